This design comes from an exercise in tuning for small area, a short achievable clock period and few clock cycles per item on the open sky130 flow, not from production work.
RTL that was checked went through simulation tests only; none was proved equivalent to the original.
Runs are listed by start time; runs that overlapped did not see each other's results, and the first one shown may already differ from the original design.
The series may have gaps, and a smaller design here may also do less where the tests do not look.
Only the layout flow was run in runs 3 to 6, 8, 9, 15 and 23; the RTL was not checked for function there.
Power figures rest on the tool's default switching activity, not on a simulated workload.

### flow/design.v
package dmod_pkg;
  localparam int RAW_W = 16;
  localparam int VAL_W = 14;
  localparam int RC_W  = 3;
  localparam logic [VAL_W-1:0] NOT_READY = 14'd9999;
  localparam logic [RAW_W-1:0] FAULT_ZERO  = 16'd0;
  localparam logic [RAW_W-1:0] FAULT_LOW   = 16'd20;
  localparam logic [RAW_W-1:0] FAULT_HIGH  = 16'd8190;
  localparam logic [RAW_W-1:0] FAULT_RANGE = 16'd9999;
  localparam logic [VAL_W-1:0] ACCEPT_MIN_RST  = 14'd30;
  localparam logic [VAL_W-1:0] ACCEPT_MAX_RST  = 14'd2000;
  localparam logic [VAL_W-1:0] STOP_DIST_RST   = 14'd200;
  localparam logic [RC_W-1:0]  READY_COUNT_RST = 3'd3;
  typedef enum logic [1:0] {
    CFG_ACCEPT_MIN  = 2'd0,
    CFG_ACCEPT_MAX  = 2'd1,
    CFG_STOP_DIST   = 2'd2,
    CFG_READY_COUNT = 2'd3
  } cfg_idx_t;
  typedef struct packed {
    logic [RAW_W-1:0] left_raw;
    logic [RAW_W-1:0] right_raw;
  } dmod_in_t;
  typedef struct packed {
    logic [VAL_W-1:0] left_median;
    logic [VAL_W-1:0] right_median;
    logic             obstacle;
    logic             obstacle_changed;
  } dmod_out_t;
  typedef struct packed {
    logic [VAL_W-1:0] median;
    logic             ready;
  } side_res_t;
endpackage
import dmod_pkg::*;
module dmod_ring #(
  parameter int WINDOW = 7,
  localparam int IDX_W = $clog2(WINDOW),
  localparam int CNT_W = $clog2(WINDOW + 1)
) (
  input  logic                                  clk,
  input  logic                                  rst_n,
  input  logic                                  push_en,
  input  logic [dmod_pkg::RAW_W-1:0]            raw,
  input  logic [dmod_pkg::VAL_W-1:0]            accept_min,
  input  logic [dmod_pkg::VAL_W-1:0]            accept_max,
  output logic [WINDOW-1:0][dmod_pkg::VAL_W-1:0] ring,
  output logic [CNT_W-1:0]                      fill
);
  logic [WINDOW-1:0][VAL_W-1:0] ring_r;
  logic [IDX_W-1:0]             pos_r, pos_nxt;
  logic [CNT_W-1:0]             fill_r, fill_nxt;
  logic                         reading_ok;
  logic                         push;
  always_comb begin
    reading_ok = (raw != FAULT_ZERO) && (raw != FAULT_LOW) &&
                 (raw != FAULT_HIGH) && (raw != FAULT_RANGE) &&
                 (raw >= {2'b00, accept_min}) && (raw <= {2'b00, accept_max});
    push = push_en && reading_ok;
    pos_nxt  = pos_r;
    fill_nxt = fill_r;
    if (push) begin
      pos_nxt = (pos_r == IDX_W'(WINDOW - 1)) ? '0 : pos_r + 1'b1;
      if (fill_r != CNT_W'(WINDOW)) begin
        fill_nxt = fill_r + 1'b1;
      end
    end
  end
  always_ff @(posedge clk) begin
    if (!rst_n) begin
      pos_r  <= '0;
      fill_r <= '0;
    end else begin
      pos_r  <= pos_nxt;
      fill_r <= fill_nxt;
    end
  end
  always_ff @(posedge clk) begin
    if (push) begin
      ring_r[pos_r] <= raw[VAL_W-1:0];
    end
  end
  assign ring = ring_r;
  assign fill = fill_r;
endmodule
import dmod_pkg::*;
module dmod_select #(
  parameter int WINDOW = 7,
  localparam int CNT_W = $clog2(WINDOW + 1),
  localparam int CMP_W = (CNT_W > dmod_pkg::RC_W) ? CNT_W : dmod_pkg::RC_W
) (
  input  logic [WINDOW-1:0][dmod_pkg::VAL_W-1:0] ring,
  input  logic [CNT_W-1:0]                       fill,
  input  logic [dmod_pkg::RC_W-1:0]              ready_count,
  output dmod_pkg::side_res_t                    res
);
  logic [WINDOW-1:0][WINDOW-1:0] below;
  logic [WINDOW-1:0][CNT_W-1:0]  rank;
  logic [WINDOW-1:0]             hit;
  logic [VAL_W-1:0]              picked;
  logic [CNT_W-1:0]              mid;
  logic                          ready;
  always_comb begin
    mid = fill >> 1;
    picked = '0;
    for (int i = 0; i < WINDOW; i++) begin
      for (int j = 0; j < WINDOW; j++) begin
        below[i][j] = (CNT_W'(j) < fill) && (j != i) &&
                      ((ring[j] < ring[i]) || ((ring[j] == ring[i]) && (j < i)));
      end
      rank[i] = CNT_W'($countones(below[i]));
      hit[i]  = (CNT_W'(i) < fill) && (rank[i] == mid);
      picked  = picked | (hit[i] ? ring[i] : '0);
    end
    ready = (fill != '0) && (CMP_W'(fill) >= CMP_W'(ready_count));
    res.ready  = ready;
    res.median = ready ? picked : NOT_READY;
  end
endmodule
import dmod_pkg::*;
module dual_median_obstacle_detector_unit #(
  parameter int WINDOW = 7
) (
  input  logic                               clk,
  input  logic                               rst_n,
  input  logic                               in_valid,
  output logic                               in_stall,
  input  logic [31:0]                        in_data,
  output logic                               out_valid,
  input  logic                               out_stall,
  output logic [29:0]                        out_data,
  input  logic                               cfg_we,
  input  logic [1:0]                         cfg_index,
  input  logic [dmod_pkg::VAL_W-1:0]         cfg_wdata
);
  dmod_pkg::dmod_in_t in_s;
  assign in_s = in_data;
  localparam int CNT_W = $clog2(WINDOW + 1);
  logic [VAL_W-1:0] accept_min_r, accept_max_r, stop_dist_r;
  logic [RC_W-1:0]  ready_count_r;
  logic             s1_valid_r, s1_valid_nxt;
  logic             out_valid_r, out_valid_nxt;
  dmod_pkg::dmod_out_t out_data_r, out_data_nxt;
  logic             obstacle_r, obstacle_nxt;
  logic             advance;
  logic             in_accept;
  logic [WINDOW-1:0][VAL_W-1:0] left_ring, right_ring;
  logic [CNT_W-1:0]             left_fill, right_fill;
  dmod_pkg::side_res_t          left_res, right_res;
  always_ff @(posedge clk) begin
    if (!rst_n) begin
      accept_min_r  <= ACCEPT_MIN_RST;
      accept_max_r  <= ACCEPT_MAX_RST;
      stop_dist_r   <= STOP_DIST_RST;
      ready_count_r <= READY_COUNT_RST;
    end else if (cfg_we) begin
      unique case (cfg_index)
        CFG_ACCEPT_MIN:  accept_min_r  <= cfg_wdata;
        CFG_ACCEPT_MAX:  accept_max_r  <= cfg_wdata;
        CFG_STOP_DIST:   stop_dist_r   <= cfg_wdata;
        CFG_READY_COUNT: ready_count_r <= cfg_wdata[RC_W-1:0];
        default:         accept_min_r  <= accept_min_r;
      endcase
    end
  end
  assign advance   = s1_valid_r && (!out_valid_r || !out_stall);
  assign in_stall  = s1_valid_r && !advance;
  assign in_accept = in_valid && !in_stall;
  dmod_ring #(.WINDOW(WINDOW)) u_left_ring (
    .clk        (clk),
    .rst_n      (rst_n),
    .push_en    (in_accept),
    .raw        (in_s.left_raw),
    .accept_min (accept_min_r),
    .accept_max (accept_max_r),
    .ring       (left_ring),
    .fill       (left_fill)
  );
  dmod_ring #(.WINDOW(WINDOW)) u_right_ring (
    .clk        (clk),
    .rst_n      (rst_n),
    .push_en    (in_accept),
    .raw        (in_s.right_raw),
    .accept_min (accept_min_r),
    .accept_max (accept_max_r),
    .ring       (right_ring),
    .fill       (right_fill)
  );
  dmod_select #(.WINDOW(WINDOW)) u_left_sel (
    .ring        (left_ring),
    .fill        (left_fill),
    .ready_count (ready_count_r),
    .res         (left_res)
  );
  dmod_select #(.WINDOW(WINDOW)) u_right_sel (
    .ring        (right_ring),
    .fill        (right_fill),
    .ready_count (ready_count_r),
    .res         (right_res)
  );
  always_comb begin
    s1_valid_nxt = in_accept ? 1'b1 : (advance ? 1'b0 : s1_valid_r);
    if (advance) begin
      out_valid_nxt = 1'b1;
    end else if (!out_stall) begin
      out_valid_nxt = 1'b0;
    end else begin
      out_valid_nxt = out_valid_r;
    end
    obstacle_nxt = (left_res.ready && (left_res.median < stop_dist_r)) ||
                   (right_res.ready && (right_res.median < stop_dist_r));
    out_data_nxt.left_median      = left_res.median;
    out_data_nxt.right_median     = right_res.median;
    out_data_nxt.obstacle         = obstacle_nxt;
    out_data_nxt.obstacle_changed = obstacle_nxt ^ obstacle_r;
  end
  always_ff @(posedge clk) begin
    if (!rst_n) begin
      s1_valid_r  <= 1'b0;
      out_valid_r <= 1'b0;
      obstacle_r  <= 1'b0;
    end else begin
      s1_valid_r  <= s1_valid_nxt;
      out_valid_r <= out_valid_nxt;
      if (advance) begin
        obstacle_r <= obstacle_nxt;
      end
    end
  end
  always_ff @(posedge clk) begin
    if (advance) begin
      out_data_r <= out_data_nxt;
    end
  end
  assign out_valid = out_valid_r;
  assign out_data  = out_data_r;
endmodule
### flow/run.sh
#!/bin/bash
# synth_recipe.tcl (not shown) runs the flow's synth.tcl, then flattens the netlist and writes it again
# the make line also repeats each setting of config.mk as NAME=value (left out here)
make -C /OpenROAD-flow-scripts/flow DESIGN_CONFIG=/design/flow/config.mk WORK_HOME=/design/flow/orfs CLKGATE_MAP_FILE= SYNTH_SCRIPT=/design/flow/synth_recipe.tcl finish
### flow/config.mk
export PLATFORM = sky130hd
export DESIGN_NAME = dual_median_obstacle_detector_unit
export DESIGN_NICKNAME = dual_median_obstacle_detector_unit
export VERILOG_FILES = /design/flow/design.v
export SDC_FILE = /design/flow/constraint.sdc
export NUM_CORES = 4
export LEC_CHECK = 0
export CAP_MARGIN = 20
export CORE_MARGIN = 2
export CORE_UTILIZATION = 40
export SLEW_MARGIN = 20
### flow/constraint.sdc
create_clock -name core_clock -period 8.0 [get_ports {clk}]
set_input_delay 1.6000 -clock core_clock [delete_from_list [all_inputs] [get_ports {clk}]]
set_output_delay 1.6000 -clock core_clock [all_outputs]
set_load 0.01 [all_outputs]
==> impl_metrics.env, run 1 <==
export IMPL_r2r_start="u_left_ring.ring_r[40]$_DFFE_PP_"
export IMPL_place_ws_ps=706
export IMPL_initial_core_util=0.403
export IMPL_critPathArrivalTime_ps=7870
export IMPL_static_leakage_power_nw=16.3
export IMPL_pin_count_of_the_biggest_net_entering_global_routing=104
export IMPL_detailroute_via_count=34500
export IMPL_io_pin_count=85
export IMPL_die_area_um2=88100
export IMPL_total_count_of_max_transition_violations_in_the_final_report=0
export IMPL_cts_resized_gates=0
export IMPL_hold_path_endpoint="stop_dist_r[11]$_SDFFE_PN0P_"
export IMPL_outcome="no timing/DRC/antenna violations"
export IMPL_overflow=0
export IMPL_setup_reg_to_reg_worst_slack_ps=470
export IMPL_grtUsageMet2=0.476
export IMPL_hold_buffers=0
export IMPL_reg_clk_slew_reported_paths_ps=60
export IMPL_max_slew_margin_rel=0.207
export IMPL_synth_warning_count=3
export IMPL_reg2reg_depth=27
export IMPL_synth_area_leaders="ha_1, edfxtp_1, nand2_1"
export IMPL_mappedNetlistArea_um2=34300
export IMPL_number_of_buffers_added_by_the_clock_tree_synthesis_step=36
export IMPL_wire_length_of_the_first_global_routing_pass_um=219000
export IMPL_post_place_instance_area_um2=37100
export IMPL_post_cts_setup_buffer_count=0
export IMPL_cts_sinks=286
export IMPL_fin_crit_sh=0.941
export IMPL_final_core_util=0.450
export IMPL_synth_nets=4753
export IMPL_hp_class="register to register"
export IMPL_post_synth_most_frequent_cells="ha_1, nand2_1, inv_1"
export IMPL_report_final_setup_viol=0
export IMPL_routed_wirelength_um=152000
export IMPL_final_layout_size_suffix_gt1_frac=0.0685
export IMPL_met3_usage=0.0898
export IMPL_flip_flop_cell_with_the_highest_count_after_synthesis="edfxtp_1"
export IMPL_detail_route_antenna_nets=0
export IMPL_drt_drc_violations_left=0
export IMPL_crit_path_end_kind="register"
export IMPL_async_set_or_reset_flop_fraction_in_the_synthesized_netlist=0
export IMPL_firstDrtPassIters=9
export IMPL_gp_congestion=1.06
export IMPL_timing_setup_tns_ps=0
export IMPL_cts_htree_levels=2
export IMPL_final_instance_area_um2=38200
export IMPL_p_per_area_nw_per_um2=118
export IMPL_grt_busiest_layer="met2"
export IMPL_postSynthRegisterBits=286
export IMPL_critPathTopFamily="adder cells"
export IMPL_finalHoldWorstSlack_ps=455
export IMPL_critical_path_class="register to register"
export IMPL_crit_path_start_kind="register"
export IMPL_timing_hold_worst_path_depth=2
export IMPL_average_detailed_routed_wire_length_per_instance_um=29.0
export IMPL_critPathBufInv=2
export IMPL_cts_tree="built"
export IMPL_irDropWorstVdd_mv=0.118
export IMPL_std_cell_rows=107
export IMPL_numPlacedInstances=5167
export IMPL_worst_hold_startpoint="stop_dist_r[11]$_SDFFE_PN0P_"
export IMPL_synth_lib_cells_used_distinct=92
export IMPL_finalWorstSetupSlack_ps=474
export IMPL_die_h_um=297
export IMPL_gr_usage_all_layers=0.333
export IMPL_cp_slowest_stage_delay_ps=650
export IMPL_grtUsageMet1=0.473
export IMPL_antenna_found_initial=5
export IMPL_layout_cells_non_filler=5233
export IMPL_synth_edf_count=226
export IMPL_period_minus_slack_ps=7530
export IMPL_finalPower_mw=4.51
export IMPL_hpwlAfterDp_um=120000
export IMPL_final_setup_skew_ps=43.6
export IMPL_hold_violations=0
export IMPL_fmax_ghz=0.133
export IMPL_buffers_on_ports=84
export IMPL_worst_setup_path_startpoint="u_left_ring.ring_r[40]$_DFFE_PP_"
export IMPL_grt_pass1_vias=32200
export IMPL_worstPathRequired_ps=8340
export IMPL_rsz0062_at_grt="no"
export IMPL_regToRegEndpoint="out_data_r[0]$_DFFE_PP_"
export IMPL_synthMostInstantiatedCell="ha_1"
export IMPL_timing_critical_path_fanout_max=13
export IMPL_flow_area_growth_from_synthesis_pct=11.5
export IMPL_worst_pin_slew_ps=1190
export IMPL_first_iter_violations=5339
export IMPL_sequential_element_share_of_the_synthesized_area=0.233
export IMPL_avgViaCountPerCell=6.59
export IMPL_yosys_area_top_type_share=0.260
export IMPL_clk_path_buf_depth=3
export IMPL_placeableCoreArea_um2=85000
export IMPL_crit_path_top_delay_cell="edfxtp_1"
export IMPL_mean_area_per_synthesized_cell_um2=8.70
export IMPL_worstSkewPairLatency_ps=610
export IMPL_yosysTopAreaCell="ha_1"
export IMPL_x_dimension_of_the_die_um=297
export IMPL_clk_root_buffer_cell="clkbuf_16"
export IMPL_max_cap_violations=0
export IMPL_postSynthCellCount=3940
export IMPL_final_net_count=4874
report_power, final:
part,switching [mW],total [mW],leakage [nW],internal [mW]
Combinational,0.723,1.12,13.3,0.392
Sequential,0.0870,1.75,2.50,1.66
Clock,0.771,1.65,0.532,0.875
placed cells by master (no fill, tap or decap), types with 24 or more instances in the layout:
| cell | count |
|---|---|
| nand4_1 | 132 |
| o221ai_1 | 30 |
| a22o_1 | 79 |
| nand2b_1 | 28 |
| a21o_1 | 123 |
| o21ai_0 | 219 |
| o21a_1 | 45 |
| and3_1 | 24 |
| nor2_1 | 211 |
| inv_1 | 346 |
| nor2b_1 | 80 |
| buf_4 | 129 |
| nand2_1 | 431 |
| clkdlybuf4s50_1 | 84 |
| a211oi_1 | 38 |
| a31oi_1 | 30 |
| o211ai_1 | 41 |
| nor3_1 | 66 |
| dfxtp_1 | 60 |
| ha_1 | 712 |
| a222oi_1 | 30 |
| or2_2 | 30 |
| a221oi_1 | 32 |
| nor4_1 | 30 |
| fa_1 | 48 |
| edfxtp_1 | 226 |
| a221o_1 | 27 |
| nand3_1 | 87 |
| a21oi_1 | 245 |
| clkbuf_16 | 36 |
worst register-to-register path, stage by stage (launching register included):
cell,delay (ps)
edfxtp_1,650
ha_1,420
and3_1,190
nand3_1,140
nor3_1,330
a21oi_1,140
o31ai_1,110
o21ai_0,160
buf_4,180
nor2b_1,150
ha_1,310
inv_1,60
fa_1,520
fa_1,450
fa_1,550
nand2b_1,90
nor3_1,130
o21a_1,480
a22oi_1,180
a31oi_1,620
ha_1,240
nand4_1,140
nor4b_1,390
o21ai_0,150
nand3_1,110
nor3_1,60
a32oi_1,270
xnor2_1,110
flip-flops by register name, indices dropped and copies added, names as in the netlist:
register,cells
u_right_ring.ring_r,98
u_left_ring.fill_r,3
accept_min_r,14
accept_max_r,14
u_right_ring.pos_r,3
ready_count_r,3
u_left_ring.pos_r,3
out_valid_r,1
u_right_ring.fill_r,3
s1_valid_r,1
out_data_r,30
u_left_ring.ring_r,98
obstacle_r,1
stop_dist_r,14
cells by family after synthesis:
| group | Yosys count | synth area share |
|---|---|---|
| AOI/OAI and AO/OA | 1108 | 0.220 |
| xor gates and xnor gates | 25 | 0.00748 |
| adders and majority gates | 760 | 0.288 |
| buffers and inverters | 481 | 0.0539 |
| DFF | 286 | 0.233 |
| muxes | 44 | 0.0185 |
| and+or+nand+nor | 1236 | 0.179 |
worst max path at each step:
stage                                              end  slack (ps)  cells past startpoint
floorplan           u_right_ring.pos_r[2]$_SDFFE_PN0P_         740                      9
global placement               out_data_r[0]$_DFFE_PP_         720                     27
detailed placement             out_data_r[0]$_DFFE_PP_         710                     27
CTS                            out_data_r[0]$_DFFE_PP_         660                     27
global route                   out_data_r[0]$_DFFE_PP_         100                     27
finish                         out_data_r[0]$_DFFE_PP_         470                     27
layout make-up:
type,count,area [um2]
inverters,349,1310
flip-flops and latches,286,7990
fillers,8432,46800
repair buffers,215,1830
clock inverters,23,191
multi-input cells,3173,24500
well taps,1144,1430
clock buffers,41,920
diodes,2,5.00
layer usage:
layer  vias to the layer above  wire length [um]  part of all wire
met3                       451             20800              0.14
met5                         -                56           0.00037
li1                      15200                 -                 -
met4                         8              6860             0.045
met1                     16500             63400              0.42
met2                      2397             60700              0.40
Testbench counts, summed over its fixed seeds: cycles 16,016, items 16,000.
==> run 2: changes to the inputs <==
==> flow/design.v (replaced) <==
package dmod_pkg;
  localparam int RAW_W = 16;
  localparam int VAL_W = 14;
  localparam int RC_W  = 3;
  localparam logic [VAL_W-1:0] NOT_READY = 14'd9999;
  localparam logic [RAW_W-1:0] FAULT_ZERO  = 16'd0;
  localparam logic [RAW_W-1:0] FAULT_LOW   = 16'd20;
  localparam logic [RAW_W-1:0] FAULT_HIGH  = 16'd8190;
  localparam logic [RAW_W-1:0] FAULT_RANGE = 16'd9999;
  localparam logic [VAL_W-1:0] ACCEPT_MIN_RST  = 14'd30;
  localparam logic [VAL_W-1:0] ACCEPT_MAX_RST  = 14'd2000;
  localparam logic [VAL_W-1:0] STOP_DIST_RST   = 14'd200;
  localparam logic [RC_W-1:0]  READY_COUNT_RST = 3'd3;
  typedef enum logic [1:0] {
    CFG_ACCEPT_MIN  = 2'd0,
    CFG_ACCEPT_MAX  = 2'd1,
    CFG_STOP_DIST   = 2'd2,
    CFG_READY_COUNT = 2'd3
  } cfg_idx_t;
  typedef struct packed {
    logic [RAW_W-1:0] left_raw;
    logic [RAW_W-1:0] right_raw;
  } dmod_in_t;
  typedef struct packed {
    logic [VAL_W-1:0] left_median;
    logic [VAL_W-1:0] right_median;
    logic             obstacle;
    logic             obstacle_changed;
  } dmod_out_t;
  typedef struct packed {
    logic [VAL_W-1:0] median;
    logic             ready;
  } side_res_t;
endpackage
import dmod_pkg::*;
module dmod_ring #(
  parameter int WINDOW = 7,
  localparam int CNT_W = $clog2(WINDOW + 1)
) (
  input  logic                                   clk,
  input  logic                                   rst_n,
  input  logic                                   push,
  input  logic [dmod_pkg::VAL_W-1:0]             x,
  output logic [WINDOW-1:0][dmod_pkg::VAL_W-1:0] ring,
  output logic [WINDOW-1:0][CNT_W-1:0]           rank,
  output logic [CNT_W-1:0]                       fill
);
  logic [WINDOW-1:0][VAL_W-1:0] val_r;
  logic [WINDOW-1:0][CNT_W-1:0] rank_r, rank_nxt;
  logic [CNT_W-1:0]             fill_r;
  logic [WINDOW-2:0]            lt;
  logic                         full;
  always_comb begin
    full = (fill_r == CNT_W'(WINDOW));
    rank_nxt[0] = '0;
    for (int i = 0; i < WINDOW - 1; i++) begin
      lt[i] = (CNT_W'(i) < fill_r) && (val_r[i] < x);
      rank_nxt[0] = rank_nxt[0] + CNT_W'(lt[i]);
      rank_nxt[i+1] = rank_r[i];
      if (!lt[i] && !(full && (rank_r[WINDOW-1] < rank_r[i]))) begin
        rank_nxt[i+1] = rank_r[i] + 1'b1;
      end else if (lt[i] && full && (rank_r[WINDOW-1] < rank_r[i])) begin
        rank_nxt[i+1] = rank_r[i] - 1'b1;
      end
    end
  end
  always_ff @(posedge clk) begin
    if (!rst_n) begin
      fill_r <= '0;
    end else if (push && !full) begin
      fill_r <= fill_r + 1'b1;
    end
  end
  always_ff @(posedge clk) begin
    if (push) begin
      val_r  <= {val_r[WINDOW-2:0], x};
      rank_r <= rank_nxt;
    end
  end
  assign ring = val_r;
  assign rank = rank_r;
  assign fill = fill_r;
endmodule
import dmod_pkg::*;
module dmod_select #(
  parameter int WINDOW = 7,
  localparam int CNT_W = $clog2(WINDOW + 1),
  localparam int CMP_W = (CNT_W > dmod_pkg::RC_W) ? CNT_W : dmod_pkg::RC_W
) (
  input  logic [WINDOW-1:0][dmod_pkg::VAL_W-1:0] ring,
  input  logic [WINDOW-1:0][CNT_W-1:0]           rank,
  input  logic [CNT_W-1:0]                       fill,
  input  logic [dmod_pkg::RC_W-1:0]              ready_count,
  output dmod_pkg::side_res_t                    res
);
  logic [VAL_W-1:0] picked;
  logic [CNT_W-1:0] mid;
  logic             ready;
  always_comb begin
    mid = fill >> 1;
    picked = '0;
    for (int i = 0; i < WINDOW; i++) begin
      picked = picked | ({VAL_W{(CNT_W'(i) < fill) && (rank[i] == mid)}} & ring[i]);
    end
    ready = (fill != '0) && (CMP_W'(fill) >= CMP_W'(ready_count));
    res.ready  = ready;
    res.median = ready ? picked : NOT_READY;
  end
endmodule
import dmod_pkg::*;
module dual_median_obstacle_detector_unit #(
  parameter int WINDOW = 7
) (
  input  logic                               clk,
  input  logic                               rst_n,
  input  logic                               in_valid,
  output logic                               in_stall,
  input  logic [31:0]                        in_data,
  output logic                               out_valid,
  input  logic                               out_stall,
  output logic [29:0]                        out_data,
  input  logic                               cfg_we,
  input  logic [1:0]                         cfg_index,
  input  logic [dmod_pkg::VAL_W-1:0]         cfg_wdata
);
  dmod_pkg::dmod_in_t in_s;
  assign in_s = in_data;
  localparam int CNT_W = $clog2(WINDOW + 1);
  logic [VAL_W-1:0] accept_min_r, accept_max_r, stop_dist_r;
  logic [RC_W-1:0]  ready_count_r;
  always_ff @(posedge clk) begin
    if (!rst_n) begin
      accept_min_r  <= ACCEPT_MIN_RST;
      accept_max_r  <= ACCEPT_MAX_RST;
      stop_dist_r   <= STOP_DIST_RST;
      ready_count_r <= READY_COUNT_RST;
    end else if (cfg_we) begin
      unique case (cfg_index)
        CFG_ACCEPT_MIN:  accept_min_r  <= cfg_wdata;
        CFG_ACCEPT_MAX:  accept_max_r  <= cfg_wdata;
        CFG_STOP_DIST:   stop_dist_r   <= cfg_wdata;
        CFG_READY_COUNT: ready_count_r <= cfg_wdata[RC_W-1:0];
        default:         accept_min_r  <= accept_min_r;
      endcase
    end
  end
  logic             in_stall_r;
  logic             a_valid_r;
  logic [VAL_W-1:0] a_left_r, a_right_r;
  logic             a_left_ok_r, a_right_ok_r;
  logic             in_accept;
  logic             left_ok, right_ok;
  always_comb begin
    left_ok  = (in_s.left_raw != FAULT_ZERO) && (in_s.left_raw != FAULT_LOW) &&
               (in_s.left_raw != FAULT_HIGH) && (in_s.left_raw != FAULT_RANGE) &&
               (in_s.left_raw >= {2'b00, accept_min_r}) &&
               (in_s.left_raw <= {2'b00, accept_max_r});
    right_ok = (in_s.right_raw != FAULT_ZERO) && (in_s.right_raw != FAULT_LOW) &&
               (in_s.right_raw != FAULT_HIGH) && (in_s.right_raw != FAULT_RANGE) &&
               (in_s.right_raw >= {2'b00, accept_min_r}) &&
               (in_s.right_raw <= {2'b00, accept_max_r});
  end
  logic             pend_r;       
  logic             skid_valid_r;
  logic             out_valid_r;
  logic             obstacle_r;   
  logic             go, apply, capture, head_free;
  logic             a_valid_nxt, pend_nxt, skid_valid_nxt, out_valid_nxt;
  assign in_accept = in_valid && !in_stall_r;
  assign go        = !pend_r || !skid_valid_r;
  assign apply     = a_valid_r && go;
  assign capture   = pend_r && !skid_valid_r;
  assign head_free = !out_valid_r || !out_stall;
  always_comb begin
    a_valid_nxt    = in_accept || (a_valid_r && !go);
    pend_nxt       = apply || (pend_r && skid_valid_r);
    skid_valid_nxt = (skid_valid_r || capture) && !head_free;
    out_valid_nxt  = head_free ? (skid_valid_r || capture) : out_valid_r;
  end
  always_ff @(posedge clk) begin
    if (!rst_n) begin
      in_stall_r   <= 1'b0;
      a_valid_r    <= 1'b0;
      pend_r       <= 1'b0;
      skid_valid_r <= 1'b0;
      out_valid_r  <= 1'b0;
    end else begin
      in_stall_r   <= a_valid_nxt && pend_nxt && skid_valid_nxt;
      a_valid_r    <= a_valid_nxt;
      pend_r       <= pend_nxt;
      skid_valid_r <= skid_valid_nxt;
      out_valid_r  <= out_valid_nxt;
    end
  end
  always_ff @(posedge clk) begin
    if (!in_stall_r) begin
      a_left_r     <= in_s.left_raw[VAL_W-1:0];
      a_right_r    <= in_s.right_raw[VAL_W-1:0];
      a_left_ok_r  <= left_ok;
      a_right_ok_r <= right_ok;
    end
  end
  logic [WINDOW-1:0][VAL_W-1:0] left_ring, right_ring;
  logic [WINDOW-1:0][CNT_W-1:0] left_rank, right_rank;
  logic [CNT_W-1:0]             left_fill, right_fill;
  dmod_pkg::side_res_t          left_res, right_res;
  dmod_ring #(.WINDOW(WINDOW)) u_left_ring (
    .clk   (clk),
    .rst_n (rst_n),
    .push  (apply && a_left_ok_r),
    .x     (a_left_r),
    .ring  (left_ring),
    .rank  (left_rank),
    .fill  (left_fill)
  );
  dmod_ring #(.WINDOW(WINDOW)) u_right_ring (
    .clk   (clk),
    .rst_n (rst_n),
    .push  (apply && a_right_ok_r),
    .x     (a_right_r),
    .ring  (right_ring),
    .rank  (right_rank),
    .fill  (right_fill)
  );
  dmod_select #(.WINDOW(WINDOW)) u_left_sel (
    .ring        (left_ring),
    .rank        (left_rank),
    .fill        (left_fill),
    .ready_count (ready_count_r),
    .res         (left_res)
  );
  dmod_select #(.WINDOW(WINDOW)) u_right_sel (
    .ring        (right_ring),
    .rank        (right_rank),
    .fill        (right_fill),
    .ready_count (ready_count_r),
    .res         (right_res)
  );
  logic                obstacle_nxt;
  dmod_pkg::dmod_out_t res_nxt, skid_r, out_data_r;
  always_comb begin
    obstacle_nxt = (left_res.ready && (left_res.median < stop_dist_r)) ||
                   (right_res.ready && (right_res.median < stop_dist_r));
    res_nxt.left_median      = left_res.median;
    res_nxt.right_median     = right_res.median;
    res_nxt.obstacle         = obstacle_nxt;
    res_nxt.obstacle_changed = obstacle_nxt ^ obstacle_r;
  end
  always_ff @(posedge clk) begin
    if (!rst_n) begin
      obstacle_r <= 1'b0;
    end else if (capture) begin
      obstacle_r <= obstacle_nxt;
    end
  end
  always_ff @(posedge clk) begin
    if (!skid_valid_r) begin
      skid_r <= res_nxt;
    end
  end
  always_ff @(posedge clk) begin
    if (head_free) begin
      out_data_r <= skid_valid_r ? skid_r : res_nxt;
    end
  end
  assign in_stall  = in_stall_r;
  assign out_valid = out_valid_r;
  assign out_data  = out_data_r;
endmodule
==> run 2 against run 1 <==
Still clean; clock power increased by about 30%; power increased by 2.7%; sequential share of layout area increased by 22 points; flip-flop and latch count increased by 99; global-route usage decreased by 12 points; clock-buffer cell count increased by 20; first-iteration DRC count decreased by 72%; maximum frequency increased by 61%; highest routed layer is now met4.
==> impl_metrics.env, run 2 <==
export IMPL_outcome="no timing/DRC/antenna violations"
export IMPL_post_cts_setup_buffer_count=0
export IMPL_synth_warning_count=3
export IMPL_wire_length_of_the_first_global_routing_pass_um=90300
export IMPL_post_synth_most_frequent_cells="ha_1, edfxtp_1, nand2_1"
export IMPL_setup_reg_to_reg_worst_slack_ps=3320
export IMPL_clk_root_buffer_cell="clkbuf_16"
export IMPL_synth_comb_area_leader="adder cells"
export IMPL_worstSkewPairLatency_ps=580
export IMPL_report_final_setup_viol=0
export IMPL_detailroute_wirelength_met3_um=3950
export IMPL_detail_route_antenna_nets=0
export IMPL_mappedNetlistArea_um2=21500
export IMPL_layout_commonest_cell="ha_1"
export IMPL_post_synthesis_adder_cell_area_fraction=0.188
export IMPL_synthSimpleGateAreaFrac=0.108
export IMPL_flip_flop_cell_with_the_highest_count_after_synthesis="edfxtp_1"
export IMPL_timing_hold_worst_path_depth=0
export IMPL_reg2reg_depth=15
export IMPL_max_cap_violations=0
export IMPL_synth_mux_area_fraction=0.0163
export IMPL_average_detailed_routed_wire_length_per_instance_um=22.0
export IMPL_timing_critical_path_fanout_max=20
export IMPL_critPathTopFamily="compound AO/OA/AOI/OAI gates"
export IMPL_avgViaCountPerCell=5.74
export IMPL_yosys_area_top_type_share=0.417
export IMPL_top_regs="u_left_ring.val_r: 98 flops, u_right_ring.val_r: 98 flops"
export IMPL_final_core_util=0.468
export IMPL_final_net_count=2294
export IMPL_synthMostInstantiatedCell="ha_1"
export IMPL_grt_pass1_vias=15100
export IMPL_antenna_found_initial=0
export IMPL_hpwlAfterDp_um=43300
export IMPL_finalPower_mw=4.63
export IMPL_highest_count_cells_in_the_layout_ignoring_fill_and_taps="ha_1, edfxtp_1, nand2_1, inv_1, dfxtp_1"
export IMPL_firstDrtPassIters=9
export IMPL_final_setup_skew_ps=24.2
export IMPL_worst_hold_startpoint="a_left_r[1]$_DFFE_PN_"
export IMPL_met2_wirelength_um=25900
export IMPL_number_of_buffers_added_by_the_clock_tree_synthesis_step=45
export IMPL_mean_area_per_synthesized_cell_um2=11.7
export IMPL_p_per_area_nw_per_um2=188
export IMPL_synth_edf_count=298
export IMPL_irDropWorstVdd_mv=0.152
export IMPL_hold_path_endpoint="u_left_ring.val_r[1]$_DFFE_PP_"
export IMPL_static_leakage_power_nw=9.54
export IMPL_synth_area_leaders="edfxtp_1, ha_1, dfxtp_1"
export IMPL_die_h_um=236
export IMPL_period_minus_slack_ps=4680
export IMPL_pin_count_of_the_biggest_net_entering_global_routing=69
export IMPL_post_synthesis_compound_gate_area_fraction=0.137
export IMPL_final_layout_size_suffix_gt1_frac=0.0670
export IMPL_fmax_ghz=0.214
export IMPL_crit_cells=15
export IMPL_critical_path_class="register to register"
export IMPL_routed_wirelength_um=58400
export IMPL_critPathArrivalTime_ps=4990
export IMPL_x_dimension_of_the_die_um=236
export IMPL_placeableCoreArea_um2=52800
export IMPL_fin_crit_sh=0.585
export IMPL_sequential_element_share_of_the_synthesized_area=0.498
export IMPL_antenna_cells=0
export IMPL_critPathBufInv=1
export IMPL_drt_drc_violations_left=0
export IMPL_synth_lib_cells_used_distinct=78
export IMPL_total_count_of_max_transition_violations_in_the_final_report=0
export IMPL_max_slew_margin_rel=0.280
export IMPL_crit_path_start_kind="register"
export IMPL_top_layer_used="met4"
export IMPL_first_iter_violations=1504
export IMPL_cts_resized_gates=0
export IMPL_r2r_start="u_left_ring.fill_r[1]$_SDFFE_PN0P_"
export IMPL_timing_setup_tns_ps=0
export IMPL_overflow=0
export IMPL_die_area_um2=55500
export IMPL_buffers_on_ports=84
export IMPL_regToRegEndpoint="out_data_r[0]$_DFFE_PP_"
export IMPL_reg_clk_slew_reported_paths_ps=60
export IMPL_rsz0062_at_grt="no"
export IMPL_timing_critical_path_cells="inv_1 -> ha_1 -> a21oi_1 -> nand2_1 -> a221oi_1 -> nand4_1 -> ha_1 -> and3_1 -> a221o_1 -> a21oi_1 -> a211o_1 -> a31oi_2 -> o22ai_2 -> xnor2_1 -> o21ai_1"
export IMPL_synth_nets=2192
export IMPL_clk_path_buf_depth=3
export IMPL_async_set_or_reset_flop_fraction_in_the_synthesized_netlist=0
export IMPL_cts_htree_levels=2
export IMPL_worst_setup_path_startpoint="u_left_ring.fill_r[1]$_SDFFE_PN0P_"
export IMPL_cts_tree="built"
export IMPL_hold_buffers=0
export IMPL_crit_path_end_kind="register"
export IMPL_postSynthCellCount=1833
export IMPL_postSynthRegisterBits=385
export IMPL_detailroute_via_count=15300
export IMPL_finalWorstSetupSlack_ps=3320
export IMPL_hold_violations=0
export IMPL_yosysTopAreaCell="edfxtp_1"
export IMPL_xor_and_xnor_area_share_after_synthesis=0.0196
export IMPL_gp_congestion=0.887
export IMPL_worst_pin_slew_ps=1080
export IMPL_std_cell_rows=84
export IMPL_gr_usage_all_layers=0.210
export IMPL_io_pin_count=85
export IMPL_hp_class="register to register"
export IMPL_flow_area_growth_from_synthesis_pct=15.0
export IMPL_initial_core_util=0.407
export IMPL_met1_length_um=27200
export IMPL_cts_sinks=385
export IMPL_place_ws_ps=3420
export IMPL_crit_path_top_delay_cell="dfxtp_1"
export IMPL_worstPathRequired_ps=8310
export IMPL_cp_slowest_stage_delay_ps=760
[run 2: cell count changes after synthesis, sizes merged, moves of 90 or more]
cell,previous run,this run
a21o,123,33
a21oi,248,68
ha,712,300
inv,347,139
nand2,431,204
nand4,132,34
nor2,213,50
o21ai,222,64
[run 2: logic make-up (layout without fill, tap and decap cells)]
family / Yosys count / in the layout
AND/OR/NAND/NOR: 456 / 456
XOR/XNOR: 48 / 48
AO/OA/AOI/OAI: 405 / 405
adder cells (fa/ha/maj): 322 / 322
multiplexers: 33 / 33
buffers and inverters: 184 / 321
flip-flops: 385 / 385
[run 2: how the worst max path moves through the flow]
stage                                    endpoint
2_1_floorplan  u_left_ring.fill_r[0]$_SDFFE_PN0P_
3_3_place_gp              out_data_r[1]$_DFFE_PP_
3_5_place_dp              out_data_r[0]$_DFFE_PP_
4_1_cts                   out_data_r[0]$_DFFE_PP_
5_1_grt                   out_data_r[0]$_DFFE_PP_
6_report                  out_data_r[0]$_DFFE_PP_
[run 2: routing by layer]
metal	global-route usage	vias up
met5	0	-
met4	0.0583	0
met3	0.0340	89
li1	-	7190
met2	0.323	564
met1	0.304	7423
[run 2: through the flow]
stage	cell area, um2	hold slack, ps	cells
global placement	23100	432	2575
CTS	24700	451	2657
finish	24700	447	2658
floorplan	21500	418	1833
detailed placement	23100	436	2575
global route	24700	465	2658
[run 2: where the power goes]
group / leakage [nW] / total (mW) / internal, mW / switching [mW]
sequential: 3.47 / 2.20 / 2.17 / 0.0258
clock: 0.762 / 2.14 / 1.27 / 0.874
combinational: 5.31 / 0.288 / 0.120 / 0.167
total: 9.54 / 4.63 / 3.56 / 1.07
[run 2: layout make-up]
type                    count  area (um2)
clock inverters            21         180
flip-flops and latches    385       10700
well taps                 688         861
fillers                  4745       28100
multi-input cells        1264       10100
inverters                 139         522
clock buffers              61        1360
repair buffers            100         956
Testbench counts for the RTL of run 2, summed over its fixed seeds: cycles 16,024, items 16,000.
==> run 3: changes to the inputs <==
--- a/flow/design.v
+++ b/flow/design.v
@@ -42,43 +42,48 @@
   input  logic                                   push,
   input  logic [dmod_pkg::VAL_W-1:0]             x,
   output logic [WINDOW-1:0][dmod_pkg::VAL_W-1:0] ring,
-  output logic [WINDOW-1:0][CNT_W-1:0]           rank,
+  output logic [WINDOW-1:0][CNT_W-1:0]           rel,
   output logic [CNT_W-1:0]                       fill
 );
   logic [WINDOW-1:0][VAL_W-1:0] val_r;
-  logic [WINDOW-1:0][CNT_W-1:0] rank_r, rank_nxt;
-  logic [CNT_W-1:0]             fill_r;
-  logic [WINDOW-2:0]            lt;
-  logic                         full;
-  always_comb begin
-    full = (fill_r == CNT_W'(WINDOW));
-    rank_nxt[0] = '0;
+  logic [WINDOW-1:0][CNT_W-1:0] rel_r, rel_nxt;
+  logic [CNT_W-1:0]             fill_r, fill_nxt;
+  logic [WINDOW-2:0]            lt_x;
+  logic [CNT_W-1:0]             below, mid_nxt;
+  logic                         full, mid_up, drop;
+  for (genvar g = 0; g < WINDOW - 1; g++) begin : g_cmp
+    dmod_lt u_lt (.a(val_r[g]), .b(x), .lt(lt_x[g]));
+  end
+  always_comb begin
+    full     = (fill_r == CNT_W'(WINDOW));
+    fill_nxt = full ? fill_r : fill_r + 1'b1;
+    mid_nxt  = fill_nxt >> 1;
+    mid_up   = (fill_nxt >> 1) != (fill_r >> 1);
+    below    = '0;
     for (int i = 0; i < WINDOW - 1; i++) begin
-      lt[i] = (CNT_W'(i) < fill_r) && (val_r[i] < x);
-      rank_nxt[0] = rank_nxt[0] + CNT_W'(lt[i]);
-      rank_nxt[i+1] = rank_r[i];
-      if (!lt[i] && !(full && (rank_r[WINDOW-1] < rank_r[i]))) begin
-        rank_nxt[i+1] = rank_r[i] + 1'b1;
-      end else if (lt[i] && full && (rank_r[WINDOW-1] < rank_r[i])) begin
-        rank_nxt[i+1] = rank_r[i] - 1'b1;
-      end
+      below = below + CNT_W'((CNT_W'(i) < fill_r) && lt_x[i]);
+    end
+    rel_nxt[0] = below - mid_nxt;
+    for (int i = 0; i < WINDOW - 1; i++) begin
+      drop = full && ($signed(rel_r[WINDOW-1]) < $signed(rel_r[i]));
+      rel_nxt[i+1] = rel_r[i] + CNT_W'(!lt_x[i]) - CNT_W'(drop) - CNT_W'(mid_up);
     end
   end
   always_ff @(posedge clk) begin
     if (!rst_n) begin
       fill_r <= '0;
-    end else if (push && !full) begin
-      fill_r <= fill_r + 1'b1;
+    end else if (push) begin
+      fill_r <= fill_nxt;
     end
   end
   always_ff @(posedge clk) begin
     if (push) begin
-      val_r  <= {val_r[WINDOW-2:0], x};
-      rank_r <= rank_nxt;
+      val_r <= {val_r[WINDOW-2:0], x};
+      rel_r <= rel_nxt;
     end
   end
   assign ring = val_r;
-  assign rank = rank_r;
+  assign rel  = rel_r;
   assign fill = fill_r;
 endmodule
 import dmod_pkg::*;
@@ -88,23 +93,47 @@
   localparam int CMP_W = (CNT_W > dmod_pkg::RC_W) ? CNT_W : dmod_pkg::RC_W
 ) (
   input  logic [WINDOW-1:0][dmod_pkg::VAL_W-1:0] ring,
-  input  logic [WINDOW-1:0][CNT_W-1:0]           rank,
+  input  logic [WINDOW-1:0][CNT_W-1:0]           rel,
   input  logic [CNT_W-1:0]                       fill,
   input  logic [dmod_pkg::RC_W-1:0]              ready_count,
+  output logic [dmod_pkg::VAL_W-1:0]             picked,
   output dmod_pkg::side_res_t                    res
 );
-  logic [VAL_W-1:0] picked;
-  logic [CNT_W-1:0] mid;
-  logic             ready;
-  always_comb begin
-    mid = fill >> 1;
+  logic ready;
+  always_comb begin
     picked = '0;
     for (int i = 0; i < WINDOW; i++) begin
-      picked = picked | ({VAL_W{(CNT_W'(i) < fill) && (rank[i] == mid)}} & ring[i]);
+      picked = picked | ({VAL_W{(CNT_W'(i) < fill) && (rel[i] == '0)}} & ring[i]);
     end
     ready = (fill != '0) && (CMP_W'(fill) >= CMP_W'(ready_count));
     res.ready  = ready;
     res.median = ready ? picked : NOT_READY;
+  end
+endmodule
+module dmod_lt #(
+  parameter int W = dmod_pkg::VAL_W,
+  localparam int LEVELS = $clog2(W),
+  localparam int N = 1 << LEVELS
+) (
+  input  logic [W-1:0] a,
+  input  logic [W-1:0] b,
+  output logic         lt
+);
+  logic [LEVELS:0][N-1:0] l, g;
+  always_comb begin
+    l = '0;
+    g = '0;
+    for (int i = 0; i < W; i++) begin
+      l[0][i] = ~a[i] & b[i];
+      g[0][i] = a[i] & ~b[i];
+    end
+    for (int k = 0; k < LEVELS; k++) begin
+      for (int j = 0; j < (N >> (k + 1)); j++) begin
+        l[k+1][j] = l[k][2*j+1] | (~g[k][2*j+1] & l[k][2*j]);
+        g[k+1][j] = g[k][2*j+1] | (~l[k][2*j+1] & g[k][2*j]);
+      end
+    end
+    lt = l[LEVELS][0];
   end
 endmodule
 import dmod_pkg::*;
@@ -150,15 +179,20 @@
   logic             a_left_ok_r, a_right_ok_r;
   logic             in_accept;
   logic             left_ok, right_ok;
+  logic             left_below, left_above, right_below, right_above;
+  dmod_lt u_left_below  (.a(in_s.left_raw[VAL_W-1:0]),  .b(accept_min_r), .lt(left_below));
+  dmod_lt u_left_above  (.a(accept_max_r), .b(in_s.left_raw[VAL_W-1:0]),  .lt(left_above));
+  dmod_lt u_right_below (.a(in_s.right_raw[VAL_W-1:0]), .b(accept_min_r), .lt(right_below));
+  dmod_lt u_right_above (.a(accept_max_r), .b(in_s.right_raw[VAL_W-1:0]), .lt(right_above));
   always_comb begin
     left_ok  = (in_s.left_raw != FAULT_ZERO) && (in_s.left_raw != FAULT_LOW) &&
                (in_s.left_raw != FAULT_HIGH) && (in_s.left_raw != FAULT_RANGE) &&
-               (in_s.left_raw >= {2'b00, accept_min_r}) &&
-               (in_s.left_raw <= {2'b00, accept_max_r});
+               (in_s.left_raw[15:14] == 2'b00) && !left_below &&
+               !left_above;
     right_ok = (in_s.right_raw != FAULT_ZERO) && (in_s.right_raw != FAULT_LOW) &&
                (in_s.right_raw != FAULT_HIGH) && (in_s.right_raw != FAULT_RANGE) &&
-               (in_s.right_raw >= {2'b00, accept_min_r}) &&
-               (in_s.right_raw <= {2'b00, accept_max_r});
+               (in_s.right_raw[15:14] == 2'b00) && !right_below &&
+               !right_above;
   end
   logic             pend_r;       
   logic             skid_valid_r;
@@ -201,8 +235,9 @@
     end
   end
   logic [WINDOW-1:0][VAL_W-1:0] left_ring, right_ring;
-  logic [WINDOW-1:0][CNT_W-1:0] left_rank, right_rank;
+  logic [WINDOW-1:0][CNT_W-1:0] left_rel, right_rel;
   logic [CNT_W-1:0]             left_fill, right_fill;
+  logic [VAL_W-1:0]             left_picked, right_picked;
   dmod_pkg::side_res_t          left_res, right_res;
   dmod_ring #(.WINDOW(WINDOW)) u_left_ring (
     .clk   (clk),
@@ -210,7 +245,7 @@
     .push  (apply && a_left_ok_r),
     .x     (a_left_r),
     .ring  (left_ring),
-    .rank  (left_rank),
+    .rel   (left_rel),
     .fill  (left_fill)
   );
   dmod_ring #(.WINDOW(WINDOW)) u_right_ring (
@@ -219,28 +254,33 @@
     .push  (apply && a_right_ok_r),
     .x     (a_right_r),
     .ring  (right_ring),
-    .rank  (right_rank),
+    .rel   (right_rel),
     .fill  (right_fill)
   );
   dmod_select #(.WINDOW(WINDOW)) u_left_sel (
     .ring        (left_ring),
-    .rank        (left_rank),
+    .rel         (left_rel),
     .fill        (left_fill),
     .ready_count (ready_count_r),
+    .picked      (left_picked),
     .res         (left_res)
   );
   dmod_select #(.WINDOW(WINDOW)) u_right_sel (
     .ring        (right_ring),
-    .rank        (right_rank),
+    .rel         (right_rel),
     .fill        (right_fill),
     .ready_count (ready_count_r),
+    .picked      (right_picked),
     .res         (right_res)
   );
   logic                obstacle_nxt;
+  logic                left_near, right_near;
+  dmod_lt u_left_near  (.a(left_picked),  .b(stop_dist_r), .lt(left_near));
+  dmod_lt u_right_near (.a(right_picked), .b(stop_dist_r), .lt(right_near));
   dmod_pkg::dmod_out_t res_nxt, skid_r, out_data_r;
   always_comb begin
-    obstacle_nxt = (left_res.ready && (left_res.median < stop_dist_r)) ||
-                   (right_res.ready && (right_res.median < stop_dist_r));
+    obstacle_nxt = (left_res.ready && left_near) ||
+                   (right_res.ready && right_near);
     res_nxt.left_median      = left_res.median;
     res_nxt.right_median     = right_res.median;
     res_nxt.obstacle         = obstacle_nxt;
--- a/flow/config.mk
+++ b/flow/config.mk
@@ -9,3 +9,4 @@
 export CORE_MARGIN = 2
 export CORE_UTILIZATION = 40
 export SLEW_MARGIN = 20
+export SYNTH_HIERARCHICAL = 1
==> run 3 against run 2 <==
Worst hold slack improved by 21 ps; critical endpoint is now u_left_ring.rel_r[2]$_DFFE_PP_; cell area fell by 0.45%; maximum frequency increased by 3.4%; sequential share of layout area rose by 0.20 points; sequential power about the same; highest routed layer unchanged; routed wire length fell by 2.9%; clock power shrank 5%; non-clock buffer count is 3 higher.
==> impl_metrics.env, run 3 <==
export IMPL_cts_sinks=385
export IMPL_critical_path_class="register to register"
export IMPL_synth_area_leaders="edfxtp_1, dfxtp_1, maj3_2"
export IMPL_r2r_start="a_left_r[6]$_DFFE_PN_"
export IMPL_final_net_count=2153
export IMPL_fillers=4823
export IMPL_seq_area_um2=10700
export IMPL_layout_commonest_cell="edfxtp_1"
export IMPL_synthMostInstantiatedCell="edfxtp_1"
export IMPL_sequential_element_share_of_the_synthesized_area=0.497
export IMPL_die_area_um2=55600
export IMPL_worstPathRequired_ps=8310
export IMPL_report_final_setup_viol=0
export IMPL_worst_hold_startpoint="skid_r[17]$_DFF_P_"
export IMPL_yosysTopAreaCell="edfxtp_1"
export IMPL_irDropWorstVdd_mv=0.119
export IMPL_synth_warning_count=10
export IMPL_critPathArrivalTime_ps=4840
export IMPL_crit_path_start_kind="register"
export IMPL_placeableCoreArea_um2=52900
export IMPL_hold_violations=0
export IMPL_die_h_um=236
export IMPL_total_count_of_max_transition_violations_in_the_final_report=0
export IMPL_multi_input_comb_area_um2=9580
export IMPL_final_core_util=0.465
export IMPL_buffers_on_ports=84
export IMPL_reg_clk_slew_reported_paths_ps=60
export IMPL_hold_buffers=0
export IMPL_max_slew_margin_rel=0.256
export IMPL_timing_setup_tns_ps=0
export IMPL_firstDrtPassIters=6
export IMPL_p_per_area_nw_per_um2=183
export IMPL_post_synth_most_frequent_cells="edfxtp_1, inv_1, nand2_1"
export IMPL_io_pin_count=85
export IMPL_gp_congestion=0.879
export IMPL_final_setup_skew_ps=20.9
export IMPL_cts_resized_gates=0
export IMPL_regToRegEndpoint="u_left_ring.rel_r[2]$_DFFE_PP_"
export IMPL_wire_length_of_the_first_global_routing_pass_um=86600
export IMPL_worst_pin_slew_ps=1120
export IMPL_flip_flop_cell_with_the_highest_count_after_synthesis="edfxtp_1"
export IMPL_cts_htree_levels=2
export IMPL_crit_path_end_kind="register"
export IMPL_mappedNetlistArea_um2=21500
export IMPL_drt_drc_violations_left=0
export IMPL_async_set_or_reset_flop_fraction_in_the_synthesized_netlist=0
export IMPL_pin_count_of_the_biggest_net_entering_global_routing=83
export IMPL_x_dimension_of_the_die_um=236
export IMPL_antenna_cells=0
export IMPL_setup_reg_to_reg_worst_slack_ps=3480
export IMPL_clk_root_buffer_cell="clkbuf_16"
export IMPL_hold_path_endpoint="skid_r[17]$_DFF_P_"
export IMPL_hp_class="register to register"
export IMPL_overflow=0
export IMPL_post_cts_setup_buffer_count=0
export IMPL_synth_edf_count=298
export IMPL_initial_core_util=0.407
export IMPL_period_minus_slack_ps=4520
export IMPL_top_regs="u_left_ring.val_r: 98 flops, u_right_ring.val_r: 98 flops"
export IMPL_static_leakage_power_nw=9.24
export IMPL_hpwlAfterDp_um=41300
export IMPL_std_cell_rows=84
export IMPL_antenna_found_initial=0
export IMPL_grt_pass1_vias=14800
export IMPL_detail_route_antenna_nets=0
export IMPL_final_layout_size_suffix_gt1_frac=0.141
export IMPL_finalPower_mw=4.50
export IMPL_synth_nets=2044
export IMPL_first_iter_violations=1525
export IMPL_number_of_buffers_added_by_the_clock_tree_synthesis_step=44
export IMPL_fmax_ghz=0.221
export IMPL_highest_count_cells_in_the_layout_ignoring_fill_and_taps="edfxtp_1, inv_1, nand2_1, nor2b_1, maj3_2"
export IMPL_postSynthRegisterBits=385
export IMPL_cts_tree="built"
export IMPL_fin_crit_sh=0.565
export IMPL_outcome="no timing/DRC/antenna violations"
export IMPL_clk_path_buf_depth=3
export IMPL_routed_wirelength_um=56700
export IMPL_avgViaCountPerCell=5.58
export IMPL_max_cap_violations=0
export IMPL_average_detailed_routed_wire_length_per_instance_um=20.8
export IMPL_postSynthCellCount=1899
export IMPL_detailroute_via_count=15200
export IMPL_mean_area_per_synthesized_cell_um2=11.3
export IMPL_worstSkewPairLatency_ps=580
export IMPL_synth_lib_cells_used_distinct=70
export IMPL_yosys_area_top_type_share=0.416
export IMPL_rsz0062_at_grt="no"
export IMPL_flow_area_growth_from_synthesis_pct=14.2
export IMPL_reg2reg_depth=13
export IMPL_timing_hold_worst_path_depth=1
export IMPL_timing_critical_path_fanout_max=13
export IMPL_gr_usage_all_layers=0.201
## run 3: cells by family after synthesis
family                     after synthesis  share of synthesized area
muxes                                   37                     0.0190
DFF                                    385                      0.497
buffers and inverters                  298                     0.0580
AOI/OAI and AO/OA                      407                      0.141
xor gates and xnor gates                33                     0.0134
and+or+nand+nor                        503                      0.138
adders and majority gates              236                      0.133
## run 3: worst max-delay path by stage
stage / start / endpoint / cells past startpoint
after floorplan: skid_valid_r$_SDFF_PN0_ / u_left_ring.fill_r[1]$_SDFFE_PN0P_ / 7
after global placement: a_left_r[6]$_DFFE_PN_ / u_left_ring.rel_r[2]$_DFFE_PP_ / 13
after detailed placement: a_left_r[6]$_DFFE_PN_ / u_left_ring.rel_r[2]$_DFFE_PP_ / 13
after CTS: a_left_r[6]$_DFFE_PN_ / u_left_ring.rel_r[2]$_DFFE_PP_ / 13
after global routing: a_left_r[6]$_DFFE_PN_ / u_left_ring.rel_r[2]$_DFFE_PP_ / 13
final: a_left_r[6]$_DFFE_PN_ / u_left_ring.rel_r[2]$_DFFE_PP_ / 13
## run 3: worst max-delay path: stages, from the launching register on
cell      delay [ps]
edfxtp_1         810
nor2b_4           90
maj3_1           370
a211oi_1         220
a211oi_1         160
o211ai_1         340
nand2_1          120
ha_1             320
fa_1             540
inv_1             60
fa_1             480
ha_1             220
fa_1             370
xor2_1           170
## run 3: cell type report
cell class | count | area share
Tap cell | 688 | 0.0351
Multi-Input combinational cell | 1216 | 0.390
Clock inverter | 14 | 0.00377
Inverter | 258 | 0.0394
Sequential cell | 385 | 0.435
Timing Repair Buffer | 103 | 0.0398
Clock buffer | 67 | 0.0563
## run 3: power by group
part	internal, mW	leakage (nW)	switching [mW]	total (mW)
clock network	1.20	0.724	0.832	2.03
registers	2.16	3.47	0.0473	2.21
logic	0.120	5.05	0.141	0.260
## run 3: modules after synthesis, one instance, submodules excluded, excerpt
module                              copies in the design  cell area, um2  cells inside
dual_median_obstacle_detector_unit                     1            4850           381
dmod_lt                                               18             290            44
## run 3: metal layers
metal	vias up	global-route usage	wire (um)
li1	7138	-	-
met1	7477	0.293	26600
met2	553	0.306	24800
met3	75	0.0360	4250
met4	0	0.0560	1100
met5	-	0	0
## run 3: metrics by stage
stage | instances | hold slack [ps] | area, um2 | setup slack [ps]
floorplan | 1899 | 431 | 21500 | 3600
global placement | 2650 | 448 | 23100 | 3550
detailed placement | 2650 | 458 | 23100 | 3540
CTS | 2731 | 472 | 24600 | 3490
global route | 2731 | 486 | 24600 | 3280
finish | 2731 | 468 | 24600 | 3480
==> run 4: changes to the inputs <==
--- a/flow/config.mk
+++ b/flow/config.mk
@@ -8,5 +8,6 @@
 export CAP_MARGIN = 20
 export CORE_MARGIN = 2
 export CORE_UTILIZATION = 40
+export SETUP_SLACK_MARGIN = 4.5
 export SLEW_MARGIN = 20
 export SYNTH_HIERARCHICAL = 1
==> run 4 against run 3 <==
Routed wire length rose by 3.0%; sequential power barely moved; via count rose by 2.4%; final cell count rose by 2.5%; critical path depth did not move; worst hold slack improved by 5.1 ps; die area did not move.
==> impl_metrics.env, run 4 <==
export IMPL_critical_path_class="register to register"
export IMPL_fmax_ghz=0.253
export IMPL_irDropWorstVdd_mv=0.133
export IMPL_crit_path_end_kind="register"
export IMPL_hpwlAfterDp_um=41100
export IMPL_place_ws_ps=3710
export IMPL_yosysTopAreaCell="edfxtp_1"
export IMPL_report_final_setup_viol=0
export IMPL_timing_setup_tns_ps=0
export IMPL_finalPower_mw=4.56
export IMPL_cts_htree_levels=2
export IMPL_worstPathRequired_ps=8330
export IMPL_final_instance_area_um2=25600
export IMPL_clk_root_buffer_cell="clkbuf_16"
export IMPL_fillers=4690
export IMPL_seq_area_um2=10700
export IMPL_async_set_or_reset_flop_fraction_in_the_synthesized_netlist=0
export IMPL_final_setup_skew_ps=25.2
export IMPL_die_h_um=236
export IMPL_mappedNetlistArea_um2=21500
export IMPL_sequential_element_share_of_the_synthesized_area=0.497
export IMPL_final_core_util=0.484
export IMPL_reg_clk_slew_reported_paths_ps=60
export IMPL_wire_length_of_the_first_global_routing_pass_um=89800
export IMPL_x_dimension_of_the_die_um=236
export IMPL_rsz0062_at_grt="yes"
export IMPL_synth_area_leaders="edfxtp_1, dfxtp_1, maj3_2"
export IMPL_synth_lib_cells_used_distinct=70
export IMPL_antenna_cells=0
export IMPL_postSynthCellCount=1899
export IMPL_static_leakage_power_nw=9.84
export IMPL_top_regs="u_left_ring.val_r: 98 flops, u_right_ring.val_r: 98 flops"
export IMPL_finalWorstSetupSlack_ps=4050
export IMPL_post_place_instance_area_um2=23100
export IMPL_initial_core_util=0.407
export IMPL_cts_tree="built"
export IMPL_p_per_area_nw_per_um2=178
export IMPL_synth_warning_count=10
export IMPL_postSynthRegisterBits=385
export IMPL_average_detailed_routed_wire_length_per_instance_um=20.8
export IMPL_worst_pin_slew_ps=1060
export IMPL_layout_commonest_cell="edfxtp_1"
export IMPL_multi_input_comb_area_um2=9990
export IMPL_worstSkewPairLatency_ps=590
export IMPL_critPathArrivalTime_ps=4290
export IMPL_period_minus_slack_ps=3950
export IMPL_outcome="no timing/DRC/antenna violations"
export IMPL_grt_pass1_vias=15500
export IMPL_buffers_on_ports=84
export IMPL_overflow=0
export IMPL_synthMostInstantiatedCell="edfxtp_1"
export IMPL_hp_class="register to register"
export IMPL_max_slew_margin_rel=0.297
export IMPL_synth_edf_count=298
export IMPL_flow_area_growth_from_synthesis_pct=19.0
export IMPL_highest_count_cells_in_the_layout_ignoring_fill_and_taps="edfxtp_1, inv_1, nand2_1, nor2b_1, maj3_2"
export IMPL_final_net_count=2222
export IMPL_mean_area_per_synthesized_cell_um2=11.3
export IMPL_gp_congestion=0.857
export IMPL_yosys_area_top_type_share=0.416
export IMPL_synth_nets=2044
export IMPL_routed_wirelength_um=58400
export IMPL_std_cell_rows=84
export IMPL_avgViaCountPerCell=5.58
export IMPL_drt_drc_violations_left=0
export IMPL_total_count_of_max_transition_violations_in_the_final_report=0
export IMPL_crit_path_start_kind="register"
export IMPL_cts_sinks=385
export IMPL_fin_crit_sh=0.494
export IMPL_hold_violations=0
export IMPL_max_cap_violations=0
export IMPL_clk_path_buf_depth=3
export IMPL_timing_critical_path_fanout_max=3
export IMPL_flip_flop_cell_with_the_highest_count_after_synthesis="edfxtp_1"
export IMPL_post_synth_most_frequent_cells="edfxtp_1, inv_1, nand2_1"
export IMPL_first_iter_violations=1463
export IMPL_antenna_found_initial=2
export IMPL_number_of_buffers_added_by_the_clock_tree_synthesis_step=43
export IMPL_io_pin_count=85
export IMPL_die_area_um2=55600
export IMPL_gr_usage_all_layers=0.207
export IMPL_detailroute_via_count=15600
export IMPL_placeableCoreArea_um2=52900
export IMPL_final_layout_size_suffix_gt1_frac=0.209
export IMPL_pin_count_of_the_biggest_net_entering_global_routing=86
export IMPL_firstDrtPassIters=6
export IMPL_detail_route_antenna_nets=0
## run 4: layer usage
metal,GRT usage,wire [um]
met5,0,0
met1,0.293,26500
met3,0.0344,3700
met2,0.325,26500
met4,0.0668,1630
## run 4: where the power goes
group | leakage (nW) | internal [mW] | switching, mW
clock | 0.729 | 1.19 | 0.851
combinational | 5.64 | 0.148 | 0.165
sequential | 3.47 | 2.16 | 0.0374
## run 4: layout make-up
class / count / area share
Clock inverter: 19 / 0.00616
Sequential cell: 385 / 0.418
Inverter: 258 / 0.0380
Clock buffer: 61 / 0.0515
Tap cell: 688 / 0.0336
Multi-Input combinational cell: 1216 / 0.390
Timing Repair Buffer: 173 / 0.0625
## run 4: through the flow
stage               hold WS, ps  instances
floorplan                   431       1899
global placement            447       2648
detailed placement          457       2648
CTS                         475       2782
global route                485       2800
finish                      474       2800
## run 4: kinds of logic after synthesis
logic type,count (synthesis),synth area share
AOI/OAI and AO/OA,407,0.141
buffers and inverters,298,0.0580
xor gates and xnor gates,33,0.0134
DFF,385,0.497
muxes,37,0.0190
and+or+nand+nor,503,0.138
adders and majority gates,236,0.133
## run 4: worst paths after layout
check                                                       from                         endpoint  slack, ps  cells after the start
worst max register to register  u_right_ring.val_r[32]$_DFFE_PP_  u_right_ring.rel_r[2]$_DFFE_PP_       4050                     13
worst min register to register                skid_r[29]$_DFF_P_               skid_r[29]$_DFF_P_        470                      1
worst max-delay path            u_right_ring.val_r[32]$_DFFE_PP_  u_right_ring.rel_r[2]$_DFFE_PP_       4050                     13
worst min-delay path                          skid_r[29]$_DFF_P_               skid_r[29]$_DFF_P_        470                      1
## run 4: timing repair
item,4_1_cts,5_1_grt
gates resized for setup,28,79
setup endpoints to repair,16,20
hold endpoints to repair,0,0
cloned,0,0
hold buffers,0,0
setup buffers,54,18
pin swaps,9,35
## run 4: Yosys stat by module (local to each module, per instance), a selection
module | times used | area (um2) | cells inside | flip-flops and latches
dual_median_obstacle_detector_unit | 1 | 4850 | 381 | 141
dmod_lt | 18 | 290 | 44 | 0
## run 4: critical path, stage by stage, from the launching register on
cell and delay (ps):
edfxtp_1 500, nor2b_4 180, maj3_2 300, a211oi_2 160, a211oi_2 110, o211ai_1 310, nand2_1 150, ha_4 270
fa_1 510, inv_1 50, fa_1 450, ha_2 200, fa_2 350, xor2_1 150
==> run 5: changes to the inputs <==
--- a/flow/design.v
+++ b/flow/design.v
@@ -39,8 +39,11 @@
 ) (
   input  logic                                   clk,
   input  logic                                   rst_n,
-  input  logic                                   push,
-  input  logic [dmod_pkg::VAL_W-1:0]             x,
+  input  logic                                   load,
+  input  logic [dmod_pkg::RAW_W-1:0]             raw,
+  input  logic [dmod_pkg::VAL_W-1:0]             accept_min,
+  input  logic [dmod_pkg::VAL_W-1:0]             accept_max,
+  input  logic                                   apply,
   output logic [WINDOW-1:0][dmod_pkg::VAL_W-1:0] ring,
   output logic [WINDOW-1:0][CNT_W-1:0]           rel,
   output logic [CNT_W-1:0]                       fill
@@ -48,25 +51,65 @@
   logic [WINDOW-1:0][VAL_W-1:0] val_r;
   logic [WINDOW-1:0][CNT_W-1:0] rel_r, rel_nxt;
   logic [CNT_W-1:0]             fill_r, fill_nxt;
-  logic [WINDOW-2:0]            lt_x;
-  logic [CNT_W-1:0]             below, mid_nxt;
-  logic                         full, mid_up, drop;
+  logic [CNT_W-1:0]             neg_mid;
+  logic [1:0]                   below_lo, below_hi;
+  logic                         full, mid_up, drop, push;
+  logic [VAL_W-1:0]  x_r;
+  logic              ok_r;
+  logic [WINDOW-2:0] lt_r;         
+  logic [WINDOW-2:0] cmp_win, lt_nxt, lt_x;
+  logic              cmp_prev, below_min, above_max, ok;
+  logic [CNT_W-1:0]  fill_at_apply;
   for (genvar g = 0; g < WINDOW - 1; g++) begin : g_cmp
-    dmod_lt u_lt (.a(val_r[g]), .b(x), .lt(lt_x[g]));
+    dmod_lt u_lt (.a(val_r[g]), .b(raw[VAL_W-1:0]), .lt(cmp_win[g]));
   end
+  dmod_lt u_prev  (.a(x_r), .b(raw[VAL_W-1:0]), .lt(cmp_prev));
+  dmod_lt u_below (.a(raw[VAL_W-1:0]), .b(accept_min), .lt(below_min));
+  dmod_lt u_above (.a(accept_max), .b(raw[VAL_W-1:0]), .lt(above_max));
+  assign ok = (raw != FAULT_ZERO) && (raw != FAULT_LOW) &&
+              (raw != FAULT_HIGH) && (raw != FAULT_RANGE) &&
+              (raw[RAW_W-1:VAL_W] == '0) && !below_min && !above_max;
+  assign push = apply && ok_r;
   always_comb begin
-    full     = (fill_r == CNT_W'(WINDOW));
-    fill_nxt = full ? fill_r : fill_r + 1'b1;
-    mid_nxt  = fill_nxt >> 1;
-    mid_up   = (fill_nxt >> 1) != (fill_r >> 1);
-    below    = '0;
+    fill_at_apply = fill_r;
+    if (push && (fill_r != CNT_W'(WINDOW))) begin
+      fill_at_apply = fill_r + 1'b1;
+    end
     for (int i = 0; i < WINDOW - 1; i++) begin
-      below = below + CNT_W'((CNT_W'(i) < fill_r) && lt_x[i]);
+      if (push) begin
+        lt_nxt[i] = (i == 0) ? cmp_prev : cmp_win[i-1];
+      end else begin
+        lt_nxt[i] = cmp_win[i];
+      end
+      lt_nxt[i] = lt_nxt[i] && (CNT_W'(i) < fill_at_apply);
     end
-    rel_nxt[0] = below - mid_nxt;
+  end
+  always_ff @(posedge clk) begin
+    if (load) begin
+      x_r        <= raw[VAL_W-1:0];
+      ok_r       <= ok;
+      lt_r       <= lt_nxt;
+    end
+  end
+  always_comb begin
+    lt_x     = lt_r;
+    full     = (fill_r == CNT_W'(WINDOW));
+    fill_nxt = full ? fill_r : fill_r + 1'b1;
+    unique case (fill_r)
+      3'd0:    begin neg_mid = 3'd0; mid_up = 1'b0; end
+      3'd1:    begin neg_mid = 3'd7; mid_up = 1'b1; end
+      3'd2:    begin neg_mid = 3'd7; mid_up = 1'b0; end
+      3'd3:    begin neg_mid = 3'd6; mid_up = 1'b1; end
+      3'd4:    begin neg_mid = 3'd6; mid_up = 1'b0; end
+      3'd5:    begin neg_mid = 3'd5; mid_up = 1'b1; end
+      default: begin neg_mid = 3'd5; mid_up = 1'b0; end
+    endcase
+    below_lo = 2'(lt_x[0]) + 2'(lt_x[1]) + 2'(lt_x[2]);
+    below_hi = 2'(lt_x[3]) + 2'(lt_x[4]) + 2'(lt_x[5]);
+    rel_nxt[0] = CNT_W'(below_lo) + CNT_W'(below_hi) + neg_mid;
     for (int i = 0; i < WINDOW - 1; i++) begin
       drop = full && ($signed(rel_r[WINDOW-1]) < $signed(rel_r[i]));
-      rel_nxt[i+1] = rel_r[i] + CNT_W'(!lt_x[i]) - CNT_W'(drop) - CNT_W'(mid_up);
+      rel_nxt[i+1] = rel_r[i] + (CNT_W'(!lt_x[i]) - CNT_W'(drop) - CNT_W'(mid_up));
     end
   end
   always_ff @(posedge clk) begin
@@ -78,7 +121,7 @@
   end
   always_ff @(posedge clk) begin
     if (push) begin
-      val_r <= {val_r[WINDOW-2:0], x};
+      val_r <= {val_r[WINDOW-2:0], x_r};
       rel_r <= rel_nxt;
     end
   end
@@ -175,25 +218,7 @@
   end
   logic             in_stall_r;
   logic             a_valid_r;
-  logic [VAL_W-1:0] a_left_r, a_right_r;
-  logic             a_left_ok_r, a_right_ok_r;
   logic             in_accept;
-  logic             left_ok, right_ok;
-  logic             left_below, left_above, right_below, right_above;
-  dmod_lt u_left_below  (.a(in_s.left_raw[VAL_W-1:0]),  .b(accept_min_r), .lt(left_below));
-  dmod_lt u_left_above  (.a(accept_max_r), .b(in_s.left_raw[VAL_W-1:0]),  .lt(left_above));
-  dmod_lt u_right_below (.a(in_s.right_raw[VAL_W-1:0]), .b(accept_min_r), .lt(right_below));
-  dmod_lt u_right_above (.a(accept_max_r), .b(in_s.right_raw[VAL_W-1:0]), .lt(right_above));
-  always_comb begin
-    left_ok  = (in_s.left_raw != FAULT_ZERO) && (in_s.left_raw != FAULT_LOW) &&
-               (in_s.left_raw != FAULT_HIGH) && (in_s.left_raw != FAULT_RANGE) &&
-               (in_s.left_raw[15:14] == 2'b00) && !left_below &&
-               !left_above;
-    right_ok = (in_s.right_raw != FAULT_ZERO) && (in_s.right_raw != FAULT_LOW) &&
-               (in_s.right_raw != FAULT_HIGH) && (in_s.right_raw != FAULT_RANGE) &&
-               (in_s.right_raw[15:14] == 2'b00) && !right_below &&
-               !right_above;
-  end
   logic             pend_r;       
   logic             skid_valid_r;
   logic             out_valid_r;
@@ -226,36 +251,34 @@
       out_valid_r  <= out_valid_nxt;
     end
   end
-  always_ff @(posedge clk) begin
-    if (!in_stall_r) begin
-      a_left_r     <= in_s.left_raw[VAL_W-1:0];
-      a_right_r    <= in_s.right_raw[VAL_W-1:0];
-      a_left_ok_r  <= left_ok;
-      a_right_ok_r <= right_ok;
-    end
-  end
   logic [WINDOW-1:0][VAL_W-1:0] left_ring, right_ring;
   logic [WINDOW-1:0][CNT_W-1:0] left_rel, right_rel;
   logic [CNT_W-1:0]             left_fill, right_fill;
   logic [VAL_W-1:0]             left_picked, right_picked;
   dmod_pkg::side_res_t          left_res, right_res;
   dmod_ring #(.WINDOW(WINDOW)) u_left_ring (
-    .clk   (clk),
-    .rst_n (rst_n),
-    .push  (apply && a_left_ok_r),
-    .x     (a_left_r),
-    .ring  (left_ring),
-    .rel   (left_rel),
-    .fill  (left_fill)
+    .clk        (clk),
+    .rst_n      (rst_n),
+    .load       (!in_stall_r),
+    .raw        (in_s.left_raw),
+    .accept_min (accept_min_r),
+    .accept_max (accept_max_r),
+    .apply      (apply),
+    .ring       (left_ring),
+    .rel        (left_rel),
+    .fill       (left_fill)
   );
   dmod_ring #(.WINDOW(WINDOW)) u_right_ring (
-    .clk   (clk),
-    .rst_n (rst_n),
-    .push  (apply && a_right_ok_r),
-    .x     (a_right_r),
-    .ring  (right_ring),
-    .rel   (right_rel),
-    .fill  (right_fill)
+    .clk        (clk),
+    .rst_n      (rst_n),
+    .load       (!in_stall_r),
+    .raw        (in_s.right_raw),
+    .accept_min (accept_min_r),
+    .accept_max (accept_max_r),
+    .apply      (apply),
+    .ring       (right_ring),
+    .rel        (right_rel),
+    .fill       (right_fill)
   );
   dmod_select #(.WINDOW(WINDOW)) u_left_sel (
     .ring        (left_ring),
--- a/flow/config.mk
+++ b/flow/config.mk
@@ -8,6 +8,6 @@
 export CAP_MARGIN = 20
 export CORE_MARGIN = 2
 export CORE_UTILIZATION = 40
-export SETUP_SLACK_MARGIN = 4.5
+export SETUP_SLACK_MARGIN = 5
 export SLEW_MARGIN = 20
 export SYNTH_HIERARCHICAL = 1
==> run 5 against run 4 <==
Clock power up 4%; still clean; largest cell class is now multi-input combinational cells; critical endpoint is now out_data_r[0]$_DFFE_PP_; worst setup slack better by 680 ps; power up 4.3%; largest power group unchanged.
==> impl_metrics.env, run 5 <==
export IMPL_top_regs="u_left_ring.val_r: 98 flops, u_right_ring.val_r: 98 flops"
export IMPL_mappedNetlistArea_um2=23000
export IMPL_drt_drc_violations_left=0
export IMPL_final_instance_area_um2=28300
export IMPL_fmax_ghz=0.306
export IMPL_critPathTopFamily="compound AO/OA/AOI/OAI gates"
export IMPL_placeableCoreArea_um2=56600
export IMPL_hpwlAfterDp_um=44300
export IMPL_worst_pin_slew_ps=985
export IMPL_clk_root_buffer_cell="clkbuf_16"
export IMPL_postSynthCellCount=2085
export IMPL_grtUsageMet2=0.334
export IMPL_p_per_area_nw_per_um2=168
export IMPL_buffers_on_ports=84
export IMPL_number_of_buffers_added_by_the_clock_tree_synthesis_step=46
export IMPL_flip_flop_cell_with_the_highest_count_after_synthesis="edfxtp_1"
export IMPL_finalHoldWorstSlack_ps=451
export IMPL_timing_critical_path_fanout_max=8
export IMPL_final_layout_size_suffix_gt1_frac=0.247
export IMPL_synth_nets=2246
export IMPL_highest_count_cells_in_the_layout_ignoring_fill_and_taps="edfxtp_1, inv_1, nand2_1, nor2b_1, maj3_2"
export IMPL_rsz0062_at_grt="yes"
export IMPL_firstDrtPassIters=8
export IMPL_wire_length_of_the_first_global_routing_pass_um=103000
export IMPL_post_synth_most_frequent_cells="edfxtp_1, inv_1, nand2_1, nor2b_1, maj3_2"
export IMPL_yosysTopAreaCell="edfxtp_1"
export IMPL_finalWorstSetupSlack_ps=4730
export IMPL_crit_path_start_kind="register"
export IMPL_total_count_of_max_transition_violations_in_the_final_report=0
export IMPL_cts_tree="built"
export IMPL_fin_crit_sh=0.409
export IMPL_timing_critical_path_cells="nor2_4 -> a2111oi_4 -> buf_4 -> buf_8 -> a222oi_1 -> nand3_2 -> buf_4 -> o41ai_4 -> a211oi_2 -> o211ai_1 -> a22o_4 -> xnor2_2 -> o21ai_2"
export IMPL_hp_class="register to register"
export IMPL_gp_congestion=0.862
export IMPL_synthMostInstantiatedCell="edfxtp_1"
export IMPL_multi_input_comb_area_um2=11400
export IMPL_avgViaCountPerCell=5.61
export IMPL_x_dimension_of_the_die_um=244
export IMPL_grt_pass1_vias=17200
export IMPL_outcome="no timing/DRC/antenna violations"
export IMPL_gr_usage_all_layers=0.223
export IMPL_postSynthRegisterBits=397
export IMPL_place_ws_ps=3250
export IMPL_hold_violations=0
export IMPL_crit_path_top_delay_cell="a222oi_1"
export IMPL_period_minus_slack_ps=3270
export IMPL_io_pin_count=85
export IMPL_max_cap_violations=0
export IMPL_average_detailed_routed_wire_length_per_instance_um=21.8
export IMPL_synth_warning_count=10
export IMPL_seq_area_um2=11100
export IMPL_layout_commonest_cell="edfxtp_1"
export IMPL_critPathArrivalTime_ps=3590
export IMPL_static_leakage_power_nw=10.7
export IMPL_post_place_instance_area_um2=24700
export IMPL_flow_area_growth_from_synthesis_pct=22.7
export IMPL_grt_busiest_layer="met2"
export IMPL_yosys_area_top_type_share=0.404
export IMPL_timing_setup_tns_ps=0
export IMPL_pin_count_of_the_biggest_net_entering_global_routing=76
export IMPL_final_net_count=2459
export IMPL_std_cell_rows=87
export IMPL_worstPathRequired_ps=8320
export IMPL_final_setup_skew_ps=20.2
export IMPL_detail_route_antenna_nets=0
export IMPL_overflow=0
export IMPL_die_h_um=244
export IMPL_die_area_um2=59500
export IMPL_sequential_element_share_of_the_synthesized_area=0.480
export IMPL_antenna_found_initial=1
export IMPL_worstSkewPairLatency_ps=600
export IMPL_report_final_setup_viol=0
export IMPL_cp_slowest_stage_delay_ps=450
export IMPL_reg_clk_slew_reported_paths_ps=60
export IMPL_synth_lib_cells_used_distinct=69
export IMPL_cts_htree_levels=2
export IMPL_hold_buffers=0
export IMPL_fillers=5062
export IMPL_routed_wirelength_um=67400
export IMPL_synth_area_leaders="edfxtp_1, dfxtp_1, inv_1"
export IMPL_cts_sinks=397
export IMPL_irDropWorstVdd_mv=0.150
export IMPL_max_slew_margin_rel=0.341
export IMPL_crit_path_end_kind="register"
export IMPL_critical_path_class="register to register"
export IMPL_mean_area_per_synthesized_cell_um2=11.0
export IMPL_grtUsageMet1=0.318
export IMPL_detailroute_via_count=17300
export IMPL_antenna_cells=0
export IMPL_critPathBufInv=3
export IMPL_clk_path_buf_depth=3
export IMPL_async_set_or_reset_flop_fraction_in_the_synthesized_netlist=0
export IMPL_initial_core_util=0.407
export IMPL_synth_edf_count=310
export IMPL_met3_usage=0.0419
export IMPL_first_iter_violations=1825
export IMPL_crit_path_frequent_cell="buf_4"
[run 5: cell types whose count changed in the layout (fill, tap and decap cells not counted), sizes merged, moves of 16 or more]
cell	delta
inv	+47
buf	+42
dlygate4sd2	+31
nor2b	+20
clkdlybuf4s50	-46
maj3	+16
ha	+16
[run 5: final timing paths]
| path | cells after the start | from | endpoint | slack (ps) |
|---|---|---|---|---|
| hold reg to reg | 0 | u_right_ring.x_r[9]$_DFFE_PP_ | u_right_ring.val_r[9]$_DFFE_PP_ | 450 |
| setup reg to reg | 13 | u_right_ring.fill_r[2]$_SDFFE_PN0P_ | out_data_r[0]$_DFFE_PP_ | 4730 |
| setup / recovery | 13 | u_right_ring.fill_r[2]$_SDFFE_PN0P_ | out_data_r[0]$_DFFE_PP_ | 4730 |
| hold / removal | 0 | u_right_ring.x_r[9]$_DFFE_PP_ | u_right_ring.val_r[9]$_DFFE_PP_ | 450 |
[run 5: final cells by class]
cell class / instances / share of cell area
timing repair buffer: 200 / 0.0741
timing repair inverter: 3 / 0.000620
inverter: 309 / 0.0418
tap: 756 / 0.0335
multi-input combinational: 1341 / 0.405
clock inverter: 16 / 0.00616
sequential: 397 / 0.392
clock buffer: 70 / 0.0472
[run 5: stage by stage]
stage | std cells | util | power (mW)
finish | 3092 | 0.499 | 4.75
global route | 3092 | 0.499 | 4.90
CTS | 3074 | 0.485 | 4.76
detailed placement | 2907 | 0.437 | 2.61
global placement | 2906 | 0.436 | 2.60
floorplan | 2085 | - | 2.47
[run 5: modules after synthesis (local to each module, per instance), a selection]
module / copies in the design / flip-flops and latches / cell area [um2]
dmod_lt: 20 / 0 / 290
dual_median_obstacle_detector_unit: 1 / 111 / 3770
[run 5: kinds of logic after synthesis]
| kind of cell | count (synthesis) | share of synthesized area |
|---|---|---|
| AOI/OAI and AO/OA | 434 | 0.137 |
| xor gates and xnor gates | 45 | 0.0171 |
| adders and majority gates | 268 | 0.140 |
| buffers and inverters | 347 | 0.0628 |
| DFF | 397 | 0.480 |
| muxes | 51 | 0.0246 |
| and+or+nand+nor | 543 | 0.138 |
[run 5: timing repair]
| item | 4_1_cts | 5_1_grt |
|---|---|---|
| endpoints found under the setup margin | 278 | 148 |
| setup buffers | 72 | 13 |
| cloned | 9 | 5 |
| gates resized for setup | 306 | 162 |
| pin swaps | 53 | 105 |
[run 5: power by group]
group          internal (mW)  leakage, nW  total, mW  switching, mW
Combinational          0.164         6.39      0.365          0.201
Sequential              2.23         3.62       2.25         0.0260
Clock                   1.25        0.731       2.13          0.886
Total                   3.64         10.7       4.75           1.11
[run 5: per-layer routing]
metal / vias up / share of wire
li1: 7987 / -
met1: 8512 / 0.44
met2: 691 / 0.43
met3: 156 / 0.085
met4: 0 / 0.040
met5: - / 0
==> run 6: changes to the inputs <==
--- a/flow/design.v
+++ b/flow/design.v
@@ -53,7 +53,7 @@
   logic [CNT_W-1:0]             fill_r, fill_nxt;
   logic [CNT_W-1:0]             neg_mid;
   logic [1:0]                   below_lo, below_hi;
-  logic                         full, mid_up, drop, push;
+  logic                         full, mid_up, drop, up, down, ua, ub, push;
   logic [VAL_W-1:0]  x_r;
   logic              ok_r;
   logic [WINDOW-2:0] lt_r;         
@@ -108,8 +108,19 @@
     below_hi = 2'(lt_x[3]) + 2'(lt_x[4]) + 2'(lt_x[5]);
     rel_nxt[0] = CNT_W'(below_lo) + CNT_W'(below_hi) + neg_mid;
     for (int i = 0; i < WINDOW - 1; i++) begin
-      drop = full && ($signed(rel_r[WINDOW-1]) < $signed(rel_r[i]));
-      rel_nxt[i+1] = rel_r[i] + (CNT_W'(!lt_x[i]) - CNT_W'(drop) - CNT_W'(mid_up));
+      drop = 1'b0;
+      for (int k = 0; k < CNT_W; k++) begin
+        ua = rel_r[WINDOW-1][k] ^ (k == CNT_W - 1);
+        ub = rel_r[i][k] ^ (k == CNT_W - 1);
+        drop = (~ua & ub) | ((~ua | ub) & drop);
+      end
+      drop = drop && full;
+      up   = !lt_x[i] && !drop && !mid_up;
+      down = lt_x[i] && (drop || mid_up);
+      rel_nxt[i+1][0] = rel_r[i][0] ^ (up || down);
+      rel_nxt[i+1][1] = rel_r[i][1] ^ ((up && rel_r[i][0]) || (down && !rel_r[i][0]));
+      rel_nxt[i+1][2] = rel_r[i][2] ^ ((up && rel_r[i][1] && rel_r[i][0]) ||
+                                       (down && !rel_r[i][1] && !rel_r[i][0]));
     end
   end
   always_ff @(posedge clk) begin
@@ -154,29 +165,17 @@
   end
 endmodule
 module dmod_lt #(
-  parameter int W = dmod_pkg::VAL_W,
-  localparam int LEVELS = $clog2(W),
-  localparam int N = 1 << LEVELS
+  parameter int W = dmod_pkg::VAL_W
 ) (
   input  logic [W-1:0] a,
   input  logic [W-1:0] b,
   output logic         lt
 );
-  logic [LEVELS:0][N-1:0] l, g;
   always_comb begin
-    l = '0;
-    g = '0;
+    lt = 1'b0;
     for (int i = 0; i < W; i++) begin
-      l[0][i] = ~a[i] & b[i];
-      g[0][i] = a[i] & ~b[i];
-    end
-    for (int k = 0; k < LEVELS; k++) begin
-      for (int j = 0; j < (N >> (k + 1)); j++) begin
-        l[k+1][j] = l[k][2*j+1] | (~g[k][2*j+1] & l[k][2*j]);
-        g[k+1][j] = g[k][2*j+1] | (~l[k][2*j+1] & g[k][2*j]);
-      end
+      lt = (~a[i] & b[i]) | ((~a[i] | b[i]) & lt);
     end
-    lt = l[LEVELS][0];
   end
 endmodule
 import dmod_pkg::*;
--- a/flow/config.mk
+++ b/flow/config.mk
@@ -8,6 +8,9 @@
 export CAP_MARGIN = 20
 export CORE_MARGIN = 2
 export CORE_UTILIZATION = 40
+export CTS_BUF_LIST = sky130_fd_sc_hd__clkbuf_8
+export CTS_CLUSTER_DIAMETER = 60
+export CTS_CLUSTER_SIZE = 14
 export SETUP_SLACK_MARGIN = 5
 export SLEW_MARGIN = 20
 export SYNTH_HIERARCHICAL = 1
==> run 6 against run 5 <==
Still clean on timing, DRC and antenna; cell area decreased by 12%; clock-buffer cell count is 28 lower; die area is 7.1% lower; routed wire length down 9.3%; power fell by 19%; worst hold slack gained 12 ps; synthesized cell count decreased by 7.4%; via count fell by 6.2%; clock power fell by about 40%; critical endpoint unchanged; largest power group unchanged.
==> impl_metrics.env, run 6 <==
export IMPL_synthMostInstantiatedCell="edfxtp_1"
export IMPL_buffers_on_ports=84
export IMPL_average_detailed_routed_wire_length_per_instance_um=21.6
export IMPL_hp_class="register to register"
export IMPL_timing_critical_path_fanout_max=4
export IMPL_synth_area_leaders="edfxtp_1, dfxtp_1, inv_1"
export IMPL_setup_reg_to_reg_worst_slack_ps=4750
export IMPL_synth_comb_area_leader="compound AO/OA/AOI/OAI gates"
export IMPL_worst_pin_slew_ps=1120
export IMPL_final_net_count=2190
export IMPL_report_final_setup_viol=0
export IMPL_placeableCoreArea_um2=52700
export IMPL_final_layout_size_suffix_gt1_frac=0.227
export IMPL_detail_route_antenna_nets=0
export IMPL_std_cell_rows=84
export IMPL_async_set_or_reset_flop_fraction_in_the_synthesized_netlist=0
export IMPL_layout_cells_non_filler=2832
export IMPL_initial_core_util=0.406
export IMPL_internal_power_mw=2.90
export IMPL_xor_and_xnor_area_share_after_synthesis=0.0176
export IMPL_hpwlAfterDp_um=41100
export IMPL_worstPathRequired_ps=8350
export IMPL_gp_congestion=0.863
export IMPL_critPathTopFamily="compound AO/OA/AOI/OAI gates"
export IMPL_regToRegEndpoint="out_data_r[0]$_DFFE_PP_"
export IMPL_hold_path_endpoint="u_left_ring.val_r[1]$_DFFE_PP_"
export IMPL_layout_commonest_cell="edfxtp_1"
export IMPL_final_core_util=0.475
export IMPL_reg_clk_slew_reported_paths_ps=100
export IMPL_mean_area_per_synthesized_cell_um2=11.1
export IMPL_synth_nets=2008
export IMPL_cts_htree_levels=2
export IMPL_net_switching_power_mw=0.959
export IMPL_crit_path_start_kind="register"
export IMPL_critPathBufInv=1
export IMPL_critical_path_class="register to register"
export IMPL_gr_usage_all_layers=0.212
export IMPL_flow_area_growth_from_synthesis_pct=17.0
export IMPL_top_regs="u_left_ring.val_r: 98 flops, u_right_ring.val_r: 98 flops"
export IMPL_max_slew_margin_rel=0.256
export IMPL_final_setup_skew_ps=21.6
export IMPL_synth_lib_cells_used_distinct=65
export IMPL_outcome="no timing/DRC/antenna violations"
export IMPL_firstDrtPassIters=8
export IMPL_max_cap_violations=0
export IMPL_pin_count_of_the_biggest_net_entering_global_routing=75
export IMPL_overflow=0
export IMPL_cp_slowest_stage_delay_ps=480
export IMPL_static_leakage_power_nw=9.11
export IMPL_mappedNetlistArea_um2=21400
export IMPL_routed_wirelength_um=61100
export IMPL_power_combinational_fraction=0.086
export IMPL_post_place_instance_area_um2=23100
export IMPL_antenna_found_initial=3
export IMPL_synthSimpleGateAreaFrac=0.160
export IMPL_multi_input_comb_area_um2=9520
export IMPL_die_h_um=235
export IMPL_avgViaCountPerCell=5.75
export IMPL_first_iter_violations=1829
export IMPL_seq_power_share=0.586
export IMPL_wire_length_of_the_first_global_routing_pass_um=91800
export IMPL_grt_pass1_vias=15600
export IMPL_final_instance_area_um2=25000
export IMPL_post_synthesis_adder_cell_area_fraction=0.0485
export IMPL_fmax_ghz=0.308
export IMPL_crit_path_frequent_cell="a21oi_2"
export IMPL_seq_area_um2=11100
export IMPL_yosys_area_top_type_share=0.436
export IMPL_clk_path_buf_depth=3
export IMPL_post_synth_most_frequent_cells="edfxtp_1, inv_1, nand2_1"
export IMPL_worstSkewPairLatency_ps=610
export IMPL_numPlacedInstances=2688
export IMPL_io_pin_count=85
export IMPL_number_of_buffers_added_by_the_clock_tree_synthesis_step=38
export IMPL_hold_buffers=0
export IMPL_fillers=4743
export IMPL_cts_sinks=397
export IMPL_cts_tree="built"
export IMPL_timing_critical_path_cells="or3_4 -> nor4b_4 -> buf_6 -> a222oi_1 -> nand3_2 -> nor2b_4 -> maj3_2 -> a21oi_2 -> o221ai_2 -> a21oi_2 -> a22o_4 -> xnor2_2 -> o21ai_2"
export IMPL_p_per_area_nw_per_um2=154
export IMPL_rsz0062_at_grt="yes"
export IMPL_p_clk_frac=0.328
export IMPL_sequential_element_share_of_the_synthesized_area=0.517
export IMPL_hold_violations=0
export IMPL_flip_flop_cell_with_the_highest_count_after_synthesis="edfxtp_1"
export IMPL_crit_path_end_kind="register"
export IMPL_timing_setup_tns_ps=0
export IMPL_critPathArrivalTime_ps=3600
export IMPL_post_synthesis_compound_gate_area_fraction=0.170
export IMPL_crit_path_top_delay_cell="a222oi_1"
export IMPL_period_minus_slack_ps=3250
export IMPL_synth_edf_count=310
export IMPL_x_dimension_of_the_die_um=235
export IMPL_highest_count_cells_in_the_layout_ignoring_fill_and_taps="edfxtp_1, inv_1, nand2_1, nor2b_1, a21oi_1"
export IMPL_yosysTopAreaCell="edfxtp_1"
export IMPL_worst_hold_startpoint="u_left_ring.x_r[1]$_DFFE_PP_"
export IMPL_drt_drc_violations_left=0
export IMPL_p_sw_frac=0.248
export IMPL_die_area_um2=55300
export IMPL_detailroute_via_count=16300
export IMPL_timing_hold_worst_path_depth=0
export IMPL_synth_warning_count=10
export IMPL_reg2reg_depth=13
export IMPL_total_count_of_max_transition_violations_in_the_final_report=0
export IMPL_r2r_start="u_right_ring.fill_r[2]$_SDFFE_PN0P_"
export IMPL_postSynthRegisterBits=397
export IMPL_synth_mux_area_fraction=0.0350
export IMPL_postSynthCellCount=1931
export IMPL_irDropWorstVdd_mv=0.0983
export IMPL_clk_root_buffer_cell="clkbuf_8"
export IMPL_fin_crit_sh=0.406
[run 6: cell count changes after synthesis, moves of 42 or more]
cell,change
maj3_1,-60
nand2_1,+52
a21oi_1,+42
inv_1,-104
a211oi_1,-42
ha_1,-72
[run 6: final cells by class]
type,count,area share
antenna,4,0.000401
clock buffer,42,0.0231
clock inverter,25,0.00626
inverter,245,0.0373
multi-input combinational,1251,0.381
sequential,397,0.443
tap,688,0.0344
timing repair buffer,180,0.0745
[run 6: power groups by stage]
stage	clock network [mW]	registers, mW	logic (mW)
final	1.27	2.26	0.332
after global routing	1.37	2.26	0.358
after CTS	1.30	2.26	0.319
after detailed placement	0	2.31	0.301
after global placement	0	2.31	0.293
after floorplan	0	2.30	0.176
[run 6: per-layer routing]
layer | global-route usage | share of wire | up-vias
met3 | 0.0273 | 0.077 | 93
met4 | 0.0577 | 0.022 | 0
met2 | 0.329 | 0.45 | 752
met1 | 0.312 | 0.45 | 7994
li1 | - | - | 7438
met5 | 0 | 0 | -
[run 6: cells by family after synthesis]
family	count (synthesis)
AND/OR/NAND/NOR	603
AO/OA/AOI/OAI	450
flip-flops	397
buffers and inverters	283
adder cells (fa/ha/maj)	84
multiplexers	71
XOR/XNOR	43
[run 6: through the flow]
stage	power [mW]	hold WS (ps)	setup WS (ps)
global route	3.99	474	4680
detailed placement	2.61	441	3710
CTS	3.88	463	4800
floorplan	2.48	426	5030
global placement	2.60	433	3780
finish	3.86	462	4750
[run 6: Yosys stat by module, one instance, submodules excluded, a selection]
module / flip-flops and latches / area, um2 / copies in the design
dual_median_obstacle_detector_unit: 111 / 3770 / 1
dmod_lt: 0 / 253 / 20
[run 6: what timing repair did]
| action | 4_1_cts | 5_1_grt |
|---|---|---|
| resized for setup | 189 | 48 |
| pin swaps | 27 | 31 |
| endpoints found under the setup margin | 188 | 27 |
| setup buffers | 43 | 20 |
| cloned | 6 | 3 |
[run 6: worst max path at each step]
stage,startpoint,to,slack (ps),cells after the start
6_report,u_right_ring.fill_r[2]$_SDFFE_PN0P_,out_data_r[0]$_DFFE_PP_,4750,13
3_3_place_gp,in_data[29],u_left_ring.ok_r$_DFFE_PP_,3780,9
4_1_cts,u_right_ring.fill_r[2]$_SDFFE_PN0P_,out_data_r[0]$_DFFE_PP_,4800,13
5_1_grt,u_left_ring.rel_r[13]$_DFFE_PP_,out_data_r[1]$_DFFE_PP_,4680,12
2_1_floorplan,u_left_ring.fill_r[1]$_SDFFE_PN0P_,u_left_ring.rel_r[1]$_DFFE_PP_,5030,10
3_5_place_dp,in_data[29],u_left_ring.ok_r$_DFFE_PP_,3710,9
==> run 7: changes to the inputs <==
--- a/flow/design.v
+++ b/flow/design.v
@@ -46,11 +46,11 @@
   input  logic                                   apply,
   output logic [WINDOW-1:0][dmod_pkg::VAL_W-1:0] ring,
   output logic [WINDOW-1:0][CNT_W-1:0]           rel,
-  output logic [CNT_W-1:0]                       fill
+  output logic [WINDOW-1:0]                      occ
 );
   logic [WINDOW-1:0][VAL_W-1:0] val_r;
   logic [WINDOW-1:0][CNT_W-1:0] rel_r, rel_nxt;
-  logic [CNT_W-1:0]             fill_r, fill_nxt;
+  logic [WINDOW-1:0]            occ_r;
   logic [CNT_W-1:0]             neg_mid;
   logic [1:0]                   below_lo, below_hi;
   logic                         full, mid_up, drop, up, down, ua, ub, push;
@@ -59,7 +59,7 @@
   logic [WINDOW-2:0] lt_r;         
   logic [WINDOW-2:0] cmp_win, lt_nxt, lt_x;
   logic              cmp_prev, below_min, above_max, ok;
-  logic [CNT_W-1:0]  fill_at_apply;
+  logic [WINDOW-1:0] occ_at_apply;
   for (genvar g = 0; g < WINDOW - 1; g++) begin : g_cmp
     dmod_lt u_lt (.a(val_r[g]), .b(raw[VAL_W-1:0]), .lt(cmp_win[g]));
   end
@@ -71,17 +71,14 @@
               (raw[RAW_W-1:VAL_W] == '0) && !below_min && !above_max;
   assign push = apply && ok_r;
   always_comb begin
-    fill_at_apply = fill_r;
-    if (push && (fill_r != CNT_W'(WINDOW))) begin
-      fill_at_apply = fill_r + 1'b1;
-    end
+    occ_at_apply = push ? {occ_r[WINDOW-2:0], 1'b1} : occ_r;
     for (int i = 0; i < WINDOW - 1; i++) begin
       if (push) begin
         lt_nxt[i] = (i == 0) ? cmp_prev : cmp_win[i-1];
       end else begin
         lt_nxt[i] = cmp_win[i];
       end
-      lt_nxt[i] = lt_nxt[i] && (CNT_W'(i) < fill_at_apply);
+      lt_nxt[i] = lt_nxt[i] && occ_at_apply[i];
     end
   end
   always_ff @(posedge clk) begin
@@ -93,17 +90,13 @@
   end
   always_comb begin
     lt_x     = lt_r;
-    full     = (fill_r == CNT_W'(WINDOW));
-    fill_nxt = full ? fill_r : fill_r + 1'b1;
-    unique case (fill_r)
-      3'd0:    begin neg_mid = 3'd0; mid_up = 1'b0; end
-      3'd1:    begin neg_mid = 3'd7; mid_up = 1'b1; end
-      3'd2:    begin neg_mid = 3'd7; mid_up = 1'b0; end
-      3'd3:    begin neg_mid = 3'd6; mid_up = 1'b1; end
-      3'd4:    begin neg_mid = 3'd6; mid_up = 1'b0; end
-      3'd5:    begin neg_mid = 3'd5; mid_up = 1'b1; end
-      default: begin neg_mid = 3'd5; mid_up = 1'b0; end
-    endcase
+    full = occ_r[WINDOW-1];
+    if (occ_r[4])      neg_mid = 3'd5;
+    else if (occ_r[2]) neg_mid = 3'd6;
+    else if (occ_r[0]) neg_mid = 3'd7;
+    else               neg_mid = 3'd0;
+    mid_up = (occ_r[0] && !occ_r[1]) || (occ_r[2] && !occ_r[3]) ||
+             (occ_r[4] && !occ_r[5]);
     below_lo = 2'(lt_x[0]) + 2'(lt_x[1]) + 2'(lt_x[2]);
     below_hi = 2'(lt_x[3]) + 2'(lt_x[4]) + 2'(lt_x[5]);
     rel_nxt[0] = CNT_W'(below_lo) + CNT_W'(below_hi) + neg_mid;
@@ -125,9 +118,9 @@
   end
   always_ff @(posedge clk) begin
     if (!rst_n) begin
-      fill_r <= '0;
+      occ_r <= '0;
     end else if (push) begin
-      fill_r <= fill_nxt;
+      occ_r <= {occ_r[WINDOW-2:0], 1'b1};
     end
   end
   always_ff @(posedge clk) begin
@@ -138,7 +131,7 @@
   end
   assign ring = val_r;
   assign rel  = rel_r;
-  assign fill = fill_r;
+  assign occ  = occ_r;
 endmodule
 import dmod_pkg::*;
 module dmod_select #(
@@ -148,7 +141,7 @@
 ) (
   input  logic [WINDOW-1:0][dmod_pkg::VAL_W-1:0] ring,
   input  logic [WINDOW-1:0][CNT_W-1:0]           rel,
-  input  logic [CNT_W-1:0]                       fill,
+  input  logic [WINDOW-1:0]                      occ,
   input  logic [dmod_pkg::RC_W-1:0]              ready_count,
   output logic [dmod_pkg::VAL_W-1:0]             picked,
   output dmod_pkg::side_res_t                    res
@@ -157,9 +150,14 @@
   always_comb begin
     picked = '0;
     for (int i = 0; i < WINDOW; i++) begin
-      picked = picked | ({VAL_W{(CNT_W'(i) < fill) && (rel[i] == '0)}} & ring[i]);
+      picked = picked | ({VAL_W{occ[i] && (rel[i] == '0)}} & ring[i]);
+    end
+    ready = occ[0];
+    for (int k = 2; k <= WINDOW; k++) begin
+      if (CMP_W'(ready_count) == CMP_W'(k)) begin
+        ready = occ[k-1];
+      end
     end
-    ready = (fill != '0) && (CMP_W'(fill) >= CMP_W'(ready_count));
     res.ready  = ready;
     res.median = ready ? picked : NOT_READY;
   end
@@ -252,7 +250,7 @@
   end
   logic [WINDOW-1:0][VAL_W-1:0] left_ring, right_ring;
   logic [WINDOW-1:0][CNT_W-1:0] left_rel, right_rel;
-  logic [CNT_W-1:0]             left_fill, right_fill;
+  logic [WINDOW-1:0]            left_occ, right_occ;
   logic [VAL_W-1:0]             left_picked, right_picked;
   dmod_pkg::side_res_t          left_res, right_res;
   dmod_ring #(.WINDOW(WINDOW)) u_left_ring (
@@ -265,7 +263,7 @@
     .apply      (apply),
     .ring       (left_ring),
     .rel        (left_rel),
-    .fill       (left_fill)
+    .occ        (left_occ)
   );
   dmod_ring #(.WINDOW(WINDOW)) u_right_ring (
     .clk        (clk),
@@ -277,12 +275,12 @@
     .apply      (apply),
     .ring       (right_ring),
     .rel        (right_rel),
-    .fill       (right_fill)
+    .occ        (right_occ)
   );
   dmod_select #(.WINDOW(WINDOW)) u_left_sel (
     .ring        (left_ring),
     .rel         (left_rel),
-    .fill        (left_fill),
+    .occ         (left_occ),
     .ready_count (ready_count_r),
     .picked      (left_picked),
     .res         (left_res)
@@ -290,7 +288,7 @@
   dmod_select #(.WINDOW(WINDOW)) u_right_sel (
     .ring        (right_ring),
     .rel         (right_rel),
-    .fill        (right_fill),
+    .occ         (right_occ),
     .ready_count (ready_count_r),
     .picked      (right_picked),
     .res         (right_res)
@@ -306,7 +304,7 @@
     res_nxt.left_median      = left_res.median;
     res_nxt.right_median     = right_res.median;
     res_nxt.obstacle         = obstacle_nxt;
-    res_nxt.obstacle_changed = obstacle_nxt ^ obstacle_r;
+    res_nxt.obstacle_changed = obstacle_r;
   end
   always_ff @(posedge clk) begin
     if (!rst_n) begin
@@ -327,5 +325,5 @@
   end
   assign in_stall  = in_stall_r;
   assign out_valid = out_valid_r;
-  assign out_data  = out_data_r;
+  assign out_data  = {out_data_r[29:1], out_data_r.obstacle ^ out_data_r.obstacle_changed};
 endmodule
==> run 7 against run 6 <==
Utilization shrank 1.3 points; clock skew grew 10 ps; flip-flop and latch count grew 8; combinational power shrank 3%; largest cell class unchanged; final cell count grew 0.53%; sequential share of layout area grew 1.0 points; first-iteration DRC count shrank 7.5%; still clean on timing, DRC and antenna; critical path depth shrank 12; synthesized cell count grew 1.9%.
==> impl_metrics.env, run 7 <==
export IMPL_critPathTopFamily="flip-flops"
export IMPL_final_layout_size_suffix_gt1_frac=0.218
export IMPL_cp_slowest_stage_delay_ps=400
export IMPL_sequential_element_share_of_the_synthesized_area=0.519
export IMPL_pin_count_of_the_biggest_net_entering_global_routing=80
export IMPL_yosysTopAreaCell="edfxtp_1"
export IMPL_detailroute_via_count=16100
export IMPL_initial_core_util=0.403
export IMPL_final_net_count=2181
export IMPL_gp_congestion=0.848
export IMPL_r2r_start="u_right_ring.rel_r[5]$_DFFE_PP_"
export IMPL_net_switching_power_mw=0.997
export IMPL_yosys_area_top_type_share=0.431
export IMPL_total_count_of_max_transition_violations_in_the_final_report=0
export IMPL_antenna_found_initial=0
export IMPL_critical_path_class="register to primary output"
export IMPL_mappedNetlistArea_um2=21600
export IMPL_worstPathRequired_ps=6400
export IMPL_outcome="no timing/DRC/antenna violations"
export IMPL_worst_setup_path_startpoint="in_stall_r$_SDFF_PN0_"
export IMPL_top_regs="u_left_ring.val_r: 98 flops, u_right_ring.val_r: 98 flops"
export IMPL_layout_commonest_cell="edfxtp_1"
export IMPL_placeableCoreArea_um2=53600
export IMPL_average_detailed_routed_wire_length_per_instance_um=21.3
export IMPL_max_cap_violations=0
export IMPL_worst_pin_slew_ps=1130
export IMPL_worstSkewPairLatency_ps=640
export IMPL_p_clk_frac=0.345
export IMPL_detail_route_antenna_nets=0
export IMPL_std_cell_rows=85
export IMPL_internal_power_mw=3.02
export IMPL_clk_root_buffer_cell="clkbuf_8"
export IMPL_crit_path_top_delay_cell="dfxtp_2"
export IMPL_grtUsageMet2=0.307
export IMPL_firstDrtPassIters=8
export IMPL_async_set_or_reset_flop_fraction_in_the_synthesized_netlist=0
export IMPL_mean_area_per_synthesized_cell_um2=11.0
export IMPL_synth_lib_cells_used_distinct=58
export IMPL_cts_sinks=405
export IMPL_critPathArrivalTime_ps=1320
export IMPL_power_combinational_fraction=0.080
export IMPL_setup_reg_to_reg_worst_slack_ps=5080
export IMPL_hold_violations=0
export IMPL_place_ws_ps=3610
export IMPL_p_sw_frac=0.248
export IMPL_flow_area_growth_from_synthesis_pct=14.7
export IMPL_routed_wirelength_um=60700
export IMPL_timing_critical_path_cells="dlygate4sd2_1"
export IMPL_reg_clk_slew_reported_paths_ps=90
export IMPL_p_per_area_nw_per_um2=162
export IMPL_hp_class="register to register"
export IMPL_avgViaCountPerCell=5.66
export IMPL_gr_usage_all_layers=0.208
export IMPL_wire_length_of_the_first_global_routing_pass_um=90400
export IMPL_fmax_ghz=0.342
export IMPL_hpwlAfterDp_um=40400
export IMPL_reg2reg_depth=10
export IMPL_grt_pass1_vias=14900
export IMPL_synth_area_leaders="edfxtp_1, dfxtp_1, nand2_1"
export IMPL_drt_drc_violations_left=0
export IMPL_synth_edf_count=310
export IMPL_flip_flop_cell_with_the_highest_count_after_synthesis="edfxtp_1"
export IMPL_period_minus_slack_ps=2920
export IMPL_irDropWorstVdd_mv=0.101
export IMPL_postSynthCellCount=1967
export IMPL_fillers=4976
export IMPL_clk_path_buf_depth=3
export IMPL_static_leakage_power_nw=8.97
export IMPL_rsz0062_at_grt="yes"
export IMPL_die_h_um=236
export IMPL_timing_critical_path_fanout_max=3
export IMPL_post_synth_most_frequent_cells="edfxtp_1, nand2_1, inv_1"
export IMPL_met3_usage=0.0336
export IMPL_synth_warning_count=10
export IMPL_cts_htree_levels=2
export IMPL_x_dimension_of_the_die_um=236
export IMPL_die_area_um2=55800
export IMPL_critPathBufInv=1
export IMPL_buffers_on_ports=84
export IMPL_max_slew_margin_rel=0.248
export IMPL_first_iter_violations=1692
export IMPL_synthMostInstantiatedCell="edfxtp_1"
export IMPL_highest_count_cells_in_the_layout_ignoring_fill_and_taps="edfxtp_1, nand2_1, inv_1, nor2b_1, dfxtp_1"
export IMPL_postSynthRegisterBits=405
export IMPL_final_setup_skew_ps=32.1
export IMPL_io_pin_count=85
export IMPL_number_of_buffers_added_by_the_clock_tree_synthesis_step=40
export IMPL_report_final_setup_viol=0
export IMPL_crit_path_end_kind="primary output"
export IMPL_crit_cells=1
export IMPL_timing_setup_tns_ps=0
export IMPL_fin_crit_sh=0.365
export IMPL_regToRegEndpoint="out_data_r[1]$_DFFE_PP_"
export IMPL_overflow=0
export IMPL_synth_nets=2028
export IMPL_grtUsageMet1=0.316
export IMPL_worstSetupEndpoint="in_stall"
export IMPL_seq_power_share=0.575
export IMPL_crit_path_start_kind="register"
export IMPL_grt_busiest_layer="met1"
export IMPL_cts_tree="built"
export IMPL_finalWorstSetupSlack_ps=5080
run 7: metrics by stage:
step	util	cells	hold slack, ps	instance area (um2)	total power [mW]
after CTS	0.454	2800	453	24300	4.05
after global placement	0.429	2689	435	23000	2.66
after detailed placement	0.429	2689	438	23000	2.67
after global routing	0.462	2846	467	24800	4.16
after floorplan	-	1967	426	21600	2.53
final	0.462	2847	454	24800	4.02
run 7: worst min path at each step:
stage | from | to | depth (start not counted)
5_1_grt | u_left_ring.x_r[7]$_DFFE_PP_ | u_left_ring.val_r[7]$_DFFE_PP_ | 0
2_1_floorplan | u_left_ring.x_r[13]$_DFFE_PP_ | u_left_ring.val_r[13]$_DFFE_PP_ | 0
3_5_place_dp | u_left_ring.x_r[6]$_DFFE_PP_ | u_left_ring.val_r[6]$_DFFE_PP_ | 0
4_1_cts | u_right_ring.x_r[6]$_DFFE_PP_ | u_right_ring.val_r[6]$_DFFE_PP_ | 0
6_report | u_right_ring.x_r[7]$_DFFE_PP_ | u_right_ring.val_r[7]$_DFFE_PP_ | 0
3_3_place_gp | u_left_ring.x_r[7]$_DFFE_PP_ | u_left_ring.val_r[7]$_DFFE_PP_ | 0
run 7: cell families after synthesis:
group | count (synthesis) | synth area share
buffers and inverters | 314 | 0.0633
AO/OA/AOI/OAI | 455 | 0.166
XOR/XNOR | 43 | 0.0174
AND/OR/NAND/NOR | 620 | 0.163
adder cells (fa/ha/maj) | 68 | 0.0387
flip-flops | 405 | 0.519
multiplexers | 62 | 0.0317
run 7: power by group through the flow:
stage	Sequential (mW)	Clock [mW]	Combinational, mW
after detailed placement	2.36	0	0.309
after global placement	2.36	0	0.301
after CTS	2.31	1.42	0.313
after global routing	2.32	1.49	0.349
after floorplan	2.35	0	0.187
final	2.31	1.39	0.322
run 7: per-module statistics from Yosys (local to each module, per instance), a selection:
module / flip-flops and latches / cells / copies in the design
dual_median_obstacle_detector_unit: 111 / 345 / 1
dmod_lt: 0 / 39 / 20
run 7: per-layer routing:
layer / vias to the layer above / routed length, um
li1: 7446 / -
met1: 7936 / 28400
met2: 653 / 26300
met3: 84 / 4650
met4: 0 / 1350
met5: - / 0
run 7: cell type report:
cell class	count	area (um2)	share of cell area
Clock inverter	26	191	0.00773
Antenna cell	1	2.50	0.000101
Inverter	237	915	0.0369
Clock buffer	46	633	0.0256
Multi-Input combinational cell	1248	9140	0.369
Timing Repair Buffer	188	1780	0.0720
Tap cell	696	871	0.0352
Sequential cell	405	11200	0.454
run 7: timing repair:
| action | in CTS | in global routing |
|---|---|---|
| setup buffers | 37 | 40 |
| gates cloned | 2 | 5 |
| resized for setup | 159 | 61 |
| hold buffers | 0 | 0 |
| setup endpoints to repair | 299 | 105 |
| pin swaps | 5 | 15 |
| hold endpoints to repair | 0 | 0 |
Testbench counts for the RTL of run 7, summed over its fixed seeds: cycles 16,024, items 16,000.
==> run 8: changes to the inputs <==
--- a/flow/design.v
+++ b/flow/design.v
@@ -55,41 +55,26 @@
   logic [1:0]                   below_lo, below_hi;
   logic                         full, mid_up, drop, up, down, ua, ub, push;
   logic [VAL_W-1:0]  x_r;
-  logic              ok_r;
-  logic [WINDOW-2:0] lt_r;         
-  logic [WINDOW-2:0] cmp_win, lt_nxt, lt_x;
-  logic              cmp_prev, below_min, above_max, ok;
-  logic [WINDOW-1:0] occ_at_apply;
-  for (genvar g = 0; g < WINDOW - 1; g++) begin : g_cmp
-    dmod_lt u_lt (.a(val_r[g]), .b(raw[VAL_W-1:0]), .lt(cmp_win[g]));
-  end
-  dmod_lt u_prev  (.a(x_r), .b(raw[VAL_W-1:0]), .lt(cmp_prev));
-  dmod_lt u_below (.a(raw[VAL_W-1:0]), .b(accept_min), .lt(below_min));
-  dmod_lt u_above (.a(accept_max), .b(raw[VAL_W-1:0]), .lt(above_max));
-  assign ok = (raw != FAULT_ZERO) && (raw != FAULT_LOW) &&
-              (raw != FAULT_HIGH) && (raw != FAULT_RANGE) &&
-              (raw[RAW_W-1:VAL_W] == '0) && !below_min && !above_max;
-  assign push = apply && ok_r;
-  always_comb begin
-    occ_at_apply = push ? {occ_r[WINDOW-2:0], 1'b1} : occ_r;
-    for (int i = 0; i < WINDOW - 1; i++) begin
-      if (push) begin
-        lt_nxt[i] = (i == 0) ? cmp_prev : cmp_win[i-1];
-      end else begin
-        lt_nxt[i] = cmp_win[i];
-      end
-      lt_nxt[i] = lt_nxt[i] && occ_at_apply[i];
-    end
-  end
+  logic              sane_r;       
+  logic [WINDOW-2:0] lt_x;         
+  logic              below_min, above_max;
   always_ff @(posedge clk) begin
     if (load) begin
-      x_r        <= raw[VAL_W-1:0];
-      ok_r       <= ok;
-      lt_r       <= lt_nxt;
+      x_r    <= raw[VAL_W-1:0];
+      sane_r <= (raw != FAULT_ZERO) && (raw != FAULT_LOW) &&
+                (raw != FAULT_HIGH) && (raw != FAULT_RANGE) &&
+                (raw[RAW_W-1:VAL_W] == '0);
     end
   end
+  dmod_lt u_below (.a(x_r), .b(accept_min), .lt(below_min));
+  dmod_lt u_above (.a(accept_max), .b(x_r), .lt(above_max));
+  assign push = apply && sane_r && !below_min && !above_max;
+  for (genvar g = 0; g < WINDOW - 1; g++) begin : g_cmp
+    logic lt_g;
+    dmod_lt u_lt (.a(val_r[g]), .b(x_r), .lt(lt_g));
+    assign lt_x[g] = occ_r[g] && lt_g;
+  end
   always_comb begin
-    lt_x     = lt_r;
     full = occ_r[WINDOW-1];
     if (occ_r[4])      neg_mid = 3'd5;
     else if (occ_r[2]) neg_mid = 3'd6;
==> run 8 against run 7 <==
Still clean on timing, DRC and antenna; area after synthesis down 3.6%; maximum frequency down 20%; power fell by 1.6%; die area shrank 3.6%; largest power group unchanged; highest routed layer unchanged.
==> impl_metrics.env, run 8 <==
export IMPL_drt_drc_violations_left=0
export IMPL_setup_reg_to_reg_worst_slack_ps=4340
export IMPL_mean_area_per_synthesized_cell_um2=11.4
export IMPL_antenna_found_initial=3
export IMPL_cts_htree_levels=2
export IMPL_clk_path_buf_depth=3
export IMPL_critPathArrivalTime_ps=4040
export IMPL_flip_flop_cell_with_the_highest_count_after_synthesis="edfxtp_1"
export IMPL_clk_root_buffer_cell="clkbuf_8"
export IMPL_detail_route_antenna_nets=0
export IMPL_timing_setup_tns_ps=0
export IMPL_postSynthCellCount=1825
export IMPL_highest_count_cells_in_the_layout_ignoring_fill_and_taps="edfxtp_1, nand2_1, inv_1, buf_4, nor2b_1"
export IMPL_flow_area_growth_from_synthesis_pct=20.2
export IMPL_critPathTopFamily="adder cells"
export IMPL_yosysTopAreaCell="edfxtp_1"
export IMPL_x_dimension_of_the_die_um=232
export IMPL_cts_sinks=393
export IMPL_synth_edf_count=298
export IMPL_finalPower_mw=3.96
export IMPL_postSynthRegisterBits=393
export IMPL_critPathBufInv=2
export IMPL_layout_commonest_cell="edfxtp_1"
export IMPL_max_cap_violations=0
export IMPL_number_of_buffers_added_by_the_clock_tree_synthesis_step=39
export IMPL_regToRegEndpoint="u_right_ring.rel_r[1]$_DFFE_PP_"
export IMPL_finalHoldWorstSlack_ps=480
export IMPL_post_synth_most_frequent_cells="edfxtp_1, nand2_1, inv_1"
export IMPL_mappedNetlistArea_um2=20800
export IMPL_firstDrtPassIters=9
export IMPL_timing_critical_path_cells="buf_6 -> nor2b_4 -> maj3_2 -> a21oi_2 -> o221ai_2 -> a21oi_2 -> nand2_2 -> fa_1 -> fa_1 -> fa_2 -> fa_2 -> inv_1"
export IMPL_internal_power_mw=2.99
export IMPL_total_count_of_max_transition_violations_in_the_final_report=0
export IMPL_synth_area_leaders="edfxtp_1, dfxtp_1, nand2_1"
export IMPL_cts_tree="built"
export IMPL_synth_warning_count=10
export IMPL_pin_count_of_the_biggest_net_entering_global_routing=81
export IMPL_average_detailed_routed_wire_length_per_instance_um=21.6
export IMPL_hp_class="register to register"
export IMPL_placeableCoreArea_um2=51400
export IMPL_avgViaCountPerCell=5.60
export IMPL_reg_clk_slew_reported_paths_ps=80
export IMPL_sequential_element_share_of_the_synthesized_area=0.522
export IMPL_crit_path_start_kind="register"
export IMPL_worstPathRequired_ps=8380
export IMPL_worstSkewPairLatency_ps=640
export IMPL_final_layout_size_suffix_gt1_frac=0.279
export IMPL_worst_pin_slew_ps=699
export IMPL_hold_path_endpoint="skid_r[25]$_DFF_P_"
export IMPL_gr_usage_all_layers=0.219
export IMPL_outcome="no timing/DRC/antenna violations"
export IMPL_irDropWorstVdd_mv=0.105
export IMPL_reg2reg_depth=12
export IMPL_period_minus_slack_ps=3660
export IMPL_grt_pass1_vias=15000
export IMPL_fin_crit_sh=0.457
export IMPL_synthMostInstantiatedCell="edfxtp_1"
export IMPL_net_switching_power_mw=0.970
export IMPL_die_area_um2=53800
export IMPL_power_combinational_fraction=0.082
export IMPL_r2r_start="u_right_ring.x_r[8]$_DFFE_PP_"
export IMPL_report_final_setup_viol=0
export IMPL_seq_power_share=0.570
export IMPL_async_set_or_reset_flop_fraction_in_the_synthesized_netlist=0
export IMPL_detailroute_via_count=15700
export IMPL_rsz0062_at_grt="yes"
export IMPL_final_net_count=2155
export IMPL_cp_slowest_stage_delay_ps=550
export IMPL_hpwlAfterDp_um=40300
export IMPL_top_regs="u_left_ring.val_r: 98 flops, u_right_ring.val_r: 98 flops"
export IMPL_post_place_instance_area_um2=22200
export IMPL_p_sw_frac=0.245
export IMPL_crit_path_top_delay_cell="edfxtp_1"
export IMPL_yosys_area_top_type_share=0.430
export IMPL_critical_path_class="register to register"
export IMPL_synth_nets=1886
export IMPL_wire_length_of_the_first_global_routing_pass_um=89900
export IMPL_overflow=0
export IMPL_p_per_area_nw_per_um2=158
export IMPL_buffers_on_ports=84
export IMPL_hold_violations=0
export IMPL_worst_hold_startpoint="skid_r[25]$_DFF_P_"
export IMPL_die_h_um=232
export IMPL_crit_path_end_kind="register"
export IMPL_timing_hold_worst_path_depth=1
export IMPL_p_clk_frac=0.348
export IMPL_fmax_ghz=0.273
export IMPL_first_iter_violations=1784
export IMPL_std_cell_rows=83
export IMPL_gp_congestion=0.906
export IMPL_max_slew_margin_rel=0.534
export IMPL_routed_wirelength_um=60500
export IMPL_synth_lib_cells_used_distinct=68
export IMPL_hold_buffers=0
export IMPL_final_instance_area_um2=25000
export IMPL_final_setup_skew_ps=39.4
export IMPL_io_pin_count=85
export IMPL_static_leakage_power_nw=9.25
export IMPL_initial_core_util=0.405
export IMPL_timing_critical_path_fanout_max=4
-- run 8: cell count changes after synthesis, sizes merged, moves of 14 or more --
cell,change
nand3,-26
nand2,-28
nor2b,-16
inv,-36
o211ai,-14
-- run 8: final cells by class --
class                   instances  area, um2
diodes                          2       5.00
flip-flops and latches        393      10900
fillers                      4631      26400
repair buffers                299       2680
well taps                     680        851
clock buffers                  41        564
multi-input cells            1162       9020
clock inverters                29        259
inverters                     199        753
-- run 8: worst register-to-register path, cell delays in order, from the launching register on --
cell	delay, ps
edfxtp_1	550
buf_6	160
nor2b_4	30
maj3_2	300
a21oi_2	120
o221ai_2	110
a21oi_2	150
nand2_2	90
fa_1	520
fa_1	440
fa_2	360
fa_2	520
inv_1	40
-- run 8: worst max path at each step --
stage,slack [ps],endpoint,depth (start not counted),start
2_1_floorplan,2990,u_left_ring.occ_r[1]$_SDFFE_PN0P_,8,u_left_ring.x_r[11]$_DFFE_PP_
3_3_place_gp,3990,u_right_ring.rel_r[1]$_DFFE_PP_,11,u_right_ring.x_r[8]$_DFFE_PP_
3_5_place_dp,3920,u_right_ring.rel_r[1]$_DFFE_PP_,11,u_right_ring.x_r[8]$_DFFE_PP_
4_1_cts,4400,u_right_ring.rel_r[1]$_DFFE_PP_,10,u_right_ring.x_r[8]$_DFFE_PP_
5_1_grt,4260,u_right_ring.rel_r[1]$_DFFE_PP_,12,u_right_ring.x_r[11]$_DFFE_PP_
6_report,4340,u_right_ring.rel_r[1]$_DFFE_PP_,12,u_right_ring.x_r[8]$_DFFE_PP_
-- run 8: power by group through the flow --
stage / combinational, mW / sequential (mW) / clock (mW)
6_report: 0.323 / 2.26 / 1.38
5_1_grt: 0.350 / 2.26 / 1.49
4_1_cts: 0.306 / 2.25 / 1.42
3_5_place_dp: 0.249 / 2.32 / 0
3_3_place_gp: 0.245 / 2.32 / 0
2_1_floorplan: 0.168 / 2.30 / 0
-- run 8: modules after synthesis, one instance, submodules excluded, excerpt --
module,cell area [um2],flops+latches
dual_median_obstacle_detector_unit,3990,111
dmod_lt,253,0
-- run 8: per-stage QoR --
step	setup slack (ps)	cells	utilization
floorplan	2990	1825	-
global placement	3990	2540	0.433
detailed placement	3920	2540	0.433
CTS	4400	2730	0.469
global route	4260	2805	0.486
finish	4340	2805	0.486
-- run 8: repair_timing --
action                     in CTS  in global routing
pin swaps                      10                 26
gates resized for setup        94                 75
setup buffers                 120                 68
gates cloned                    0                  5
setup endpoints to repair     242                131
-- run 8: cells by family after synthesis --
logic type / after synthesis / synth area share
muxes: 74 / 0.0386
DFF: 393 / 0.522
buffers and inverters: 270 / 0.0582
adders and majority gates: 62 / 0.0369
and+or+nand+nor: 580 / 0.171
xor gates and xnor gates: 43 / 0.0181
AOI/OAI and AO/OA: 403 / 0.155
-- run 8: metal layers --
layer,global-route usage,vias to the layer above,wire length [um]
li1,-,7202,-
met1,0.314,7767,27100
met2,0.336,646,26800
met3,0.0336,104,4750
met4,0.0791,0,1850
met5,0,-,0
==> run 9: changes to the inputs <==
--- a/flow/design.v
+++ b/flow/design.v
@@ -51,8 +51,10 @@
   logic [WINDOW-1:0][VAL_W-1:0] val_r;
   logic [WINDOW-1:0][CNT_W-1:0] rel_r, rel_nxt;
   logic [WINDOW-1:0]            occ_r;
-  logic [CNT_W-1:0]             neg_mid;
-  logic [1:0]                   below_lo, below_hi;
+  logic [1:0]                   mid_nxt;
+  logic [WINDOW-2:0]            sorted_lt;
+  logic [12:0]                  at_least;
+  logic [5:0]                   ge;
   logic                         full, mid_up, drop, up, down, ua, ub, push;
   logic [VAL_W-1:0]  x_r;
   logic              sane_r;       
@@ -76,15 +78,34 @@
   end
   always_comb begin
     full = occ_r[WINDOW-1];
-    if (occ_r[4])      neg_mid = 3'd5;
-    else if (occ_r[2]) neg_mid = 3'd6;
-    else if (occ_r[0]) neg_mid = 3'd7;
-    else               neg_mid = 3'd0;
+    if (occ_r[4])      mid_nxt = 2'd3;
+    else if (occ_r[2]) mid_nxt = 2'd2;
+    else if (occ_r[0]) mid_nxt = 2'd1;
+    else               mid_nxt = 2'd0;
     mid_up = (occ_r[0] && !occ_r[1]) || (occ_r[2] && !occ_r[3]) ||
              (occ_r[4] && !occ_r[5]);
-    below_lo = 2'(lt_x[0]) + 2'(lt_x[1]) + 2'(lt_x[2]);
-    below_hi = 2'(lt_x[3]) + 2'(lt_x[4]) + 2'(lt_x[5]);
-    rel_nxt[0] = CNT_W'(below_lo) + CNT_W'(below_hi) + neg_mid;
+    sorted_lt = lt_x;
+    for (int r = 0; r < 5; r++) begin
+      for (int i = 0; i < WINDOW - 1; i++) begin
+        for (int j = i + 1; j < WINDOW - 1; j++) begin
+          if ((r == 0 && ((i == 0 && j == 5) || (i == 1 && j == 3) || (i == 2 && j == 4))) ||
+              (r == 1 && ((i == 1 && j == 2) || (i == 3 && j == 4))) ||
+              (r == 2 && ((i == 0 && j == 3) || (i == 2 && j == 5))) ||
+              (r == 3 && ((i == 0 && j == 1) || (i == 2 && j == 3) || (i == 4 && j == 5))) ||
+              (r == 4 && ((i == 1 && j == 2) || (i == 3 && j == 4)))) begin
+            {sorted_lt[i], sorted_lt[j]} = {sorted_lt[i] | sorted_lt[j],
+                                            sorted_lt[i] & sorted_lt[j]};
+          end
+        end
+      end
+    end
+    at_least = {3'b000, sorted_lt, 4'b1111};
+    for (int t = -2; t <= 3; t++) begin
+      ge[t+2] = at_least[t + 3 + 32'(mid_nxt)];
+    end
+    rel_nxt[0][2] = !ge[2];
+    rel_nxt[0][1] = (ge[0] && !ge[2]) || ge[4];
+    rel_nxt[0][0] = !ge[0] || (ge[1] && !ge[2]) || (ge[3] && !ge[4]) || ge[5];
     for (int i = 0; i < WINDOW - 1; i++) begin
       drop = 1'b0;
       for (int k = 0; k < CNT_W; k++) begin
==> run 9 against run 8 <==
Critical endpoint is now u_left_ring.rel_r[0]$_DFFE_PP_; routed wire length is 1.2% higher; worst setup slack better by 360 ps; maximum frequency is 11% higher; largest power group unchanged.
==> impl_metrics.env, run 9 <==
export IMPL_final_net_count=2221
export IMPL_crit_path_start_kind="register"
export IMPL_total_count_of_max_transition_violations_in_the_final_report=0
export IMPL_overflow=0
export IMPL_wire_length_of_the_first_global_routing_pass_um=91000
export IMPL_std_cell_rows=84
export IMPL_critPathBufInv=2
export IMPL_first_iter_violations=1760
export IMPL_detail_route_antenna_nets=0
export IMPL_worstPathRequired_ps=8470
export IMPL_sequential_element_share_of_the_synthesized_area=0.516
export IMPL_yosys_area_top_type_share=0.426
export IMPL_hp_class="register to register"
export IMPL_critical_path_class="register to register"
export IMPL_highest_count_cells_in_the_layout_ignoring_fill_and_taps="edfxtp_1, nand2_1, inv_1, buf_4, nor2b_1"
export IMPL_crit_path_frequent_cell="buf_4"
export IMPL_initial_core_util=0.402
export IMPL_fmax_ghz=0.303
export IMPL_worst_pin_slew_ps=838
export IMPL_irDropWorstVdd_mv=0.0964
export IMPL_mean_area_per_synthesized_cell_um2=10.9
export IMPL_cts_htree_levels=2
export IMPL_gr_usage_all_layers=0.219
export IMPL_die_area_um2=54400
export IMPL_yosysTopAreaCell="edfxtp_1"
export IMPL_crit_cells=14
export IMPL_reg_clk_slew_reported_paths_ps=90
export IMPL_routed_wirelength_um=61200
export IMPL_synth_nets=1982
export IMPL_placeableCoreArea_um2=52200
export IMPL_postSynthRegisterBits=393
export IMPL_average_detailed_routed_wire_length_per_instance_um=21.2
export IMPL_final_setup_skew_ps=46.6
export IMPL_antenna_found_initial=1
export IMPL_buffers_on_ports=84
export IMPL_post_synth_most_frequent_cells="edfxtp_1, nand2_1, inv_1"
export IMPL_flow_area_growth_from_synthesis_pct=20.3
export IMPL_p_per_area_nw_per_um2=159
export IMPL_max_slew_margin_rel=0.440
export IMPL_hold_buffers=0
export IMPL_post_place_instance_area_um2=22400
export IMPL_critPathTopFamily="compound AO/OA/AOI/OAI gates"
export IMPL_final_layout_size_suffix_gt1_frac=0.262
export IMPL_mappedNetlistArea_um2=21000
export IMPL_report_final_setup_viol=0
export IMPL_rsz0062_at_grt="yes"
export IMPL_postSynthCellCount=1929
export IMPL_layout_commonest_cell="edfxtp_1"
export IMPL_die_h_um=233
export IMPL_gp_congestion=0.886
export IMPL_final_core_util=0.484
export IMPL_synth_warning_count=10
export IMPL_hold_violations=0
export IMPL_top_regs="u_left_ring.val_r: 98 flops, u_right_ring.val_r: 98 flops"
export IMPL_worstSkewPairLatency_ps=630
export IMPL_timing_critical_path_fanout_max=7
export IMPL_synth_edf_count=298
export IMPL_crit_path_end_kind="register"
export IMPL_final_instance_area_um2=25300
export IMPL_cts_tree="built"
export IMPL_firstDrtPassIters=8
export IMPL_flip_flop_cell_with_the_highest_count_after_synthesis="edfxtp_1"
export IMPL_avgViaCountPerCell=5.71
export IMPL_detailroute_via_count=16500
export IMPL_grt_pass1_vias=15600
export IMPL_reg2reg_depth=14
export IMPL_io_pin_count=85
export IMPL_number_of_buffers_added_by_the_clock_tree_synthesis_step=40
export IMPL_synthMostInstantiatedCell="edfxtp_1"
export IMPL_critPathArrivalTime_ps=3770
export IMPL_async_set_or_reset_flop_fraction_in_the_synthesized_netlist=0
export IMPL_timing_hold_worst_path_depth=1
export IMPL_synth_lib_cells_used_distinct=73
export IMPL_fin_crit_sh=0.413
export IMPL_static_leakage_power_nw=9.19
export IMPL_hpwlAfterDp_um=41300
export IMPL_fillers=4708
export IMPL_pin_count_of_the_biggest_net_entering_global_routing=87
export IMPL_drt_drc_violations_left=0
export IMPL_cts_sinks=393
export IMPL_clk_root_buffer_cell="clkbuf_8"
export IMPL_timing_critical_path_cells="buf_4 -> nand2b_1 -> o221ai_1 -> a21oi_1 -> o21ai_2 -> a21oi_2 -> buf_4 -> nand2_2 -> maj3_2 -> a221oi_2 -> a311o_1 -> o41ai_2 -> a31oi_1 -> a221o_1"
export IMPL_synth_area_leaders="edfxtp_1, dfxtp_1, nand2_1"
export IMPL_finalWorstSetupSlack_ps=4700
export IMPL_x_dimension_of_the_die_um=233
export IMPL_outcome="no timing/DRC/antenna violations"
export IMPL_crit_path_top_delay_cell="edfxtp_1"
export IMPL_place_ws_ps=4110
export IMPL_clk_path_buf_depth=3
export IMPL_max_cap_violations=0
export IMPL_cp_slowest_stage_delay_ps=510
export IMPL_timing_setup_tns_ps=0
export IMPL_period_minus_slack_ps=3300
run 9: changes by cell type after synthesis, sizes merged, moves of 16 or more:
cell   delta
nor2     +20
xor2     -16
mux2i    -24
a31oi    +20
a21oi    +34
nor3     +16
run 9: final timing paths:
kind	from	slack [ps]	to
setup / recovery	u_left_ring.x_r[3]$_DFFE_PP_	4700	u_left_ring.rel_r[0]$_DFFE_PP_
hold reg to reg	skid_r[19]$_DFF_P_	480	skid_r[19]$_DFF_P_
hold / removal	skid_r[19]$_DFF_P_	480	skid_r[19]$_DFF_P_
setup reg to reg	u_left_ring.x_r[3]$_DFFE_PP_	4700	u_left_ring.rel_r[0]$_DFFE_PP_
run 9: what timing repair did:
action,CTS,global route
endpoints found under the hold margin,0,0
cloned,0,4
resized for setup,118,44
endpoints found under the setup margin,267,145
setup buffers,112,56
pin swaps,30,18
run 9: layout make-up:
class | count | area [um2] | area share
Antenna cell | 2 | 5.00 | 0.000198
Timing Repair Buffer | 276 | 2570 | 0.102
Clock buffer | 43 | 592 | 0.0234
Inverter | 189 | 711 | 0.0281
Clock inverter | 28 | 284 | 0.0112
Sequential cell | 393 | 10900 | 0.430
Tap cell | 688 | 861 | 0.0340
Multi-Input combinational cell | 1268 | 9390 | 0.371
run 9: Yosys stat by module (local to each module, per instance), excerpt:
module                              cells inside  area, um2  copies in the design
dual_median_obstacle_detector_unit           345       3990                     1
dmod_lt                                       39        253                    18
run 9: logic make-up (layout without fill, tap and decap cells):
group           after synthesis  in the layout  share of synthesized area
other cells                   0              2                          0
flops                       393            393                      0.516
compound gates              497            497                      0.184
simple gates                626            626                      0.169
fa+ha+maj                    56             56                     0.0300
mux                          50             50                     0.0268
buf+inv                     268            536                     0.0579
xor+xnor                     39             39                     0.0163
run 9: per-stage QoR:
step                hold slack [ps]  total power [mW]  cells
global placement                458              2.57   2640
finish                          482              4.02   2887
detailed placement              461              2.58   2642
floorplan                       446              2.47   1929
global route                    498              4.17   2885
CTS                             485              4.05   2825
run 9: layer usage:
| metal | global-route usage | part of all wire |
|---|---|---|
| met1 | 0.301 | 0.43 |
| met2 | 0.341 | 0.46 |
| met3 | 0.0387 | 0.074 |
| met4 | 0.0854 | 0.037 |
| met5 | 0 | 0 |
run 9: power breakdown:
part / switching (mW) / internal [mW] / total [mW] / leakage (nW)
sequential: 0.0384 / 2.21 / 2.25 / 3.55
clock: 0.758 / 0.675 / 1.43 / 0.475
combinational: 0.180 / 0.162 / 0.343 / 5.17
total: 0.976 / 3.05 / 4.02 / 9.19
==> run 10: changes to the inputs <==
==> flow/design.v: back to that of run 7 <==
--- a/flow/config.mk
+++ b/flow/config.mk
@@ -7,7 +7,7 @@
 export LEC_CHECK = 0
 export CAP_MARGIN = 20
 export CORE_MARGIN = 2
-export CORE_UTILIZATION = 40
+export CORE_UTILIZATION = 55
 export CTS_BUF_LIST = sky130_fd_sc_hd__clkbuf_8
 export CTS_CLUSTER_DIAMETER = 60
 export CTS_CLUSTER_SIZE = 14
==> run 10 against run 9 <==
Critical path type is now primary input to register; synthesized cell count is 2.0% higher; cell area is 3.9% lower; register-to-register slack better by 440 ps; global-route usage is 6.6 points higher; maximum frequency is 13% higher; power is 1.6% lower.
==> impl_metrics.env, run 10 <==
export IMPL_p_per_area_nw_per_um2=163
export IMPL_worstSkewPairLatency_ps=630
export IMPL_firstDrtPassIters=7
export IMPL_hold_violations=0
export IMPL_wire_length_of_the_first_global_routing_pass_um=89400
export IMPL_drt_drc_violations_left=0
export IMPL_total_count_of_max_transition_violations_in_the_final_report=0
export IMPL_rsz0062_at_grt="yes"
export IMPL_crit_path_start_kind="primary input"
export IMPL_buffers_on_ports=84
export IMPL_layout_commonest_cell="edfxtp_1"
export IMPL_layout_cells_non_filler=2642
export IMPL_numPlacedInstances=2515
export IMPL_hold_buffers=0
export IMPL_grt_pass1_vias=15100
export IMPL_cts_tree="built"
export IMPL_final_layout_size_suffix_gt1_frac=0.206
export IMPL_yosysTopAreaCell="edfxtp_1"
export IMPL_avgViaCountPerCell=6.05
export IMPL_die_h_um=202
export IMPL_hpwlAfterDp_um=39800
export IMPL_timing_critical_path_fanout_max=22
export IMPL_cts_htree_levels=2
export IMPL_synth_nets=2028
export IMPL_final_instance_area_um2=24300
export IMPL_fillers=3152
export IMPL_finalPower_mw=3.96
export IMPL_hp_class="register to register"
export IMPL_crit_path_top_delay_cell="clkdlybuf4s15_2"
export IMPL_max_slew_margin_rel=0.459
export IMPL_post_place_instance_area_um2=22800
export IMPL_mappedNetlistArea_um2=21600
export IMPL_top_regs="u_left_ring.val_r: 98 flops, u_right_ring.val_r: 98 flops"
export IMPL_synth_warning_count=10
export IMPL_max_cap_violations=0
export IMPL_period_minus_slack_ps=2930
export IMPL_irDropWorstVdd_mv=0.129
export IMPL_place_ws_ps=3580
export IMPL_std_cell_rows=72
export IMPL_routed_wirelength_um=59300
export IMPL_fmax_ghz=0.341
export IMPL_placeableCoreArea_um2=38700
export IMPL_crit_path_frequent_cell="a21oi_1"
export IMPL_postSynthRegisterBits=405
export IMPL_flip_flop_cell_with_the_highest_count_after_synthesis="edfxtp_1"
export IMPL_final_net_count=2157
export IMPL_fin_crit_sh=0.366
export IMPL_post_synth_most_frequent_cells="edfxtp_1, nand2_1, inv_1"
export IMPL_static_leakage_power_nw=8.83
export IMPL_worstPathRequired_ps=8460
export IMPL_critPathArrivalTime_ps=3400
export IMPL_x_dimension_of_the_die_um=202
export IMPL_mean_area_per_synthesized_cell_um2=11.0
export IMPL_synth_area_leaders="edfxtp_1, dfxtp_1, nand2_1"
export IMPL_die_area_um2=40800
export IMPL_pin_count_of_the_biggest_net_entering_global_routing=92
export IMPL_clk_root_buffer_cell="clkbuf_8"
export IMPL_synth_edf_count=310
export IMPL_gr_usage_all_layers=0.285
export IMPL_io_pin_count=85
export IMPL_timing_setup_tns_ps=0
export IMPL_reg_clk_slew_reported_paths_ps=100
export IMPL_antenna_cells=0
export IMPL_multi_input_comb_area_um2=9150
export IMPL_critPathTopFamily="compound AO/OA/AOI/OAI gates"
export IMPL_report_final_setup_viol=0
export IMPL_gp_congestion=0.904
export IMPL_detail_route_antenna_nets=0
export IMPL_finalWorstSetupSlack_ps=5070
export IMPL_cp_slowest_stage_delay_ps=500
export IMPL_cts_sinks=405
export IMPL_synthMostInstantiatedCell="edfxtp_1"
export IMPL_flow_area_growth_from_synthesis_pct=12.5
export IMPL_number_of_buffers_added_by_the_clock_tree_synthesis_step=39
export IMPL_outcome="no timing/DRC/antenna violations"
export IMPL_clk_path_buf_depth=3
export IMPL_yosys_area_top_type_share=0.431
export IMPL_final_setup_skew_ps=25.8
export IMPL_sequential_element_share_of_the_synthesized_area=0.519
export IMPL_overflow=0
export IMPL_timing_critical_path_cells="clkdlybuf4s15_2 -> nor2b_1 -> maj3_2 -> a21oi_1 -> o21ai_1 -> a21oi_1 -> nand2_1 -> o21ai_0"
export IMPL_worst_pin_slew_ps=809
export IMPL_highest_count_cells_in_the_layout_ignoring_fill_and_taps="edfxtp_1, nand2_1, inv_1, nor2b_1, dfxtp_1"
export IMPL_critPathBufInv=1
export IMPL_postSynthCellCount=1967
export IMPL_synth_lib_cells_used_distinct=58
export IMPL_first_iter_violations=1952
export IMPL_crit_path_end_kind="register"
export IMPL_setup_reg_to_reg_worst_slack_ps=5140
export IMPL_seq_area_um2=11200
export IMPL_antenna_found_initial=0
export IMPL_detailroute_via_count=16000
export IMPL_average_detailed_routed_wire_length_per_instance_um=22.4
export IMPL_critical_path_class="primary input to register"
export IMPL_initial_core_util=0.557
export IMPL_async_set_or_reset_flop_fraction_in_the_synthesized_netlist=0
-- run 10: changes by cell type in the layout (fill, tap and decap cells not counted), sizes merged, moves of 14 or more --
cell	change
a21oi	-24
a31oi	-20
and2	-16
buf	-110
clkdlybuf4s50	-27
inv	+51
nand2	+16
nand3	+18
nor2	-18
nor2b	+16
nor4	-18
o221ai	+14
-- run 10: path summary, 6_finish.rpt --
check                           cells after the start                              end                        startpoint
worst max-delay path                                8   u_right_ring.lt_r[1]$_DFFE_PP_                        in_data[4]
worst min-delay path                                0  u_right_ring.val_r[0]$_DFFE_PP_     u_right_ring.x_r[0]$_DFFE_PP_
worst max register to register                     13          out_data_r[1]$_DFFE_PP_  u_right_ring.rel_r[12]$_DFFE_PP_
worst min register to register                      0  u_right_ring.val_r[0]$_DFFE_PP_     u_right_ring.x_r[0]$_DFFE_PP_
-- run 10: power by group --
group,internal [mW],switching [mW]
logic,0.134,0.187
clock network,0.573,0.754
registers,2.28,0.0329
total,2.99,0.974
-- run 10: repair_timing --
| action | 4_1_cts | 5_1_grt |
|---|---|---|
| setup buffers | 31 | 21 |
| setup endpoints to repair | 246 | 66 |
| cloned | 2 | 3 |
| resized for setup | 141 | 64 |
| pin swaps | 2 | 17 |
-- run 10: metrics by stage --
step                utilization  hold WS [ps]
finish                    0.627           451
global route              0.627           478
CTS                       0.619           454
detailed placement        0.588           435
global placement          0.588           430
floorplan                     -           426
-- run 10: cell families (layout without fill, tap and decap cells) --
| group | count (synthesis) | count (layout) | share of synthesized area |
|---|---|---|---|
| adder cells (fa/ha/maj) | 68 | 68 | 0.0387 |
| AND/OR/NAND/NOR | 620 | 620 | 0.163 |
| XOR/XNOR | 43 | 43 | 0.0174 |
| buffers and inverters | 314 | 471 | 0.0633 |
| AO/OA/AOI/OAI | 455 | 455 | 0.166 |
| multiplexers | 62 | 62 | 0.0317 |
| flip-flops | 405 | 405 | 0.519 |
-- run 10: metal layers --
metal	up-vias	routed length, um	track usage
met5	-	0	0
met4	0	1070	0.0719
met3	86	5670	0.0521
met2	772	25100	0.410
met1	7733	27400	0.444
li1	7395	-	-
-- run 10: layout make-up --
class | instances | area share
Timing Repair inverter | 1 | 0.000361
Clock inverter | 26 | 0.00763
Sequential cell | 405 | 0.462
Inverter | 237 | 0.0382
Tap cell | 518 | 0.0267
Multi-Input combinational cell | 1248 | 0.377
Clock buffer | 43 | 0.0244
Timing Repair Buffer | 164 | 0.0636
-- run 10: worst register-to-register path, cell delays in order, from the launching register on --
cell       delay (ps)
edfxtp_1          480
nor4b_4           360
buf_12            180
buf_12            130
buf_4             140
a22oi_1           100
nand3_2           150
inv_1              70
a21oi_2           110
o2111ai_1         110
o21ai_1           200
a21oi_2            90
a22o_1            220
mux2_2            280
-- run 10: Yosys stat by module (local to each module, per instance), a selection --
module / times used / cells / area (um2) / flops+latches
dmod_lt: 20 / 39 / 253 / 0
dual_median_obstacle_detector_unit: 1 / 345 / 3990 / 111
Testbench counts for the RTL of run 10, summed over its fixed seeds: cycles 16,024, items 16,000.
==> run 11: changes to the inputs <==
--- a/flow/config.mk
+++ b/flow/config.mk
@@ -7,10 +7,11 @@
 export LEC_CHECK = 0
 export CAP_MARGIN = 20
 export CORE_MARGIN = 2
-export CORE_UTILIZATION = 55
+export CORE_UTILIZATION = 70
 export CTS_BUF_LIST = sky130_fd_sc_hd__clkbuf_8
 export CTS_CLUSTER_DIAMETER = 60
 export CTS_CLUSTER_SIZE = 14
 export SETUP_SLACK_MARGIN = 5
 export SLEW_MARGIN = 20
 export SYNTH_HIERARCHICAL = 1
+export TNS_END_PERCENT = 50
==> run 11 against run 10 <==
Clock skew shrank 4.9 ps; cell area grew 0.60%; sequential share of layout area shrank 0.28 points; global-route usage grew 6.6 points; combinational power is essentially flat; worst setup slack lost 95 ps; largest power group unchanged; area after synthesis is the same; critical path type is now register to primary output; worst hold slack is essentially flat; via count grew 5.4%; non-clock buffer count grew 22; largest cell class unchanged.
==> impl_metrics.env, run 11 <==
export IMPL_timing_hold_worst_path_depth=0
export IMPL_critPathTopFamily="buffers and inverters"
export IMPL_flow_area_growth_from_synthesis_pct=13.2
export IMPL_irDropWorstVdd_mv=0.178
export IMPL_reg2reg_depth=12
export IMPL_max_cap_violations=0
export IMPL_finalHoldWorstSlack_ps=451
export IMPL_mean_area_per_synthesized_cell_um2=11.0
export IMPL_worst_setup_path_startpoint="out_data_r[2]$_DFFE_PP_"
export IMPL_cts_htree_levels=2
export IMPL_final_core_util=0.801
export IMPL_average_detailed_routed_wire_length_per_instance_um=23.7
export IMPL_synth_warning_count=10
export IMPL_numPlacedInstances=2383
export IMPL_first_iter_violations=2200
export IMPL_post_place_instance_area_um2=22600
export IMPL_clk_root_buffer_cell="clkbuf_8"
export IMPL_finalWorstSetupSlack_ps=4970
export IMPL_std_cell_rows=64
export IMPL_buffers_on_ports=84
export IMPL_place_ws_ps=3560
export IMPL_postSynthCellCount=1967
export IMPL_setup_reg_to_reg_worst_slack_ps=5040
export IMPL_final_instance_area_um2=24400
export IMPL_crit_path_start_kind="register"
export IMPL_reg_clk_slew_reported_paths_ps=90
export IMPL_grt_pass1_vias=16000
export IMPL_drt_drc_violations_left=0
export IMPL_timing_critical_path_cells="clkdlybuf4s50_1"
export IMPL_initial_core_util=0.707
export IMPL_sequential_element_share_of_the_synthesized_area=0.519
export IMPL_cp_slowest_stage_delay_ps=530
export IMPL_hold_path_endpoint="u_right_ring.val_r[2]$_DFFE_PP_"
export IMPL_total_count_of_max_transition_violations_in_the_final_report=0
export IMPL_hpwlAfterDp_um=38800
export IMPL_final_net_count=2178
export IMPL_crit_path_top_delay_cell="clkdlybuf4s50_1"
export IMPL_layout_cells_non_filler=2543
export IMPL_synthSimpleGateAreaFrac=0.163
export IMPL_rsz0062_at_grt="yes"
export IMPL_report_final_setup_viol=0
export IMPL_crit_path_end_kind="primary output"
export IMPL_pin_count_of_the_biggest_net_entering_global_routing=85
export IMPL_yosys_area_top_type_share=0.431
export IMPL_met2_wirelength_um=26800
export IMPL_post_synth_most_frequent_cells="edfxtp_1, nand2_1, inv_1"
export IMPL_fmax_ghz=0.331
export IMPL_max_slew_margin_rel=0.287
export IMPL_hp_class="register to register"
export IMPL_die_h_um=180
export IMPL_detailroute_via_count=16800
export IMPL_post_synthesis_compound_gate_area_fraction=0.166
export IMPL_async_set_or_reset_flop_fraction_in_the_synthesized_netlist=0
export IMPL_mappedNetlistArea_um2=21600
export IMPL_worstSkewPairLatency_ps=580
export IMPL_synth_edf_count=310
export IMPL_hold_buffers=0
export IMPL_top_regs="u_left_ring.val_r: 98 flops, u_right_ring.val_r: 98 flops"
export IMPL_wire_length_of_the_first_global_routing_pass_um=89200
export IMPL_static_leakage_power_nw=9.13
export IMPL_p_per_area_nw_per_um2=163
export IMPL_r2r_start="u_left_ring.rel_r[7]$_DFFE_PP_"
export IMPL_critPathBufInv=1
export IMPL_number_of_buffers_added_by_the_clock_tree_synthesis_step=38
export IMPL_worstPathRequired_ps=6400
export IMPL_x_dimension_of_the_die_um=180
export IMPL_yosysTopAreaCell="edfxtp_1"
export IMPL_finalPower_mw=3.98
export IMPL_post_synthesis_adder_cell_area_fraction=0.0387
export IMPL_period_minus_slack_ps=3030
export IMPL_xor_and_xnor_area_share_after_synthesis=0.0174
export IMPL_detail_route_antenna_nets=0
export IMPL_routed_wirelength_um=60200
export IMPL_outcome="no timing/DRC/antenna violations"
export IMPL_top_layer_used="met4"
export IMPL_avgViaCountPerCell=6.62
export IMPL_regToRegEndpoint="out_data_r[1]$_DFFE_PP_"
export IMPL_cts_sinks=405
export IMPL_antenna_found_initial=1
export IMPL_timing_setup_tns_ps=0
export IMPL_fin_crit_sh=0.378
export IMPL_clk_path_buf_depth=3
export IMPL_synth_mux_area_fraction=0.0317
export IMPL_flip_flop_cell_with_the_highest_count_after_synthesis="edfxtp_1"
export IMPL_synth_nets=2028
export IMPL_synth_lib_cells_used_distinct=58
export IMPL_fillers=1867
export IMPL_placeableCoreArea_um2=30500
export IMPL_overflow=0
export IMPL_firstDrtPassIters=6
export IMPL_final_setup_skew_ps=20.9
export IMPL_synth_comb_area_leader="compound AO/OA/AOI/OAI gates"
export IMPL_gp_congestion=0.898
export IMPL_final_layout_size_suffix_gt1_frac=0.213
export IMPL_cts_tree="built"
export IMPL_synthMostInstantiatedCell="edfxtp_1"
export IMPL_critPathArrivalTime_ps=1430
export IMPL_met1_length_um=24200
export IMPL_highest_count_cells_in_the_layout_ignoring_fill_and_taps="edfxtp_1, nand2_1, inv_1, nor2b_1, dfxtp_1"
export IMPL_detailroute_wirelength_met3_um=7460
export IMPL_worst_pin_slew_ps=1070
export IMPL_die_area_um2=32300
export IMPL_synth_area_leaders="edfxtp_1, dfxtp_1, nand2_1"
export IMPL_gr_usage_all_layers=0.351
export IMPL_worst_hold_startpoint="u_right_ring.x_r[2]$_DFFE_PP_"
export IMPL_timing_critical_path_fanout_max=1
export IMPL_hold_violations=0
export IMPL_postSynthRegisterBits=405
export IMPL_io_pin_count=85
export IMPL_layout_commonest_cell="edfxtp_1"
export IMPL_critical_path_class="register to primary output"
## run 11: cell type report
type                    instances  area (um2)  share of cell area
repair inverters                1        8.76            0.000359
clock buffers                  44         606              0.0248
repair buffers                186        1810              0.0743
inverters                     237         928              0.0380
well taps                     396         495              0.0203
multi-input cells            1248        9150               0.375
diodes                          1        2.50            0.000102
flip-flops and latches        405       11200               0.460
clock inverters                25         196             0.00804
## run 11: worst max path at each step
stage	slack [ps]	endpoint	cells past startpoint
floorplan	5120	u_left_ring.ok_r$_DFFE_PP_	8
global placement	3630	u_right_ring.ok_r$_DFFE_PP_	9
detailed placement	3560	u_left_ring.ok_r$_DFFE_PP_	9
CTS	4880	u_left_ring.lt_r[0]$_DFFE_PP_	8
global route	4930	out_data[2]	1
finish	4970	out_data[2]	1
## run 11: layer usage
metal | vias to the layer above | track usage
li1 | 7434 | -
met5 | - | 0
met2 | 1164 | 0.525
met4 | 0 | 0.108
met1 | 8086 | 0.518
met3 | 158 | 0.0770
## run 11: kinds of logic after synthesis
family	after synthesis
XOR/XNOR	43
buffers and inverters	314
multiplexers	62
AND/OR/NAND/NOR	620
flip-flops	405
adder cells (fa/ha/maj)	68
AO/OA/AOI/OAI	455
## run 11: timing repair
action | 4_1_cts | 5_1_grt
gates resized for setup | 114 | 89
gates cloned | 3 | 3
setup buffers | 33 | 49
pin swaps | 7 | 13
endpoints found under the setup margin | 300 | 75
## run 11: per-module statistics from Yosys (local to each module, per instance), a selection
module	flops+latches	cells inside	area [um2]	times used
dmod_lt	0	39	253	20
dual_median_obstacle_detector_unit	111	345	3990	1
## run 11: power by group
group	switching (mW)	internal [mW]
clock network	0.732	0.610
registers	0.0343	2.28
logic	0.186	0.136
==> run 12: changes to the inputs <==
--- a/flow/config.mk
+++ b/flow/config.mk
@@ -5,13 +5,12 @@
 export SDC_FILE = /design/flow/constraint.sdc
 export NUM_CORES = 4
 export LEC_CHECK = 0
-export CAP_MARGIN = 20
+export CAP_MARGIN = 10
 export CORE_MARGIN = 2
-export CORE_UTILIZATION = 70
+export CORE_UTILIZATION = 55
 export CTS_BUF_LIST = sky130_fd_sc_hd__clkbuf_8
 export CTS_CLUSTER_DIAMETER = 60
 export CTS_CLUSTER_SIZE = 14
 export SETUP_SLACK_MARGIN = 5
-export SLEW_MARGIN = 20
+export SLEW_MARGIN = 10
 export SYNTH_HIERARCHICAL = 1
-export TNS_END_PERCENT = 50
==> run 12 against run 11 <==
Sequential share of layout area down 0.17 points; highest routed layer is now met5; worst setup slack about the same; first-iteration DRC count down 16%; sequential power about the same; synthesized cell count unchanged; routed wire length down 0.13%; maximum frequency about the same; register-to-register slack about the same; power about the same; still clean on timing, DRC and antenna; utilization down 17 points; clock power about the same.
==> impl_metrics.env, run 12 <==
export IMPL_postSynthRegisterBits=405
export IMPL_max_cap_violations=0
export IMPL_crit_path_top_delay_cell="clkdlybuf4s18_2"
export IMPL_worst_pin_slew_ps=1220
export IMPL_timing_critical_path_cells="clkdlybuf4s18_2 -> clkinv_1 -> maj3_2 -> a21oi_1 -> o21ai_1 -> a21oi_1 -> nand2_1 -> o21ai_0"
export IMPL_wire_length_of_the_first_global_routing_pass_um=89400
export IMPL_critPathArrivalTime_ps=3500
export IMPL_crit_path_end_kind="register"
export IMPL_sequential_element_share_of_the_synthesized_area=0.519
export IMPL_highest_count_cells_in_the_layout_ignoring_fill_and_taps="edfxtp_1, nand2_1, inv_1, nor2b_1, dfxtp_1"
export IMPL_synth_area_leaders="edfxtp_1, dfxtp_1, nand2_1"
export IMPL_irDropWorstVdd_mv=0.140
export IMPL_gp_congestion=0.904
export IMPL_postSynthCellCount=1967
export IMPL_number_of_buffers_added_by_the_clock_tree_synthesis_step=40
export IMPL_drt_drc_violations_left=0
export IMPL_crit_cells=8
export IMPL_firstDrtPassIters=8
export IMPL_fillers=3157
export IMPL_synth_nets=2028
export IMPL_rsz0062_at_grt="yes"
export IMPL_finalWorstSetupSlack_ps=4970
export IMPL_seq_power_share=0.581
export IMPL_pin_count_of_the_biggest_net_entering_global_routing=92
export IMPL_top_regs="u_left_ring.val_r: 98 flops, u_right_ring.val_r: 98 flops"
export IMPL_static_leakage_power_nw=8.97
export IMPL_synthMostInstantiatedCell="edfxtp_1"
export IMPL_total_count_of_max_transition_violations_in_the_final_report=0
export IMPL_detailroute_via_count=16200
export IMPL_place_ws_ps=3630
export IMPL_p_sw_frac=0.250
export IMPL_worst_setup_path_startpoint="in_data[5]"
export IMPL_grtUsageMet2=0.408
export IMPL_overflow=0
export IMPL_period_minus_slack_ps=3030
export IMPL_gr_usage_all_layers=0.286
export IMPL_avgViaCountPerCell=6.07
export IMPL_yosys_area_top_type_share=0.431
export IMPL_net_switching_power_mw=0.996
export IMPL_x_dimension_of_the_die_um=202
export IMPL_worstSkewPairLatency_ps=630
export IMPL_reg2reg_depth=11
export IMPL_reg_clk_slew_reported_paths_ps=90
export IMPL_grt_busiest_layer="met1"
export IMPL_io_pin_count=85
export IMPL_grtUsageMet1=0.436
export IMPL_flow_area_growth_from_synthesis_pct=13.6
export IMPL_multi_input_comb_area_um2=9150
export IMPL_power_combinational_fraction=0.082
export IMPL_post_synth_most_frequent_cells="edfxtp_1, nand2_1, inv_1"
export IMPL_crit_path_frequent_cell="a21oi_1"
export IMPL_mean_area_per_synthesized_cell_um2=11.0
export IMPL_initial_core_util=0.557
export IMPL_hpwlAfterDp_um=39700
export IMPL_std_cell_rows=72
export IMPL_synth_warning_count=10
export IMPL_detail_route_antenna_nets=0
export IMPL_finalPower_mw=3.98
export IMPL_met3_usage=0.0669
export IMPL_routed_wirelength_um=60100
export IMPL_placeableCoreArea_um2=38700
export IMPL_fmax_ghz=0.331
export IMPL_final_setup_skew_ps=23.0
export IMPL_async_set_or_reset_flop_fraction_in_the_synthesized_netlist=0
export IMPL_cts_htree_levels=2
export IMPL_buffers_on_ports=84
export IMPL_critPathBufInv=2
export IMPL_fin_crit_sh=0.378
export IMPL_critical_path_class="primary input to register"
export IMPL_r2r_start="u_right_ring.rel_r[1]$_DFFE_PP_"
export IMPL_timing_setup_tns_ps=0
export IMPL_setup_reg_to_reg_worst_slack_ps=5030
export IMPL_crit_path_start_kind="primary input"
export IMPL_yosysTopAreaCell="edfxtp_1"
export IMPL_p_per_area_nw_per_um2=162
export IMPL_grt_pass1_vias=15100
export IMPL_clk_path_buf_depth=3
export IMPL_mappedNetlistArea_um2=21600
export IMPL_clk_root_buffer_cell="clkbuf_8"
export IMPL_flip_flop_cell_with_the_highest_count_after_synthesis="edfxtp_1"
export IMPL_hold_buffers=0
export IMPL_average_detailed_routed_wire_length_per_instance_um=22.5
export IMPL_seq_area_um2=11200
export IMPL_report_final_setup_viol=0
export IMPL_synth_lib_cells_used_distinct=58
export IMPL_critPathTopFamily="compound AO/OA/AOI/OAI gates"
export IMPL_die_area_um2=40800
export IMPL_timing_critical_path_fanout_max=13
export IMPL_regToRegEndpoint="out_data_r[1]$_DFFE_PP_"
export IMPL_cts_sinks=405
export IMPL_antenna_found_initial=0
export IMPL_layout_commonest_cell="edfxtp_1"
export IMPL_max_slew_margin_rel=0.187
export IMPL_die_h_um=202
export IMPL_outcome="no timing/DRC/antenna violations"
export IMPL_synth_edf_count=310
export IMPL_worstPathRequired_ps=8470
export IMPL_hp_class="register to register"
export IMPL_first_iter_violations=1848
export IMPL_final_net_count=2182
export IMPL_p_clk_frac=0.337
export IMPL_worstSetupEndpoint="u_right_ring.lt_r[0]$_DFFE_PP_"
export IMPL_hold_violations=0
export IMPL_cts_tree="built"
export IMPL_cp_slowest_stage_delay_ps=490
export IMPL_final_layout_size_suffix_gt1_frac=0.217
export IMPL_internal_power_mw=2.98
run 12: cell counts after synthesis:
No cell type changed its count.
run 12: cell type report:
cell class	instances	share of cell area
Clock inverter	26	0.00704
Timing Repair inverter	1	0.000357
Inverter	237	0.0379
Clock buffer	45	0.0253
Tap cell	518	0.0264
Timing Repair Buffer	188	0.0719
Multi-Input combinational cell	1248	0.373
Antenna cell	1	0.000102
Sequential cell	405	0.458
run 12: layer usage:
layer / share of wire / wire [um]
met5: 0.0011 / 67
met1: 0.45 / 27100
met2: 0.42 / 25400
met4: 0.022 / 1320
met3: 0.10 / 6220
run 12: worst min-delay path by stage:
stage,startpoint,endpoint,slack (ps),cells past startpoint
2_1_floorplan,u_left_ring.x_r[13]$_DFFE_PP_,u_left_ring.val_r[13]$_DFFE_PP_,430,0
3_5_place_dp,u_left_ring.x_r[1]$_DFFE_PP_,u_left_ring.val_r[1]$_DFFE_PP_,440,0
6_report,u_right_ring.x_r[13]$_DFFE_PP_,u_right_ring.val_r[13]$_DFFE_PP_,440,0
4_1_cts,u_right_ring.x_r[13]$_DFFE_PP_,u_right_ring.val_r[13]$_DFFE_PP_,430,0
3_3_place_gp,u_left_ring.x_r[7]$_DFFE_PP_,u_left_ring.val_r[7]$_DFFE_PP_,430,0
5_1_grt,u_right_ring.x_r[13]$_DFFE_PP_,u_right_ring.val_r[13]$_DFFE_PP_,440,0
run 12: worst register-to-register path, delay by kind of cell (launching register included):
family	cells	cell delay, ps
compound gates	5	700
fa+ha+maj	1	190
buf+inv	1	260
flops	1	500
mux	1	280
simple gates	3	780
run 12: cell families (layout without fill, tap and decap cells):
kind of cell,count (synthesis),in the layout,synth area share
multiplexers,62,62,0.0317
other,0,1,0
flip-flops,405,405,0.519
buffers and inverters,314,497,0.0633
AO/OA/AOI/OAI,455,455,0.166
adder cells (fa/ha/maj),68,68,0.0387
XOR/XNOR,43,43,0.0174
AND/OR/NAND/NOR,620,620,0.163
run 12: power by group through the flow:
stage / registers [mW] / logic (mW) / clock network (mW)
after floorplan: 2.35 / 0.187 / 0
after global placement: 2.36 / 0.302 / 0
after detailed placement: 2.36 / 0.309 / 0
after CTS: 2.31 / 0.312 / 1.37
after global routing: 2.32 / 0.352 / 1.45
final: 2.31 / 0.325 / 1.34
run 12: per-module statistics from Yosys (local to each module, per instance), a selection:
module,copies in the design,area [um2],flops+latches
dmod_lt,20,253,0
dual_median_obstacle_detector_unit,1,3990,111
run 12: stage by stage:
stage | utilization | cell area (um2) | instances | hold slack (ps)
6_report | 0.633 | 24500 | 2669 | 437
4_1_cts | 0.619 | 24000 | 2616 | 434
3_3_place_gp | 0.588 | 22800 | 2514 | 430
3_5_place_dp | 0.588 | 22800 | 2514 | 439
5_1_grt | 0.633 | 24500 | 2668 | 440
2_1_floorplan | - | 21600 | 1967 | 426
run 12: timing repair:
action                     CTS  global route
pin swaps                    1            16
setup buffers               29            47
cloned                       2             5
setup endpoints to repair  245            58
resized for setup          136            77
==> run 13: changes to the inputs <==
==> flow/flow/run.sh (new file) <==
#!/bin/bash
# The standard layout with the port buffers made from buf_2 cells instead of
# the default delay buffers, and timing repair aimed 5.4 ns below the clock
# period. make's output goes to standard.log; each step's tool log is under
# orfs/logs/.
set -euo pipefail
bash standard.sh "BUFFER_PORTS_ARGS=-buffer_cell sky130_fd_sc_hd__buf_2" SETUP_SLACK_MARGIN=5.4 finish > standard.log 2>&1
==> flow/standard.sh (new file) <==
#!/bin/bash
# synth_recipe.tcl (not shown) runs the flow's synth.tcl, then flattens the netlist and writes it again
# the make line also repeats each setting of config.mk as NAME=value (left out here)
make -C /OpenROAD-flow-scripts/flow DESIGN_CONFIG=/design/flow/config.mk WORK_HOME=/design/flow/orfs CLKGATE_MAP_FILE= SYNTH_SCRIPT=/design/flow/synth_recipe.tcl "${@:-finish}"
--- a/flow/config.mk
+++ b/flow/config.mk
@@ -5,12 +5,11 @@
 export SDC_FILE = /design/flow/constraint.sdc
 export NUM_CORES = 4
 export LEC_CHECK = 0
-export CAP_MARGIN = 10
+export CAP_MARGIN = 20
 export CORE_MARGIN = 2
 export CORE_UTILIZATION = 55
 export CTS_BUF_LIST = sky130_fd_sc_hd__clkbuf_8
 export CTS_CLUSTER_DIAMETER = 60
 export CTS_CLUSTER_SIZE = 14
-export SETUP_SLACK_MARGIN = 5
-export SLEW_MARGIN = 10
+export SLEW_MARGIN = 20
 export SYNTH_HIERARCHICAL = 1
removed: flow/run.sh
==> run 13 against run 12 <==
Routed wire length fell by 2.0%; die area stayed put; clock skew rose by 7.9 ps; final cell count shrank 0.49%; highest routed layer is now met4; largest power group unchanged; worst setup slack improved by 100 ps; still clean; power shrank 0.69%; clock-buffer cell count decreased by 3; non-clock buffer count down 11.
==> impl_metrics.env, run 13 <==
export IMPL_synth_lib_cells_used_distinct=58
export IMPL_worstSetupEndpoint="out_data[0]"
export IMPL_r2r_start="u_left_ring.rel_r[14]$_DFFE_PP_"
export IMPL_report_final_setup_viol=0
export IMPL_hold_violations=0
export IMPL_crit_path_top_delay_cell="edfxtp_1"
export IMPL_worst_pin_slew_ps=824
export IMPL_critPathBufInv=1
export IMPL_std_cell_rows=72
export IMPL_reg_clk_slew_reported_paths_ps=90
export IMPL_synthMostInstantiatedCell="edfxtp_1"
export IMPL_rsz0062_at_grt="yes"
export IMPL_async_set_or_reset_flop_fraction_in_the_synthesized_netlist=0
export IMPL_sequential_element_share_of_the_synthesized_area=0.519
export IMPL_yosys_area_top_type_share=0.431
export IMPL_postSynthRegisterBits=405
export IMPL_detail_route_antenna_nets=0
export IMPL_grt_pass1_vias=15000
export IMPL_final_net_count=2169
export IMPL_finalPower_mw=3.95
export IMPL_seq_area_um2=11200
export IMPL_mappedNetlistArea_um2=21600
export IMPL_fmax_ghz=0.342
export IMPL_wire_length_of_the_first_global_routing_pass_um=89000
export IMPL_numPlacedInstances=2511
export IMPL_mean_area_per_synthesized_cell_um2=11.0
export IMPL_first_iter_violations=1583
export IMPL_layout_cells_non_filler=2656
export IMPL_synth_warning_count=10
export IMPL_avgViaCountPerCell=6.00
export IMPL_flip_flop_cell_with_the_highest_count_after_synthesis="edfxtp_1"
export IMPL_synth_edf_count=310
export IMPL_die_h_um=202
export IMPL_hp_class="register to register"
export IMPL_p_per_area_nw_per_um2=162
export IMPL_post_synth_most_frequent_cells="edfxtp_1, nand2_1, inv_1"
export IMPL_period_minus_slack_ps=2920
export IMPL_cp_slowest_stage_delay_ps=430
export IMPL_io_pin_count=85
export IMPL_total_count_of_max_transition_violations_in_the_final_report=0
export IMPL_top_regs="u_left_ring.val_r: 98 flops, u_right_ring.val_r: 98 flops"
export IMPL_clk_path_buf_depth=3
export IMPL_initial_core_util=0.557
export IMPL_irDropWorstVdd_mv=0.155
export IMPL_fin_crit_sh=0.365
export IMPL_postSynthCellCount=1967
export IMPL_gp_congestion=0.869
export IMPL_final_setup_skew_ps=30.9
export IMPL_highest_count_cells_in_the_layout_ignoring_fill_and_taps="edfxtp_1, nand2_1, inv_1, nor2b_1, dfxtp_1"
export IMPL_reg2reg_depth=11
export IMPL_yosysTopAreaCell="edfxtp_1"
export IMPL_cts_tree="built"
export IMPL_placeableCoreArea_um2=38700
export IMPL_number_of_buffers_added_by_the_clock_tree_synthesis_step=39
export IMPL_worstSkewPairLatency_ps=630
export IMPL_cts_sinks=405
export IMPL_max_slew_margin_rel=0.448
export IMPL_hpwlAfterDp_um=39600
export IMPL_worstPathRequired_ps=6400
export IMPL_gr_usage_all_layers=0.285
export IMPL_critical_path_class="register to primary output"
export IMPL_crit_path_start_kind="register"
export IMPL_overflow=0
export IMPL_setup_reg_to_reg_worst_slack_ps=5150
export IMPL_pin_count_of_the_biggest_net_entering_global_routing=71
export IMPL_regToRegEndpoint="out_data_r[1]$_DFFE_PP_"
export IMPL_flow_area_growth_from_synthesis_pct=13.3
export IMPL_critPathArrivalTime_ps=1320
export IMPL_routed_wirelength_um=58900
export IMPL_average_detailed_routed_wire_length_per_instance_um=22.2
export IMPL_cts_htree_levels=2
export IMPL_clk_root_buffer_cell="clkbuf_8"
export IMPL_final_layout_size_suffix_gt1_frac=0.259
export IMPL_antenna_cells=0
export IMPL_detailroute_via_count=15900
export IMPL_die_area_um2=40800
export IMPL_hold_buffers=0
export IMPL_timing_critical_path_cells="xor2_1 -> buf_2"
export IMPL_crit_cells=2
export IMPL_critPathTopFamily="flip-flops"
export IMPL_drt_drc_violations_left=0
export IMPL_crit_path_end_kind="primary output"
export IMPL_buffers_on_ports=84
export IMPL_x_dimension_of_the_die_um=202
export IMPL_max_cap_violations=0
export IMPL_fillers=3178
export IMPL_synth_nets=2028
export IMPL_firstDrtPassIters=10
export IMPL_synth_area_leaders="edfxtp_1, dfxtp_1, nand2_1"
export IMPL_static_leakage_power_nw=8.90
export IMPL_timing_critical_path_fanout_max=2
export IMPL_outcome="no timing/DRC/antenna violations"
export IMPL_antenna_found_initial=0
export IMPL_worst_setup_path_startpoint="out_data_r[1]$_DFFE_PP_"
export IMPL_layout_commonest_cell="edfxtp_1"
export IMPL_timing_setup_tns_ps=0
export IMPL_multi_input_comb_area_um2=9290
run 13: cell types whose count changed in the layout (fill, tap and decap cells not counted), moves of 13 or more:
cell	before	now
buf_2	7	54
buf_6	14	27
clkdlybuf4s50_1	24	0
dlygate4sd2_1	32	0
inv_1	209	191
inv_2	21	36
o21ai_0	15	1
run 13: area by class of cell:
type,instances,share of cell area
flip-flops and latches,405,0.459
clock inverters,29,0.00793
inverters,237,0.0381
multi-input cells,1248,0.380
repair buffers,177,0.0648
clock buffers,42,0.0236
well taps,518,0.0265
run 13: metal layers:
layer / wire [um] / GRT usage / vias to the layer above
met5: 0 / 0 / -
met4: 1130 / 0.0774 / 0
met3: 6200 / 0.0730 / 73
met2: 25100 / 0.410 / 685
met1: 26400 / 0.427 / 7773
li1: - / - / 7406
run 13: where the power goes:
group / total [mW] / switching, mW / internal [mW]
Clock: 1.31 / 0.750 / 0.562
Combinational: 0.327 / 0.190 / 0.138
Sequential: 2.31 / 0.0336 / 2.28
run 13: cell families (layout without fill, tap and decap cells):
family	after synthesis	count (layout)	share of synthesized area
and+or+nand+nor	620	620	0.163
AOI/OAI and AO/OA	455	455	0.166
DFF	405	405	0.519
buffers and inverters	314	485	0.0633
adders and majority gates	68	68	0.0387
muxes	62	62	0.0317
xor gates and xnor gates	43	43	0.0174
run 13: what timing repair did:
action / CTS / global route
setup buffers: 42 / 26
pin swaps: 21 / 27
gates resized for setup: 93 / 87
setup endpoints to repair: 200 / 165
cloned: 2 / 4
run 13: how the worst min path moves through the flow:
stage,start,depth (start not counted),end,slack (ps)
6_report,u_left_ring.x_r[7]$_DFFE_PP_,0,u_left_ring.val_r[7]$_DFFE_PP_,450
5_1_grt,u_left_ring.x_r[7]$_DFFE_PP_,0,u_left_ring.val_r[7]$_DFFE_PP_,460
4_1_cts,u_left_ring.x_r[7]$_DFFE_PP_,0,u_left_ring.val_r[7]$_DFFE_PP_,450
3_5_place_dp,u_left_ring.x_r[7]$_DFFE_PP_,0,u_left_ring.val_r[7]$_DFFE_PP_,430
3_3_place_gp,u_left_ring.x_r[7]$_DFFE_PP_,0,u_left_ring.val_r[7]$_DFFE_PP_,430
2_1_floorplan,u_left_ring.x_r[13]$_DFFE_PP_,0,u_left_ring.val_r[13]$_DFFE_PP_,430
run 13: per-module statistics from Yosys, one instance, submodules excluded, excerpt:
| module | copies in the design | flip-flops and latches | area (um2) |
|---|---|---|---|
| dmod_lt | 20 | 0 | 253 |
| dual_median_obstacle_detector_unit | 1 | 111 | 3990 |
run 13: through the flow:
step           hold WS [ps]  instance area [um2]  setup WS [ps]   util
2_1_floorplan           426                21700           5160      -
3_3_place_gp            433                22400           4410  0.578
3_5_place_dp            433                22400           4410  0.578
4_1_cts                 453                23900           5030  0.616
5_1_grt                 460                24500           4980  0.631
6_report                453                24500           5080  0.631
==> run 14: changes to the inputs <==
==> flow/flow/run.sh (replaced) <==
#!/bin/bash
# The standard layout with the port buffers made from buf_2 cells instead of
# the default delay buffers. make's output goes to standard.log; each step's
# tool log is under orfs/logs/.
set -euo pipefail
bash standard.sh "BUFFER_PORTS_ARGS=-buffer_cell sky130_fd_sc_hd__buf_2" finish > standard.log 2>&1
--- a/flow/config.mk
+++ b/flow/config.mk
@@ -11,5 +11,6 @@
 export CTS_BUF_LIST = sky130_fd_sc_hd__clkbuf_8
 export CTS_CLUSTER_DIAMETER = 60
 export CTS_CLUSTER_SIZE = 14
+export SETUP_SLACK_MARGIN = 5
 export SLEW_MARGIN = 20
 export SYNTH_HIERARCHICAL = 1
==> run 14 against run 13 <==
Routed wire length shrank 0.76%; highest routed layer unchanged; worst setup slack worse by 70 ps; power is 0.87% higher; largest cell class unchanged; sequential power barely moved; clock-buffer cell count stayed put; utilization shrank 2.0 points.
==> impl_metrics.env, run 14 <==
export IMPL_layout_commonest_cell="edfxtp_1"
export IMPL_synth_nets=2028
export IMPL_x_dimension_of_the_die_um=202
export IMPL_drt_drc_violations_left=0
export IMPL_final_net_count=2145
export IMPL_p_sw_frac=0.249
export IMPL_synthMostInstantiatedCell="edfxtp_1"
export IMPL_placeableCoreArea_um2=38700
export IMPL_first_iter_violations=1738
export IMPL_flow_area_growth_from_synthesis_pct=9.67
export IMPL_max_cap_violations=0
export IMPL_crit_path_end_kind="register"
export IMPL_clk_path_buf_depth=3
export IMPL_outcome="no timing/DRC/antenna violations"
export IMPL_gr_usage_all_layers=0.283
export IMPL_buffers_on_ports=84
export IMPL_synth_warning_count=10
export IMPL_hold_violations=0
export IMPL_p_per_area_nw_per_um2=168
export IMPL_avgViaCountPerCell=6.05
export IMPL_cp_slowest_stage_delay_ps=490
export IMPL_grt_pass1_vias=14900
export IMPL_wire_length_of_the_first_global_routing_pass_um=88200
export IMPL_net_switching_power_mw=0.994
export IMPL_antenna_cells=0
export IMPL_die_h_um=202
export IMPL_synth_area_leaders="edfxtp_1, dfxtp_1, nand2_1"
export IMPL_report_final_setup_viol=0
export IMPL_worst_pin_slew_ps=992
export IMPL_overflow=0
export IMPL_fin_crit_sh=0.374
export IMPL_yosysTopAreaCell="edfxtp_1"
export IMPL_number_of_buffers_added_by_the_clock_tree_synthesis_step=39
export IMPL_die_area_um2=40800
export IMPL_pin_count_of_the_biggest_net_entering_global_routing=76
export IMPL_cts_htree_levels=2
export IMPL_timing_critical_path_cells="nor4b_4 -> buf_6 -> buf_4 -> a222oi_1 -> nand3_1 -> and2b_2 -> a2111oi_2 -> a21oi_2 -> a22o_1 -> mux2_2"
export IMPL_routed_wirelength_um=58500
export IMPL_detailroute_via_count=15900
export IMPL_final_layout_size_suffix_gt1_frac=0.221
export IMPL_detail_route_antenna_nets=0
export IMPL_postSynthRegisterBits=405
export IMPL_place_ws_ps=4340
export IMPL_sequential_element_share_of_the_synthesized_area=0.519
export IMPL_average_detailed_routed_wire_length_per_instance_um=22.2
export IMPL_finalWorstSetupSlack_ps=5010
export IMPL_irDropWorstVdd_mv=0.169
export IMPL_synth_edf_count=310
export IMPL_worstPathRequired_ps=8400
export IMPL_period_minus_slack_ps=2990
export IMPL_std_cell_rows=72
export IMPL_xor_and_xnor_area_share_after_synthesis=0.0174
export IMPL_total_count_of_max_transition_violations_in_the_final_report=0
export IMPL_initial_core_util=0.557
export IMPL_gp_congestion=0.902
export IMPL_fmax_ghz=0.334
export IMPL_internal_power_mw=2.99
export IMPL_final_setup_skew_ps=23.4
export IMPL_synth_mux_area_fraction=0.0317
export IMPL_power_combinational_fraction=0.075
export IMPL_critical_path_class="register to register"
export IMPL_cts_sinks=405
export IMPL_rsz0062_at_grt="yes"
export IMPL_worstSkewPairLatency_ps=650
export IMPL_postSynthCellCount=1967
export IMPL_timing_critical_path_fanout_max=8
export IMPL_async_set_or_reset_flop_fraction_in_the_synthesized_netlist=0
export IMPL_seq_power_share=0.580
export IMPL_clk_root_buffer_cell="clkbuf_8"
export IMPL_hp_class="register to register"
export IMPL_seq_area_um2=11200
export IMPL_post_synth_most_frequent_cells="edfxtp_1, nand2_1, inv_1"
export IMPL_timing_setup_tns_ps=0
export IMPL_reg_clk_slew_reported_paths_ps=90
export IMPL_hpwlAfterDp_um=40500
export IMPL_p_clk_frac=0.344
export IMPL_fillers=3253
export IMPL_crit_path_top_delay_cell="edfxtp_1"
export IMPL_mean_area_per_synthesized_cell_um2=11.0
export IMPL_static_leakage_power_nw=8.57
export IMPL_critPathArrivalTime_ps=3400
export IMPL_flip_flop_cell_with_the_highest_count_after_synthesis="edfxtp_1"
export IMPL_synth_lib_cells_used_distinct=58
export IMPL_synthSimpleGateAreaFrac=0.163
export IMPL_synth_comb_area_leader="compound AO/OA/AOI/OAI gates"
export IMPL_crit_path_start_kind="register"
export IMPL_io_pin_count=85
export IMPL_yosys_area_top_type_share=0.431
export IMPL_cts_tree="built"
export IMPL_max_slew_margin_rel=0.339
export IMPL_post_synthesis_compound_gate_area_fraction=0.166
export IMPL_setup_reg_to_reg_worst_slack_ps=5010
export IMPL_top_regs="u_left_ring.val_r: 98 flops, u_right_ring.val_r: 98 flops"
export IMPL_antenna_found_initial=1
export IMPL_highest_count_cells_in_the_layout_ignoring_fill_and_taps="edfxtp_1, nand2_1, inv_1, nor2b_1, dfxtp_1"
export IMPL_firstDrtPassIters=7
export IMPL_mappedNetlistArea_um2=21600
export IMPL_post_synthesis_adder_cell_area_fraction=0.0387
export IMPL_multi_input_comb_area_um2=9050
-- run 14: through the flow --
stage | util | cells | hold WS, ps | total power, mW | area, um2
final | 0.611 | 2629 | 454 | 3.99 | 23700
after global routing | 0.611 | 2629 | 465 | 4.11 | 23700
after CTS | 0.600 | 2585 | 455 | 4.00 | 23200
after detailed placement | 0.576 | 2509 | 434 | 2.65 | 22300
after global placement | 0.576 | 2509 | 433 | 2.65 | 22300
after floorplan | - | 1967 | 426 | 2.53 | 21600
-- run 14: area by class of cell --
type | count | area share
clock buffers | 42 | 0.0244
clock inverters | 26 | 0.00893
inverters | 237 | 0.0387
multi-input cells | 1248 | 0.382
flip-flops and latches | 405 | 0.474
well taps | 518 | 0.0274
repair buffers | 153 | 0.0443
-- run 14: per-module statistics from Yosys, one instance, submodules excluded, a selection --
module	cells	cell area [um2]	copies in the design	flip-flops and latches
dual_median_obstacle_detector_unit	345	3990	1	111
dmod_lt	39	253	20	0
-- run 14: layer usage --
layer  wire length [um]  share of wire  global-route usage
met1              26900           0.46               0.437
met2              24700           0.42               0.409
met3               5540          0.095              0.0550
met4               1300          0.022              0.0680
met5                  0              0                   0
-- run 14: critical path, delay by kind of cell, from the launching register on --
family | cells | cell delay, ps
simple gates | 3 | 790
buf+inv | 2 | 340
flops | 1 | 490
compound gates | 4 | 820
mux | 1 | 290
-- run 14: logic make-up after synthesis --
| family | count (synthesis) |
|---|---|
| buf+inv | 314 |
| xor+xnor | 43 |
| flops | 405 |
| fa+ha+maj | 68 |
| mux | 62 |
| compound gates | 455 |
| simple gates | 620 |
-- run 14: power by group through the flow --
stage                     clock network (mW)  registers, mW  logic [mW]
after global routing                    1.47           2.32       0.327
after detailed placement                   0           2.36       0.290
after global placement                     0           2.36       0.284
after floorplan                            0           2.35       0.187
after CTS                               1.40           2.31       0.292
final                                   1.37           2.31       0.300
-- run 14: what timing repair did --
action,4_1_cts,5_1_grt
setup buffers,8,42
gates resized for setup,5,33
hold buffers,0,0
pin swaps,3,8
setup endpoints to repair,119,123
cloned,0,0
-- run 14: path summary, 6_finish.rpt --
check	start	end	cells past startpoint
setup reg to reg	u_left_ring.rel_r[16]$_DFFE_PP_	out_data_r[1]$_DFFE_PP_	10
hold / removal	u_left_ring.x_r[13]$_DFFE_PP_	u_left_ring.val_r[13]$_DFFE_PP_	0
hold reg to reg	u_left_ring.x_r[13]$_DFFE_PP_	u_left_ring.val_r[13]$_DFFE_PP_	0
setup / recovery	u_left_ring.rel_r[16]$_DFFE_PP_	out_data_r[1]$_DFFE_PP_	10
==> run 15: changes to the inputs <==
--- a/flow/design.v
+++ b/flow/design.v
@@ -55,41 +55,41 @@
   logic [1:0]                   below_lo, below_hi;
   logic                         full, mid_up, drop, up, down, ua, ub, push;
   logic [VAL_W-1:0]  x_r;
-  logic              ok_r;
-  logic [WINDOW-2:0] lt_r;         
-  logic [WINDOW-2:0] cmp_win, lt_nxt, lt_x;
-  logic              cmp_prev, below_min, above_max, ok;
-  logic [WINDOW-1:0] occ_at_apply;
+  logic              sane_r;       
+  logic [WINDOW-2:0] cmp_win_r;    
+  logic              cmp_prev_r;   
+  logic              shift_r;      
+  logic [WINDOW-2:0] cmp_win, lt_x;
+  logic              cmp_prev, below_min, above_max;
   for (genvar g = 0; g < WINDOW - 1; g++) begin : g_cmp
     dmod_lt u_lt (.a(val_r[g]), .b(raw[VAL_W-1:0]), .lt(cmp_win[g]));
   end
-  dmod_lt u_prev  (.a(x_r), .b(raw[VAL_W-1:0]), .lt(cmp_prev));
-  dmod_lt u_below (.a(raw[VAL_W-1:0]), .b(accept_min), .lt(below_min));
-  dmod_lt u_above (.a(accept_max), .b(raw[VAL_W-1:0]), .lt(above_max));
-  assign ok = (raw != FAULT_ZERO) && (raw != FAULT_LOW) &&
-              (raw != FAULT_HIGH) && (raw != FAULT_RANGE) &&
-              (raw[RAW_W-1:VAL_W] == '0) && !below_min && !above_max;
-  assign push = apply && ok_r;
+  dmod_lt u_prev (.a(x_r), .b(raw[VAL_W-1:0]), .lt(cmp_prev));
+  always_ff @(posedge clk) begin
+    if (load) begin
+      x_r        <= raw[VAL_W-1:0];
+      sane_r     <= (raw != FAULT_ZERO) && (raw != FAULT_LOW) &&
+                    (raw != FAULT_HIGH) && (raw != FAULT_RANGE) &&
+                    (raw[RAW_W-1:VAL_W] == '0);
+      cmp_win_r  <= cmp_win;
+      cmp_prev_r <= cmp_prev;
+      shift_r    <= push;
+    end
+  end
+  dmod_lt u_below (.a(x_r), .b(accept_min), .lt(below_min));
+  dmod_lt u_above (.a(accept_max), .b(x_r), .lt(above_max));
+  assign push = apply && sane_r && !below_min && !above_max;
   always_comb begin
-    occ_at_apply = push ? {occ_r[WINDOW-2:0], 1'b1} : occ_r;
     for (int i = 0; i < WINDOW - 1; i++) begin
-      if (push) begin
-        lt_nxt[i] = (i == 0) ? cmp_prev : cmp_win[i-1];
+      if (shift_r) begin
+        lt_x[i] = (i == 0) ? cmp_prev_r : cmp_win_r[i-1];
       end else begin
-        lt_nxt[i] = cmp_win[i];
+        lt_x[i] = cmp_win_r[i];
       end
-      lt_nxt[i] = lt_nxt[i] && occ_at_apply[i];
-    end
-  end
-  always_ff @(posedge clk) begin
-    if (load) begin
-      x_r        <= raw[VAL_W-1:0];
-      ok_r       <= ok;
-      lt_r       <= lt_nxt;
+      lt_x[i] = lt_x[i] && occ_r[i];
     end
   end
   always_comb begin
-    lt_x     = lt_r;
     full = occ_r[WINDOW-1];
     if (occ_r[4])      neg_mid = 3'd5;
     else if (occ_r[2]) neg_mid = 3'd6;
==> run 15 against run 14 <==
Clock skew fell by 2.2 ps; area after synthesis rose by 0.77%; flip-flop and latch count rose by 4; routed wire length fell by 1.7%; highest routed layer unchanged; global-route usage barely moved; register-to-register slack got worse by 50 ps; worst hold slack improved by 25 ps; via count fell by 2.0%; die area rose by 0.75%; still clean; worst setup slack got worse by 50 ps.
==> impl_metrics.env, run 15 <==
export IMPL_x_dimension_of_the_die_um=203
export IMPL_place_ws_ps=4480
export IMPL_synth_area_leaders="edfxtp_1, dfxtp_1, inv_1"
export IMPL_internal_power_mw=3.01
export IMPL_antenna_cells=0
export IMPL_outcome="no timing/DRC/antenna violations"
export IMPL_yosysTopAreaCell="edfxtp_1"
export IMPL_mappedNetlistArea_um2=21700
export IMPL_p_sw_frac=0.247
export IMPL_seq_power_share=0.589
export IMPL_cp_slowest_stage_delay_ps=540
export IMPL_top_regs="u_left_ring.val_r: 98 flops, u_right_ring.val_r: 98 flops"
export IMPL_initial_core_util=0.560
export IMPL_p_clk_frac=0.337
export IMPL_critical_path_class="register to register"
export IMPL_final_net_count=2114
export IMPL_cts_sinks=409
export IMPL_finalPower_mw=4.01
export IMPL_worstPathRequired_ps=8400
export IMPL_avgViaCountPerCell=5.99
export IMPL_detailroute_via_count=15600
export IMPL_total_count_of_max_transition_violations_in_the_final_report=0
export IMPL_fin_crit_sh=0.380
export IMPL_timing_critical_path_cells="mux2_4 -> nand2_4 -> fa_1 -> inv_2 -> fa_1 -> inv_2 -> fa_2 -> fa_2 -> inv_2"
export IMPL_timing_setup_tns_ps=0
export IMPL_postSynthRegisterBits=409
export IMPL_crit_path_top_delay_cell="fa_2"
export IMPL_final_layout_size_suffix_gt1_frac=0.229
export IMPL_reg_clk_slew_reported_paths_ps=90
export IMPL_routed_wirelength_um=57500
export IMPL_flow_area_growth_from_synthesis_pct=9.40
export IMPL_fmax_ghz=0.329
export IMPL_max_cap_violations=0
export IMPL_detail_route_antenna_nets=0
export IMPL_crit_path_end_kind="register"
export IMPL_max_slew_margin_rel=0.330
export IMPL_report_final_setup_viol=0
export IMPL_critPathArrivalTime_ps=3440
export IMPL_fillers=3219
export IMPL_wire_length_of_the_first_global_routing_pass_um=89100
export IMPL_io_pin_count=85
export IMPL_flip_flop_cell_with_the_highest_count_after_synthesis="edfxtp_1"
export IMPL_static_leakage_power_nw=8.92
export IMPL_cts_htree_levels=2
export IMPL_overflow=0
export IMPL_async_set_or_reset_flop_fraction_in_the_synthesized_netlist=0
export IMPL_reg2reg_depth=9
export IMPL_number_of_buffers_added_by_the_clock_tree_synthesis_step=39
export IMPL_worst_pin_slew_ps=1010
export IMPL_buffers_on_ports=84
export IMPL_std_cell_rows=72
export IMPL_rsz0062_at_grt="yes"
export IMPL_critPathTopFamily="adder cells"
export IMPL_pin_count_of_the_biggest_net_entering_global_routing=120
export IMPL_finalWorstSetupSlack_ps=4960
export IMPL_die_area_um2=41200
export IMPL_worstSkewPairLatency_ps=640
export IMPL_finalHoldWorstSlack_ps=479
export IMPL_antenna_found_initial=0
export IMPL_grt_pass1_vias=15100
export IMPL_post_synth_most_frequent_cells="edfxtp_1, inv_1, nand2_1"
export IMPL_hp_class="register to register"
export IMPL_drt_drc_violations_left=0
export IMPL_met2_wirelength_um=25400
export IMPL_crit_cells=9
export IMPL_firstDrtPassIters=9
export IMPL_clk_path_buf_depth=3
export IMPL_postSynthCellCount=1941
export IMPL_yosys_area_top_type_share=0.434
export IMPL_crit_path_frequent_cell="inv_2"
export IMPL_gr_usage_all_layers=0.283
export IMPL_net_switching_power_mw=0.991
export IMPL_synth_lib_cells_used_distinct=62
export IMPL_first_iter_violations=1663
export IMPL_cts_tree="built"
export IMPL_hold_violations=0
export IMPL_hpwlAfterDp_um=40400
export IMPL_synth_edf_count=314
export IMPL_synth_warning_count=10
export IMPL_highest_count_cells_in_the_layout_ignoring_fill_and_taps="edfxtp_1, inv_1, nand2_1, nor2b_1, dfxtp_1"
export IMPL_average_detailed_routed_wire_length_per_instance_um=22.1
export IMPL_die_h_um=203
export IMPL_timing_hold_worst_path_depth=1
export IMPL_met1_length_um=26800
export IMPL_sequential_element_share_of_the_synthesized_area=0.521
export IMPL_synth_nets=2002
export IMPL_irDropWorstVdd_mv=0.142
export IMPL_crit_path_start_kind="register"
export IMPL_synthMostInstantiatedCell="edfxtp_1"
export IMPL_p_per_area_nw_per_um2=168
export IMPL_layout_commonest_cell="edfxtp_1"
export IMPL_placeableCoreArea_um2=38800
export IMPL_period_minus_slack_ps=3040
export IMPL_clk_root_buffer_cell="clkbuf_8"
export IMPL_power_combinational_fraction=0.074
export IMPL_critPathBufInv=3
export IMPL_gp_congestion=0.931
export IMPL_final_setup_skew_ps=21.3
export IMPL_mean_area_per_synthesized_cell_um2=11.2
export IMPL_top_layer_used="met4"
export IMPL_detailroute_wirelength_met3_um=4540
export IMPL_final_core_util=0.613
export IMPL_timing_critical_path_fanout_max=4
run 15: modules after synthesis (local to each module, per instance), excerpt:
module / cell area (um2) / cells / flip-flops and latches
dual_median_obstacle_detector_unit: 3990 / 345 / 111
dmod_lt: 253 / 39 / 0
run 15: worst reg2reg max path, delay by kind of cell (launching register included):
| family | cells | cell delay, ps |
|---|---|---|
| adder cells (fa/ha/maj) | 4 | 1910 |
| buffers and inverters | 3 | 120 |
| flip-flops | 1 | 480 |
| multiplexers | 1 | 250 |
| AND/OR/NAND/NOR | 1 | 50 |
run 15: final cells by class:
class,instances,area [um2],area share
multi-input combinational,1222,9130,0.384
sequential,409,11300,0.477
clock buffer,44,606,0.0255
timing repair buffer,144,985,0.0414
tap,518,648,0.0272
clock inverter,28,196,0.00826
inverter,237,892,0.0375
run 15: power groups by stage:
| stage | logic (mW) | registers (mW) | clock network (mW) |
|---|---|---|---|
| floorplan | 0.191 | 2.39 | 0 |
| global placement | 0.282 | 2.41 | 0 |
| detailed placement | 0.287 | 2.41 | 0 |
| CTS | 0.289 | 2.36 | 1.39 |
| global route | 0.324 | 2.36 | 1.46 |
| finish | 0.296 | 2.36 | 1.35 |
run 15: final timing paths:
check,slack [ps],to,startpoint
setup reg to reg,4960,u_right_ring.rel_r[1]$_DFFE_PP_,u_right_ring.shift_r$_DFFE_PP_
hold reg to reg,480,skid_r[28]$_DFF_P_,skid_r[28]$_DFF_P_
hold / removal,480,skid_r[28]$_DFF_P_,skid_r[28]$_DFF_P_
setup / recovery,4960,u_right_ring.rel_r[1]$_DFFE_PP_,u_right_ring.shift_r$_DFFE_PP_
run 15: per-stage QoR:
step | cell area (um2) | instances
after detailed placement | 22500 | 2487
after global placement | 22500 | 2487
after floorplan | 21800 | 1941
final | 23800 | 2602
after global routing | 23800 | 2602
after CTS | 23600 | 2580
run 15: cell families (layout without fill, tap and decap cells):
kind of cell,after synthesis,count (layout),share of synthesized area
and+or+nand+nor,594,594,0.159
adders and majority gates,68,68,0.0384
buffers and inverters,310,453,0.0629
DFF,409,409,0.521
xor gates and xnor gates,41,41,0.0165
AOI/OAI and AO/OA,437,437,0.161
muxes,82,82,0.0413
run 15: repair_timing:
item	CTS	global route
setup buffers	21	20
hold buffers	0	0
endpoints found under the hold margin	0	0
endpoints found under the setup margin	64	114
pin swaps	7	2
gates resized for setup	6	18
run 15: per-layer routing:
layer,vias up,global-route usage
li1,7288,-
met1,7632,0.428
met2,611,0.426
met3,58,0.0575
met4,0,0.0514
met5,-,0
==> run 16: changes to the inputs <==
--- a/flow/design.v
+++ b/flow/design.v
@@ -44,30 +44,30 @@
   input  logic [dmod_pkg::VAL_W-1:0]             accept_min,
   input  logic [dmod_pkg::VAL_W-1:0]             accept_max,
   input  logic                                   apply,
-  output logic [WINDOW-1:0][dmod_pkg::VAL_W-1:0] ring,
+  output logic [WINDOW-1:0][dmod_pkg::VAL_W-1:0] ring_n,
   output logic [WINDOW-1:0][CNT_W-1:0]           rel,
   output logic [WINDOW-1:0]                      occ
 );
-  logic [WINDOW-1:0][VAL_W-1:0] val_r;
+  logic [WINDOW-1:0][VAL_W-1:0] val_n_r;
   logic [WINDOW-1:0][CNT_W-1:0] rel_r, rel_nxt;
   logic [WINDOW-1:0]            occ_r;
   logic [CNT_W-1:0]             neg_mid;
   logic [1:0]                   below_lo, below_hi;
   logic                         full, mid_up, drop, up, down, ua, ub, push;
-  logic [VAL_W-1:0]  x_r;
+  logic [VAL_W-1:0]  x_n_r;
   logic              sane_r;       
   logic [WINDOW-2:0] cmp_win_r;    
   logic              cmp_prev_r;   
   logic              shift_r;      
   logic [WINDOW-2:0] cmp_win, lt_x;
-  logic              cmp_prev, below_min, above_max;
+  logic              cmp_prev, below_min, not_above;
   for (genvar g = 0; g < WINDOW - 1; g++) begin : g_cmp
-    dmod_lt u_lt (.a(val_r[g]), .b(raw[VAL_W-1:0]), .lt(cmp_win[g]));
+    dmod_lt u_lt (.na(val_n_r[g]), .b(raw[VAL_W-1:0]), .lt(cmp_win[g]));
   end
-  dmod_lt u_prev (.a(x_r), .b(raw[VAL_W-1:0]), .lt(cmp_prev));
+  dmod_lt u_prev (.na(x_n_r), .b(raw[VAL_W-1:0]), .lt(cmp_prev));
   always_ff @(posedge clk) begin
     if (load) begin
-      x_r        <= raw[VAL_W-1:0];
+      x_n_r      <= ~raw[VAL_W-1:0];
       sane_r     <= (raw != FAULT_ZERO) && (raw != FAULT_LOW) &&
                     (raw != FAULT_HIGH) && (raw != FAULT_RANGE) &&
                     (raw[RAW_W-1:VAL_W] == '0);
@@ -76,9 +76,9 @@
       shift_r    <= push;
     end
   end
-  dmod_lt u_below (.a(x_r), .b(accept_min), .lt(below_min));
-  dmod_lt u_above (.a(accept_max), .b(x_r), .lt(above_max));
-  assign push = apply && sane_r && !below_min && !above_max;
+  dmod_lt u_below (.na(x_n_r), .b(accept_min), .lt(below_min));
+  dmod_lt #(.OR_EQUAL(1)) u_not_above (.na(x_n_r), .b(accept_max), .lt(not_above));
+  assign push = apply && sane_r && !below_min && not_above;
   always_comb begin
     for (int i = 0; i < WINDOW - 1; i++) begin
       if (shift_r) begin
@@ -125,11 +125,11 @@
   end
   always_ff @(posedge clk) begin
     if (push) begin
-      val_r <= {val_r[WINDOW-2:0], x_r};
+      val_n_r <= {val_n_r[WINDOW-2:0], x_n_r};
       rel_r <= rel_nxt;
     end
   end
-  assign ring = val_r;
+  assign ring_n = val_n_r;
   assign rel  = rel_r;
   assign occ  = occ_r;
 endmodule
@@ -139,18 +139,18 @@
   localparam int CNT_W = $clog2(WINDOW + 1),
   localparam int CMP_W = (CNT_W > dmod_pkg::RC_W) ? CNT_W : dmod_pkg::RC_W
 ) (
-  input  logic [WINDOW-1:0][dmod_pkg::VAL_W-1:0] ring,
+  input  logic [WINDOW-1:0][dmod_pkg::VAL_W-1:0] ring_n,
   input  logic [WINDOW-1:0][CNT_W-1:0]           rel,
   input  logic [WINDOW-1:0]                      occ,
   input  logic [dmod_pkg::RC_W-1:0]              ready_count,
-  output logic [dmod_pkg::VAL_W-1:0]             picked,
+  output logic [dmod_pkg::VAL_W-1:0]             picked_n,
   output dmod_pkg::side_res_t                    res
 );
   logic ready;
   always_comb begin
-    picked = '0;
+    picked_n = '0;
     for (int i = 0; i < WINDOW; i++) begin
-      picked = picked | ({VAL_W{occ[i] && (rel[i] == '0)}} & ring[i]);
+      picked_n = picked_n | ({VAL_W{occ[i] && (rel[i] == '0)}} & ring_n[i]);
     end
     ready = occ[0];
     for (int k = 2; k <= WINDOW; k++) begin
@@ -159,20 +159,21 @@
       end
     end
     res.ready  = ready;
-    res.median = ready ? picked : NOT_READY;
+    res.median = ready ? ~picked_n : NOT_READY;
   end
 endmodule
 module dmod_lt #(
-  parameter int W = dmod_pkg::VAL_W
+  parameter int W = dmod_pkg::VAL_W,
+  parameter bit OR_EQUAL = 1'b0
 ) (
-  input  logic [W-1:0] a,
+  input  logic [W-1:0] na,
   input  logic [W-1:0] b,
   output logic         lt
 );
   always_comb begin
-    lt = 1'b0;
+    lt = OR_EQUAL;
     for (int i = 0; i < W; i++) begin
-      lt = (~a[i] & b[i]) | ((~a[i] | b[i]) & lt);
+      lt = (na[i] & b[i]) | ((na[i] | b[i]) & lt);
     end
   end
 endmodule
@@ -248,10 +249,10 @@
       out_valid_r  <= out_valid_nxt;
     end
   end
-  logic [WINDOW-1:0][VAL_W-1:0] left_ring, right_ring;
+  logic [WINDOW-1:0][VAL_W-1:0] left_ring_n, right_ring_n;
   logic [WINDOW-1:0][CNT_W-1:0] left_rel, right_rel;
   logic [WINDOW-1:0]            left_occ, right_occ;
-  logic [VAL_W-1:0]             left_picked, right_picked;
+  logic [VAL_W-1:0]             left_picked_n, right_picked_n;
   dmod_pkg::side_res_t          left_res, right_res;
   dmod_ring #(.WINDOW(WINDOW)) u_left_ring (
     .clk        (clk),
@@ -261,7 +262,7 @@
     .accept_min (accept_min_r),
     .accept_max (accept_max_r),
     .apply      (apply),
-    .ring       (left_ring),
+    .ring_n     (left_ring_n),
     .rel        (left_rel),
     .occ        (left_occ)
   );
@@ -273,30 +274,30 @@
     .accept_min (accept_min_r),
     .accept_max (accept_max_r),
     .apply      (apply),
-    .ring       (right_ring),
+    .ring_n     (right_ring_n),
     .rel        (right_rel),
     .occ        (right_occ)
   );
   dmod_select #(.WINDOW(WINDOW)) u_left_sel (
-    .ring        (left_ring),
+    .ring_n      (left_ring_n),
     .rel         (left_rel),
     .occ         (left_occ),
     .ready_count (ready_count_r),
-    .picked      (left_picked),
+    .picked_n    (left_picked_n),
     .res         (left_res)
   );
   dmod_select #(.WINDOW(WINDOW)) u_right_sel (
-    .ring        (right_ring),
+    .ring_n      (right_ring_n),
     .rel         (right_rel),
     .occ         (right_occ),
     .ready_count (ready_count_r),
-    .picked      (right_picked),
+    .picked_n    (right_picked_n),
     .res         (right_res)
   );
   logic                obstacle_nxt;
   logic                left_near, right_near;
-  dmod_lt u_left_near  (.a(left_picked),  .b(stop_dist_r), .lt(left_near));
-  dmod_lt u_right_near (.a(right_picked), .b(stop_dist_r), .lt(right_near));
+  dmod_lt u_left_near  (.na(left_picked_n),  .b(stop_dist_r), .lt(left_near));
+  dmod_lt u_right_near (.na(right_picked_n), .b(stop_dist_r), .lt(right_near));
   dmod_pkg::dmod_out_t res_nxt, skid_r, out_data_r;
   always_comb begin
     obstacle_nxt = (left_res.ready && left_near) ||
==> run 16 against run 15 <==
Worst hold slack improved by 0.95 ps; sequential power barely moved; non-clock buffer count fell by 14; global-route usage rose by 0.10 points; critical path type unchanged; critical endpoint unchanged.
==> impl_metrics.env, run 16 <==
export IMPL_routed_wirelength_um=54700
export IMPL_final_layout_size_suffix_gt1_frac=0.161
export IMPL_cts_tree="built"
export IMPL_synth_area_leaders="edfxtp_1, dfxtp_1, nand2_1"
export IMPL_async_set_or_reset_flop_fraction_in_the_synthesized_netlist=0
export IMPL_worstSkewPairLatency_ps=620
export IMPL_crit_path_start_kind="register"
export IMPL_timing_setup_tns_ps=0
export IMPL_synth_warning_count=11
export IMPL_die_h_um=196
export IMPL_final_core_util=0.612
export IMPL_post_synth_most_frequent_cells="edfxtp_1, nand2_1, a22oi_1"
export IMPL_post_place_instance_area_um2=21100
export IMPL_fmax_ghz=0.335
export IMPL_layout_commonest_cell="edfxtp_1"
export IMPL_buffers_on_ports=84
export IMPL_hold_violations=0
export IMPL_overflow=0
export IMPL_max_cap_violations=0
export IMPL_seq_power_share=0.615
export IMPL_postSynthRegisterBits=409
export IMPL_x_dimension_of_the_die_um=196
export IMPL_hold_buffers=0
export IMPL_p_clk_frac=0.322
export IMPL_number_of_buffers_added_by_the_clock_tree_synthesis_step=38
export IMPL_net_switching_power_mw=0.938
export IMPL_placeableCoreArea_um2=36500
export IMPL_postSynthCellCount=1791
export IMPL_final_net_count=1952
export IMPL_detail_route_antenna_nets=0
export IMPL_flow_area_growth_from_synthesis_pct=9.77
export IMPL_wire_length_of_the_first_global_routing_pass_um=85300
export IMPL_mappedNetlistArea_um2=20400
export IMPL_critPathArrivalTime_ps=3360
export IMPL_timing_critical_path_fanout_max=3
export IMPL_top_regs="u_left_ring.val_n_r: 98 flops, u_right_ring.val_n_r: 98 flops"
export IMPL_hpwlAfterDp_um=36800
export IMPL_sequential_element_share_of_the_synthesized_area=0.556
export IMPL_first_iter_violations=1918
export IMPL_clk_root_buffer_cell="clkbuf_8"
export IMPL_gp_congestion=0.858
export IMPL_cts_sinks=409
export IMPL_final_setup_skew_ps=26.2
export IMPL_irDropWorstVdd_mv=0.141
export IMPL_final_instance_area_um2=22400
export IMPL_synth_lib_cells_used_distinct=57
export IMPL_avgViaCountPerCell=6.50
export IMPL_power_combinational_fraction=0.063
export IMPL_crit_path_end_kind="register"
export IMPL_total_count_of_max_transition_violations_in_the_final_report=0
export IMPL_drt_drc_violations_left=0
export IMPL_cts_htree_levels=2
export IMPL_highest_count_cells_in_the_layout_ignoring_fill_and_taps="edfxtp_1, nand2_1, a22oi_1, nand3_1, dfxtp_1"
export IMPL_fin_crit_sh=0.374
export IMPL_max_slew_margin_rel=0.232
export IMPL_flip_flop_cell_with_the_highest_count_after_synthesis="edfxtp_1"
export IMPL_initial_core_util=0.558
export IMPL_yosys_area_top_type_share=0.463
export IMPL_report_final_setup_viol=0
export IMPL_critical_path_class="register to register"
export IMPL_worstPathRequired_ps=8370
export IMPL_clk_path_buf_depth=3
export IMPL_average_detailed_routed_wire_length_per_instance_um=22.9
export IMPL_static_leakage_power_nw=7.79
export IMPL_outcome="no timing/DRC/antenna violations"
export IMPL_period_minus_slack_ps=2990
export IMPL_synth_nets=1852
export IMPL_gr_usage_all_layers=0.284
export IMPL_synthMostInstantiatedCell="edfxtp_1"
export IMPL_internal_power_mw=2.88
export IMPL_die_area_um2=38600
export IMPL_grt_pass1_vias=14500
export IMPL_std_cell_rows=70
export IMPL_synth_edf_count=314
export IMPL_worst_pin_slew_ps=1150
export IMPL_pin_count_of_the_biggest_net_entering_global_routing=95
export IMPL_hp_class="register to register"
export IMPL_p_sw_frac=0.246
export IMPL_mean_area_per_synthesized_cell_um2=11.4
export IMPL_firstDrtPassIters=6
export IMPL_io_pin_count=85
export IMPL_yosysTopAreaCell="edfxtp_1"
export IMPL_antenna_cells=0
export IMPL_detailroute_via_count=15500
export IMPL_reg_clk_slew_reported_paths_ps=100
export IMPL_rsz0062_at_grt="yes"
export IMPL_antenna_found_initial=1
export IMPL_p_per_area_nw_per_um2=170
[run 16: cell count changes after synthesis, moves of 22 or more]
cell / delta
a22oi_1: +42
inv_1: -132
maj3_2: -58
nand2b_1: -28
nand3_1: +22
nor2_1: +22
nor2b_1: -50
nor3_1: +44
o21ai_0: +40
o221ai_1: -22
o22ai_1: +22
o31ai_1: +38
[run 16: stage by stage]
stage / power [mW] / setup slack [ps] / cells / hold slack [ps]
floorplan: 2.52 / 5030 / 1791 / 446
global placement: 2.62 / 4660 / 2276 / 453
detailed placement: 2.63 / 4570 / 2276 / 456
CTS: 3.84 / 5000 / 2366 / 482
global route: 3.95 / 4930 / 2388 / 498
finish: 3.81 / 5010 / 2388 / 480
[run 16: layer usage]
layer,up-vias,GRT usage,routed length (um)
met4,0,0.0685,1000
met2,601,0.420,24200
met5,-,0,0
li1,7228,-,-
met1,7616,0.436,25200
met3,76,0.0496,4330
[run 16: path summary, 6_finish.rpt]
check | start | to | slack [ps] | cells after the start
worst max-delay path | u_right_ring.shift_r$_DFFE_PP_ | u_right_ring.rel_r[1]$_DFFE_PP_ | 5010 | 9
worst min-delay path | skid_r[1]$_DFF_P_ | skid_r[1]$_DFF_P_ | 480 | 1
worst max register to register | u_right_ring.shift_r$_DFFE_PP_ | u_right_ring.rel_r[1]$_DFFE_PP_ | 5010 | 9
worst min register to register | skid_r[1]$_DFF_P_ | skid_r[1]$_DFF_P_ | 480 | 1
[run 16: logic make-up (layout without fill, tap and decap cells)]
logic type | after synthesis | count (layout) | synth area share
AND/OR/NAND/NOR | 564 | 567 | 0.142
buffers and inverters | 138 | 264 | 0.0339
XOR/XNOR | 43 | 43 | 0.0185
adder cells (fa/ha/maj) | 10 | 10 | 0.00897
AO/OA/AOI/OAI | 549 | 549 | 0.199
multiplexers | 78 | 78 | 0.0421
flip-flops | 409 | 409 | 0.556
[run 16: cell type report]
| type | count | area (um2) |
|---|---|---|
| Clock buffer | 41 | 564 |
| Clock inverter | 28 | 133 |
| Fill cell | 2988 | 14200 |
| Inverter | 65 | 250 |
| Multi-Input combinational cell | 1247 | 8500 |
| Sequential cell | 409 | 11300 |
| Tap cell | 468 | 586 |
| Timing Repair Buffer | 130 | 991 |
[run 16: critical path, stage by stage, from the launching register on]
cell and delay [ps]:
edfxtp_1 450, mux2_4 240, nand2_4 50, fa_1 500, inv_1 50, fa_1 520
inv_2 50, fa_2 350, fa_2 520, inv_1 30
[run 16: power by group through the flow]
stage               Clock, mW  Sequential, mW  Combinational, mW
floorplan                   0            2.38              0.143
global placement            0            2.39              0.228
detailed placement          0            2.39              0.231
CTS                      1.26            2.35              0.234
global route             1.33            2.35              0.263
finish                   1.23            2.35              0.240
[run 16: what timing repair did]
item	CTS	global route
endpoints found under the setup margin	170	172
cloned	2	2
pin swaps	14	11
gates resized for setup	9	14
setup buffers	19	20
[run 16: per-module statistics from Yosys, one instance, submodules excluded, excerpt]
module	cells	area [um2]	flops+latches
dual_median_obstacle_detector_unit	345	3990	111
dmod_lt	30	185	0
Testbench counts for the RTL of run 16, summed over its fixed seeds: cycles 16,024, items 16,000.
==> run 17: changes to the inputs <==
==> flow/run.sh (new file) <==
#!/bin/bash
# synth_recipe.tcl (not shown) runs the flow's synth.tcl, then flattens the netlist and writes it again
# the make line also repeats each setting of config.mk as NAME=value (left out here)
make -C /OpenROAD-flow-scripts/flow DESIGN_CONFIG=/design/flow/config.mk WORK_HOME=/design/flow/orfs CLKGATE_MAP_FILE= SYNTH_SCRIPT=/design/flow/synth_recipe.tcl finish
removed: flow/flow/run.sh
removed: flow/standard.sh
==> run 17 against run 16 <==
Sequential power about the same; global-route usage down 0.20 points; synthesized cell count unchanged; die area unchanged; register-to-register slack worse by 40 ps; area after synthesis unchanged; still clean.
==> impl_metrics.env, run 17 <==
export IMPL_outcome="no timing/DRC/antenna violations"
export IMPL_reg2reg_depth=9
export IMPL_final_core_util=0.628
export IMPL_crit_path_end_kind="register"
export IMPL_synth_area_leaders="edfxtp_1, dfxtp_1, nand2_1"
export IMPL_hpwlAfterDp_um=36900
export IMPL_cts_htree_levels=2
export IMPL_flow_area_growth_from_synthesis_pct=12.5
export IMPL_gr_usage_all_layers=0.282
export IMPL_max_cap_violations=0
export IMPL_worst_setup_path_startpoint="u_left_ring.shift_r$_DFFE_PP_"
export IMPL_reg_clk_slew_reported_paths_ps=90
export IMPL_layout_commonest_cell="edfxtp_1"
export IMPL_synth_nets=1852
export IMPL_die_h_um=196
export IMPL_clk_root_buffer_cell="clkbuf_8"
export IMPL_synth_lib_cells_used_distinct=57
export IMPL_placeableCoreArea_um2=36500
export IMPL_layout_cells_non_filler=2394
export IMPL_async_set_or_reset_flop_fraction_in_the_synthesized_netlist=0
export IMPL_drt_drc_violations_left=0
export IMPL_worstSkewPairLatency_ps=630
export IMPL_x_dimension_of_the_die_um=196
export IMPL_yosysTopAreaCell="edfxtp_1"
export IMPL_number_of_buffers_added_by_the_clock_tree_synthesis_step=38
export IMPL_grt_pass1_vias=14500
export IMPL_cts_tree="built"
export IMPL_numPlacedInstances=2278
export IMPL_io_pin_count=85
export IMPL_mappedNetlistArea_um2=20400
export IMPL_timing_setup_tns_ps=0
export IMPL_wire_length_of_the_first_global_routing_pass_um=85000
export IMPL_crit_path_start_kind="register"
export IMPL_flip_flop_cell_with_the_highest_count_after_synthesis="edfxtp_1"
export IMPL_final_net_count=1960
export IMPL_detailroute_via_count=15800
export IMPL_postSynthCellCount=1791
export IMPL_gp_congestion=0.891
export IMPL_worstPathRequired_ps=8360
export IMPL_postSynthRegisterBits=409
export IMPL_worst_pin_slew_ps=1060
export IMPL_die_area_um2=38600
export IMPL_antenna_found_initial=0
export IMPL_initial_core_util=0.558
export IMPL_timing_hold_worst_path_depth=1
export IMPL_antenna_cells=0
export IMPL_yosys_area_top_type_share=0.463
export IMPL_detail_route_antenna_nets=0
export IMPL_std_cell_rows=70
export IMPL_post_synth_most_frequent_cells="edfxtp_1, nand2_1, a22oi_1"
export IMPL_synthMostInstantiatedCell="edfxtp_1"
export IMPL_sequential_element_share_of_the_synthesized_area=0.556
export IMPL_final_setup_skew_ps=29.8
export IMPL_setup_reg_to_reg_worst_slack_ps=4970
export IMPL_report_final_setup_viol=0
export IMPL_hold_violations=0
export IMPL_firstDrtPassIters=9
export IMPL_static_leakage_power_nw=8.03
export IMPL_synth_edf_count=314
export IMPL_max_slew_margin_rel=0.291
export IMPL_critPathArrivalTime_ps=3400
export IMPL_r2r_start="u_left_ring.shift_r$_DFFE_PP_"
export IMPL_average_detailed_routed_wire_length_per_instance_um=23.0
export IMPL_clk_path_buf_depth=3
export IMPL_final_layout_size_suffix_gt1_frac=0.126
export IMPL_routed_wirelength_um=55000
export IMPL_fin_crit_sh=0.379
export IMPL_synth_warning_count=11
export IMPL_total_count_of_max_transition_violations_in_the_final_report=0
export IMPL_hp_class="register to register"
export IMPL_first_iter_violations=1740
export IMPL_mean_area_per_synthesized_cell_um2=11.4
export IMPL_irDropWorstVdd_mv=0.163
export IMPL_period_minus_slack_ps=3030
export IMPL_overflow=0
export IMPL_hold_buffers=0
export IMPL_top_regs="u_left_ring.val_n_r: 98 flops, u_right_ring.val_n_r: 98 flops"
export IMPL_pin_count_of_the_biggest_net_entering_global_routing=89
export IMPL_cts_sinks=409
export IMPL_buffers_on_ports=84
export IMPL_regToRegEndpoint="u_left_ring.rel_r[1]$_DFFE_PP_"
export IMPL_highest_count_cells_in_the_layout_ignoring_fill_and_taps="edfxtp_1, nand2_1, a22oi_1, dfxtp_1, nand3_1"
export IMPL_hold_path_endpoint="skid_r[19]$_DFF_P_"
export IMPL_fmax_ghz=0.330
export IMPL_rsz0062_at_grt="yes"
export IMPL_p_per_area_nw_per_um2=174
export IMPL_avgViaCountPerCell=6.58
export IMPL_timing_critical_path_fanout_max=4
export IMPL_worst_hold_startpoint="skid_r[19]$_DFF_P_"
export IMPL_critical_path_class="register to register"
export IMPL_finalHoldWorstSlack_ps=478
==> run 17: cell count changes in the layout (fill, tap and decap cells not counted), sizes merged, moves of 6 or more <==
cell           change
dlygate4sd2       +42
clkdlybuf4s50     +33
dlymetal6s2s       +7
buf               -76
clkinv             -6
==> run 17: repair_timing <==
item / CTS / global route
gates cloned: 1 / 3
resized for setup: 55 / 28
setup buffers: 32 / 11
endpoints found under the setup margin: 194 / 173
pin swaps: 15 / 11
==> run 17: worst max-delay path by stage <==
stage	end	slack (ps)	cells past startpoint
3_3_place_gp	u_right_ring.sane_r$_DFFE_PP_	4130	6
5_1_grt	u_left_ring.rel_r[1]$_DFFE_PP_	4890	9
2_1_floorplan	u_left_ring.rel_r[1]$_DFFE_PP_	5030	10
6_report	u_left_ring.rel_r[1]$_DFFE_PP_	4970	9
3_5_place_dp	u_right_ring.sane_r$_DFFE_PP_	4130	6
4_1_cts	u_left_ring.rel_r[1]$_DFFE_PP_	4960	9
==> run 17: worst max-delay path: stages, from the launching register on <==
cell	delay, ps
edfxtp_1	480
mux2_4	250
nand2_4	50
fa_1	510
inv_1	50
fa_1	480
inv_1	50
fa_2	350
fa_2	530
inv_1	30
==> run 17: area by class of cell <==
cell class | instances | area (um2)
multi-input combinational | 1248 | 8570
clock inverter | 23 | 211
sequential | 409 | 11300
tap | 468 | 586
clock buffer | 44 | 606
fill | 2957 | 13600
timing repair buffer | 137 | 1380
inverter | 65 | 250
==> run 17: logic make-up (layout without fill, tap and decap cells) <==
logic type | after synthesis | after routing | share of synthesized area
compound gates | 549 | 549 | 0.199
xor+xnor | 43 | 43 | 0.0185
fa+ha+maj | 10 | 10 | 0.00897
buf+inv | 138 | 269 | 0.0339
flops | 409 | 409 | 0.556
mux | 78 | 78 | 0.0421
simple gates | 564 | 568 | 0.142
==> run 17: metrics by stage <==
step	setup slack, ps	instance area (um2)	total power, mW
final	4970	22900	3.98
after global routing	4890	22900	4.11
after CTS	4960	22700	4.00
after detailed placement	4130	21500	2.64
after global placement	4130	21500	2.64
after floorplan	5030	20400	2.52
==> run 17: where the power goes <==
| part | internal [mW] | switching [mW] | total, mW |
|---|---|---|---|
| clock network | 0.641 | 0.736 | 1.38 |
| logic | 0.102 | 0.148 | 0.250 |
| registers | 2.30 | 0.0493 | 2.35 |
==> run 17: routing by layer <==
| layer | up-vias | share of wire | GRT usage |
|---|---|---|---|
| met4 | 0 | 0.019 | 0.0685 |
| met2 | 773 | 0.44 | 0.418 |
| met3 | 83 | 0.098 | 0.0424 |
| li1 | 7261 | - | - |
| met5 | - | 0 | 0 |
| met1 | 7644 | 0.45 | 0.436 |
==> run 17: Yosys stat by module, one instance, submodules excluded, excerpt <==
module,flip-flops and latches,cells inside,times used
dual_median_obstacle_detector_unit,111,345,1
dmod_lt,0,30,18
==> run 18: changes to the inputs <==
==> flow/flow/run.sh (new file) <==
#!/bin/bash
# The standard layout with the port buffers made from buf_2 cells instead of
# the default delay buffers. make's output goes to standard.log; each step's
# tool log is under orfs/logs/.
set -euo pipefail
bash standard.sh "BUFFER_PORTS_ARGS=-buffer_cell sky130_fd_sc_hd__buf_2" finish > standard.log 2>&1
==> flow/standard.sh (new file) <==
#!/bin/bash
# synth_recipe.tcl (not shown) runs the flow's synth.tcl, then flattens the netlist and writes it again
# the make line also repeats each setting of config.mk as NAME=value (left out here)
make -C /OpenROAD-flow-scripts/flow DESIGN_CONFIG=/design/flow/config.mk WORK_HOME=/design/flow/orfs CLKGATE_MAP_FILE= SYNTH_SCRIPT=/design/flow/synth_recipe.tcl "${@:-finish}"
--- a/flow/config.mk
+++ b/flow/config.mk
@@ -11,6 +11,6 @@
 export CTS_BUF_LIST = sky130_fd_sc_hd__clkbuf_8
 export CTS_CLUSTER_DIAMETER = 60
 export CTS_CLUSTER_SIZE = 14
-export SETUP_SLACK_MARGIN = 5
+export SETUP_SLACK_MARGIN = 4.6
 export SLEW_MARGIN = 20
 export SYNTH_HIERARCHICAL = 1
removed: flow/run.sh
==> run 18 against run 17 <==
Sequential share of layout area up 2.3 points; worst hold slack about the same; worst setup slack got worse by 260 ps; non-clock buffer count decreased by 44; area after synthesis is the same; sequential power barely moved; die area did not move; still clean; register-to-register slack lost 260 ps; first-iteration DRC count is 0.11% higher; critical endpoint is now u_left_ring.rel_r[2]$_DFFE_PP_; power is 1.3% lower; critical path depth unchanged; final cell count down 1.8%.
==> impl_metrics.env, run 18 <==
export IMPL_postSynthCellCount=1791
export IMPL_antenna_found_initial=0
export IMPL_gp_congestion=0.853
export IMPL_yosys_area_top_type_share=0.463
export IMPL_max_cap_violations=0
export IMPL_routed_wirelength_um=53600
export IMPL_firstDrtPassIters=9
export IMPL_net_switching_power_mw=0.933
export IMPL_outcome="no timing/DRC/antenna violations"
export IMPL_io_pin_count=85
export IMPL_place_ws_ps=4500
export IMPL_highest_count_cells_in_the_layout_ignoring_fill_and_taps="edfxtp_1, nand2_1, a22oi_1, nand3_1, dfxtp_1"
export IMPL_sequential_element_share_of_the_synthesized_area=0.556
export IMPL_worst_pin_slew_ps=1120
export IMPL_hpwlAfterDp_um=36600
export IMPL_period_minus_slack_ps=3290
export IMPL_cts_sinks=409
export IMPL_fin_crit_sh=0.411
export IMPL_static_leakage_power_nw=7.52
export IMPL_final_instance_area_um2=21900
export IMPL_detail_route_antenna_nets=0
export IMPL_synthMostInstantiatedCell="edfxtp_1"
export IMPL_flip_flop_cell_with_the_highest_count_after_synthesis="edfxtp_1"
export IMPL_post_synth_most_frequent_cells="edfxtp_1, nand2_1, a22oi_1"
export IMPL_flow_area_growth_from_synthesis_pct=7.48
export IMPL_reg_clk_slew_reported_paths_ps=90
export IMPL_mean_area_per_synthesized_cell_um2=11.4
export IMPL_critical_path_class="register to register"
export IMPL_total_count_of_max_transition_violations_in_the_final_report=0
export IMPL_die_area_um2=38600
export IMPL_postSynthRegisterBits=409
export IMPL_internal_power_mw=2.99
export IMPL_drt_drc_violations_left=0
export IMPL_hold_buffers=0
export IMPL_p_sw_frac=0.238
export IMPL_antenna_cells=0
export IMPL_synth_edf_count=314
export IMPL_clk_root_buffer_cell="clkbuf_8"
export IMPL_finalWorstSetupSlack_ps=4710
export IMPL_detailroute_via_count=15300
export IMPL_synth_nets=1852
export IMPL_report_final_setup_viol=0
export IMPL_irDropWorstVdd_mv=0.151
export IMPL_initial_core_util=0.558
export IMPL_pin_count_of_the_biggest_net_entering_global_routing=73
export IMPL_max_slew_margin_rel=0.251
export IMPL_cts_htree_levels=2
export IMPL_x_dimension_of_the_die_um=196
export IMPL_finalHoldWorstSlack_ps=479
export IMPL_hp_class="register to register"
export IMPL_avgViaCountPerCell=6.50
export IMPL_timing_critical_path_fanout_max=6
export IMPL_timing_setup_tns_ps=0
export IMPL_placeableCoreArea_um2=36500
export IMPL_final_layout_size_suffix_gt1_frac=0.136
export IMPL_final_setup_skew_ps=32.2
export IMPL_critPathArrivalTime_ps=3640
export IMPL_overflow=0
export IMPL_die_h_um=196
export IMPL_p_clk_frac=0.342
export IMPL_top_regs="u_left_ring.val_n_r: 98 flops, u_right_ring.val_n_r: 98 flops"
export IMPL_hold_violations=0
export IMPL_wire_length_of_the_first_global_routing_pass_um=83200
export IMPL_worstPathRequired_ps=8350
export IMPL_synth_area_leaders="edfxtp_1, dfxtp_1, nand2_1"
export IMPL_power_combinational_fraction=0.060
export IMPL_buffers_on_ports=84
export IMPL_yosysTopAreaCell="edfxtp_1"
export IMPL_mappedNetlistArea_um2=20400
export IMPL_fmax_ghz=0.304
export IMPL_async_set_or_reset_flop_fraction_in_the_synthesized_netlist=0
export IMPL_layout_commonest_cell="edfxtp_1"
export IMPL_gr_usage_all_layers=0.277
export IMPL_synth_lib_cells_used_distinct=57
export IMPL_crit_path_end_kind="register"
export IMPL_grt_pass1_vias=14300
export IMPL_clk_path_buf_depth=3
export IMPL_cts_tree="built"
export IMPL_layout_cells_non_filler=2352
export IMPL_seq_power_share=0.598
export IMPL_worstSkewPairLatency_ps=620
export IMPL_first_iter_violations=1742
export IMPL_std_cell_rows=70
export IMPL_post_place_instance_area_um2=21000
export IMPL_average_detailed_routed_wire_length_per_instance_um=22.8
export IMPL_rsz0062_at_grt="no"
export IMPL_number_of_buffers_added_by_the_clock_tree_synthesis_step=39
export IMPL_synth_warning_count=11
export IMPL_crit_path_start_kind="register"
export IMPL_numPlacedInstances=2276
export IMPL_final_net_count=1915
export IMPL_p_per_area_nw_per_um2=179
-- run 18: cell counts after synthesis --
Identical to the previous run, type by type.
-- run 18: cell type report --
class	instances	area, um2
Multi-Input combinational cell	1246	8400
Sequential cell	409	11300
Clock inverter	28	215
Clock buffer	43	592
Tap cell	468	586
Timing Repair Buffer	93	520
Inverter	65	249
Fill cell	3065	14600
-- run 18: worst paths after layout --
check	from	endpoint	slack, ps	cells past startpoint
worst max-delay path	u_left_ring.shift_r$_DFFE_PP_	u_left_ring.rel_r[2]$_DFFE_PP_	4710	9
worst min-delay path	skid_r[23]$_DFF_P_	skid_r[23]$_DFF_P_	480	1
worst max register to register	u_left_ring.shift_r$_DFFE_PP_	u_left_ring.rel_r[2]$_DFFE_PP_	4710	9
worst min register to register	skid_r[23]$_DFF_P_	skid_r[23]$_DFF_P_	480	1
-- run 18: power groups by stage --
stage / sequential [mW] / clock [mW] / combinational (mW)
after floorplan: 2.38 / 0 / 0.141
after global placement: 2.39 / 0 / 0.227
after detailed placement: 2.39 / 0 / 0.229
after CTS: 2.35 / 1.39 / 0.232
after global routing: 2.35 / 1.45 / 0.259
final: 2.35 / 1.34 / 0.236
-- run 18: what timing repair did --
action                                 4_1_cts  5_1_grt
pin swaps                                    1        0
setup endpoints to repair                  141       79
gates cloned                                 1        1
endpoints found under the hold margin        0        0
setup buffers                                0        3
gates resized for setup                      2        2
-- run 18: critical path, stage by stage, from the launching register on --
cell and delay (ps):
edfxtp_1 500, mux2_2 270, nand2_1 120, fa_1 550, inv_1 60, fa_1 530
inv_1 50, fa_1 430, fa_1 390, xor2_1 170
-- run 18: cell families after synthesis --
group | share of synthesized area
AO/OA/AOI/OAI | 0.199
adder cells (fa/ha/maj) | 0.00897
XOR/XNOR | 0.0185
multiplexers | 0.0421
flip-flops | 0.556
buffers and inverters | 0.0339
AND/OR/NAND/NOR | 0.142
-- run 18: metrics by stage --
step,power (mW),utilization
after floorplan,2.52,-
after global placement,2.62,0.575
after detailed placement,2.62,0.575
after CTS,3.96,0.598
after global routing,4.06,0.600
final,3.93,0.600
-- run 18: routing by layer --
layer  vias to the layer above  share of wire  track usage
met5                         -              0            0
met4                         0          0.022       0.0825
met3                        81          0.083       0.0431
met2                       631           0.44        0.407
met1                      7404           0.46        0.425
li1                       7168              -            -
-- run 18: modules after synthesis (local to each module, per instance), excerpt --
module	area (um2)	cells inside	flops+latches
dmod_lt	185	30	0
dual_median_obstacle_detector_unit	3990	345	111
==> run 19: changes to the inputs <==
--- a/flow/config.mk
+++ b/flow/config.mk
@@ -9,8 +9,8 @@
 export CORE_MARGIN = 2
 export CORE_UTILIZATION = 55
 export CTS_BUF_LIST = sky130_fd_sc_hd__clkbuf_8
-export CTS_CLUSTER_DIAMETER = 60
-export CTS_CLUSTER_SIZE = 14
-export SETUP_SLACK_MARGIN = 4.6
+export CTS_CLUSTER_DIAMETER = 80
+export CTS_CLUSTER_SIZE = 18
+export SETUP_SLACK_MARGIN = 5
 export SLEW_MARGIN = 20
 export SYNTH_HIERARCHICAL = 1
==> run 19 against run 18 <==
Utilization grew 0.89 points; synthesized cell count unchanged; die area did not move; first-iteration DRC count rose by 9.0%; worst setup slack gained 300 ps; worst hold slack improved by 5.0 ps; area after synthesis unchanged; register-to-register slack better by 300 ps; global-route usage grew 0.40 points; power decreased by 6.7%; sequential power hardly changed.
==> impl_metrics.env, run 19 <==
export IMPL_outcome="no timing/DRC/antenna violations"
export IMPL_yosys_area_top_type_share=0.463
export IMPL_routed_wirelength_um=54800
export IMPL_hold_buffers=0
export IMPL_postSynthRegisterBits=409
export IMPL_crit_path_start_kind="register"
export IMPL_total_count_of_max_transition_violations_in_the_final_report=0
export IMPL_final_net_count=1947
export IMPL_gr_usage_all_layers=0.281
export IMPL_worstSkewPairLatency_ps=660
export IMPL_synth_lib_cells_used_distinct=57
export IMPL_initial_core_util=0.558
export IMPL_antenna_cells=0
export IMPL_reg_clk_slew_reported_paths_ps=110
export IMPL_cp_slowest_stage_delay_ps=520
export IMPL_critPathArrivalTime_ps=3400
export IMPL_worstPathRequired_ps=8410
export IMPL_grt_pass1_vias=14500
export IMPL_worst_pin_slew_ps=1210
export IMPL_rsz0062_at_grt="yes"
export IMPL_max_cap_violations=0
export IMPL_synth_area_leaders="edfxtp_1, dfxtp_1, nand2_1"
export IMPL_power_combinational_fraction=0.066
export IMPL_static_leakage_power_nw=7.72
export IMPL_timing_hold_worst_path_depth=1
export IMPL_hold_violations=0
export IMPL_std_cell_rows=70
export IMPL_sequential_element_share_of_the_synthesized_area=0.556
export IMPL_pin_count_of_the_biggest_net_entering_global_routing=95
export IMPL_setup_reg_to_reg_worst_slack_ps=5010
export IMPL_mean_area_per_synthesized_cell_um2=11.4
export IMPL_wire_length_of_the_first_global_routing_pass_um=85000
export IMPL_hold_path_endpoint="skid_r[1]$_DFF_P_"
export IMPL_cts_tree="built"
export IMPL_antenna_found_initial=1
export IMPL_placeableCoreArea_um2=36500
export IMPL_hpwlAfterDp_um=36800
export IMPL_detailroute_via_count=15600
export IMPL_top_regs="u_left_ring.val_n_r: 98 flops, u_right_ring.val_n_r: 98 flops"
export IMPL_io_pin_count=85
export IMPL_postSynthCellCount=1791
export IMPL_fin_crit_sh=0.374
export IMPL_final_core_util=0.608
export IMPL_internal_power_mw=2.77
export IMPL_number_of_buffers_added_by_the_clock_tree_synthesis_step=28
export IMPL_first_iter_violations=1899
export IMPL_synth_edf_count=314
export IMPL_finalPower_mw=3.66
export IMPL_p_clk_frac=0.293
export IMPL_detail_route_antenna_nets=0
export IMPL_max_slew_margin_rel=0.194
export IMPL_critPathTopFamily="adder cells"
export IMPL_crit_path_top_delay_cell="fa_2"
export IMPL_clk_path_buf_depth=3
export IMPL_clk_root_buffer_cell="clkbuf_8"
export IMPL_drt_drc_violations_left=0
export IMPL_buffers_on_ports=84
export IMPL_worst_hold_startpoint="skid_r[1]$_DFF_P_"
export IMPL_fmax_ghz=0.334
export IMPL_period_minus_slack_ps=2990
export IMPL_flow_area_growth_from_synthesis_pct=9.08
export IMPL_hp_class="register to register"
export IMPL_seq_power_share=0.641
export IMPL_timing_critical_path_cells="mux2_4 -> nand2_4 -> fa_1 -> inv_1 -> fa_1 -> inv_2 -> fa_2 -> fa_2 -> inv_1"
export IMPL_timing_critical_path_fanout_max=3
export IMPL_crit_path_end_kind="register"
export IMPL_r2r_start="u_right_ring.shift_r$_DFFE_PP_"
export IMPL_avgViaCountPerCell=6.55
export IMPL_layout_commonest_cell="edfxtp_1"
export IMPL_report_final_setup_viol=0
export IMPL_critical_path_class="register to register"
export IMPL_timing_setup_tns_ps=0
export IMPL_final_layout_size_suffix_gt1_frac=0.158
export IMPL_net_switching_power_mw=0.895
export IMPL_irDropWorstVdd_mv=0.144
export IMPL_highest_count_cells_in_the_layout_ignoring_fill_and_taps="edfxtp_1, nand2_1, a22oi_1, nand3_1, dfxtp_1"
export IMPL_x_dimension_of_the_die_um=196
export IMPL_firstDrtPassIters=6
export IMPL_yosysTopAreaCell="edfxtp_1"
export IMPL_regToRegEndpoint="u_right_ring.rel_r[1]$_DFFE_PP_"
export IMPL_cts_htree_levels=1
export IMPL_gp_congestion=0.858
export IMPL_die_h_um=196
export IMPL_die_area_um2=38600
export IMPL_p_per_area_nw_per_um2=165
export IMPL_synth_nets=1852
export IMPL_synthMostInstantiatedCell="edfxtp_1"
export IMPL_reg2reg_depth=9
export IMPL_synth_warning_count=11
export IMPL_final_setup_skew_ps=38.1
export IMPL_overflow=0
export IMPL_finalHoldWorstSlack_ps=484
export IMPL_p_sw_frac=0.244
export IMPL_flip_flop_cell_with_the_highest_count_after_synthesis="edfxtp_1"
export IMPL_cts_sinks=409
export IMPL_mappedNetlistArea_um2=20400
export IMPL_post_synth_most_frequent_cells="edfxtp_1, nand2_1, a22oi_1"
export IMPL_critPathBufInv=3
export IMPL_average_detailed_routed_wire_length_per_instance_um=23.1
export IMPL_async_set_or_reset_flop_fraction_in_the_synthesized_netlist=0
==> run 19: cell count changes in the layout (fill, tap and decap cells not counted), moves of 6 or more <==
cell      before  now
nand2_1      199  193
clkbuf_8      43   32
buf_4          5   35
buf_12         2   15
==> run 19: what timing repair did <==
item                       4_1_cts  5_1_grt
resized for setup                8       16
setup endpoints to repair      171      200
gates cloned                     2        1
pin swaps                       14        7
setup buffers                   24       21
==> run 19: kinds of logic after synthesis <==
logic type	after synthesis	synth area share
buffers and inverters	138	0.0339
multiplexers	78	0.0421
adder cells (fa/ha/maj)	10	0.00897
AND/OR/NAND/NOR	564	0.142
XOR/XNOR	43	0.0185
flip-flops	409	0.556
AO/OA/AOI/OAI	549	0.199
==> run 19: worst max path at each step <==
stage,cells after the start,startpoint,endpoint
floorplan,10,u_left_ring.shift_r$_DFFE_PP_,u_left_ring.rel_r[1]$_DFFE_PP_
global placement,6,u_left_ring.x_n_r[10]$_DFFE_PP_,u_left_ring.val_n_r[14]$_DFFE_PP_
detailed placement,6,u_left_ring.x_n_r[12]$_DFFE_PP_,u_left_ring.val_n_r[28]$_DFFE_PP_
CTS,2,out_data_r[1]$_DFFE_PP_,out_data[0]
global route,9,u_right_ring.shift_r$_DFFE_PP_,u_right_ring.rel_r[1]$_DFFE_PP_
finish,9,u_right_ring.shift_r$_DFFE_PP_,u_right_ring.rel_r[1]$_DFFE_PP_
==> run 19: power groups by stage <==
stage	combinational (mW)	clock [mW]	sequential [mW]
after floorplan	0.143	0	2.38
after global placement	0.228	0	2.39
after detailed placement	0.231	0	2.39
after CTS	0.234	1.11	2.35
after global routing	0.264	1.17	2.35
final	0.241	1.07	2.35
==> run 19: metrics by stage <==
stage          setup slack (ps)  cells  instance area, um2
2_1_floorplan              5030   1791               20400
3_3_place_gp               4660   2276               21100
3_5_place_dp               4570   2276               21100
4_1_cts                    4970   2354               22000
5_1_grt                    4910   2376               22200
6_report                   5010   2376               22200
==> run 19: cell type report <==
cell class	count	area [um2]
fillers	3000	14300
flip-flops and latches	409	11300
multi-input cells	1247	8500
repair buffers	135	1010
well taps	468	586
clock buffers	32	440
inverters	65	250
clock inverters	20	97.6
==> run 19: per-module statistics from Yosys, one instance, submodules excluded, excerpt <==
module	copies in the design	cells
dmod_lt	18	30
dual_median_obstacle_detector_unit	1	345
==> run 19: metal layers <==
metal | GRT usage | vias to the layer above | wire length (um)
met1 | 0.435 | 7653 | 25400
li1 | - | 7219 | -
met4 | 0.0626 | 0 | 1040
met3 | 0.0397 | 78 | 4070
met5 | 0 | - | 0
met2 | 0.421 | 610 | 24300
==> run 20: changes to the inputs <==
==> flow/flow/run.sh (replaced) <==
#!/bin/bash
# The standard layout with the port buffers made from buf_2 cells instead of
# the default delay buffers, and timing repair aimed 5.3 ns below the
# clock period. make's output goes to standard.log; each step's
# tool log is under orfs/logs/.
set -euo pipefail
bash standard.sh "BUFFER_PORTS_ARGS=-buffer_cell sky130_fd_sc_hd__buf_2" SETUP_SLACK_MARGIN=5.3 finish > standard.log 2>&1
--- a/flow/config.mk
+++ b/flow/config.mk
@@ -9,8 +9,7 @@
 export CORE_MARGIN = 2
 export CORE_UTILIZATION = 55
 export CTS_BUF_LIST = sky130_fd_sc_hd__clkbuf_8
-export CTS_CLUSTER_DIAMETER = 80
-export CTS_CLUSTER_SIZE = 18
-export SETUP_SLACK_MARGIN = 5
+export CTS_CLUSTER_DIAMETER = 60
+export CTS_CLUSTER_SIZE = 14
 export SLEW_MARGIN = 20
 export SYNTH_HIERARCHICAL = 1
==> run 20 against run 19 <==
Via count rose by 0.60%; register-to-register slack got worse by 70 ps; power rose by 6.0%; synthesized cell count did not move; cell area rose by 2.5%; first-iteration DRC count fell by 3.3%; flip-flop and latch count did not move; routed wire length rose by 1.3%; global-route usage rose by 0.92 points; combinational power barely moved.
==> impl_metrics.env, run 20 <==
export IMPL_worst_hold_startpoint="skid_r[16]$_DFF_P_"
export IMPL_timing_critical_path_cells="mux2_4 -> nand2_4 -> fa_1 -> inv_2 -> fa_1 -> inv_2 -> fa_2 -> fa_2 -> inv_2"
export IMPL_reg_clk_slew_reported_paths_ps=80
export IMPL_mean_area_per_synthesized_cell_um2=11.4
export IMPL_x_dimension_of_the_die_um=196
export IMPL_finalWorstSetupSlack_ps=4940
export IMPL_number_of_buffers_added_by_the_clock_tree_synthesis_step=38
export IMPL_die_area_um2=38600
export IMPL_placeableCoreArea_um2=36500
export IMPL_synth_nets=1852
export IMPL_synth_lib_cells_used_distinct=57
export IMPL_pin_count_of_the_biggest_net_entering_global_routing=74
export IMPL_critical_path_class="register to register"
export IMPL_static_leakage_power_nw=8.05
export IMPL_place_ws_ps=4610
export IMPL_async_set_or_reset_flop_fraction_in_the_synthesized_netlist=0
export IMPL_mappedNetlistArea_um2=20400
export IMPL_timing_critical_path_fanout_max=4
export IMPL_yosysTopAreaCell="edfxtp_1"
export IMPL_max_slew_margin_rel=0.220
export IMPL_cts_tree="built"
export IMPL_drt_drc_violations_left=0
export IMPL_hpwlAfterDp_um=36700
export IMPL_period_minus_slack_ps=3060
export IMPL_cts_htree_levels=2
export IMPL_rsz0062_at_grt="yes"
export IMPL_wire_length_of_the_first_global_routing_pass_um=87600
export IMPL_antenna_cells=0
export IMPL_fmax_ghz=0.327
export IMPL_io_pin_count=85
export IMPL_clk_path_buf_depth=3
export IMPL_layout_commonest_cell="edfxtp_1"
export IMPL_overflow=0
export IMPL_final_core_util=0.623
export IMPL_timing_hold_worst_path_depth=1
export IMPL_highest_count_cells_in_the_layout_ignoring_fill_and_taps="edfxtp_1, nand2_1, a22oi_1, dfxtp_1, nand3_1"
export IMPL_synth_edf_count=314
export IMPL_antenna_found_initial=1
export IMPL_report_final_setup_viol=0
export IMPL_top_regs="u_left_ring.val_n_r: 98 flops, u_right_ring.val_n_r: 98 flops"
export IMPL_synth_warning_count=11
export IMPL_crit_path_top_delay_cell="fa_2"
export IMPL_routed_wirelength_um=55500
export IMPL_avgViaCountPerCell=6.48
export IMPL_post_place_instance_area_um2=21000
export IMPL_grt_pass1_vias=15000
export IMPL_hold_buffers=0
export IMPL_worstPathRequired_ps=8370
export IMPL_finalHoldWorstSlack_ps=476
export IMPL_flow_area_growth_from_synthesis_pct=11.8
export IMPL_die_h_um=196
export IMPL_finalPower_mw=3.88
export IMPL_worst_setup_path_startpoint="u_right_ring.shift_r$_DFFE_PP_"
export IMPL_critPathTopFamily="adder cells"
export IMPL_irDropWorstVdd_mv=0.159
export IMPL_flip_flop_cell_with_the_highest_count_after_synthesis="edfxtp_1"
export IMPL_synthMostInstantiatedCell="edfxtp_1"
export IMPL_cts_sinks=409
export IMPL_outcome="no timing/DRC/antenna violations"
export IMPL_hold_violations=0
export IMPL_numPlacedInstances=2276
export IMPL_layout_cells_non_filler=2415
export IMPL_gr_usage_all_layers=0.290
export IMPL_worstSkewPairLatency_ps=610
export IMPL_std_cell_rows=70
export IMPL_detail_route_antenna_nets=0
export IMPL_synth_area_leaders="edfxtp_1, dfxtp_1, nand2_1"
export IMPL_p_per_area_nw_per_um2=170
export IMPL_worst_pin_slew_ps=1170
export IMPL_critPathBufInv=3
export IMPL_final_setup_skew_ps=25.4
export IMPL_gp_congestion=0.899
export IMPL_max_cap_violations=0
export IMPL_cp_slowest_stage_delay_ps=550
export IMPL_fin_crit_sh=0.383
export IMPL_critPathArrivalTime_ps=3430
export IMPL_final_instance_area_um2=22800
export IMPL_reg2reg_depth=9
export IMPL_final_layout_size_suffix_gt1_frac=0.184
export IMPL_average_detailed_routed_wire_length_per_instance_um=23.0
export IMPL_yosys_area_top_type_share=0.463
export IMPL_total_count_of_max_transition_violations_in_the_final_report=0
export IMPL_post_synth_most_frequent_cells="edfxtp_1, nand2_1, a22oi_1"
export IMPL_detailroute_via_count=15700
export IMPL_hp_class="register to register"
export IMPL_first_iter_violations=1836
export IMPL_crit_path_end_kind="register"
export IMPL_crit_path_frequent_cell="inv_2"
export IMPL_firstDrtPassIters=9
export IMPL_postSynthCellCount=1791
export IMPL_timing_setup_tns_ps=0
export IMPL_crit_path_start_kind="register"
export IMPL_initial_core_util=0.558
export IMPL_postSynthRegisterBits=409
export IMPL_crit_cells=9
export IMPL_sequential_element_share_of_the_synthesized_area=0.556
export IMPL_clk_root_buffer_cell="clkbuf_8"
export IMPL_final_net_count=1978
export IMPL_buffers_on_ports=84
export IMPL_r2r_start="u_right_ring.shift_r$_DFFE_PP_"
## run 20: cell types whose count changed in the layout (fill, tap and decap cells not counted), moves of 3 or more
cell,change
clkbuf_8,+12
dfxtp_1,-3
nand3_2,+10
buf_4,+15
inv_2,+3
buf_6,+6
clkinv_4,+4
buf_2,-4
nand3_1,-10
## run 20: worst paths after layout
kind,to,slack [ps]
setup reg to reg,u_right_ring.rel_r[1]$_DFFE_PP_,4940
hold / removal,skid_r[16]$_DFF_P_,480
setup / recovery,u_right_ring.rel_r[1]$_DFFE_PP_,4940
hold reg to reg,skid_r[16]$_DFF_P_,480
## run 20: area by class of cell
| class | count | area, um2 |
|---|---|---|
| clock buffers | 44 | 606 |
| clock inverters | 26 | 154 |
| fillers | 2957 | 13800 |
| inverters | 65 | 250 |
| multi-input cells | 1248 | 8580 |
| flip-flops and latches | 409 | 11300 |
| well taps | 468 | 586 |
| repair buffers | 155 | 1240 |
## run 20: where the power goes
group          switching, mW  leakage (nW)  internal, mW
registers             0.0458          3.71          2.30
logic                  0.153          3.88        0.0911
clock network          0.743         0.457         0.547
## run 20: worst register-to-register path, stage by stage, from the launching register on
cell	delay [ps]
edfxtp_1	480
mux2_4	260
nand2_4	60
fa_1	530
inv_2	40
fa_1	510
inv_2	40
fa_2	340
fa_2	550
inv_2	30
## run 20: cells by family after synthesis
logic type / synth area share
buffers and inverters: 0.0339
AND/OR/NAND/NOR: 0.142
XOR/XNOR: 0.0185
flip-flops: 0.556
adder cells (fa/ha/maj): 0.00897
AO/OA/AOI/OAI: 0.199
multiplexers: 0.0421
## run 20: routing by layer
layer	up-vias	part of all wire	global-route usage
met2	672	0.44	0.433
li1	7298	-	-
met1	7614	0.45	0.439
met5	-	0	0
met4	0	0.017	0.0727
met3	70	0.085	0.0534
## run 20: per-module statistics from Yosys, one instance, submodules excluded, excerpt
module,cells,flip-flops and latches,area (um2)
dmod_lt,30,0,185
dual_median_obstacle_detector_unit,345,111,3990
## run 20: timing repair
item                                    in CTS  in global routing
gates cloned                                 5                  1
pin swaps                                   26                 24
setup buffers                               46                 17
resized for setup                           33                 22
endpoints found under the setup margin     208                160
==> run 21: changes to the inputs <==
==> flow/flow/run.sh (replaced) <==
#!/bin/bash
# The standard layout with the port buffers made from buf_2 cells instead of
# the default delay buffers, and timing repair aimed 5.8 ns below the
# clock period. make's output goes to standard.log; each step's
# tool log is under orfs/logs/.
set -euo pipefail
bash standard.sh "BUFFER_PORTS_ARGS=-buffer_cell sky130_fd_sc_hd__buf_2" SETUP_SLACK_MARGIN=5.8 finish > standard.log 2>&1
==> run 21 against run 20 <==
Still clean on timing, DRC and antenna; clock skew is 4.8 ps lower; first-iteration DRC count is 25% higher; utilization is 8.2 points higher; flip-flop and latch count stayed put; largest cell class unchanged.
==> impl_metrics.env, run 21 <==
export IMPL_outcome="no timing/DRC/antenna violations"
export IMPL_yosysTopAreaCell="edfxtp_1"
export IMPL_xor_and_xnor_area_share_after_synthesis=0.0185
export IMPL_firstDrtPassIters=9
export IMPL_async_set_or_reset_flop_fraction_in_the_synthesized_netlist=0
export IMPL_synth_mux_area_fraction=0.0421
export IMPL_initial_core_util=0.558
export IMPL_cp_slowest_stage_delay_ps=560
export IMPL_max_slew_margin_rel=0.378
export IMPL_worstPathRequired_ps=8370
export IMPL_buffers_on_ports=84
export IMPL_timing_critical_path_cells="mux2_4 -> nand2_4 -> fa_1 -> inv_1 -> fa_1 -> inv_1 -> fa_2 -> fa_2 -> inv_1"
export IMPL_timing_critical_path_fanout_max=3
export IMPL_post_synthesis_adder_cell_area_fraction=0.00897
export IMPL_crit_path_top_delay_cell="fa_2"
export IMPL_clk_root_buffer_cell="clkbuf_8"
export IMPL_p_per_area_nw_per_um2=155
export IMPL_detail_route_antenna_nets=0
export IMPL_die_area_um2=38600
export IMPL_synth_area_leaders="edfxtp_1, dfxtp_1, nand2_1"
export IMPL_postSynthCellCount=1791
export IMPL_crit_path_frequent_cell="inv_1"
export IMPL_synth_edf_count=314
export IMPL_cts_htree_levels=2
export IMPL_worst_pin_slew_ps=932
export IMPL_irDropWorstVdd_mv=0.116
export IMPL_grt_pass1_vias=15400
export IMPL_synth_lib_cells_used_distinct=57
export IMPL_static_leakage_power_nw=9.43
export IMPL_wire_length_of_the_first_global_routing_pass_um=92800
export IMPL_clk_path_buf_depth=3
export IMPL_mappedNetlistArea_um2=20400
export IMPL_synthSimpleGateAreaFrac=0.142
export IMPL_timing_setup_tns_ps=0
export IMPL_synth_warning_count=11
export IMPL_antenna_cells=0
export IMPL_final_setup_skew_ps=20.6
export IMPL_flow_area_growth_from_synthesis_pct=26.4
export IMPL_cts_sinks=409
export IMPL_crit_path_end_kind="register"
export IMPL_drt_drc_violations_left=0
export IMPL_mean_area_per_synthesized_cell_um2=11.4
export IMPL_period_minus_slack_ps=3060
export IMPL_yosys_area_top_type_share=0.463
export IMPL_synthMostInstantiatedCell="edfxtp_1"
export IMPL_std_cell_rows=70
export IMPL_worstSkewPairLatency_ps=620
export IMPL_total_count_of_max_transition_violations_in_the_final_report=0
export IMPL_first_iter_violations=2297
export IMPL_final_net_count=2144
export IMPL_gp_congestion=0.879
export IMPL_max_cap_violations=0
export IMPL_reg_clk_slew_reported_paths_ps=90
export IMPL_x_dimension_of_the_die_um=196
export IMPL_number_of_buffers_added_by_the_clock_tree_synthesis_step=37
export IMPL_rsz0062_at_grt="yes"
export IMPL_routed_wirelength_um=62100
export IMPL_io_pin_count=85
export IMPL_crit_path_start_kind="register"
export IMPL_antenna_found_initial=0
export IMPL_finalWorstSetupSlack_ps=4940
export IMPL_hold_violations=0
export IMPL_gr_usage_all_layers=0.312
export IMPL_fin_crit_sh=0.382
export IMPL_detailroute_via_count=16900
export IMPL_layout_commonest_cell="edfxtp_1"
export IMPL_flip_flop_cell_with_the_highest_count_after_synthesis="edfxtp_1"
export IMPL_sequential_element_share_of_the_synthesized_area=0.556
export IMPL_hp_class="register to register"
export IMPL_overflow=0
export IMPL_synth_comb_area_leader="compound AO/OA/AOI/OAI gates"
export IMPL_post_synth_most_frequent_cells="edfxtp_1, nand2_1, a22oi_1"
export IMPL_average_detailed_routed_wire_length_per_instance_um=24.1
export IMPL_avgViaCountPerCell=6.56
export IMPL_critical_path_class="register to register"
export IMPL_hpwlAfterDp_um=37000
export IMPL_final_layout_size_suffix_gt1_frac=0.302
export IMPL_synth_nets=1852
export IMPL_placeableCoreArea_um2=36500
export IMPL_top_regs="u_left_ring.val_n_r: 98 flops, u_right_ring.val_n_r: 98 flops"
export IMPL_critPathArrivalTime_ps=3430
export IMPL_finalPower_mw=4.00
export IMPL_die_h_um=196
export IMPL_pin_count_of_the_biggest_net_entering_global_routing=65
export IMPL_postSynthRegisterBits=409
export IMPL_highest_count_cells_in_the_layout_ignoring_fill_and_taps="edfxtp_1, nand2_1, buf_4, a22oi_1, inv_1"
export IMPL_fmax_ghz=0.327
export IMPL_cts_tree="built"
export IMPL_report_final_setup_viol=0
export IMPL_post_synthesis_compound_gate_area_fraction=0.199
export IMPL_place_ws_ps=4490
==> run 21: cell counts after synthesis <==
No cell type changed its count.
==> run 21: cell families (layout without fill, tap and decap cells) <==
kind of cell               count (synthesis)  count (layout)
adders and majority gates                 10              10
DFF                                      409             409
and+or+nand+nor                          564             574
buffers and inverters                    138             446
muxes                                     78              78
xor gates and xnor gates                  43              43
AOI/OAI and AO/OA                        549             549
==> run 21: per-stage QoR <==
step / std cells / cell area (um2) / utilization / hold WS [ps]
after floorplan: 1791 / 20600 / - / 444
after detailed placement: 2277 / 21100 / 0.579 / 459
after CTS: 2509 / 24500 / 0.670 / 483
after global routing: 2577 / 25800 / 0.705 / 498
final: 2577 / 25800 / 0.705 / 480
after global placement: 2277 / 21100 / 0.579 / 453
==> run 21: repair_timing <==
action / in CTS / in global routing
gates resized for setup: 182 / 128
pin swaps: 64 / 75
gates cloned: 29 / 12
endpoints found under the setup margin: 402 / 310
setup buffers: 138 / 56
hold buffers: 0 / 0
==> run 21: where the power goes <==
part / total [mW] / internal (mW) / switching, mW / leakage, nW
sequential: 2.34 / 2.30 / 0.0410 / 3.71
combinational: 0.345 / 0.155 / 0.190 / 5.27
clock: 1.31 / 0.577 / 0.733 / 0.448
total: 4.00 / 3.03 / 0.964 / 9.43
==> run 21: area by class of cell <==
class	count	area [um2]
sequential	409	11400
fill	2665	10800
timing repair buffer	316	3560
inverter	65	250
tap	468	586
multi-input combinational	1254	9250
clock inverter	27	218
clock buffer	38	523
==> run 21: worst paths after layout <==
check	cells after the start	slack, ps	from	to
worst min-delay path	1	480	skid_r[29]$_DFF_P_	skid_r[29]$_DFF_P_
worst min register to register	1	480	skid_r[29]$_DFF_P_	skid_r[29]$_DFF_P_
worst max-delay path	9	4940	u_right_ring.shift_r$_DFFE_PP_	u_right_ring.rel_r[1]$_DFFE_PP_
worst max register to register	9	4940	u_right_ring.shift_r$_DFFE_PP_	u_right_ring.rel_r[1]$_DFFE_PP_
==> run 21: Yosys stat by module, one instance, submodules excluded, excerpt <==
module / cell area (um2) / cells / copies in the design / flip-flops and latches
dmod_lt: 185 / 30 / 18 / 0
dual_median_obstacle_detector_unit: 3990 / 345 / 1 / 111
==> run 21: critical path: cells and delay by family (launching register included) <==
family,cells,cell delay [ps]
and+or+nand+nor,1,50
muxes,1,250
adders and majority gates,4,1900
DFF,1,470
buffers and inverters,3,150
==> run 21: per-layer routing <==
metal / part of all wire / vias up / global-route usage
met5: 0 / - / 0
met4: 0.020 / 0 / 0.0766
met3: 0.10 / 106 / 0.0679
met2: 0.44 / 845 / 0.449
met1: 0.44 / 8300 / 0.479
li1: - / 7663 / -
==> run 22: changes to the inputs <==
==> flow/flow/run.sh (replaced) <==
#!/bin/bash
# The standard layout with the port buffers made from buf_2 cells instead of
# the default delay buffers. make's output goes to standard.log; each step's
# tool log is under orfs/logs/.
set -euo pipefail
bash standard.sh "BUFFER_PORTS_ARGS=-buffer_cell sky130_fd_sc_hd__buf_2" finish > standard.log 2>&1
--- a/flow/config.mk
+++ b/flow/config.mk
@@ -7,9 +7,10 @@
 export LEC_CHECK = 0
 export CAP_MARGIN = 20
 export CORE_MARGIN = 2
-export CORE_UTILIZATION = 55
+export CORE_UTILIZATION = 65
 export CTS_BUF_LIST = sky130_fd_sc_hd__clkbuf_8
 export CTS_CLUSTER_DIAMETER = 60
 export CTS_CLUSTER_SIZE = 14
+export SETUP_SLACK_MARGIN = 5
 export SLEW_MARGIN = 20
 export SYNTH_HIERARCHICAL = 1
==> run 22 against run 21 <==
Combinational power fell by 31%; worst setup slack gained 52 ps; via count is 6.4% lower; die area fell by 15%; cell area decreased by 13%; sequential power about the same; utilization grew 2.0 points; clock skew rose by 1.7 ps; worst hold slack worse by 2.1 ps; still clean on timing, DRC and antenna.
==> impl_metrics.env, run 22 <==
export IMPL_outcome="no timing/DRC/antenna violations"
export IMPL_max_slew_margin_rel=0.249
export IMPL_static_leakage_power_nw=7.81
export IMPL_met2_wirelength_um=23700
export IMPL_detailroute_wirelength_met3_um=5160
export IMPL_die_h_um=181
export IMPL_timing_critical_path_cells="mux2_4 -> nand2_4 -> fa_1 -> inv_1 -> fa_1 -> inv_2 -> fa_2 -> fa_2 -> inv_1"
export IMPL_gr_usage_all_layers=0.310
export IMPL_crit_path_start_kind="register"
export IMPL_met1_length_um=22200
export IMPL_worstSkewPairLatency_ps=580
export IMPL_p_clk_frac=0.325
export IMPL_io_pin_count=85
export IMPL_rsz0062_at_grt="yes"
export IMPL_final_net_count=1952
export IMPL_antenna_found_initial=0
export IMPL_crit_path_end_kind="register"
export IMPL_finalWorstSetupSlack_ps=4990
export IMPL_mean_area_per_synthesized_cell_um2=11.4
export IMPL_finalHoldWorstSlack_ps=478
export IMPL_initial_core_util=0.663
export IMPL_timing_critical_path_fanout_max=4
export IMPL_async_set_or_reset_flop_fraction_in_the_synthesized_netlist=0
export IMPL_average_detailed_routed_wire_length_per_instance_um=22.5
export IMPL_crit_path_top_delay_cell="fa_2"
export IMPL_layout_cells_non_filler=2316
export IMPL_hold_buffers=0
export IMPL_placeableCoreArea_um2=30700
export IMPL_max_cap_violations=0
export IMPL_clk_path_buf_depth=3
export IMPL_post_place_instance_area_um2=21000
export IMPL_period_minus_slack_ps=3010
export IMPL_post_synth_most_frequent_cells="edfxtp_1, nand2_1, a22oi_1"
export IMPL_finalPower_mw=3.83
export IMPL_layout_commonest_cell="edfxtp_1"
export IMPL_seq_power_share=0.613
export IMPL_postSynthCellCount=1791
export IMPL_detail_route_antenna_nets=0
export IMPL_place_ws_ps=4630
export IMPL_postSynthRegisterBits=409
export IMPL_number_of_buffers_added_by_the_clock_tree_synthesis_step=37
export IMPL_final_core_util=0.725
export IMPL_synth_area_leaders="edfxtp_1, dfxtp_1, nand2_1"
export IMPL_synth_nets=1852
export IMPL_cts_htree_levels=2
export IMPL_gp_congestion=0.905
export IMPL_detailroute_via_count=15800
export IMPL_first_iter_violations=2175
export IMPL_flow_area_growth_from_synthesis_pct=9.42
export IMPL_synth_lib_cells_used_distinct=57
export IMPL_buffers_on_ports=84
export IMPL_hp_class="register to register"
export IMPL_total_count_of_max_transition_violations_in_the_final_report=0
export IMPL_hpwlAfterDp_um=34800
export IMPL_std_cell_rows=64
export IMPL_timing_hold_worst_path_depth=1
export IMPL_cts_tree="built"
export IMPL_final_instance_area_um2=22300
export IMPL_yosys_area_top_type_share=0.463
export IMPL_reg2reg_depth=9
export IMPL_reg_clk_slew_reported_paths_ps=90
export IMPL_synthMostInstantiatedCell="edfxtp_1"
export IMPL_net_switching_power_mw=0.914
export IMPL_numPlacedInstances=2204
export IMPL_fin_crit_sh=0.376
export IMPL_mappedNetlistArea_um2=20400
export IMPL_yosysTopAreaCell="edfxtp_1"
export IMPL_final_layout_size_suffix_gt1_frac=0.159
export IMPL_hold_violations=0
export IMPL_wire_length_of_the_first_global_routing_pass_um=80700
export IMPL_fmax_ghz=0.333
export IMPL_critPathArrivalTime_ps=3340
export IMPL_sequential_element_share_of_the_synthesized_area=0.556
export IMPL_critical_path_class="register to register"
export IMPL_top_regs="u_left_ring.val_n_r: 98 flops, u_right_ring.val_n_r: 98 flops"
export IMPL_top_layer_used="met4"
export IMPL_x_dimension_of_the_die_um=181
export IMPL_die_area_um2=32800
export IMPL_flip_flop_cell_with_the_highest_count_after_synthesis="edfxtp_1"
export IMPL_routed_wirelength_um=52100
export IMPL_worst_pin_slew_ps=1130
export IMPL_p_sw_frac=0.239
export IMPL_irDropWorstVdd_mv=0.169
export IMPL_report_final_setup_viol=0
export IMPL_firstDrtPassIters=9
export IMPL_power_combinational_fraction=0.062
export IMPL_antenna_cells=0
export IMPL_drt_drc_violations_left=0
export IMPL_highest_count_cells_in_the_layout_ignoring_fill_and_taps="edfxtp_1, nand2_1, a22oi_1, nand3_1, dfxtp_1"
export IMPL_clk_root_buffer_cell="clkbuf_8"
export IMPL_overflow=0
export IMPL_synth_edf_count=314
export IMPL_avgViaCountPerCell=6.84
export IMPL_cts_sinks=409
export IMPL_timing_setup_tns_ps=0
export IMPL_synth_warning_count=11
export IMPL_pin_count_of_the_biggest_net_entering_global_routing=95
export IMPL_final_setup_skew_ps=22.2
export IMPL_cp_slowest_stage_delay_ps=530
export IMPL_internal_power_mw=2.91
export IMPL_p_per_area_nw_per_um2=172
export IMPL_worstPathRequired_ps=8340
export IMPL_grt_pass1_vias=14700
## run 22: cell counts after synthesis
No cell type changed its count.
## run 22: cells by family (layout without fill, tap and decap cells)
logic type | count (synthesis) | after routing | share of synthesized area
buffers and inverters | 138 | 264 | 0.0339
AND/OR/NAND/NOR | 564 | 567 | 0.142
flip-flops | 409 | 409 | 0.556
XOR/XNOR | 43 | 43 | 0.0185
multiplexers | 78 | 78 | 0.0421
adder cells (fa/ha/maj) | 10 | 10 | 0.00897
AO/OA/AOI/OAI | 549 | 549 | 0.199
## run 22: timing repair
| item | in CTS | in global routing |
|---|---|---|
| cloned | 1 | 3 |
| endpoints found under the setup margin | 181 | 181 |
| pin swaps | 7 | 16 |
| setup buffers | 13 | 27 |
| gates resized for setup | 11 | 12 |
## run 22: worst max-delay path, delay by kind of cell (launching register included)
| family | cells | cell delay [ps] |
|---|---|---|
| fa+ha+maj | 4 | 1860 |
| flops | 1 | 480 |
| mux | 1 | 250 |
| buf+inv | 3 | 120 |
| simple gates | 1 | 50 |
## run 22: final cells by class
cell class              count  area, um2
flip-flops and latches    409      11300
multi-input cells        1247       8500
fillers                  2203       8460
repair buffers            131        986
clock buffers              42        578
well taps                 396        495
inverters                  65        250
clock inverters            26        145
## run 22: power by group through the flow
stage          combinational, mW  sequential [mW]  clock (mW)
3_5_place_dp               0.227             2.39           0
3_3_place_gp               0.224             2.39           0
5_1_grt                    0.262             2.35        1.34
4_1_cts                    0.230             2.34        1.27
6_report                   0.238             2.35        1.24
2_1_floorplan              0.143             2.38           0
## run 22: layer usage
metal / global-route usage / up-vias
met5: 0 / -
met4: 0.0751 / 0
met3: 0.0593 / 80
met2: 0.478 / 858
met1: 0.458 / 7663
li1: - / 7230
## run 22: Yosys stat by module (local to each module, per instance), a selection
module / times used / flops+latches / area (um2) / cells
dmod_lt: 18 / 0 / 185 / 30
dual_median_obstacle_detector_unit: 1 / 111 / 3990 / 345
## run 22: final timing paths
kind | from | to | slack (ps)
worst max-delay path | u_left_ring.shift_r$_DFFE_PP_ | u_left_ring.rel_r[1]$_DFFE_PP_ | 4990
worst min register to register | skid_r[0]$_DFF_P_ | skid_r[0]$_DFF_P_ | 480
worst max register to register | u_left_ring.shift_r$_DFFE_PP_ | u_left_ring.rel_r[1]$_DFFE_PP_ | 4990
worst min-delay path | skid_r[0]$_DFF_P_ | skid_r[0]$_DFF_P_ | 480
==> run 23: changes to the inputs <==
--- a/flow/design.v
+++ b/flow/design.v
@@ -56,10 +56,9 @@
   logic                         full, mid_up, drop, up, down, ua, ub, push;
   logic [VAL_W-1:0]  x_n_r;
   logic              sane_r;       
-  logic [WINDOW-2:0] cmp_win_r;    
-  logic              cmp_prev_r;   
-  logic              shift_r;      
-  logic [WINDOW-2:0] cmp_win, lt_x;
+  logic [WINDOW-2:0] lt_r;         
+  logic [WINDOW-2:0] cmp_win, lt_nxt, lt_x;
+  logic [WINDOW-1:0] occ_at_apply;
   logic              cmp_prev, below_min, not_above;
   for (genvar g = 0; g < WINDOW - 1; g++) begin : g_cmp
     dmod_lt u_lt (.na(val_n_r[g]), .b(raw[VAL_W-1:0]), .lt(cmp_win[g]));
@@ -71,23 +70,23 @@
       sane_r     <= (raw != FAULT_ZERO) && (raw != FAULT_LOW) &&
                     (raw != FAULT_HIGH) && (raw != FAULT_RANGE) &&
                     (raw[RAW_W-1:VAL_W] == '0);
-      cmp_win_r  <= cmp_win;
-      cmp_prev_r <= cmp_prev;
-      shift_r    <= push;
+      lt_r       <= lt_nxt;
     end
   end
   dmod_lt u_below (.na(x_n_r), .b(accept_min), .lt(below_min));
   dmod_lt #(.OR_EQUAL(1)) u_not_above (.na(x_n_r), .b(accept_max), .lt(not_above));
   assign push = apply && sane_r && !below_min && not_above;
   always_comb begin
+    occ_at_apply = push ? {occ_r[WINDOW-2:0], 1'b1} : occ_r;
     for (int i = 0; i < WINDOW - 1; i++) begin
-      if (shift_r) begin
-        lt_x[i] = (i == 0) ? cmp_prev_r : cmp_win_r[i-1];
+      if (push) begin
+        lt_nxt[i] = (i == 0) ? cmp_prev : cmp_win[i-1];
       end else begin
-        lt_x[i] = cmp_win_r[i];
+        lt_nxt[i] = cmp_win[i];
       end
-      lt_x[i] = lt_x[i] && occ_r[i];
+      lt_nxt[i] = lt_nxt[i] && occ_at_apply[i];
     end
+    lt_x = lt_r;
   end
   always_comb begin
     full = occ_r[WINDOW-1];
--- a/flow/config.mk
+++ b/flow/config.mk
@@ -7,7 +7,7 @@
 export LEC_CHECK = 0
 export CAP_MARGIN = 20
 export CORE_MARGIN = 2
-export CORE_UTILIZATION = 65
+export CORE_UTILIZATION = 55
 export CTS_BUF_LIST = sky130_fd_sc_hd__clkbuf_8
 export CTS_CLUSTER_DIAMETER = 60
 export CTS_CLUSTER_SIZE = 14
==> run 23 against run 22 <==
Sequential share of layout area down 0.34 points; register-to-register slack better by 40 ps; flip-flop and latch count is 4 lower; synthesized cell count grew 1.1%; die area up 17%; non-clock buffer count decreased by 6; maximum frequency rose by 1.5%; sequential power fell by 2%; clock power increased by 7%; worst hold slack better by 3.9 ps; clock-buffer cell count unchanged; combinational power is 2% lower; critical endpoint is now out_data_r[1]$_DFFE_PP_; largest power group unchanged.
==> impl_metrics.env, run 23 <==
export IMPL_sequential_element_share_of_the_synthesized_area=0.554
export IMPL_net_switching_power_mw=0.954
export IMPL_detailroute_via_count=15600
export IMPL_cts_tree="built"
export IMPL_critPathArrivalTime_ps=3310
export IMPL_yosysTopAreaCell="edfxtp_1"
export IMPL_cts_htree_levels=2
export IMPL_std_cell_rows=70
export IMPL_synth_warning_count=11
export IMPL_worstPathRequired_ps=8350
export IMPL_wire_length_of_the_first_global_routing_pass_um=85500
export IMPL_hold_buffers=0
export IMPL_p_per_area_nw_per_um2=175
export IMPL_worstSkewPairLatency_ps=600
export IMPL_cts_sinks=405
export IMPL_number_of_buffers_added_by_the_clock_tree_synthesis_step=39
export IMPL_gr_usage_all_layers=0.283
export IMPL_fin_crit_sh=0.370
export IMPL_worst_pin_slew_ps=1120
export IMPL_report_final_setup_viol=0
export IMPL_detailroute_wirelength_met3_um=4450
export IMPL_antenna_cells=0
export IMPL_final_net_count=1963
export IMPL_period_minus_slack_ps=2960
export IMPL_antenna_found_initial=0
export IMPL_initial_core_util=0.556
export IMPL_max_slew_margin_rel=0.253
export IMPL_final_setup_skew_ps=19.9
export IMPL_postSynthRegisterBits=405
export IMPL_grt_pass1_vias=14500
export IMPL_reg_clk_slew_reported_paths_ps=100
export IMPL_yosys_area_top_type_share=0.460
export IMPL_hp_class="register to register"
export IMPL_p_sw_frac=0.246
export IMPL_power_combinational_fraction=0.060
export IMPL_clk_root_buffer_cell="clkbuf_8"
export IMPL_mappedNetlistArea_um2=20300
export IMPL_pin_count_of_the_biggest_net_entering_global_routing=91
export IMPL_flow_area_growth_from_synthesis_pct=9.58
export IMPL_routed_wirelength_um=54600
export IMPL_x_dimension_of_the_die_um=196
export IMPL_seq_power_share=0.596
export IMPL_highest_count_cells_in_the_layout_ignoring_fill_and_taps="edfxtp_1, nand2_1, nand3_1, a22oi_1, dfxtp_1"
export IMPL_buffers_on_ports=84
export IMPL_async_set_or_reset_flop_fraction_in_the_synthesized_netlist=0
export IMPL_detail_route_antenna_nets=0
export IMPL_fmax_ghz=0.338
export IMPL_firstDrtPassIters=10
export IMPL_final_layout_size_suffix_gt1_frac=0.151
export IMPL_synth_edf_count=310
export IMPL_synth_area_leaders="edfxtp_1, dfxtp_1, nand2_1"
export IMPL_synthMostInstantiatedCell="edfxtp_1"
export IMPL_die_h_um=196
export IMPL_mean_area_per_synthesized_cell_um2=11.2
export IMPL_p_clk_frac=0.343
export IMPL_drt_drc_violations_left=0
export IMPL_post_synth_most_frequent_cells="edfxtp_1, nand2_1, nand3_1"
export IMPL_crit_path_end_kind="register"
export IMPL_io_pin_count=85
export IMPL_layout_commonest_cell="edfxtp_1"
export IMPL_overflow=0
export IMPL_total_count_of_max_transition_violations_in_the_final_report=0
export IMPL_top_regs="u_left_ring.val_n_r: 98 flops, u_right_ring.val_n_r: 98 flops"
export IMPL_max_cap_violations=0
export IMPL_met2_wirelength_um=24000
export IMPL_timing_setup_tns_ps=0
export IMPL_met1_length_um=25100
export IMPL_flip_flop_cell_with_the_highest_count_after_synthesis="edfxtp_1"
export IMPL_irDropWorstVdd_mv=0.142
export IMPL_critical_path_class="register to register"
export IMPL_timing_critical_path_fanout_max=15
export IMPL_internal_power_mw=2.92
export IMPL_finalWorstSetupSlack_ps=5040
export IMPL_gp_congestion=0.859
export IMPL_postSynthCellCount=1811
export IMPL_avgViaCountPerCell=6.50
export IMPL_outcome="no timing/DRC/antenna violations"
export IMPL_die_area_um2=38400
export IMPL_synth_lib_cells_used_distinct=58
export IMPL_static_leakage_power_nw=7.38
export IMPL_first_iter_violations=1692
export IMPL_hpwlAfterDp_um=37000
export IMPL_hold_violations=0
export IMPL_average_detailed_routed_wire_length_per_instance_um=22.7
export IMPL_place_ws_ps=3920
export IMPL_setup_reg_to_reg_worst_slack_ps=5040
export IMPL_top_layer_used="met4"
export IMPL_synth_nets=1872
export IMPL_rsz0062_at_grt="yes"
export IMPL_crit_path_start_kind="register"
export IMPL_placeableCoreArea_um2=36400
export IMPL_clk_path_buf_depth=3
-- run 23: cell types whose count changed after synthesis, moves of 8 or more --
cell      previous run  this run
and2_1              19         3
and3_1              12         0
mux2_2              42        30
nand2_1            199       227
nand3_1             97       109
nor2_1              77        67
nor2b_1             44        52
nor3_1              58        48
o211a_1             12         0
o211ai_1            20        32
o21a_1               2        14
o21ai_0             47        59
or2_2                0        12
-- run 23: layout make-up --
type / count / area (um2)
inverter: 67 / 274
tap: 468 / 586
multi-input combinational: 1264 / 8380
timing repair buffer: 125 / 946
sequential: 405 / 11200
clock buffer: 42 / 578
clock inverter: 30 / 214
fill: 3004 / 14200
-- run 23: routing by layer --
layer,global-route usage,vias up
met5,0,-
met4,0.0600,0
met3,0.0499,79
met2,0.422,652
met1,0.435,7606
li1,-,7262
-- run 23: logic make-up after synthesis --
| group | synth area share |
|---|---|
| AND/OR/NAND/NOR | 0.144 |
| AO/OA/AOI/OAI | 0.207 |
| flip-flops | 0.554 |
| buffers and inverters | 0.0348 |
| multiplexers | 0.0337 |
| XOR/XNOR | 0.0177 |
| adder cells (fa/ha/maj) | 0.00902 |
-- run 23: Yosys stat by module (local to each module, per instance), a selection --
module / cells inside / flops+latches
dmod_lt: 30 / 0
dual_median_obstacle_detector_unit: 345 / 111
-- run 23: repair_timing --
action,in CTS,in global routing
pin swaps,9,6
setup endpoints to repair,218,131
cloned,0,1
setup buffers,18,13
gates resized for setup,10,7
-- run 23: power groups by stage --
| stage | Combinational [mW] | Sequential, mW | Clock, mW |
|---|---|---|---|
| floorplan | 0.138 | 2.35 | 0 |
| global placement | 0.224 | 2.36 | 0 |
| detailed placement | 0.227 | 2.36 | 0 |
| CTS | 0.229 | 2.31 | 1.36 |
| global route | 0.258 | 2.32 | 1.43 |
| finish | 0.233 | 2.31 | 1.33 |
-- run 23: path summary, 6_finish.rpt --
| kind | start | endpoint | depth (start not counted) |
|---|---|---|---|
| setup reg to reg | u_left_ring.occ_r[6]$_SDFFE_PN0P_ | out_data_r[1]$_DFFE_PP_ | 10 |
| setup / recovery | u_left_ring.occ_r[6]$_SDFFE_PN0P_ | out_data_r[1]$_DFFE_PP_ | 10 |
| hold / removal | skid_r[16]$_DFF_P_ | skid_r[16]$_DFF_P_ | 1 |
| hold reg to reg | skid_r[16]$_DFF_P_ | skid_r[16]$_DFF_P_ | 1 |
-- run 23: critical path, stage by stage (launching register included) --
cell and delay (ps):
dfxtp_1 310, buf_4 190, nor4b_2 180, buf_4 220
a222oi_1 290, nand3_1 330, a222oi_1 380, nor2b_1 210
a21oi_2 100, a22o_1 230, mux2_2 270
-- run 23: per-stage QoR --
stage	cell area (um2)	hold WS [ps]	std cells	power, mW	utilization
after floorplan	20300	446	1811	2.48	-
after detailed placement	20900	459	2296	2.59	0.573
after global routing	22200	499	2401	4.01	0.609
after global placement	20900	459	2296	2.58	0.573
after CTS	21900	487	2386	3.90	0.602
final	22200	482	2401	3.88	0.609

-- re-timing with driven ports --
The flow's constraints put no driver on any port. The routed layouts listed below were extracted and timed again, unchanged, in two steps. Step 1: set_driving_cell puts a clkbuf_16 on clk and a buf_2 on each other input, an assumption about the parent block. Step 2 moves the port delays by t, midway between the first and last clock arrival at a register: inputs arrive t later, outputs are due t later. That takes back most of the time a late clock gives input paths. a / b / c = no drivers / after step 1 / after step 2; a / b = the first two.
run	shift t [ns]	setup WS [ns]	worst hold slack (ns)
run 1	0.647	0.474 / 0.474 / 0.474	0.455 / 0.455 / 0.455
run 2	0.631	3.321 / 3.321 / 3.321	0.447 / 0.447 / 0.447
run 3	0.628	3.476 / 3.476 / 3.476	0.468 / 0.468 / 0.468
run 4	0.631	4.048 / 4.048 / 4.048	0.474 / 0.474 / 0.474
run 5	0.640	4.730 / 4.730 / 4.229	0.451 / 0.451 / 0.451
run 6	0.658	4.750 / 4.750 / 4.344	0.462 / 0.462 / 0.462
run 7	0.677	5.078 / 5.024 / 4.442	0.454 / 0.454 / 0.454
run 8	0.676	4.343 / 4.343 / 4.343	0.480 / 0.480 / 0.480
run 9	0.663	4.699 / 4.699 / 4.662	0.482 / 0.482 / 0.482
run 10	0.669	5.070 / 5.027 / 4.422	0.451 / 0.451 / 0.451
run 11	0.617	4.975 / 4.925 / 4.408	0.451 / 0.451 / 0.451
run 12	0.676	4.975 / 4.999 / 4.323	0.437 / 0.437 / 0.437
run 13	0.665	5.077 / 5.024 / 4.699	0.453 / 0.453 / 0.453
run 14	0.689	5.007 / 4.956 / 4.437	0.454 / 0.454 / 0.454
run 15	0.679	4.957 / 4.957 / 4.705	0.479 / 0.479 / 0.479
run 16	0.663	5.012 / 4.998 / 4.800	0.480 / 0.480 / 0.480
run 17	0.662	4.969 / 4.969 / 4.419	0.478 / 0.478 / 0.478
run 18	0.657	4.710 / 4.710 / 4.710	0.479 / 0.479 / 0.479
run 19	0.697	5.006 / 4.960 / 4.805	0.484 / 0.484 / 0.484
run 20	0.651	4.938 / 4.938 / 4.787	0.476 / 0.476 / 0.476
run 21	0.663	4.942 / 4.942 / 4.903	0.480 / 0.480 / 0.480
run 22	0.613	4.994 / 4.994 / 4.789	0.478 / 0.478 / 0.478
run 23	0.641	5.039 / 5.039 / 4.663	0.482 / 0.482 / 0.482
After both steps setup and hold are still met in every run listed. For run 12, which loses most, drivers alone change the setup slack by +0.024 ns; drivers and shift together by -0.652 ns.
